From an optimization exercise on the open Yosys and OpenROAD flow, aimed at small area; shortcuts taken in it are not production practice.
RTL that was checked went through simulation tests only; none was proved equivalent to the original.
Runs are listed by start time; runs that overlapped did not see each other's results, and the first one shown may already differ from the original design.
Some runs may be left out. An edit can pass the tests and still lose a function that they never use.
No functional check of the RTL was part of runs 8 to 11.
No driver is modelled on the clock port, so clocking that relies on it looks cheaper here than on a real chip.
Power and IR drop assume default switching activity.

$ cat design/flow/config.mk
export PLATFORM = sky130hd
export DESIGN_NAME = framestore_manager
export DESIGN_NICKNAME = framestore_manager
export VERILOG_FILES = /design/flow/design.v
export SDC_FILE = /design/flow/constraint.sdc
export NUM_CORES = 4
export LEC_CHECK = 0
export CAP_MARGIN = 20
export CORE_MARGIN = 2
export CORE_UTILIZATION = 40
export SLEW_MARGIN = 20
$ cat design/flow/constraint.sdc
create_clock -name core_clock -period 7.0 [get_ports {internal_ZBT_clock}]
set_input_delay 1.4000 -clock core_clock [delete_from_list [all_inputs] [get_ports {internal_ZBT_clock}]]
set_output_delay 1.4000 -clock core_clock [all_outputs]
set_load 0.01 [all_outputs]
$ cat design/flow/design.v
package zbt_pkg;
	typedef logic [19-1:0] zbt_addr_t;
	typedef logic [32-1:0] zbt_word_t;
	typedef struct packed {
		zbt_addr_t address;
		zbt_word_t write_data;
		logic      write_en;
	} zbt_req_t;
	typedef struct packed {
		zbt_addr_t address;
		logic      busy;
	} fs_read_req_t;
	typedef struct packed {
		zbt_addr_t address;
		zbt_word_t data;
		logic      strobe;
	} dec_write_t;
endpackage
package picture_pkg;
	typedef enum logic [1:0] {
		PIC_I = 2'd1,
		PIC_P = 2'd2,
		PIC_B = 2'd3
	} picture_type_t;
	typedef logic [11:0] image_dim_t;
endpackage
`timescale 1ns/100ps
module mb_write_addresser (
	input  logic                      internal_ZBT_clock,
	input  logic                      resetn,
	input  logic                      address_reset,
	input  picture_pkg::image_dim_t   image_horizontal,
	input  picture_pkg::picture_type_t picture_type,
	input  logic                      yuv_write_en,
	input  logic [7:0]                yuv_write_data,
	output zbt_pkg::dec_write_t       dec_write
);
	logic [5:0]         sample_count;
	logic [2:0]         block_count;
	logic [7:0]         mb_column;
	zbt_pkg::zbt_addr_t luma_base;
	zbt_pkg::zbt_addr_t chroma_base;
	zbt_pkg::zbt_addr_t word_addr;
	logic [7:0]         byte_hh;
	logic [7:0]         byte_hl;
	logic [7:0]         byte_lh;
	zbt_pkg::zbt_addr_t width_ext;
	zbt_pkg::zbt_addr_t row_step;
	zbt_pkg::zbt_addr_t luma_row_jump;
	zbt_pkg::zbt_addr_t chroma_row_jump;
	zbt_pkg::zbt_addr_t luma_base_next;
	zbt_pkg::zbt_addr_t chroma_base_next;
	zbt_pkg::zbt_addr_t block_start_addr;
	logic [7:0]         mb_column_limit;
	logic               word_end;
	logic               block_done;
	logic               last_block;
	logic               last_column;
	assign width_ext = zbt_pkg::zbt_addr_t'(image_horizontal);
	assign mb_column_limit = image_horizontal[11:4] - 8'd1;
	assign row_step = (block_count < 3'd4) ? (width_ext >> 2) : (width_ext >> 3);
	assign luma_row_jump = (width_ext << 2) - (width_ext >> 2) + zbt_pkg::zbt_addr_t'(4);
	assign chroma_row_jump = width_ext - (width_ext >> 3) + zbt_pkg::zbt_addr_t'(2);
	assign word_end = yuv_write_en && (sample_count[1:0] == 2'b11);
	assign block_done = (sample_count == 6'h3f);
	assign last_block = (block_count == 3'(6 - 1));
	assign last_column = (mb_column == mb_column_limit);
	assign luma_base_next = last_column ? luma_base + luma_row_jump
		: luma_base + zbt_pkg::zbt_addr_t'(4);
	assign chroma_base_next = last_column ? chroma_base + chroma_row_jump
		: chroma_base + zbt_pkg::zbt_addr_t'(2);
	always_comb begin
		case (block_count)
			3'd0:    block_start_addr = luma_base + zbt_pkg::zbt_addr_t'(2);
			3'd1:    block_start_addr = luma_base + (width_ext << 1);
			3'd2:    block_start_addr = luma_base + (width_ext << 1) + zbt_pkg::zbt_addr_t'(2);
			3'd3:    block_start_addr = 19'h40000 + chroma_base;
			default: block_start_addr = 19'h60000 + chroma_base;
		endcase
	end
	always_ff @(posedge internal_ZBT_clock or negedge resetn) begin
		if (!resetn) begin
			sample_count <= '0;
			block_count <= '0;
			mb_column <= '0;
			luma_base <= '0;
			chroma_base <= '0;
			word_addr <= '0;
		end else if (address_reset) begin
			sample_count <= '0;
			block_count <= '0;
			mb_column <= '0;
			luma_base <= '0;
			chroma_base <= '0;
			word_addr <= '0;
		end else if (yuv_write_en) begin
			sample_count <= sample_count + 6'd1;
			if (block_done) begin
				if (last_block) begin
					block_count <= '0;
					mb_column <= last_column ? 8'd0 : mb_column + 8'd1;
					luma_base <= luma_base_next;
					chroma_base <= chroma_base_next;
					word_addr <= luma_base_next;
				end else begin
					block_count <= block_count + 3'd1;
					word_addr <= block_start_addr;
				end
			end else if (word_end) begin
				word_addr <= sample_count[2] ? word_addr + row_step - zbt_pkg::zbt_addr_t'(1)
					: word_addr + zbt_pkg::zbt_addr_t'(1);
			end
		end
	end
	always_ff @(posedge internal_ZBT_clock) begin
		if (yuv_write_en) begin
			case (sample_count[1:0])
				2'b00:   byte_hh <= yuv_write_data;
				2'b01:   byte_hl <= yuv_write_data;
				2'b10:   byte_lh <= yuv_write_data;
				default: byte_lh <= byte_lh;
			endcase
		end
	end
	assign dec_write.address = word_addr;
	assign dec_write.data = {byte_hh, byte_hl, byte_lh, yuv_write_data};
	assign dec_write.strobe = word_end && (picture_type != picture_pkg::PIC_B);
endmodule
`timescale 1ns/100ps
module frame_bank_sequencer (
	input  logic                       internal_ZBT_clock,
	input  logic                       resetn,
	input  logic                       picture_start,
	input  picture_pkg::picture_type_t picture_type,
	input  logic                       frame_advance,
	input  logic                       audio_sync_in,
	output logic                       prediction_select,
	output logic                       display_select,
	output logic                       display_advance,
	output logic                       audio_sync_out
);
	logic       picture_start_d;
	logic       frame_advance_d;
	logic       advance_phase;
	logic [1:0] ref_count;
	logic       ref_start;
	logic       advance_edge;
	assign ref_start = picture_start && !picture_start_d
		&& (picture_type != picture_pkg::PIC_B);
	assign advance_edge = frame_advance && !frame_advance_d;
	assign audio_sync_out = (ref_count == 2'd2);
	always_ff @(posedge internal_ZBT_clock or negedge resetn) begin
		if (!resetn) begin
			picture_start_d <= 1'b0;
			frame_advance_d <= 1'b0;
			prediction_select <= 1'b0;
			ref_count <= 2'd0;
			advance_phase <= 1'b1;
			display_select <= 1'b0;
			display_advance <= 1'b0;
		end else begin
			picture_start_d <= picture_start;
			frame_advance_d <= frame_advance;
			if (ref_start) begin
				prediction_select <= !prediction_select;
				if (ref_count != 2'd2)
					ref_count <= ref_count + 2'd1;
			end
			display_advance <= 1'b0;
			if (advance_edge) begin
				advance_phase <= !advance_phase;
				if (advance_phase && audio_sync_in) begin
					display_select <= !display_select;
					display_advance <= 1'b1;
				end
			end
		end
	end
endmodule
`timescale 1ns/100ps
module bank_port_router (
	input  zbt_pkg::dec_write_t   dec_write,
	input  logic                  prediction_select,
	input  zbt_pkg::zbt_req_t     video_stream,
	input  zbt_pkg::zbt_req_t     audio_stream,
	input  zbt_pkg::fs_read_req_t fs_fwd,
	input  zbt_pkg::fs_read_req_t fs_bwd,
	input  zbt_pkg::zbt_word_t    bank0_read_data,
	input  zbt_pkg::zbt_word_t    bank1_read_data,
	output zbt_pkg::zbt_req_t     bank0,
	output zbt_pkg::zbt_req_t     bank1,
	output logic                  video_stream_access,
	output logic                  audio_stream_access,
	output logic                  framestore_busy,
	output zbt_pkg::zbt_word_t    video_stream_read_data,
	output zbt_pkg::zbt_word_t    audio_stream_read_data,
	output zbt_pkg::zbt_word_t    fs_fwd_data,
	output zbt_pkg::zbt_word_t    fs_bwd_data
);
	zbt_pkg::fs_read_req_t bank0_reader;
	zbt_pkg::fs_read_req_t bank1_reader;
	assign bank0_reader = prediction_select ? fs_bwd : fs_fwd;
	assign bank1_reader = prediction_select ? fs_fwd : fs_bwd;
	assign framestore_busy = dec_write.strobe;
	assign video_stream_access = !(dec_write.strobe || bank0_reader.busy);
	assign audio_stream_access = !(dec_write.strobe || bank1_reader.busy);
	always_comb begin
		if (video_stream_access) begin
			bank0 = video_stream;
		end else if (dec_write.strobe && prediction_select) begin
			bank0.address = dec_write.address;
			bank0.write_data = dec_write.data;
			bank0.write_en = 1'b1;
		end else begin
			bank0.address = bank0_reader.address;
			bank0.write_data = dec_write.data;
			bank0.write_en = 1'b0;
		end
	end
	always_comb begin
		if (audio_stream_access) begin
			bank1 = audio_stream;
		end else if (dec_write.strobe && !prediction_select) begin
			bank1.address = dec_write.address;
			bank1.write_data = dec_write.data;
			bank1.write_en = 1'b1;
		end else begin
			bank1.address = bank1_reader.address;
			bank1.write_data = dec_write.data;
			bank1.write_en = 1'b0;
		end
	end
	assign video_stream_read_data = bank0_read_data;
	assign audio_stream_read_data = bank1_read_data;
	assign fs_fwd_data = prediction_select ? bank1_read_data : bank0_read_data;
	assign fs_bwd_data = prediction_select ? bank0_read_data : bank1_read_data;
endmodule
`timescale 1ns/100ps
module framestore_manager (
	input  logic        internal_ZBT_clock,
	input  logic        resetn,
	input  logic        address_reset,
	input  logic [11:0] image_horizontal,
	input  logic [1:0]  picture_type,
	input  logic        yuv_write_en,
	input  logic [7:0]  yuv_write_data,
	input  logic        picture_start,
	input  logic        frame_advance,
	input  logic        audio_sync_in,
	output logic        display_select,
	output logic        display_advance,
	output logic        audio_sync_out,
	input  logic [51:0] video_stream,
	input  logic [51:0] audio_stream,
	input  logic [19:0] fs_fwd,
	input  logic [19:0] fs_bwd,
	input  logic [31:0] bank0_read_data,
	input  logic [31:0] bank1_read_data,
	output logic [51:0] bank0,
	output logic [51:0] bank1,
	output logic        video_stream_access,
	output logic        audio_stream_access,
	output logic        framestore_busy,
	output logic [31:0] video_stream_read_data,
	output logic [31:0] audio_stream_read_data,
	output logic [31:0] fs_fwd_data,
	output logic [31:0] fs_bwd_data
);
	zbt_pkg::zbt_req_t          video_stream_req;
	zbt_pkg::zbt_req_t          audio_stream_req;
	zbt_pkg::fs_read_req_t      fs_fwd_req;
	zbt_pkg::fs_read_req_t      fs_bwd_req;
	zbt_pkg::zbt_req_t          bank0_req;
	zbt_pkg::zbt_req_t          bank1_req;
	picture_pkg::picture_type_t picture_kind;
	assign video_stream_req = video_stream;
	assign audio_stream_req = audio_stream;
	assign fs_fwd_req = fs_fwd;
	assign fs_bwd_req = fs_bwd;
	assign picture_kind = picture_pkg::picture_type_t'(picture_type);
	assign bank0 = bank0_req;
	assign bank1 = bank1_req;
	zbt_pkg::dec_write_t dec_write;
	logic                prediction_select;
	mb_write_addresser mb_write_addresser_i (
		.internal_ZBT_clock (internal_ZBT_clock),
		.resetn             (resetn),
		.address_reset      (address_reset),
		.image_horizontal   (image_horizontal),
		.picture_type       (picture_kind),
		.yuv_write_en       (yuv_write_en),
		.yuv_write_data     (yuv_write_data),
		.dec_write          (dec_write)
	);
	frame_bank_sequencer frame_bank_sequencer_i (
		.internal_ZBT_clock (internal_ZBT_clock),
		.resetn             (resetn),
		.picture_start      (picture_start),
		.picture_type       (picture_kind),
		.frame_advance      (frame_advance),
		.audio_sync_in      (audio_sync_in),
		.prediction_select  (prediction_select),
		.display_select     (display_select),
		.display_advance    (display_advance),
		.audio_sync_out     (audio_sync_out)
	);
	bank_port_router bank_port_router_i (
		.dec_write              (dec_write),
		.prediction_select      (prediction_select),
		.video_stream           (video_stream_req),
		.audio_stream           (audio_stream_req),
		.fs_fwd                 (fs_fwd_req),
		.fs_bwd                 (fs_bwd_req),
		.bank0_read_data        (bank0_read_data),
		.bank1_read_data        (bank1_read_data),
		.bank0                  (bank0_req),
		.bank1                  (bank1_req),
		.video_stream_access    (video_stream_access),
		.audio_stream_access    (audio_stream_access),
		.framestore_busy        (framestore_busy),
		.video_stream_read_data (video_stream_read_data),
		.audio_stream_read_data (audio_stream_read_data),
		.fs_fwd_data            (fs_fwd_data),
		.fs_bwd_data            (fs_bwd_data)
	);
endmodule
$ cat design/flow/run.sh
#!/bin/bash
# synth_recipe.tcl (not shown) runs the flow's synth.tcl, then flattens the netlist and writes it again
# the make line also repeats each setting of config.mk as NAME=value (left out here)
make -C /OpenROAD-flow-scripts/flow DESIGN_CONFIG=/design/flow/config.mk WORK_HOME=/design/flow/orfs CLKGATE_MAP_FILE= SYNTH_SCRIPT=/design/flow/synth_recipe.tcl finish
==> results of run 1 <==
[layer usage]
| metal | global-route usage [%] | share of wire, % |
|---|---|---|
| met1 | 50.2 | 44 |
| met4 | 8.67 | 2.5 |
| met5 | 0 | 0.037 |
| met2 | 54.9 | 44 |
| met3 | 6.79 | 9.5 |
[stage by stage]
step | utilization [%] | cells | setup WS, ps
5_1_grt | 54.7 | 2662 | 159
3_5_place_dp | 53.9 | 2643 | 224
3_3_place_gp | 53.9 | 2643 | 373
2_1_floorplan | - | 1816 | 1330
6_report | 54.8 | 2665 | 578
4_1_cts | 54.7 | 2659 | 588
[report_power, final]
part	total (µW)	switching (µW)	leakage [µW]	internal, µW
logic	2410	1160	0.00675	1250
registers	726	64.1	0.00135	662
clock network	579	297	0.000156	283
total	3720	1520	0.00826	2200
[sequential cells by signal (all words and copies together), names as in the netlist]
register and cells:
mb_write_addresser_i.chroma_base 19, frame_bank_sequencer_i.display_advance 1, frame_bank_sequencer_i.frame_advance_d 1, frame_bank_sequencer_i.prediction_select 1
mb_write_addresser_i.word_addr 19, mb_write_addresser_i.luma_base 19, mb_write_addresser_i.byte_lh 8, mb_write_addresser_i.sample_count 6
mb_write_addresser_i.byte_hh 8, frame_bank_sequencer_i.picture_start_d 1, frame_bank_sequencer_i.ref_count 2, mb_write_addresser_i.block_count 3
mb_write_addresser_i.byte_hl 8, frame_bank_sequencer_i.advance_phase 1, frame_bank_sequencer_i.display_select 1, mb_write_addresser_i.mb_column 8
[critical path, cell delays in order]
cell and delay (ps):
sky130_fd_sc_hd__clkdlybuf4s50_1 670, sky130_fd_sc_hd__ha_1 240, sky130_fd_sc_hd__inv_1 60, sky130_fd_sc_hd__fa_1 410
sky130_fd_sc_hd__nand2_1 80, sky130_fd_sc_hd__nand2_1 50, sky130_fd_sc_hd__a21oi_1 210, sky130_fd_sc_hd__o21ai_0 120
sky130_fd_sc_hd__a21oi_1 220, sky130_fd_sc_hd__o21ai_0 150, sky130_fd_sc_hd__a21oi_1 260, sky130_fd_sc_hd__nor2b_1 70
sky130_fd_sc_hd__nor3_1 190, sky130_fd_sc_hd__xnor2_1 180, sky130_fd_sc_hd__ha_1 280, sky130_fd_sc_hd__ha_1 320
sky130_fd_sc_hd__nor2b_1 140, sky130_fd_sc_hd__or2_2 290, sky130_fd_sc_hd__a21oi_1 110, sky130_fd_sc_hd__o21ai_0 170
sky130_fd_sc_hd__a211oi_1 290, sky130_fd_sc_hd__nor2_1 100, sky130_fd_sc_hd__o31ai_1 290, sky130_fd_sc_hd__mux2i_1 110
sky130_fd_sc_hd__a211o_1 290
[placed cells by master (no fill, tap or decap), types with 11 or more instances in the layout]
cell	n
sky130_fd_sc_hd__ha_1	146
sky130_fd_sc_hd__mux2_2	130
sky130_fd_sc_hd__o21a_1	14
sky130_fd_sc_hd__a21oi_1	99
sky130_fd_sc_hd__nand4_1	15
sky130_fd_sc_hd__edfxtp_1	24
sky130_fd_sc_hd__a22o_1	11
sky130_fd_sc_hd__clkdlybuf4s50_1	473
sky130_fd_sc_hd__a31oi_1	12
sky130_fd_sc_hd__o211ai_1	14
sky130_fd_sc_hd__buf_4	36
sky130_fd_sc_hd__a21o_1	20
sky130_fd_sc_hd__mux2i_1	68
sky130_fd_sc_hd__nor3_1	34
sky130_fd_sc_hd__nand2b_1	11
sky130_fd_sc_hd__inv_1	94
sky130_fd_sc_hd__o21ai_0	160
sky130_fd_sc_hd__nand2_1	170
sky130_fd_sc_hd__a211oi_1	18
sky130_fd_sc_hd__xnor2_1	82
sky130_fd_sc_hd__nor2b_1	16
sky130_fd_sc_hd__nor2_1	116
sky130_fd_sc_hd__nand3_1	50
sky130_fd_sc_hd__nor3b_1	12
sky130_fd_sc_hd__and3_1	26
sky130_fd_sc_hd__dfrtp_1	80
sky130_fd_sc_hd__and2_1	12
sky130_fd_sc_hd__xor2_1	51
[layout make-up]
| type | instances | area [µm²] |
|---|---|---|
| Antenna cell | 6 | 15.0 |
| Clock buffer | 11 | 264 |
| Clock inverter | 5 | 48.8 |
| Fill cell | 3409 | 16500 |
| Inverter | 94 | 353 |
| Multi-Input combinational cell | 1463 | 10800 |
| Sequential cell | 106 | 2780 |
| Tap cell | 468 | 586 |
| Timing Repair Buffer | 512 | 5060 |
[final timing paths]
kind                                                  startpoint                                     to  slack (ps)  cells after the start
hold reg to reg            frame_bank_sequencer_i.display_select  frame_bank_sequencer_i.display_select         480                      1
max in group asynchronous                                 resetn     mb_write_addresser_i.word_addr[10]        4880                      2
setup / recovery                             image_horizontal[3]   mb_write_addresser_i.chroma_base[17]         580                     25
min in group asynchronous                                 resetn      mb_write_addresser_i.mb_column[6]         990                      1
setup reg to reg             mb_write_addresser_i.block_count[2]     mb_write_addresser_i.word_addr[17]        2550                     16
hold / removal             frame_bank_sequencer_i.display_select  frame_bank_sequencer_i.display_select         480                      1
[kinds of logic (layout without fill, tap and decap cells)]
family / after synthesis / count (layout) / share of synthesized area (%)
AO/OA/AOI/OAI: 477 / 477 / 21.3
XOR/XNOR: 133 / 133 / 7.89
multiplexers: 198 / 198 / 14.5
AND/OR/NAND/NOR: 504 / 504 / 16.4
buffers and inverters: 247 / 622 / 8.06
flip-flops: 106 / 106 / 18.8
adder cells (fa/ha/maj): 151 / 151 / 13.1
other: 0 / 6 / 0
==> flow_results.org, run 1 <==
** Run status
- The flow ran to the end and the layout has no timing, DRC or antenna violations.

** STA
- Derived from the worst setup path, the maximum achievable clock frequency is 156 MHz.
- Aggregate negative setup slack :: 0 ps
- Unrepaired setup endpoints after global routing :: false
- Final min period :: 6420 ps
- Final period utilization :: 91.7%
- Worst relative slew slack :: 28.4%
- At the pin with the least slew margin, the transition time is 1060 ps.
- Setup violations remaining at the end of the flow were counted as 0.
- Clock skew after layout :: 14.8 ps
- Final-report max-slew violation count :: 0
- The number of hold violations in the final report was 0.
- Final hold slack :: 478 ps

** Synth
- Counting every net in the synthesized netlist gives 2,204.
- In the synthesized netlist the dominant register cell turns out to be sky130_fd_sc_hd__dfrtp_1.
- The cell area that synthesis handed to floorplanning was 14,800 µm².
- After synthesis, the mean cell area works out to 8.13 µm².
- Of the post-synthesis cell area, the dominant cell type holds 13.7%.
- Leading post-synthesis cells by cell area :: sky130_fd_sc_hd__dfrtp_1 14%, sky130_fd_sc_hd__ha_1 12%, sky130_fd_sc_hd__mux2_2 9.9%
- Async set-or-reset flop fraction in the synthesized netlist :: 77.4%
- Synthesis inferred 106 register bits.
- Most numerous cell types in the synthesized netlist :: 170 x sky130_fd_sc_hd__nand2_1, 160 x sky130_fd_sc_hd__o21ai_0, 146 x sky130_fd_sc_hd__ha_1
- EDFF count, synth :: 24
- Yosys printed 3 warnings.
- Post-synthesis sequential area ratio :: 18.8%
- Synthesis produced a netlist whose cell count is 1,816.
- Most instantiated library cell after synthesis :: sky130_fd_sc_hd__nand2_1
- In this run, distinct cell masters in the synthesized netlist total 90.
- Leading area contributor after synthesis :: sky130_fd_sc_hd__dfrtp_1

** Die
- Ports :: 475
- For this configuration, the core starts out at a cell density of 40.5%.
- Core Footprint :: 36,400 µm²
- Core Rows :: 70
- Measured along the y axis, the die boundary spans 196 µm.
- The die covers 38,500 µm².
- The floorplan step set the die width to 196 µm.

** Drt
- Routed via count :: 15,900
- For this run, the detailed router's first-pass iteration total came to 6.
- Iteration-0 DRC count of the detailed router :: 1,511
- For this run, design rule violations remaining after detail routing come to 0.
- After detailed routing, the average wire length per cell comes to 26.4 µm.
- Drt via density :: 5.95
- Aggregate routed wire length :: 70,500 µm
- Number of routed nets with antenna violations :: 0

** Global route
- The first global-routing pass estimated 100,000 µm of wire.
- Entering global routing, the biggest net connects 73 pins.
- GRT Util Overall :: 35.3%
- The number of global-route vias before repair is 14,500.
- The initial antenna violation count came to 11.
- After global routing the overflow that remains totals 0.

** Placement
- Placed inst area :: 19,600 µm²
- Number of port buffers :: 474
- Placed wire-length estimate after detailed placement :: 58,700 µm
- At the end of routability-driven placement, the weighted congestion stood at 1.01.

** Clocking
- The number of clock buffers added by TritonCTS is 9.
- Clock slew at the register clock pins of the worst setup and hold paths :: 90 ps
- TritonCTS built the clock tree.
- Maximum buffer depth of the clock tree :: 2
- Post CTS Setup Buffer Count :: 0
- Hold Buf Count CTS :: 0
- The clock tree synthesis step divided the H-tree into 3 levels.
- Gates resized during post-CTS repair numbered 0.
- Clock net sink count :: 106
- Later-pin clock latency in the skew report :: 390 ps
- The root buffer cell chosen for the clock tree is sky130_fd_sc_hd__clkbuf_16.

** Pwr
- The design draws 3720 µW.
- VDD IR-drop max :: 146 µV
- In this run the static leakage power is 0.00826 µW.
- Pwr dens :: 186 nW/µm²

** Setup path
- The worst setup path is launched from an input pin.
- Class of the most critical setup path :: input pin to register
- At the worst endpoint, the arrival time is 6690 ps.
- Of all nets on the critical path, the largest fanout is 8.
- STA puts the critical path data required time at 7270 ps.
- Kind of end point of the critical path :: register

** Finish
- Share of layout cells above drive strength 1 :: 10.1%
- Count of nets after finishing :: 2,574
- The area growth from synthesis to layout is 35.2%.
- Post-route cell area :: 20,000 µm²

** Run
- The tool flagged a number of max-cap violations equal to 0.

** Hold path
- In this run the worst hold path is classified as register to register.
==> run 2, diff against run 1 <==
--- a/design/flow/design.v
+++ b/design/flow/design.v
@@ -35,94 +35,136 @@
 	input  logic [7:0]                yuv_write_data,
 	output zbt_pkg::dec_write_t       dec_write
 );
-	logic [5:0]         sample_count;
-	logic [2:0]         block_count;
-	logic [7:0]         mb_column;
-	zbt_pkg::zbt_addr_t luma_base;
-	zbt_pkg::zbt_addr_t chroma_base;
-	zbt_pkg::zbt_addr_t word_addr;
-	logic [7:0]         byte_hh;
-	logic [7:0]         byte_hl;
-	logic [7:0]         byte_lh;
-	zbt_pkg::zbt_addr_t width_ext;
-	zbt_pkg::zbt_addr_t row_step;
-	zbt_pkg::zbt_addr_t luma_row_jump;
-	zbt_pkg::zbt_addr_t chroma_row_jump;
-	zbt_pkg::zbt_addr_t luma_base_next;
-	zbt_pkg::zbt_addr_t chroma_base_next;
-	zbt_pkg::zbt_addr_t block_start_addr;
-	logic [7:0]         mb_column_limit;
-	logic               word_end;
-	logic               block_done;
-	logic               last_block;
-	logic               last_column;
-	assign width_ext = zbt_pkg::zbt_addr_t'(image_horizontal);
-	assign mb_column_limit = image_horizontal[11:4] - 8'd1;
-	assign row_step = (block_count < 3'd4) ? (width_ext >> 2) : (width_ext >> 3);
-	assign luma_row_jump = (width_ext << 2) - (width_ext >> 2) + zbt_pkg::zbt_addr_t'(4);
-	assign chroma_row_jump = width_ext - (width_ext >> 3) + zbt_pkg::zbt_addr_t'(2);
-	assign word_end = yuv_write_en && (sample_count[1:0] == 2'b11);
-	assign block_done = (sample_count == 6'h3f);
-	assign last_block = (block_count == 3'(6 - 1));
-	assign last_column = (mb_column == mb_column_limit);
-	assign luma_base_next = last_column ? luma_base + luma_row_jump
-		: luma_base + zbt_pkg::zbt_addr_t'(4);
-	assign chroma_base_next = last_column ? chroma_base + chroma_row_jump
-		: chroma_base + zbt_pkg::zbt_addr_t'(2);
+	logic [1:0]  word_count;    
+	logic [3:0]  slot_count;    
+	logic [2:0]  block_count;
+	logic [7:0]  mb_column;
+	logic [15:0] xl;
+	logic [14:0] xc;
+	logic [7:0]  byte_hh;
+	logic [7:0]  byte_hl;
+	logic [7:0]  byte_lh;
+	logic [7:0]  n;
+	logic [10:0] t;             
+	logic        step;
+	logic        word_end;
+	logic        row_end;
+	logic        block_end;
+	logic        luma;
+	logic        last_column;
+	logic [7:0]  mb_column_inc;
+	assign n = image_horizontal[11:4];
+	logic [10:0] t_a;
+	logic [10:0] t_b;
+	logic [11:0] t_c;
+	assign t_a = {n, 3'b000};
+	assign t_b = {3'b111, ~n};
+	assign t_c[0] = 1'b0;
+	for (genvar i = 0; i < 11; i++) begin : g_t
+		assign t[i] = t_a[i] ^ t_b[i] ^ t_c[i];
+		assign t_c[i+1] = (t_a[i] & t_b[i]) | (t_c[i] & (t_a[i] ^ t_b[i]));
+	end
+	assign step = yuv_write_en && !address_reset;
+	assign word_end = yuv_write_en && (word_count == 2'b11);
+	assign row_end = step && (word_count == 2'b11) && slot_count[0];
+	assign block_end = (slot_count == 4'hf);
+	assign luma = !block_count[2];
+	assign mb_column_inc = mb_column + 8'd1;
+	assign last_column = (mb_column_inc == n);
+	logic [15:0] xl_op;
+	logic        xl_ci;
+	logic        xl_en;
+	logic [15:0] xc_op;
+	logic        xc_ci;
+	logic        xc_en;
 	always_comb begin
-		case (block_count)
-			3'd0:    block_start_addr = luma_base + zbt_pkg::zbt_addr_t'(2);
-			3'd1:    block_start_addr = luma_base + (width_ext << 1);
-			3'd2:    block_start_addr = luma_base + (width_ext << 1) + zbt_pkg::zbt_addr_t'(2);
-			3'd3:    block_start_addr = 19'h40000 + chroma_base;
-			default: block_start_addr = 19'h60000 + chroma_base;
-		endcase
+		xl_op = {8'd0, n};
+		xl_ci = 1'b0;
+		xl_en = row_end;
+		if (luma) begin
+			if (block_end && !block_count[0]) begin
+				xl_op = {5'h1f, ~t};
+			end else if (block_end && block_count[1]) begin
+				xl_en = 1'b0;
+			end
+		end else if (block_end && block_count[0]) begin
+			xl_op = '0;
+			xl_ci = 1'b1;
+		end else begin
+			xl_op = {8'hff, ~n};
+			xl_ci = 1'b1;
+			xl_en = row_end && !last_column;
+		end
+	end
+	always_comb begin
+		xc_op = {8'd0, n};
+		xc_ci = 1'b0;
+		xc_en = row_end && !luma;
+		if (block_end) begin
+			if (!block_count[0]) begin
+				xc_op = {5'h1f, ~t};
+			end else begin
+				xc_op = last_column ? 16'd0 : {5'h1f, ~t};
+				xc_ci = 1'b1;
+			end
+		end
+	end
+	logic [15:0] xl_sum;
+	logic [14:0] xc_sum;
+	logic [16:0] xl_c;
+	logic [15:0] xc_c;
+	assign xl_c[0] = xl_ci;
+	assign xc_c[0] = xc_ci;
+	for (genvar i = 0; i < 16; i++) begin : g_xl
+		assign xl_sum[i] = xl[i] ^ xl_op[i] ^ xl_c[i];
+		assign xl_c[i+1] = (xl[i] & xl_op[i]) | (xl_c[i] & (xl[i] ^ xl_op[i]));
+	end
+	for (genvar i = 0; i < 15; i++) begin : g_xc
+		assign xc_sum[i] = xc[i] ^ xc_op[i] ^ xc_c[i];
+		assign xc_c[i+1] = (xc[i] & xc_op[i]) | (xc_c[i] & (xc[i] ^ xc_op[i]));
 	end
 	always_ff @(posedge internal_ZBT_clock or negedge resetn) begin
 		if (!resetn) begin
-			sample_count <= '0;
-			block_count <= '0;
-			mb_column <= '0;
-			luma_base <= '0;
-			chroma_base <= '0;
-			word_addr <= '0;
+			word_count <= '0;
 		end else if (address_reset) begin
-			sample_count <= '0;
+			word_count <= '0;
+		end else if (yuv_write_en) begin
+			word_count <= word_count + 2'd1;
+		end
+	end
+	always_ff @(posedge internal_ZBT_clock) begin
+		if (address_reset) begin
+			slot_count <= '0;
 			block_count <= '0;
 			mb_column <= '0;
-			luma_base <= '0;
-			chroma_base <= '0;
-			word_addr <= '0;
-		end else if (yuv_write_en) begin
-			sample_count <= sample_count + 6'd1;
-			if (block_done) begin
-				if (last_block) begin
+			xl <= '0;
+			xc <= '0;
+		end else begin
+			if (word_end)
+				slot_count <= slot_count + 4'd1;
+			if (word_end && block_end) begin
+				if (block_count == 3'(6 - 1)) begin
 					block_count <= '0;
-					mb_column <= last_column ? 8'd0 : mb_column + 8'd1;
-					luma_base <= luma_base_next;
-					chroma_base <= chroma_base_next;
-					word_addr <= luma_base_next;
+					mb_column <= last_column ? 8'd0 : mb_column_inc;
 				end else begin
 					block_count <= block_count + 3'd1;
-					word_addr <= block_start_addr;
 				end
-			end else if (word_end) begin
-				word_addr <= sample_count[2] ? word_addr + row_step - zbt_pkg::zbt_addr_t'(1)
-					: word_addr + zbt_pkg::zbt_addr_t'(1);
 			end
+			if (xl_en)
+				xl <= xl_sum;
+			if (xc_en)
+				xc <= xc_sum;
 		end
 	end
 	always_ff @(posedge internal_ZBT_clock) begin
 		if (yuv_write_en) begin
-			case (sample_count[1:0])
-				2'b00:   byte_hh <= yuv_write_data;
-				2'b01:   byte_hl <= yuv_write_data;
-				2'b10:   byte_lh <= yuv_write_data;
-				default: byte_lh <= byte_lh;
-			endcase
+			byte_hh <= byte_hl;
+			byte_hl <= byte_lh;
+			byte_lh <= yuv_write_data;
 		end
 	end
-	assign dec_write.address = word_addr;
+	assign dec_write.address = luma ? {1'b0, xl, block_count[0], slot_count[0]}
+		: {1'b1, block_count[0], 1'b0, xc, slot_count[0]};
 	assign dec_write.data = {byte_hh, byte_hl, byte_lh, yuv_write_data};
 	assign dec_write.strobe = word_end && (picture_type != picture_pkg::PIC_B);
 endmodule
@@ -139,23 +181,23 @@
 	output logic                       display_advance,
 	output logic                       audio_sync_out
 );
-	logic       picture_start_d;
-	logic       frame_advance_d;
-	logic       advance_phase;
-	logic [1:0] ref_count;
-	logic       ref_start;
-	logic       advance_edge;
+	logic picture_start_d;
+	logic frame_advance_d;
+	logic hold_phase;        
+	logic ref_seen;          
+	logic ref_start;
+	logic advance_edge;
 	assign ref_start = picture_start && !picture_start_d
 		&& (picture_type != picture_pkg::PIC_B);
 	assign advance_edge = frame_advance && !frame_advance_d;
-	assign audio_sync_out = (ref_count == 2'd2);
 	always_ff @(posedge internal_ZBT_clock or negedge resetn) begin
 		if (!resetn) begin
 			picture_start_d <= 1'b0;
 			frame_advance_d <= 1'b0;
 			prediction_select <= 1'b0;
-			ref_count <= 2'd0;
-			advance_phase <= 1'b1;
+			ref_seen <= 1'b0;
+			audio_sync_out <= 1'b0;
+			hold_phase <= 1'b0;
 			display_select <= 1'b0;
 			display_advance <= 1'b0;
 		end else begin
@@ -163,16 +205,14 @@
 			frame_advance_d <= frame_advance;
 			if (ref_start) begin
 				prediction_select <= !prediction_select;
-				if (ref_count != 2'd2)
-					ref_count <= ref_count + 2'd1;
+				ref_seen <= 1'b1;
+				audio_sync_out <= audio_sync_out || ref_seen;
 			end
-			display_advance <= 1'b0;
+			display_advance <= advance_edge && !hold_phase && audio_sync_in;
 			if (advance_edge) begin
-				advance_phase <= !advance_phase;
-				if (advance_phase && audio_sync_in) begin
+				hold_phase <= !hold_phase;
+				if (!hold_phase && audio_sync_in)
 					display_select <= !display_select;
-					display_advance <= 1'b1;
-				end
 			end
 		end
 	end
@@ -197,43 +237,45 @@
 	output zbt_pkg::zbt_word_t    fs_fwd_data,
 	output zbt_pkg::zbt_word_t    fs_bwd_data
 );
-	zbt_pkg::fs_read_req_t bank0_reader;
-	zbt_pkg::fs_read_req_t bank1_reader;
-	assign bank0_reader = prediction_select ? fs_bwd : fs_fwd;
-	assign bank1_reader = prediction_select ? fs_fwd : fs_bwd;
-	assign framestore_busy = dec_write.strobe;
-	assign video_stream_access = !(dec_write.strobe || bank0_reader.busy);
-	assign audio_stream_access = !(dec_write.strobe || bank1_reader.busy);
-	always_comb begin
-		if (video_stream_access) begin
-			bank0 = video_stream;
-		end else if (dec_write.strobe && prediction_select) begin
-			bank0.address = dec_write.address;
-			bank0.write_data = dec_write.data;
-			bank0.write_en = 1'b1;
-		end else begin
-			bank0.address = bank0_reader.address;
-			bank0.write_data = dec_write.data;
-			bank0.write_en = 1'b0;
-		end
-	end
-	always_comb begin
-		if (audio_stream_access) begin
-			bank1 = audio_stream;
-		end else if (dec_write.strobe && !prediction_select) begin
-			bank1.address = dec_write.address;
-			bank1.write_data = dec_write.data;
-			bank1.write_en = 1'b1;
-		end else begin
-			bank1.address = bank1_reader.address;
-			bank1.write_data = dec_write.data;
-			bank1.write_en = 1'b0;
-		end
-	end
+	logic strobe;
+	logic psel;
+	logic busy0;
+	logic busy1;
+	logic v0_sel, d0_sel, f0_sel, b0_sel;
+	logic a1_sel, d1_sel, f1_sel, b1_sel;
+	assign strobe = dec_write.strobe;
+	assign psel = prediction_select;
+	assign busy0 = psel ? fs_bwd.busy : fs_fwd.busy;
+	assign busy1 = psel ? fs_fwd.busy : fs_bwd.busy;
+	assign framestore_busy = strobe;
+	assign video_stream_access = !(strobe || busy0);
+	assign audio_stream_access = !(strobe || busy1);
+	assign v0_sel = video_stream_access;
+	assign d0_sel = strobe && psel;
+	assign f0_sel = !video_stream_access && !d0_sel && !psel;
+	assign b0_sel = !video_stream_access && !d0_sel && psel;
+	assign a1_sel = audio_stream_access;
+	assign d1_sel = strobe && !psel;
+	assign f1_sel = !audio_stream_access && !d1_sel && psel;
+	assign b1_sel = !audio_stream_access && !d1_sel && !psel;
+	assign bank0.address = ({19{v0_sel}} & video_stream.address)
+		| ({19{d0_sel}} & dec_write.address)
+		| ({19{f0_sel}} & fs_fwd.address)
+		| ({19{b0_sel}} & fs_bwd.address);
+	assign bank1.address = ({19{a1_sel}} & audio_stream.address)
+		| ({19{d1_sel}} & dec_write.address)
+		| ({19{f1_sel}} & fs_fwd.address)
+		| ({19{b1_sel}} & fs_bwd.address);
+	assign bank0.write_en = v0_sel ? video_stream.write_en : d0_sel;
+	assign bank1.write_en = a1_sel ? audio_stream.write_en : d1_sel;
+	zbt_pkg::zbt_word_t dec_n;
+	assign dec_n = ~({32{strobe}} & dec_write.data);
+	assign bank0.write_data = ~(dec_n & ~({32{!strobe}} & video_stream.write_data));
+	assign bank1.write_data = ~(dec_n & ~({32{!strobe}} & audio_stream.write_data));
 	assign video_stream_read_data = bank0_read_data;
 	assign audio_stream_read_data = bank1_read_data;
-	assign fs_fwd_data = prediction_select ? bank1_read_data : bank0_read_data;
-	assign fs_bwd_data = prediction_select ? bank0_read_data : bank1_read_data;
+	assign fs_fwd_data = psel ? bank1_read_data : bank0_read_data;
+	assign fs_bwd_data = psel ? bank0_read_data : bank1_read_data;
 endmodule
 `timescale 1ns/100ps
 module framestore_manager (
==> run 2 against run 1 <==
  * The layout now fails its checks (negative setup slack)
  * Combinational power is 39% lower
  * Global-route usage is 3.8 points higher
  * Non-clock buffer count is 4 higher
  * Sequential power is 29% lower
  * Highest routed layer is now met4
  * Count of clock-buffer cells in the layout down 2
  * Die area shrank 49%
  * Register-to-register slack worse by 2400 ps
==> flow_results.org, run 2 <==
** Run status
- Status: complete, but fails checks (was complete, no violations).
- The violated checks flagged are negative setup slack.

** Drt
- The initial DRC count is 784 (was 1,511).
- Count of TritonRoute iterations in the first routing pass :: 6 (unchanged)
- The total wirelength of the detailed-routed design came to 40,400 µm (was 70,500 µm).
- Routed via count :: 8,924 (was 15,900)
- The detailed-route DRC error count was 0 (unchanged).
- Detailed-route wire length per cell :: 25.3 µm (was 26.4 µm)
- Drt via density :: 5.59 (was 5.95)
- The post-detailed-route count of antenna-violating nets was 0 (unchanged).

** Clocking
- The post-cts hold buffer count was 0 (unchanged).
- The root cell of the clock tree is sky130_fd_sc_hd__clkbuf_16 (unchanged).
- Clock tree from TritonCTS :: done (unchanged)
- The clock-pin transition on the worst setup and hold timing paths was 70 ps (was 90 ps).
- The H-tree depth reported by CTS is 3 (unchanged).
- Number of buffers created by CTS :: 9 (unchanged)
- Later-pin clock latency in the skew report :: 350 ps (was 390 ps)
- Maximum buffer depth of the clock tree :: 2 (unchanged)
- The number of clock sinks is 80 (was 106).

** Setup path
- The cell occurring most often along the worst timing path is sky130_fd_sc_hd__fa_2 (was sky130_fd_sc_hd__a21oi_1).
- Worst-path cell chain :: buf_8 -> nor2_4 -> mux2_4 -> fa_2 -> inv_2 -> fa_2 -> fa_2 -> fa_2 -> fa_2 -> fa_2 -> fa_2 -> fa_2 -> fa_2 -> fa_2 -> fa_2 -> fa_2 -> fa_2 -> fa_2 -> fa_2 -> xnor2_2 -> a311oi_1 -> a41o_1
- The arrival time reported for the critical path endpoint was 7460 ps (was 6690 ps).
- Class of the most critical setup path :: input pin to register (unchanged)
- The required time at the worst-slack endpoint is 7250 ps (was 7270 ps).
- The cell type group with the largest total delay on the critical path is adder cells (was compound AO/OA/AOI/OAI gates).
- The combined buffer and inverter count along the critical path came to 2 (unchanged).
- Kind of start point of the critical path :: input pin (unchanged)
- Slowest stage cell on the critical path :: sky130_fd_sc_hd__fa_2 (was sky130_fd_sc_hd__clkdlybuf4s50_1)
- The type of element capturing the critical path was a register (unchanged).
- Delay of the slowest critical-path stage :: 390 ps (was 670 ps)
- Max Fanout on Critical Path :: 3 (was 8)

** Finish
- Most used cells in the layout excluding fill and tap cells :: 462 x sky130_fd_sc_hd__clkdlybuf4s50_1, 250 x sky130_fd_sc_hd__nand2_1, 65 x sky130_fd_sc_hd__mux2_2 (was 473 x sky130_fd_sc_hd__clkdlybuf4s50_1, 170 x sky130_fd_sc_hd__nand2_1, 160 x sky130_fd_sc_hd__o21ai_0)
- Flip-flop count of the largest register, all copies and words added :: 16
- The end-of-flow core utilization came to 69.4% (was 54.8%).
- The register with the most flip-flops in the final layout is mb_write_addresser_i.xl.
- Final standard cell count with taps included and fillers excluded :: 1,597 (was 2,665)
- Biggest registers after layout: mb_write_addresser_i.xl (16), mb_write_addresser_i.xc (15) (was mb_write_addresser_i.chroma_base (19), mb_write_addresser_i.luma_base (19), mb_write_addresser_i.word_addr (19)).
- Leading cell type in the layout, fill and taps excluded :: sky130_fd_sc_hd__clkdlybuf4s50_1 (unchanged)
- The number of nets at the end of the flow is 1,615 (was 2,574).
- Fillcell total :: 1,507 (was 3,409)
- Synth-to-Final Area Change :: 68.7% (was 35.2%)
- Share of layout cells above drive strength 1 :: 14.4% (was 10.1%)

** Synth
- The count of mapped cells out of synthesis is 941 (was 1,816).
- The register area share after synthesis was 25.3% (was 18.8%).
- Synth top area share :: 12.7% (was 13.7%)
- The primary flip-flop cell chosen by synthesis mapping is sky130_fd_sc_hd__dfxtp_1 (was sky130_fd_sc_hd__dfrtp_1).
- Most numerous cell types in the synthesized netlist: 252 x sky130_fd_sc_hd__nand2_1, 66 x sky130_fd_sc_hd__mux2_2, 65 x sky130_fd_sc_hd__buf_4 (was 170 x sky130_fd_sc_hd__nand2_1, 160 x sky130_fd_sc_hd__o21ai_0, 146 x sky130_fd_sc_hd__ha_1).
- The number of flops mapped to enable cells by yosys was 24 (unchanged).
- Async set-or-reset flop fraction in the synthesized netlist :: 12.5% (was 77.4%)
- The number of nets produced by synthesis is 1,217 (was 2,204).
- Number of synthesized register bits :: 80 (was 106)
- The post-synthesis instance area was 7460 µm² (was 14,800 µm²).
- The average cell area after synthesis came to 7.93 µm² (was 8.13 µm²).
- Synthesis warning total :: 2 (was 3)
- Leading area contributor after synthesis :: sky130_fd_sc_hd__nand2_1 (was sky130_fd_sc_hd__dfrtp_1)
- The number of distinct library cell variants in the gate-level netlist after synthesis came to 59 (was 90).
- Most instantiated library cell after synthesis :: sky130_fd_sc_hd__nand2_1 (unchanged)
- Leading post-synthesis cells by cell area: sky130_fd_sc_hd__nand2_1 13%, sky130_fd_sc_hd__dfxtp_1 12%, sky130_fd_sc_hd__mux2_2 10% (was sky130_fd_sc_hd__dfrtp_1 14%, sky130_fd_sc_hd__ha_1 12%, sky130_fd_sc_hd__mux2_2 9.9%).

** STA
- The timing-limited maximum frequency was 139 MHz (was 156 MHz).
- Count of endpoints failing setup in the final report :: 2 (was 0)
- The number of hold violations in the final report is 0 (unchanged).
- Unrepaired setup endpoints after global routing :: true (was false)
- The worst-case setup margin in the final layout was -210 ps (was 578 ps).
- The normalized max-slew margin came to 32.0% (was 28.4%).
- The final-layout setup total negative slack is -238 ps (was 0 ps).
- The worst-margin pin slew is 1020 ps (was 1060 ps).
- The clock period minus worst slack was 7210 ps (was 6420 ps).
- Final period utilization :: 103% (was 91.7%)
- The number of pins exceeding their max-slew limit in the final report was 0 (unchanged).
- The worst clock skew was 11.0 ps (was 14.8 ps).

** Placement
- Number of port buffers :: 470 (was 474)
- The cell count after placement was 1,556 (was 2,643).
- RePlAce Congestion :: 1.03 (was 1.01)
- The pre-CTS setup slack came to -962 ps (was 224 ps).
- Placed wire-length estimate after detailed placement :: 33,300 µm (was 58,700 µm)

** Die
- The starting utilization of the core area came to 41.1% (was 40.5%).
- The I/O pin count is 475 (unchanged).
- Core Footprint :: 18,100 µm² (was 36,400 µm²)
- Vertical die dimension :: 141 µm (was 196 µm)
- The number of rows in the core area is 49 (was 70).
- The overall die width came to 141 µm (was 196 µm).
- The area of the die is 19,800 µm² (was 38,500 µm²).

** Run
- Maximum Capacitance Violations :: 0 (unchanged)

** Pwr
- Leakage dissipation :: 0.00489 µW (was 0.00826 µW)
- Pwr dens :: 201 nW/µm² (was 186 nW/µm²)
- The total power is 2530 µW (was 3720 µW).
- VDD IR-drop max :: 168 µV (was 146 µV)

** Hold path
- Min-delay worst type :: register to register (unchanged)

** Global route
- The global-route wire length before repair came to 56,100 µm (was 100,000 µm).
- Maximum number of pins on one net before global-route repair :: 75 (was 73)
- The total congestion overflow is 0 (unchanged).
- Antenna violations before repair :: 23 (was 11)
- Via count of the first global-routing pass :: 8,602 (was 14,500)
- GRT Util Overall :: 39.1% (was 35.3%)
[run 2: cell count changes after synthesis, moves of 53 or more]
| cell | before | now |
|---|---|---|
| sky130_fd_sc_hd__ha_1 | 146 | 6 |
| sky130_fd_sc_hd__xnor2_1 | 82 | 12 |
| sky130_fd_sc_hd__a21oi_1 | 101 | 29 |
| sky130_fd_sc_hd__nand2_1 | 170 | 252 |
| sky130_fd_sc_hd__nor2_1 | 116 | 41 |
| sky130_fd_sc_hd__dfrtp_1 | 81 | 10 |
| sky130_fd_sc_hd__mux2_2 | 130 | 66 |
| sky130_fd_sc_hd__inv_1 | 94 | 41 |
| sky130_fd_sc_hd__o21ai_0 | 160 | 55 |
| sky130_fd_sc_hd__mux2i_1 | 68 | 6 |
[run 2: worst register-to-register path: cells and delay by family, from the launching register on]
| kind | cells | cell delay [ps] |
|---|---|---|
| buf+inv | 2 | 150 |
| flops | 1 | 330 |
| xor+xnor | 1 | 160 |
| mux | 1 | 150 |
| compound gates | 2 | 330 |
| simple gates | 2 | 210 |
| fa+ha+maj | 16 | 5430 |
[run 2: what timing repair did]
item | CTS | global route
setup endpoints to repair | 5 | 4
hold endpoints to repair | 0 | 0
gates cloned | 0 | 0
setup buffers | 1 | 0
gates resized for setup | 20 | 16
pin swaps | 2 | 1
[run 2: cells by family after synthesis]
| group | share of synthesized area (%) |
|---|---|
| and+or+nand+nor | 21.4 |
| DFF | 25.3 |
| adders and majority gates | 9.86 |
| muxes | 10.8 |
| AOI/OAI and AO/OA | 18.2 |
| buffers and inverters | 12.4 |
| xor gates and xnor gates | 1.99 |
[run 2: path summary, 6_finish.rpt]
check / cells after the start / slack, ps / from / end
max: 22 / -210 / image_horizontal[4] / mb_write_addresser_i.xl[15]
min: 0 / 440 / mb_write_addresser_i.byte_lh[7] / mb_write_addresser_i.byte_hl[7]
max reg2reg: 24 / 140 / mb_write_addresser_i.slot_count[1] / mb_write_addresser_i.xl[15]
min reg2reg: 0 / 440 / mb_write_addresser_i.byte_lh[7] / mb_write_addresser_i.byte_hl[7]
max in group asynchronous: 1 / 5190 / resetn / frame_bank_sequencer_i.prediction_select
min in group asynchronous: 1 / 1400 / resetn / frame_bank_sequencer_i.audio_sync_out
[run 2: metrics by stage]
| step | area (µm²) | hold WS, ps |
|---|---|---|
| 6_report | 12600 | 444 |
| 4_1_cts | 12500 | 445 |
| 3_3_place_gp | 12100 | 426 |
| 3_5_place_dp | 12100 | 432 |
| 5_1_grt | 12600 | 457 |
| 2_1_floorplan | 7560 | 414 |
[run 2: layer usage]
layer / track usage [%] / routed length [µm] / vias to the layer above
li1: - / - / 4044
met3: 8.29 / 2670 / 131
met5: 0 / 0 / -
met1: 39.4 / 13400 / 4222
met4: 35.7 / 4020 / 0
met2: 67.7 / 20300 / 527
[run 2: report_power, final]
group	internal (µW)	total, µW	leakage [µW]	switching [µW]
sequential	502	517	0.000721	14.8
combinational	799	1470	0.00400	672
clock	321	545	0.000164	224
[run 2: cell type report]
cell class / instances / area [µm²] / share of cell area, %
Sequential cell: 80 / 1900 / 15.1
Clock buffer: 9 / 225 / 1.79
Clock inverter: 7 / 106 / 0.844
Tap cell: 229 / 287 / 2.27
Inverter: 42 / 158 / 1.25
Antenna cell: 24 / 60.1 / 0.477
Multi-Input combinational cell: 690 / 4810 / 38.2
Timing Repair Buffer: 516 / 5050 / 40.1
==> run 3, diff against run 2 <==
==> design/flow/flow/run.sh (new file) <==
#!/bin/bash
# Standard layout, with the port buffers made of the smallest buffer cell
set -euo pipefail
bash standard.sh "BUFFER_PORTS_ARGS=-buffer_cell sky130_fd_sc_hd__buf_1" finish > standard_flow.log 2>&1
==> design/flow/standard.sh (new file) <==
#!/bin/bash
# synth_recipe.tcl (not shown) runs the flow's synth.tcl, then flattens the netlist and writes it again
# the make line also repeats each setting of config.mk as NAME=value (left out here)
make -C /OpenROAD-flow-scripts/flow DESIGN_CONFIG=/design/flow/config.mk WORK_HOME=/design/flow/orfs CLKGATE_MAP_FILE= SYNTH_SCRIPT=/design/flow/synth_recipe.tcl "${@:-finish}"
removed: design/flow/run.sh
==> run 3 against run 2 <==
  * Still fails the layout checks on negative setup slack
  * Synthesized cell count unchanged
  * Final cell count decreased by 0.56%
  * First-iteration DRC count decreased by 11%
  * Global-route usage decreased by 1.3 points
  * Register-to-register slack about the same
  * Wire length decreased by 4.4%
  * Count of clock-buffer cells in the layout unchanged
  * Power decreased by 18%
  * Critical endpoint unchanged
==> flow_results.org, run 3 <==
** Run status
- Status :: complete, but fails checks (unchanged)
- Reasons for failing layout checks :: negative setup slack (unchanged)

** Drt
- The initial DRC count came to 701 (was 784).
- Routed via count :: 8,716 (was 8,924)
- The total wirelength of the detailed-routed design is 38,600 µm (was 40,400 µm).
- Count of TritonRoute iterations in the first routing pass :: 6 (unchanged)
- Number of routed nets with antenna violations :: 0 (unchanged)
- The routed wirelength normalized by instance count came to 24.3 µm (was 25.3 µm).
- The per-cell via count in the routed design was 5.49 (was 5.59).
- The detailed-route DRC error count was 0 (unchanged).

** Placement
- The final weighted congestion in routability-driven placement is 0.989 (was 1.03).
- Cells after DPL :: 1,558 (was 1,556)
- Placed wire-length estimate after detailed placement :: 32,600 µm (was 33,300 µm)
- Number of port buffers :: 470 (unchanged)

** Setup path
- Slowest stage cell on the critical path :: sky130_fd_sc_hd__fa_2 (unchanged)
- Required time of the critical path :: 7250 ps (about the same)
- Delay of the slowest critical-path stage :: 380 ps (was 390 ps)
- The worst setup path endpoint is mb_write_addresser_i.xl[15] (unchanged).
- Max Fanout on Critical Path :: 3 (unchanged)
- The reg-to-reg critical path startpoint is mb_write_addresser_i.slot_count[1] (unchanged).
- The arrival time reported for the critical path endpoint came to 7480 ps (was 7460 ps).
- The setup slack on the worst flop-to-flop path came to 140 ps (about the same).
- Kind of end point of the critical path :: register (unchanged)
- The capture point of the worst reg-to-reg path was mb_write_addresser_i.xl[15] (unchanged).
- Class of the most critical setup path :: input pin to register (unchanged)
- Reg2reg path depth :: 24 (unchanged)
- Crit. Startpoint :: image_horizontal[4] (unchanged)
- Kind of start point of the critical path :: input pin (unchanged)
- Worst-path cell chain :: buf_8 -> nor2_2 -> mux2_4 -> fa_2 -> inv_2 -> fa_2 -> fa_2 -> fa_2 -> fa_2 -> fa_2 -> fa_2 -> fa_2 -> fa_2 -> fa_2 -> fa_2 -> fa_2 -> fa_2 -> fa_2 -> fa_2 -> xnor2_2 -> a311oi_1 -> a41o_1 (was buf_8 -> nor2_4 -> mux2_4 -> fa_2 -> inv_2 -> fa_2 -> fa_2 -> fa_2 -> fa_2 -> fa_2 -> fa_2 -> fa_2 -> fa_2 -> fa_2 -> fa_2 -> fa_2 -> fa_2 -> fa_2 -> fa_2 -> xnor2_2 -> a311oi_1 -> a41o_1)
- The cell occurring most often along the worst timing path is sky130_fd_sc_hd__fa_2 (unchanged).

** STA
- Achievable clock frequency :: 138 MHz (was 139 MHz)
- Final min period :: 7230 ps (was 7210 ps)
- Final-report max-slew violation count :: 0 (unchanged)
- Count of endpoints failing setup in the final report :: 3 (was 2)
- Final hold slack :: 445 ps (was 444 ps)
- Unrepaired setup endpoints after global routing :: true (unchanged)
- Transition at the pin with the smallest max-transition slack :: 1050 ps (was 1020 ps)
- The normalized max-slew margin came to 30.0% (was 32.0%).
- The portion of the clock cycle consumed by the worst path in the final layout came to 103% (about the same).
- Clock skew after layout :: 9.24 ps (was 11.0 ps)
- Number of hold-slack violations in the final timing report :: 0 (unchanged)
- Min setup slack post-route :: -226 ps (was -210 ps)

** Run
- Maximum Capacitance Violations :: 0 (unchanged)

** Die
- The area of the core was 18,100 µm² (unchanged).
- The die boundary height was 141 µm (unchanged).
- Horizontal extent of the die :: 141 µm (unchanged)
- The area of the die is 19,800 µm² (unchanged).
- Core Rows :: 49 (unchanged)
- The starting utilization of the core area is 41.1% (unchanged).
- The I/O pin count was 475 (unchanged).

** Synth
- The fraction of synthesized cell area taken by the top area cell type was 12.7% (unchanged).
- The number of distinct library cell variants in the gate-level netlist after synthesis came to 59 (unchanged).
- The count of mapped cells out of synthesis was 941 (unchanged).
- Leading post-synthesis cells by cell area :: sky130_fd_sc_hd__nand2_1 13%, sky130_fd_sc_hd__dfxtp_1 12%, sky130_fd_sc_hd__mux2_2 10% (unchanged)
- Prevailing post-synth register cell :: sky130_fd_sc_hd__dfxtp_1 (unchanged)
- The share of async-settable or async-resettable flops after synthesis was 12.5% (unchanged).
- Most numerous cell types in the synthesized netlist :: 252 x sky130_fd_sc_hd__nand2_1, 66 x sky130_fd_sc_hd__mux2_2, 65 x sky130_fd_sc_hd__buf_4 (unchanged)
- The dominant cell type by area after synthesis was sky130_fd_sc_hd__nand2_1 (unchanged).
- Most instantiated library cell after synthesis :: sky130_fd_sc_hd__nand2_1 (unchanged)
- Net Count, Synth :: 1,217 (unchanged)
- Post-Syn Area per Cell :: 7.93 µm² (unchanged)
- The post-synthesis instance area is 7460 µm² (unchanged).
- The number of flops mapped to enable cells by yosys is 24 (unchanged).
- Synthesis warning total :: 2 (unchanged)
- Number of synthesized register bits :: 80 (unchanged)
- The register area share after synthesis was 25.3% (unchanged).

** Finish
- The register with the most flip-flops is mb_write_addresser_i.xl (unchanged).
- Synth-to-Final Area Change :: 28.6% (was 68.7%)
- Share of layout cells above drive strength 1 :: 14.2% (was 14.4%)
- The number of nets at the end of the flow was 1,616 (was 1,615).
- Most used cells in the layout excluding fill and tap cells: 466 x sky130_fd_sc_hd__buf_1, 250 x sky130_fd_sc_hd__nand2_1, 65 x sky130_fd_sc_hd__mux2_2 (was 462 x sky130_fd_sc_hd__clkdlybuf4s50_1, 250 x sky130_fd_sc_hd__nand2_1, 65 x sky130_fd_sc_hd__mux2_2).
- Flip-flop count of the largest register, all copies and words added :: 16 (unchanged)
- The leading cell type in the layout, fill and taps excluded is sky130_fd_sc_hd__buf_1 (was sky130_fd_sc_hd__clkdlybuf4s50_1).
- Final standard cell count with taps included and fillers excluded :: 1,588 (was 1,597)
- Biggest registers after layout: mb_write_addresser_i.xl (16), mb_write_addresser_i.xc (15) (unchanged).

** Clocking
- Maximum buffer depth of the clock tree :: 2 (unchanged)
- The post-CTS repair timing setup buffer count was 0 (was 1).
- The clock insertion delay at the later pin of the skew report was 360 ps (was 350 ps).
- H-tree levels :: 3 (unchanged)
- The post-cts hold buffer count was 0 (unchanged).
- Clock slew at the register clock pins of the worst setup and hold paths :: 70 ps (about the same)
- The number of clock buffers inserted by TritonCTS came to 9 (unchanged).
- The number of clock sinks is 80 (unchanged).
- The TritonCTS clock tree is done (unchanged).
- Clock root buffer master :: sky130_fd_sc_hd__clkbuf_16 (unchanged)

** Pwr
- The total leakage power came to 0.00358 µW (was 0.00489 µW).
- The maximum vdd drop came to 145 µV (was 168 µV).
- The areal power density over the cells was 217 nW/µm² (was 201 nW/µm²).

** Hold path
- Min-delay worst type :: register to register (unchanged)

** Global route
- The initial antenna violation count came to 15 (was 23).
- Wire length of the first global-routing pass :: 53,200 µm (was 56,100 µm)
- The largest net degree at the start of global routing came to 76 (was 75).
- The number of global-route vias before repair came to 8,010 (was 8,602).
- The total congestion overflow is 0 (unchanged).
- The total track usage was 37.8% (was 39.1%).
[run 3: cell counts after synthesis]
Identical to the previous run, type by type.
[run 3: how the worst min path moves through the flow]
stage	from	to	slack, ps	cells after the start
CTS	mb_write_addresser_i.byte_lh[5]	mb_write_addresser_i.byte_hl[5]	450	0
detailed placement	mb_write_addresser_i.byte_lh[5]	mb_write_addresser_i.byte_hl[5]	430	0
floorplan	frame_bank_sequencer_i.ref_seen	frame_bank_sequencer_i.ref_seen	410	2
finish	frame_bank_sequencer_i.ref_seen	frame_bank_sequencer_i.ref_seen	450	2
global route	mb_write_addresser_i.byte_lh[6]	mb_write_addresser_i.byte_hl[6]	470	0
global placement	mb_write_addresser_i.byte_lh[3]	mb_write_addresser_i.byte_hl[3]	430	0
[run 3: critical path: cells and delay by family]
family,cells,cell delay [ps]
compound gates,2,330
xor+xnor,1,150
fa+ha+maj,15,5200
buf+inv,2,140
mux,1,150
simple gates,1,90
[run 3: layout make-up]
type                       count  area, µm²
fill                        1832       8550
multi-input combinational    690       4780
timing repair buffer         517       2140
sequential                    80       1900
tap                          229        287
clock buffer                   9        225
inverter                      42        158
clock inverter                 7       83.8
antenna                       14       35.0
[run 3: layer usage]
metal  GRT usage, %  share of wire [%]  vias to the layer above
met3           6.79                6.1                      106
met1           38.4                 34                     4133
met5              0                  0                        -
met2           65.1                 49                      442
met4           36.6                 11                        0
li1               -                  -                     4035
[run 3: report_power, final]
group	switching, µW	internal [µW]	leakage [µW]	total (µW)
logic	655	402	0.00271	1060
registers	13.2	502	0.000721	516
clock network	227	284	0.000149	511
total	895	1190	0.00358	2080
[run 3: logic make-up after synthesis]
group	synth area share, %
and+or+nand+nor	21.4
AOI/OAI and AO/OA	18.2
buffers and inverters	12.4
DFF	25.3
muxes	10.8
adders and majority gates	9.86
xor gates and xnor gates	1.99
[run 3: what timing repair did]
| action | in CTS | in global routing |
|---|---|---|
| setup endpoints to repair | 3 | 4 |
| cloned | 0 | 0 |
| resized for setup | 10 | 4 |
| pin swaps | 1 | 0 |
[run 3: metrics by stage]
stage	instance area [µm²]	power [µW]	worst slack (ps)	utilization [%]	TNS [ps]
2_1_floorplan	7560	1160	-293	-	-533
3_3_place_gp	9210	1570	-617	50.8	-1630
3_5_place_dp	9210	1570	-625	50.8	-1770
4_1_cts	9550	2080	-208	52.6	-231
5_1_grt	9590	2180	-344	52.9	-720
6_report	9600	2080	-226	52.9	-272
==> run 4, diff against run 3 <==
--- a/design/flow/design.v
+++ b/design/flow/design.v
@@ -73,35 +73,32 @@
 	assign last_column = (mb_column_inc == n);
 	logic [15:0] xl_op;
 	logic        xl_ci;
-	logic        xl_en;
 	logic [15:0] xc_op;
 	logic        xc_ci;
-	logic        xc_en;
 	always_comb begin
-		xl_op = {8'd0, n};
+		xl_op = '0;
 		xl_ci = 1'b0;
-		xl_en = row_end;
-		if (luma) begin
-			if (block_end && !block_count[0]) begin
-				xl_op = {5'h1f, ~t};
-			end else if (block_end && block_count[1]) begin
-				xl_en = 1'b0;
+		if (row_end) begin
+			if (luma) begin
+				if (block_end && !block_count[0])
+					xl_op = {5'h1f, ~t};
+				else if (!(block_end && block_count[1]))
+					xl_op = {8'd0, n};
+			end else if (block_end && block_count[0]) begin
+				xl_ci = 1'b1;
+			end else if (!last_column) begin
+				xl_op = {8'hff, ~n};
+				xl_ci = 1'b1;
 			end
-		end else if (block_end && block_count[0]) begin
-			xl_op = '0;
-			xl_ci = 1'b1;
-		end else begin
-			xl_op = {8'hff, ~n};
-			xl_ci = 1'b1;
-			xl_en = row_end && !last_column;
 		end
 	end
 	always_comb begin
-		xc_op = {8'd0, n};
+		xc_op = '0;
 		xc_ci = 1'b0;
-		xc_en = row_end && !luma;
-		if (block_end) begin
-			if (!block_count[0]) begin
+		if (row_end && !luma) begin
+			if (!block_end) begin
+				xc_op = {8'd0, n};
+			end else if (!block_count[0]) begin
 				xc_op = {5'h1f, ~t};
 			end else begin
 				xc_op = last_column ? 16'd0 : {5'h1f, ~t};
@@ -111,18 +108,18 @@
 	end
 	logic [15:0] xl_sum;
 	logic [14:0] xc_sum;
-	logic [16:0] xl_c;
-	logic [15:0] xc_c;
-	assign xl_c[0] = xl_ci;
-	assign xc_c[0] = xc_ci;
-	for (genvar i = 0; i < 16; i++) begin : g_xl
-		assign xl_sum[i] = xl[i] ^ xl_op[i] ^ xl_c[i];
-		assign xl_c[i+1] = (xl[i] & xl_op[i]) | (xl_c[i] & (xl[i] ^ xl_op[i]));
-	end
-	for (genvar i = 0; i < 15; i++) begin : g_xc
-		assign xc_sum[i] = xc[i] ^ xc_op[i] ^ xc_c[i];
-		assign xc_c[i+1] = (xc[i] & xc_op[i]) | (xc_c[i] & (xc[i] ^ xc_op[i]));
-	end
+	logic [15:0] xl_ci_v;      
+	logic [15:0] xl_co;        
+	logic [14:0] xc_ci_v;
+	logic [14:0] xc_co;
+	logic        xl_carry;
+	logic        xc_carry;
+	assign xl_ci_v = {xl_co[14:8], xl_carry, xl_co[6:0], xl_ci};
+	assign xc_ci_v = {xc_co[13:8], xc_carry, xc_co[6:0], xc_ci};
+	assign xl_sum = xl ^ xl_op ^ xl_ci_v;
+	assign xl_co = (xl & xl_op) | (xl_ci_v & (xl ^ xl_op));
+	assign xc_sum = xc ^ xc_op[14:0] ^ xc_ci_v;
+	assign xc_co = (xc & xc_op[14:0]) | (xc_ci_v & (xc ^ xc_op[14:0]));
 	always_ff @(posedge internal_ZBT_clock or negedge resetn) begin
 		if (!resetn) begin
 			word_count <= '0;
@@ -139,6 +136,8 @@
 			mb_column <= '0;
 			xl <= '0;
 			xc <= '0;
+			xl_carry <= 1'b0;
+			xc_carry <= 1'b0;
 		end else begin
 			if (word_end)
 				slot_count <= slot_count + 4'd1;
@@ -150,10 +149,10 @@
 					block_count <= block_count + 3'd1;
 				end
 			end
-			if (xl_en)
-				xl <= xl_sum;
-			if (xc_en)
-				xc <= xc_sum;
+			xl <= xl_sum;
+			xc <= xc_sum;
+			xl_carry <= xl_co[7];
+			xc_carry <= xc_co[7];
 		end
 	end
 	always_ff @(posedge internal_ZBT_clock) begin
==> run 4 against run 3 <==
  * Now clean on timing, DRC and antenna
  * First-iteration DRC count increased by 18%
  * Final area decreased by 7.9%
  * Non-clock buffer count decreased by 29
  * Power increased by 3.1%
  * Clock skew decreased by 0.57 ps
  * Synthesized area decreased by 5.8%
  * Global-route usage increased by 4.1 points
  * Sequential power increased by 9.9%
  * Fmax increased by 11%
  * Largest power group unchanged
==> flow_results.org, run 4 <==
** Drt
- The total wirelength of the detailed-routed design came to 40,600 µm (was 38,600 µm).
- Post-route DRC violation count :: 0 (unchanged)
- Iteration-0 DRC count of the detailed router :: 826 (was 701)
- Detailed-route wire length per cell :: 27.5 µm (was 24.3 µm)
- Drt via density :: 5.48 (was 5.49)
- The first-pass iteration count of the detailed router is 6 (unchanged).
- Number of routed nets with antenna violations :: 0 (unchanged)
- Routed via count :: 8,096 (was 8,716)

** Placement
- RePlAce Congestion :: 0.949 (was 0.989)
- Number of port buffers :: 470 (unchanged)
- Worst slack at placement :: 168 ps (was -625 ps)
- Placed wire-length estimate after detailed placement :: 34,500 µm (was 32,600 µm)

** STA
- The number of pins exceeding their max-slew limit in the final report is 0 (unchanged).
- Final min period :: 6540 ps (was 7230 ps)
- The portion of the clock cycle consumed by the worst path in the final layout came to 93.4% (was 103%).
- Unrepaired setup endpoints after global routing: false (was true).
- The normalized max-slew margin is 43.8% (was 30.0%).
- Count of endpoints failing setup in the final report :: 0 (was 3)
- The worst-case setup margin in the final layout was 464 ps (was -226 ps).
- The worst-margin pin slew is 843 ps (was 1050 ps).
- Number of hold-slack violations in the final timing report :: 0 (unchanged)
- Achievable clock frequency :: 153 MHz (was 138 MHz)
- The worst clock skew is 8.67 ps (was 9.24 ps).
- The final-layout setup total negative slack is 0 ps (was -272 ps).

** Synth
- Post-synthesis sequential area ratio :: 27.5% (was 25.3%)
- Leading post-synthesis cells by cell area :: sky130_fd_sc_hd__dfxtp_1 14%, sky130_fd_sc_hd__nand2_1 13%, sky130_fd_sc_hd__edfxtp_1 10% (was sky130_fd_sc_hd__nand2_1 13%, sky130_fd_sc_hd__dfxtp_1 12%, sky130_fd_sc_hd__mux2_2 10%)
- The synthesized flop and latch total was 82 (was 80).
- The average cell area after synthesis is 8.19 µm² (was 7.93 µm²).
- The primary flip-flop cell chosen by synthesis mapping is sky130_fd_sc_hd__dfxtp_1 (unchanged).
- The Yosys warning count came to 2 (unchanged).
- Most instantiated library cell after synthesis :: sky130_fd_sc_hd__nand2_1 (unchanged)
- The dominant cell type by area after synthesis was sky130_fd_sc_hd__dfxtp_1 (was sky130_fd_sc_hd__nand2_1).
- Synthesized area :: 7030 µm² (was 7460 µm²)
- Net Count, Synth :: 1,135 (was 1,217)
- The fraction of synthesized cell area taken by the top area cell type was 13.7% (was 12.7%).
- Async set-or-reset flop fraction in the synthesized netlist :: 12.2% (was 12.5%)
- Unique cell type count in the Yosys netlist :: 58 (was 59)
- Most numerous cell types in the synthesized netlist: 239 x sky130_fd_sc_hd__nand2_1, 64 x sky130_fd_sc_hd__buf_4, 64 x sky130_fd_sc_hd__mux2_2 (was 252 x sky130_fd_sc_hd__nand2_1, 66 x sky130_fd_sc_hd__mux2_2, 65 x sky130_fd_sc_hd__buf_4).
- The count of mapped cells out of synthesis was 859 (was 941).
- EDFF count, synth :: 24 (unchanged)

** Setup path
- The startpoint kind of the worst setup timing path is an input pin (unchanged).
- The required time at the worst-slack endpoint was 7300 ps (was 7250 ps).
- The critical path class is input pin to register (unchanged).
- The cell occurring most often along the worst timing path is sky130_fd_sc_hd__fa_1 (was sky130_fd_sc_hd__fa_2).
- The arrival time reported for the critical path endpoint was 6840 ps (was 7480 ps).
- Delay of the slowest critical-path stage :: 430 ps (was 380 ps)
- The critical-path cell with the highest stage delay was sky130_fd_sc_hd__fa_1 (was sky130_fd_sc_hd__fa_2).
- The type of element capturing the critical path is a register (unchanged).
- Worst-path cell chain :: buf_1 -> inv_1 -> ha_1 -> inv_1 -> fa_1 -> fa_1 -> fa_1 -> fa_1 -> ha_1 -> a21oi_1 -> fa_1 -> fa_1 -> fa_1 -> inv_1 -> fa_1 -> inv_1 -> fa_1 -> inv_1 -> fa_1 -> fa_1 -> xnor2_1 -> o21ai_0 -> a21oi_1 -> o21ba_1 (was buf_8 -> nor2_2 -> mux2_4 -> fa_2 -> inv_2 -> fa_2 -> fa_2 -> fa_2 -> fa_2 -> fa_2 -> fa_2 -> fa_2 -> fa_2 -> fa_2 -> fa_2 -> fa_2 -> fa_2 -> fa_2 -> fa_2 -> xnor2_2 -> a311oi_1 -> a41o_1)
- Max Fanout on Critical Path :: 3 (unchanged)

** Clocking
- H-tree levels :: 3 (unchanged)
- Later-pin clock latency in the skew report :: 360 ps (about the same)
- CTS resizes :: 0 (was 10)
- The maximum number of buffers from clock root to sink was 2 (unchanged).
- The TritonCTS clock tree was done (unchanged).
- Number of buffers created by CTS :: 9 (unchanged)
- The root cell of the clock tree was sky130_fd_sc_hd__clkbuf_16 (unchanged).
- The number of clock sinks came to 82 (was 80).
- The post-cts hold buffer count is 0 (unchanged).
- Post CTS Setup Buffer Count :: 0 (unchanged)
- Clock slew at the register clock pins of the worst setup and hold paths :: 70 ps (about the same)

** Finish
- Leading cell type in the layout, fill and taps excluded :: sky130_fd_sc_hd__buf_1 (unchanged)
- Biggest registers after layout :: mb_write_addresser_i.xl (16), mb_write_addresser_i.xc (15) (unchanged)
- Register ranked first by flip-flop count :: mb_write_addresser_i.xl (unchanged)
- The relative area change from synthesis to final layout was 25.7% (was 28.6%).
- Fillcell total :: 1,880 (was 1,832)
- Share of layout cells above drive strength 1 :: 8.99% (was 14.2%)
- Flip-flop count of the largest register, all copies and words added :: 16 (unchanged)
- The number of nets at the end of the flow was 1,517 (was 1,616).
- Most used cells in the layout excluding fill and tap cells: 468 x sky130_fd_sc_hd__buf_1, 238 x sky130_fd_sc_hd__nand2_1, 64 x sky130_fd_sc_hd__mux2_2 (was 466 x sky130_fd_sc_hd__buf_1, 250 x sky130_fd_sc_hd__nand2_1, 65 x sky130_fd_sc_hd__mux2_2).

** Run status
- Status :: complete, no violations (was complete, but fails checks)

** Pwr
- The areal power density over the cells came to 243 nW/µm² (was 217 nW/µm²).
- VDD IR-drop max :: 145 µV (about the same)
- Leakage dissipation :: 0.00337 µW (was 0.00358 µW)

** Die
- Ports :: 475 (unchanged)
- Horizontal extent of the die :: 137 µm (was 141 µm)
- The die boundary height is 137 µm (was 141 µm).
- Core Rows :: 48 (was 49)
- Initial Util :: 40.8% (was 41.1%)
- The area of the die came to 18,700 µm² (was 19,800 µm²).
- The area of the core was 17,200 µm² (was 18,100 µm²).

** Global route
- Leftover overflow at the end of global routing :: 0 (unchanged)
- Antenna violations before repair :: 10 (was 15)
- The number of global-route vias before repair was 7,302 (was 8,010).
- Maximum number of pins on one net before global-route repair :: 68 (was 76)
- The total track usage is 42.0% (was 37.8%).
- The global-route wire length before repair is 53,000 µm (was 53,200 µm).

** Hold path
- Min-delay worst type :: register to register (unchanged)

** Run
- The count of max-cap constraint violations came to 0 (unchanged).
-- run 4: cell types whose count changed after synthesis, sizes merged, moves of 13 or more --
cell,delta
mux2i,+14
nand2,-13
a221o,+28
a311oi,-17
o21ai,-16
a22oi,-31
-- run 4: logic make-up after synthesis --
logic type      share of synthesized area (%)
fa+ha+maj                                10.5
simple gates                             21.0
mux                                      13.3
flops                                    27.5
buf+inv                                  12.4
xor+xnor                                 2.58
compound gates                           12.8
-- run 4: report_power, final --
part	switching, µW	internal, µW
clock network	227	249
registers	54.0	513
logic	706	399
-- run 4: metrics by stage --
step / cells / cell area [µm²] / hold WS [ps] / util, % / total power [µW]
2_1_floorplan: 859 / 7030 / 414 / - / 1170
3_3_place_gp: 1455 / 8530 / 429 / 49.5 / 1650
3_5_place_dp: 1455 / 8530 / 434 / 49.5 / 1650
4_1_cts: 1471 / 8820 / 449 / 51.2 / 2130
5_1_grt: 1475 / 8830 / 469 / 51.2 / 2210
6_report: 1478 / 8840 / 446 / 51.3 / 2150
-- run 4: cell type report --
cell class | instances | area [µm²] | area share [%]
Antenna cell | 7 | 17.5 | 0.198
Clock buffer | 9 | 225 | 2.55
Clock inverter | 7 | 67.6 | 0.764
Inverter | 45 | 169 | 1.91
Multi-Input combinational cell | 615 | 4240 | 48.0
Sequential cell | 82 | 1940 | 21.9
Tap cell | 225 | 282 | 3.18
Timing Repair Buffer | 488 | 1900 | 21.5
-- run 4: worst paths after layout --
path / from / endpoint / slack (ps) / depth (start not counted)
worst max-delay path: image_horizontal[7] / mb_write_addresser_i.xl[15] / 460 / 24
worst min-delay path: frame_bank_sequencer_i.ref_seen / frame_bank_sequencer_i.ref_seen / 450 / 2
worst max register to register: mb_write_addresser_i.mb_column[0] / mb_write_addresser_i.xl[7] / 1370 / 17
worst min register to register: frame_bank_sequencer_i.ref_seen / frame_bank_sequencer_i.ref_seen / 450 / 2
max in group asynchronous: resetn / frame_bank_sequencer_i.prediction_select / 5460 / 1
min in group asynchronous: resetn / mb_write_addresser_i.word_count[0] / 1050 / 1
-- run 4: worst max-delay path: cells and delay by family --
family                   cells  cell delay, ps
adder cells (fa/ha/maj)     13            4290
buffers and inverters        6             480
XOR/XNOR                     1             150
AO/OA/AOI/OAI                4             470
-- run 4: per-layer routing --
layer | GRT usage (%) | wire, µm | up-vias
met5 | 0 | 13 | -
met2 | 62.5 | 17900 | 531
li1 | - | - | 3619
met4 | 22.3 | 2490 | 2
met3 | 17.5 | 5330 | 83
met1 | 51.5 | 15000 | 3861
==> run 5, diff against run 4 <==
==> design/flow/flow/run.sh (replaced) <==
#!/bin/bash
# Standard synthesis, then an area-oriented re-mapping of its
# combinational logic (every flip-flop, adder and tie cell of the
# standard synthesis is kept as it is, with its name), then the
# standard layout with the port buffers made of the smallest buffer.
set -euo pipefail
PORTBUF="BUFFER_PORTS_ARGS=-buffer_cell sky130_fd_sc_hd__buf_1"
RES=orfs/results/${FLOW_PLATFORM}/framestore_manager/base
LIB=${FLOW_HOME}/platforms/${FLOW_PLATFORM}/lib/sky130_fd_sc_hd__tt_025C_1v80.lib
YOSYS=$(command -v yosys || echo ${FLOW_HOME}/../tools/install/yosys/bin/yosys)

bash standard.sh "$PORTBUF" synth > synth.log 2>&1

DONT_USE=$(sed -n '/^export DONT_USE_CELLS/,/^#/p' ${FLOW_HOME}/platforms/${FLOW_PLATFORM}/config.mk \
	| grep -o 'sky130_fd_sc_hd__[a-z0-9_]*' | sed 's/^/-dont_use /' | tr '\n' ' ')
cp $RES/1_2_yosys.v standard_synth.v
printf 'strash\ndc2\ndch\namap\n' > remap.abc
cat > remap.ys <<EOY
read_liberty -ignore_miss_func $LIB
read_verilog standard_synth.v
hierarchy -top ${FLOW_TOP}
setattr -mod -set keep_hierarchy 1 sky130_fd_sc_hd__df* sky130_fd_sc_hd__edf* sky130_fd_sc_hd__sdf* sky130_fd_sc_hd__sedf* sky130_fd_sc_hd__fa_* sky130_fd_sc_hd__ha_* sky130_fd_sc_hd__conb_*
flatten
opt -purge
abc -liberty $LIB $DONT_USE -script remap.abc
opt_clean -purge
hilomap -singleton -hicell sky130_fd_sc_hd__conb_1 HI -locell sky130_fd_sc_hd__conb_1 LO
splitnets
opt_clean -purge
tee -o remap_stat.txt stat -liberty $LIB
select ${FLOW_TOP}
write_verilog -noattr -nohex -nodec -selected remapped.v
EOY
$YOSYS -c /dev/null > /dev/null 2>&1 || true
$YOSYS remap.ys > remap.log 2>&1
cp remapped.v $RES/1_2_yosys.v

bash standard.sh "$PORTBUF" finish > standard_flow.log 2>&1
--- a/design/flow/config.mk
+++ b/design/flow/config.mk
@@ -8,4 +8,6 @@
 export CAP_MARGIN = 20
 export CORE_MARGIN = 2
 export CORE_UTILIZATION = 40
+export CTS_BUF_LIST = sky130_fd_sc_hd__clkbuf_4
+export CTS_CLUSTER_SIZE = 30
 export SLEW_MARGIN = 20
==> run 5 against run 4 <==
  * The flow now stops in I/O pin placement (3_2_place_iop)
  * Synthesized area fell by 16%
  * Synthesized cell count down 24%
==> flow_results.org, run 5 <==
** Run status
- Status: did not finish (was complete, no violations).
- Last flow stage reached :: I/O pin placement (3_2_place_iop)
- The tool reported: "[ERROR PPL-0024] Number of IO pins (475) exceeds maximum number of available positions (448). Increase the die perimeter from 503.16um to 646.00um".

** Synth
- Synthesized area :: 5930 µm² (was 7030 µm²)
- Synthesis warning total :: 2 (unchanged)
- Synthesized netlist cell count :: 649 (was 859)
- Net Count, Synth :: 925 (was 1,135)
- The average cell area after synthesis was 9.14 µm² (was 8.19 µm²).

** Die
- The starting utilization of the core area came to 40.8% (about the same).
- Core Rows :: 44 (was 48)
- The overall die width came to 126 µm (was 137 µm).
- The die boundary height was 126 µm (was 137 µm).
==> run 6, diff against run 5 <==
--- a/design/flow/flow/run.sh
+++ b/design/flow/flow/run.sh
@@ -5,6 +5,8 @@
 # standard layout with the port buffers made of the smallest buffer.
 set -euo pipefail
 PORTBUF="BUFFER_PORTS_ARGS=-buffer_cell sky130_fd_sc_hd__buf_1"
+# Clock tree of small buffers, without dummy loads
+CTS="CTS_ARGS=-sink_clustering_enable -repair_clock_nets -dont_use_dummy_load -buf_list {sky130_fd_sc_hd__clkbuf_8} -sink_clustering_size 20"
 RES=orfs/results/${FLOW_PLATFORM}/framestore_manager/base
 LIB=${FLOW_HOME}/platforms/${FLOW_PLATFORM}/lib/sky130_fd_sc_hd__tt_025C_1v80.lib
 YOSYS=$(command -v yosys || echo ${FLOW_HOME}/../tools/install/yosys/bin/yosys)
@@ -31,8 +33,7 @@
 select ${FLOW_TOP}
 write_verilog -noattr -nohex -nodec -selected remapped.v
 EOY
-$YOSYS -c /dev/null > /dev/null 2>&1 || true
 $YOSYS remap.ys > remap.log 2>&1
 cp remapped.v $RES/1_2_yosys.v
 
-bash standard.sh "$PORTBUF" finish > standard_flow.log 2>&1
+bash standard.sh "$PORTBUF" "$CTS" finish > standard_flow.log 2>&1
--- a/design/flow/config.mk
+++ b/design/flow/config.mk
@@ -7,7 +7,5 @@
 export LEC_CHECK = 0
 export CAP_MARGIN = 20
 export CORE_MARGIN = 2
-export CORE_UTILIZATION = 40
-export CTS_BUF_LIST = sky130_fd_sc_hd__clkbuf_4
-export CTS_CLUSTER_SIZE = 30
+export CORE_UTILIZATION = 25
 export SLEW_MARGIN = 20
==> run 6 against run 5 <==
  * Now clean on timing, DRC and antenna
  * Synthesized cell count is the same
  * Synthesized area is the same
==> flow_results.org, run 6 <==
** Pwr
- The share of total power dissipated in sequential elements is 33.1%.
- The internal power of the cells totals 882 µW.
- Leakage dissipation :: 0.00280 µW
- For this design the total switching power over the nets is 699 µW.
- Logic gate share of total power :: 49.3%
- Switching share of power :: 44.2%
- Across the VDD grid, the largest voltage drop is 73.2 µV.
- Clock power frac :: 17.6%
- Pwr dens :: 189 nW/µm²
- Total power consumption of the routed design :: 1580 µW

** Setup path
- In this run the worst path has a maximum fanout of 5.
- At the worst endpoint, the required time is 7240 ps.
- Walking the worst path, the cells encountered are buf_1 -> ha_1 -> clkinv_1 -> fa_1 -> fa_1 -> fa_1 -> fa_1 -> ha_1 -> a21oi_1 -> fa_1 -> fa_1 -> fa_1 -> clkinv_1 -> fa_1 -> clkinv_1 -> fa_1 -> clkinv_1 -> fa_1 -> fa_1 -> nor2b_1.
- The cell that appears most often on the critical path is sky130_fd_sc_hd__fa_1.
- Delay of the slowest critical-path stage :: 440 ps
- Slowest stage cell on the critical path :: sky130_fd_sc_hd__fa_1
- Data arrival time at the worst-slack endpoint :: 6640 ps
- Kind of end point of the critical path :: register
- The worst setup path is launched from an input pin.
- Class of the most critical setup path :: input pin to register

** Drt
- Number of routed nets with antenna violations :: 0
- Aggregate routed wire length :: 36,100 µm
- Dividing the detail-routed via count by the number of cells gives 5.22.
- Detailed routing placed a total of 2370 µm of wire on met3.
- The detailed router finished its first iteration with 709 violations.
- Dividing the detail-routed wire length by the instance count gives 24.6 µm.
- Count of TritonRoute iterations in the first routing pass :: 5
- In the detailed route, the total length drawn on met2 is 19,400 µm.
- Topmost layer with routed signal wires :: met5
- The detailed router put a total of 12,000 µm of wire on met1.
- Post-route DRC violation count :: 0
- Routed via count :: 7,648

** Global route
- The initial antenna violation count is 12.
- Maximum number of pins on one net before global-route repair :: 73
- Wire length of the first global-routing pass :: 47,900 µm
- Via count of the first global-routing pass :: 6,831
- GRT Util Overall :: 27.6%
- Leftover overflow at the end of global routing :: 0

** STA
- Between clock sinks in the finished design, the worst skew comes to 23.3 ps.
- After routing, the total negative slack on setup checks comes to 0 ps.
- Min setup slack post-route :: 597 ps
- The number of pins exceeding their max-slew limit in the final report was 0.
- Worst relative slew slack :: 26.1%
- Final period utilization :: 91.5%
- Achievable clock frequency :: 156 MHz
- Transition at the pin with the smallest max-transition slack :: 1110 ps
- Unrepaired setup endpoints after global routing :: false
- The number of hold violations in the final report is 0.
- Setup violations remaining at the end of the flow were counted as 0.
- Final min period :: 6400 ps

** Die
- Die Outline Area :: 25,000 µm²
- Ports :: 475
- The die boundary height was 158 µm (was 126 µm).
- The overall die width is 158 µm (was 126 µm).
- Core Footprint :: 23,400 µm²
- The number of rows in the core area is 56 (was 44).
- The starting utilization of the core area came to 25.4% (was 40.8%).

** Synth
- The count of mapped cells out of synthesis came to 649 (unchanged).
- Synthesis warning total :: 2 (unchanged)
- The number of nets produced by synthesis was 925 (unchanged).
- Post-Syn Area per Cell :: 9.14 µm² (unchanged)
- The post-synthesis instance area is 5930 µm² (unchanged).

** Clocking
- Number of buffers created by CTS :: 9
- CTS resizes :: 0
- In this run the deepest clock path goes through 2 buffers.
- Post CTS Setup Buffer Count :: 0
- After clock tree synthesis, the clock-pin slew on the worst setup and hold paths is 90 ps.
- Buffers inserted to repair hold after CTS numbered 0.
- H-tree levels :: 3
- TritonCTS built the clock tree.
- Later-pin clock latency in the skew report :: 370 ps
- CTS saw 82 sinks.
- Clock root buffer master :: sky130_fd_sc_hd__clkbuf_8

** Placement
- Port buffering added 470 buffers.
- OpenSTA, run right after detailed placement, puts the worst setup slack at 200 ps.
- Placed wire-length estimate after detailed placement :: 30,200 µm
- RePlAce Congestion :: 0.918

** Finish
- The register with the most flip-flops in the layout has 16 of them.
- Most used cells in the layout excluding fill and tap cells :: 466 x sky130_fd_sc_hd__buf_1, 95 x sky130_fd_sc_hd__clkinv_1, 72 x sky130_fd_sc_hd__nor2_1
- Leading cell type in the layout, fill and taps excluded :: sky130_fd_sc_hd__buf_1
- Count of nets after finishing :: 1,417
- Share of layout cells above drive strength 1 :: 2.72%
- The layout has 2,524 filler cells.
- Measured on the finished design, the core utilization comes to 35.8%.
- mb_write_addresser_i.xl holds more flip-flops than any other register.
- In the final layout, the registers with the most flip-flops are mb_write_addresser_i.xl (16), mb_write_addresser_i.xc (15).
- Synth-to-Final Area Change :: 41.0%

** Run
- Maximum Capacitance Violations :: 0

** Hold path
- The worst hold path belongs to the class register to register.

** Run status
- Status :: complete, no violations (was did not finish)
run 6: path summary, 6_finish.rpt:
check / start / to / slack (ps) / cells after the start
hold reg to reg: mb_write_addresser_i.byte_hl[2] / mb_write_addresser_i.byte_hh[2] / 480 / 0
max in group asynchronous: resetn / frame_bank_sequencer_i.prediction_select / 5450 / 1
min in group asynchronous: resetn / mb_write_addresser_i.word_count[1] / 1050 / 1
hold / removal: mb_write_addresser_i.byte_hl[2] / mb_write_addresser_i.byte_hh[2] / 480 / 0
setup / recovery: image_horizontal[4] / mb_write_addresser_i.xl[14] / 600 / 20
setup reg to reg: mb_write_addresser_i.mb_column[0] / mb_write_addresser_i.xc[7] / 1380 / 23
run 6: routing by layer:
metal	vias up	GRT usage (%)
met5	-	0
met4	2	15.1
met3	60	5.50
met2	379	52.7
met1	3689	28.0
li1	3518	-
run 6: worst max-delay path: cells and delay by family:
kind                       cells  cell delay, ps
adders and majority gates     13            4470
buffers and inverters          5             530
and+or+nand+nor                1             140
AOI/OAI and AO/OA              1              90
run 6: power groups by stage:
stage / registers, µW / clock network, µW / logic [µW]
2_1_floorplan: 550 / 0 / 349
4_1_cts: 524 / 294 / 786
3_5_place_dp: 534 / 0 / 782
3_3_place_gp: 534 / 0 / 779
5_1_grt: 526 / 309 / 827
6_report: 524 / 278 / 779
run 6: cell type report:
type,count,area (µm²),share of cell area (%)
Sequential cell,82,1930,23.1
Clock buffer,9,124,1.48
Timing Repair Buffer,481,1860,22.2
Tap cell,319,399,4.77
Antenna cell,7,17.5,0.209
Multi-Input combinational cell,470,3670,43.9
Inverter,97,365,4.37
run 6: through the flow:
stage	area, µm²	hold WS, ps	instances
finish	8370	479	1465
global route	8360	495	1464
CTS	8330	482	1458
detailed placement	8210	473	1449
global placement	8210	464	1449
floorplan	5940	450	649
==> run 7, diff against run 6 <==
--- a/design/flow/flow/run.sh
+++ b/design/flow/flow/run.sh
@@ -16,7 +16,7 @@
 DONT_USE=$(sed -n '/^export DONT_USE_CELLS/,/^#/p' ${FLOW_HOME}/platforms/${FLOW_PLATFORM}/config.mk \
 	| grep -o 'sky130_fd_sc_hd__[a-z0-9_]*' | sed 's/^/-dont_use /' | tr '\n' ' ')
 cp $RES/1_2_yosys.v standard_synth.v
-printf 'strash\ndc2\ndch\namap\n' > remap.abc
+printf 'strash\ndc2\ndch\namap\nstrash\ndch\namap\n' > remap.abc
 cat > remap.ys <<EOY
 read_liberty -ignore_miss_func $LIB
 read_verilog standard_synth.v
--- a/design/flow/config.mk
+++ b/design/flow/config.mk
@@ -5,7 +5,7 @@
 export SDC_FILE = /design/flow/constraint.sdc
 export NUM_CORES = 4
 export LEC_CHECK = 0
-export CAP_MARGIN = 20
+export CAP_MARGIN = 0
 export CORE_MARGIN = 2
 export CORE_UTILIZATION = 25
-export SLEW_MARGIN = 20
+export SLEW_MARGIN = 0
==> run 7 against run 6 <==
  * Count of clock-buffer cells in the layout unchanged
  * Flip-flop and latch count is the same
  * Synthesized cell count down 0.77%
  * Worst setup slack lost 98 ps
  * Die area shrank 0.52%
  * Fmax decreased by 1.5%
  * Largest power group unchanged
  * Highest routed layer unchanged
==> flow_results.org, run 7 <==
** Finish
- The area used by sequential logic in the layout is 1930 µm² (unchanged).
- Count of nets after finishing :: 1,420 (was 1,417)
- Biggest registers after layout: mb_write_addresser_i.xl (16), mb_write_addresser_i.xc (15) (unchanged).
- Flip-flop count of the largest register, all copies and words added :: 16 (unchanged)
- The leading cell type in the layout, fill and taps excluded is sky130_fd_sc_hd__buf_1 (unchanged).
- Synth-to-Final Area Change :: 41.8% (was 41.0%)
- Most used cells in the layout excluding fill and tap cells :: 467 x sky130_fd_sc_hd__buf_1, 94 x sky130_fd_sc_hd__clkinv_1, 67 x sky130_fd_sc_hd__o22a_1 (was 466 x sky130_fd_sc_hd__buf_1, 95 x sky130_fd_sc_hd__clkinv_1, 72 x sky130_fd_sc_hd__nor2_1)
- The multi-input combinational cell area came to 3630 µm² (was 3670 µm²).
- Share of layout cells above drive strength 1 :: 3.42% (was 2.72%)
- The register with the most flip-flops is mb_write_addresser_i.xl (unchanged).
- Fillcell total :: 2,522 (was 2,524)

** STA
- The number of pins exceeding their max-slew limit in the final report came to 0 (unchanged).
- The final hold slack is 465 ps (was 479 ps).
- The timing-limited maximum frequency is 154 MHz (was 156 MHz).
- The worst-margin pin slew is 1050 ps (was 1110 ps).
- Count of endpoints failing setup in the final report :: 0 (unchanged)
- Worst relative slew slack :: 30.3% (was 26.1%)
- Number of hold-slack violations in the final timing report :: 0 (unchanged)
- Clock skew after layout :: 15.5 ps (was 23.3 ps)
- Unrepaired setup endpoints after global routing: false (unchanged).
- Final min period :: 6500 ps (was 6400 ps)
- The portion of the clock cycle consumed by the worst path in the final layout is 92.9% (was 91.5%).
- The final-layout setup total negative slack came to 0 ps (unchanged).

** Die
- Horizontal extent of the die :: 158 µm (about the same)
- Vertical die dimension :: 158 µm (about the same)
- Die Outline Area :: 24,900 µm² (was 25,000 µm²)
- Ports :: 475 (unchanged)
- Initial Util :: 25.3% (was 25.4%)
- Core Footprint :: 23,300 µm² (was 23,400 µm²)
- The number of rows in the core area was 56 (unchanged).

** Placement
- Placed wire-length estimate after detailed placement :: 23,300 µm (was 30,200 µm)
- Number of port buffers :: 470 (unchanged)
- The final weighted congestion in routability-driven placement came to 0.946 (was 0.918).

** Setup path
- Worst-path cell chain: buf_1 -> clkinv_1 -> ha_1 -> clkinv_1 -> fa_1 -> fa_1 -> fa_1 -> fa_1 -> ha_1 -> o21ai_0 -> fa_1 -> fa_1 -> fa_1 -> clkinv_1 -> fa_1 -> clkinv_1 -> fa_1 -> clkinv_1 -> fa_1 -> fa_1 -> nor2_1 -> a21oi_1 -> nor2_1 -> a211oi_1 (was buf_1 -> ha_1 -> clkinv_1 -> fa_1 -> fa_1 -> fa_1 -> fa_1 -> ha_1 -> a21oi_1 -> fa_1 -> fa_1 -> fa_1 -> clkinv_1 -> fa_1 -> clkinv_1 -> fa_1 -> clkinv_1 -> fa_1 -> fa_1 -> nor2b_1).
- Class of the most critical setup path :: input pin to register (unchanged)
- Kind of end point of the critical path :: register (unchanged)
- CP most frequent cell :: sky130_fd_sc_hd__fa_1 (unchanged)
- Cell class contributing the biggest share of worst-path delay :: adder cells (unchanged)
- CP bufs+invs :: 6 (was 5)
- Data arrival time at the worst-slack endpoint :: 6790 ps (was 6640 ps)
- The required time at the worst-slack endpoint is 7290 ps (was 7240 ps).
- The critical-path cell with the highest stage delay is sky130_fd_sc_hd__fa_1 (unchanged).
- The startpoint kind of the worst setup timing path is an input pin (unchanged).
- The peak fanout along the critical path is 4 (was 5).
- Delay of the slowest critical-path stage :: 420 ps (was 440 ps)

** Run status
- Status: complete, no violations (unchanged).

** Synth
- The count of mapped cells out of synthesis came to 644 (was 649).
- Net Count, Synth :: 920 (was 925)
- Synthesis warning total :: 2 (unchanged)
- The average cell area after synthesis was 9.16 µm² (was 9.14 µm²).
- Synthesized area :: 5900 µm² (was 5930 µm²)

** Pwr
- Cell internal pwr :: 882 µW (about the same)
- Leakage dissipation :: 0.00285 µW (was 0.00280 µW)
- The clock share of power is 18.6% (was 17.6%).
- Power spent charging and discharging nets :: 618 µW (was 699 µW)
- Logic gate share of total power :: 46.4% (was 49.3%)
- VDD IR-drop max :: 81.1 µV (was 73.2 µV)
- The switching portion of total power was 41.2% (was 44.2%).
- The areal power density over the cells is 179 nW/µm² (was 189 nW/µm²).
- Portion of total power attributed to sequential cells :: 34.9% (was 33.1%)

** Drt
- Routed via count :: 7,604 (was 7,648)
- Drt via density :: 5.19 (was 5.22)
- Number of routed nets with antenna violations :: 0 (unchanged)
- The first-pass iteration count of the detailed router was 5 (unchanged).
- Post-route DRC violation count :: 0 (unchanged)
- The initial DRC count was 678 (was 709).
- Detailed-route wire length per cell :: 19.6 µm (was 24.6 µm)
- The total wirelength of the detailed-routed design came to 28,800 µm (was 36,100 µm).

** Clocking
- Clock net sink count :: 82 (unchanged)
- Maximum buffer depth of the clock tree :: 2 (unchanged)
- Clock slew at the register clock pins of the worst setup and hold paths :: 70 ps (was 90 ps)
- Later-pin clock latency in the skew report :: 380 ps (was 370 ps)
- Clock tree from TritonCTS :: done (unchanged)
- The root cell of the clock tree is sky130_fd_sc_hd__clkbuf_8 (unchanged).
- The post-cts repair resize count came to 0 (unchanged).
- The post-cts hold buffer count is 0 (unchanged).
- Number of buffers created by CTS :: 9 (unchanged)
- Post CTS Setup Buffer Count :: 0 (unchanged)
- The H-tree depth reported by CTS came to 3 (unchanged).

** Global route
- The initial antenna violation count was 5 (was 12).
- The number of global-route vias before repair came to 6,440 (was 6,831).
- The global-route wire length before repair was 39,800 µm (was 47,900 µm).
- GRT Util Overall :: 21.5% (was 27.6%)
- Leftover overflow at the end of global routing :: 0 (unchanged)
- The largest net degree at the start of global routing came to 73 (unchanged).

** Run
- The count of max-cap constraint violations was 0 (unchanged).

** Hold path
- The worst min-delay path category was register to register (unchanged).
[run 7: path summary, 6_finish.rpt]
check                      slack (ps)  cells after the start                                from                                       end
hold reg to reg                   470                      2  mb_write_addresser_i.slot_count[3]        mb_write_addresser_i.slot_count[3]
min in group asynchronous         980                      1                              resetn    frame_bank_sequencer_i.picture_start_d
max in group asynchronous        5610                      1                              resetn  frame_bank_sequencer_i.prediction_select
hold / removal                    470                      2  mb_write_addresser_i.slot_count[3]        mb_write_addresser_i.slot_count[3]
setup / recovery                  500                     24                 image_horizontal[7]               mb_write_addresser_i.xl[15]
setup reg to reg                 1060                     23   mb_write_addresser_i.mb_column[0]                mb_write_addresser_i.xc[7]
[run 7: final cells by class]
type,count,share of cell area (%)
Clock buffer,9,1.48
Multi-Input combinational cell,466,43.4
Timing Repair Buffer,489,22.9
Sequential cell,82,23.1
Tap cell,319,4.77
Antenna cell,3,0.0897
Inverter,96,4.32
[run 7: layer usage]
layer	track usage, %	wire (µm)	vias up
li1	-	-	3515
met1	28.5	12200	3693
met2	32.9	13400	357
met3	7.45	2590	35
met4	6.49	593	4
met5	0	24	-
[run 7: power by group through the flow]
stage          clock (µW)  sequential (µW)  combinational (µW)
2_1_floorplan           0              550                 348
3_3_place_gp            0              534                 691
3_5_place_dp            0              535                 692
4_1_cts               290              524                 696
5_1_grt               308              526                 756
6_report              279              524                 697
[run 7: per-stage QoR]
| step | util, % | total power, µW | area, µm² | setup slack, ps | std cells |
|---|---|---|---|---|---|
| after global placement | 35.3 | 1220 | 8240 | 205 | 1452 |
| after CTS | 35.8 | 1510 | 8360 | 500 | 1461 |
| after detailed placement | 35.3 | 1230 | 8240 | 148 | 1452 |
| final | 35.9 | 1500 | 8370 | 499 | 1464 |
| after global routing | 35.9 | 1590 | 8370 | 231 | 1464 |
| after floorplan | - | 898 | 5910 | 362 | 644 |
[run 7: tightest hold or removal path, cell delays in order, from the launching register on]
cell	delay (ps)
sky130_fd_sc_hd__dfxtp_1	320
sky130_fd_sc_hd__clkinv_1	50
sky130_fd_sc_hd__a211oi_1	50
==> run 8, diff against run 7 <==
--- a/design/flow/design.v
+++ b/design/flow/design.v
@@ -41,12 +41,13 @@
 	logic [7:0]  mb_column;
 	logic [15:0] xl;
 	logic [14:0] xc;
+	logic        xl_carry;
+	logic        xc_carry;
+	logic        row_fwd;       
 	logic [7:0]  byte_hh;
 	logic [7:0]  byte_hl;
 	logic [7:0]  byte_lh;
 	logic [7:0]  n;
-	logic [10:0] t;             
-	logic        step;
 	logic        word_end;
 	logic        row_end;
 	logic        block_end;
@@ -54,72 +55,83 @@
 	logic        last_column;
 	logic [7:0]  mb_column_inc;
 	assign n = image_horizontal[11:4];
-	logic [10:0] t_a;
-	logic [10:0] t_b;
-	logic [11:0] t_c;
-	assign t_a = {n, 3'b000};
-	assign t_b = {3'b111, ~n};
-	assign t_c[0] = 1'b0;
-	for (genvar i = 0; i < 11; i++) begin : g_t
-		assign t[i] = t_a[i] ^ t_b[i] ^ t_c[i];
-		assign t_c[i+1] = (t_a[i] & t_b[i]) | (t_c[i] & (t_a[i] ^ t_b[i]));
-	end
-	assign step = yuv_write_en && !address_reset;
 	assign word_end = yuv_write_en && (word_count == 2'b11);
-	assign row_end = step && (word_count == 2'b11) && slot_count[0];
+	assign row_end = yuv_write_en && !address_reset && (word_count == 2'b11) && slot_count[0];
 	assign block_end = (slot_count == 4'hf);
 	assign luma = !block_count[2];
 	assign mb_column_inc = mb_column + 8'd1;
 	assign last_column = (mb_column_inc == n);
+	logic [15:0] pos_n;
+	logic [15:0] neg_8n;
+	assign pos_n = {8'd0, n};
+	assign neg_8n = {5'h1f, ~n, 3'b111};
 	logic [15:0] xl_op;
 	logic        xl_ci;
 	logic [15:0] xc_op;
 	logic        xc_ci;
+	logic        back_8;         
+	logic        after_cr;
+	logic        fwd_xl;
+	logic        fwd_xc;
+	assign after_cr = row_fwd && (block_count == 3'd0);
+	assign fwd_xl = row_fwd && (block_count[0] != block_count[2]);
+	assign fwd_xc = row_fwd && (block_count == 3'd5);
 	always_comb begin
 		xl_op = '0;
 		xl_ci = 1'b0;
-		if (row_end) begin
+		if (fwd_xl) begin
+			xl_op = pos_n;
+		end else if (after_cr) begin
+			xl_ci = 1'b1;
+		end else if (row_end) begin
 			if (luma) begin
-				if (block_end && !block_count[0])
-					xl_op = {5'h1f, ~t};
-				else if (!(block_end && block_count[1]))
-					xl_op = {8'd0, n};
+				if (block_end && (!block_count[0] || (block_count[1] && !last_column))) begin
+					xl_op = neg_8n;
+					xl_ci = 1'b1;
+				end else if (!block_end || !block_count[1]) begin
+					xl_op = pos_n;
+				end
 			end else if (block_end && block_count[0]) begin
-				xl_ci = 1'b1;
-			end else if (!last_column) begin
-				xl_op = {8'hff, ~n};
-				xl_ci = 1'b1;
+				if (last_column) begin
+					xl_ci = 1'b1;
+				end else begin
+					xl_op = neg_8n;
+					xl_ci = 1'b1;
+				end
 			end
 		end
 	end
 	always_comb begin
 		xc_op = '0;
 		xc_ci = 1'b0;
-		if (row_end && !luma) begin
+		if (fwd_xc || after_cr) begin
+			xc_op = pos_n;
+			xc_ci = after_cr;
+		end else if (row_end && !luma) begin
 			if (!block_end) begin
-				xc_op = {8'd0, n};
-			end else if (!block_count[0]) begin
-				xc_op = {5'h1f, ~t};
+				xc_op = pos_n;
+			end else if (!block_count[0] || !last_column) begin
+				xc_op = neg_8n;
+				xc_ci = 1'b1;
 			end else begin
-				xc_op = last_column ? 16'd0 : {5'h1f, ~t};
 				xc_ci = 1'b1;
 			end
 		end
 	end
+	assign back_8 = row_end && block_end && (!block_count[0]
+		|| (luma ? (block_count[1] && !last_column) : !last_column));
 	logic [15:0] xl_sum;
 	logic [14:0] xc_sum;
-	logic [15:0] xl_ci_v;      
-	logic [15:0] xl_co;        
-	logic [14:0] xc_ci_v;
-	logic [14:0] xc_co;
-	logic        xl_carry;
-	logic        xc_carry;
-	assign xl_ci_v = {xl_co[14:8], xl_carry, xl_co[6:0], xl_ci};
-	assign xc_ci_v = {xc_co[13:8], xc_carry, xc_co[6:0], xc_ci};
-	assign xl_sum = xl ^ xl_op ^ xl_ci_v;
-	assign xl_co = (xl & xl_op) | (xl_ci_v & (xl ^ xl_op));
-	assign xc_sum = xc ^ xc_op[14:0] ^ xc_ci_v;
-	assign xc_co = (xc & xc_op[14:0]) | (xc_ci_v & (xc ^ xc_op[14:0]));
+	logic [15:0] xl_cin;
+	logic [15:0] xl_cout;
+	logic [14:0] xc_cin;
+	logic [14:0] xc_cout;
+	assign xl_cin = {xl_cout[14:8], xl_carry, xl_cout[6:0], xl_ci};
+	assign xc_cin = {xc_cout[13:8], xc_carry, xc_cout[6:0], xc_ci};
+	assign xl_sum = xl ^ xl_op ^ xl_cin;
+	assign xl_cout = (xl & xl_op) | (xl_cin & (xl ^ xl_op));
+	assign xc_sum = xc ^ xc_op[14:0] ^ xc_cin;
+	assign xc_cout = (xc & xc_op[14:0]) | (xc_cin & (xc ^ xc_op[14:0]));
 	always_ff @(posedge internal_ZBT_clock or negedge resetn) begin
 		if (!resetn) begin
 			word_count <= '0;
@@ -138,6 +150,7 @@
 			xc <= '0;
 			xl_carry <= 1'b0;
 			xc_carry <= 1'b0;
+			row_fwd <= 1'b0;
 		end else begin
 			if (word_end)
 				slot_count <= slot_count + 4'd1;
@@ -151,8 +164,9 @@
 			end
 			xl <= xl_sum;
 			xc <= xc_sum;
-			xl_carry <= xl_co[7];
-			xc_carry <= xc_co[7];
+			xl_carry <= xl_cout[7];
+			xc_carry <= xc_cout[7];
+			row_fwd <= back_8;
 		end
 	end
 	always_ff @(posedge internal_ZBT_clock) begin
--- a/design/flow/flow/run.sh
+++ b/design/flow/flow/run.sh
@@ -16,7 +16,7 @@
 DONT_USE=$(sed -n '/^export DONT_USE_CELLS/,/^#/p' ${FLOW_HOME}/platforms/${FLOW_PLATFORM}/config.mk \
 	| grep -o 'sky130_fd_sc_hd__[a-z0-9_]*' | sed 's/^/-dont_use /' | tr '\n' ' ')
 cp $RES/1_2_yosys.v standard_synth.v
-printf 'strash\ndc2\ndch\namap\nstrash\ndch\namap\n' > remap.abc
+printf 'strash\ndc2\ndch\namap\n' > remap.abc
 cat > remap.ys <<EOY
 read_liberty -ignore_miss_func $LIB
 read_verilog standard_synth.v
--- a/design/flow/config.mk
+++ b/design/flow/config.mk
@@ -5,7 +5,7 @@
 export SDC_FILE = /design/flow/constraint.sdc
 export NUM_CORES = 4
 export LEC_CHECK = 0
-export CAP_MARGIN = 0
+export CAP_MARGIN = 20
 export CORE_MARGIN = 2
 export CORE_UTILIZATION = 25
-export SLEW_MARGIN = 0
+export SLEW_MARGIN = 20
==> run 8 against run 7 <==
  * Register-to-register slack lost 50 ps
  * Largest cell class unchanged
  * Highest routed layer unchanged
  * Synthesized area is 1.3% lower
  * Die area decreased by 1.3%
  * Core utilization increased by 0.55 points
  * Synthesized cell count rose by 2.2%
  * Power is 0.81% higher
  * Global-route usage is 3.5 points higher
  * Final cell count rose by 1.1%
==> flow_results.org, run 8 <==
** Run status
- Status: complete, no violations (unchanged).

** Global route
- Maximum number of pins on one net before global-route repair :: 71 (was 73)
- GRT Util Overall :: 25.0% (was 21.5%)
- The global-route wire length before repair is 44,500 µm (was 39,800 µm).
- The initial antenna violation count was 18 (was 5).
- Via count of the first global-routing pass :: 6,836 (was 6,440)
- The total congestion overflow came to 0 (unchanged).

** STA
- Number of hold-slack violations in the final timing report :: 0 (unchanged)
- Worst relative slew slack :: 35.7% (was 30.3%)
- Final hold slack :: 467 ps (was 465 ps)
- The setup-violating endpoint count in the final report was 0 (unchanged).
- Unrepaired setup endpoints after global routing: false (unchanged).
- Transition at the pin with the smallest max-transition slack :: 964 ps (was 1050 ps)
- The portion of the clock cycle consumed by the worst path in the final layout was 88.9% (was 92.9%).
- The worst clock skew was 23.2 ps (was 15.5 ps).
- The final-layout setup total negative slack came to 0 ps (unchanged).
- The timing-limited maximum frequency is 161 MHz (was 154 MHz).
- The number of pins exceeding their max-slew limit in the final report was 0 (unchanged).
- Final min period :: 6220 ps (was 6500 ps)

** Drt
- The detailed-route DRC error count was 0 (unchanged).
- The per-cell via count in the routed design came to 5.20 (was 5.19).
- Wire length on met2 :: 13,400 µm (about the same)
- The initial DRC count is 697 (was 678).
- The total number of vias was 7,702 (was 7,604).
- Wire length on met1 :: 13,700 µm (was 12,200 µm)
- Aggregate routed wire length :: 32,400 µm (was 28,800 µm)
- Number of routed nets with antenna violations :: 0 (unchanged)
- Met3 wire length :: 4920 µm (was 2590 µm)
- Count of TritonRoute iterations in the first routing pass :: 7 (was 5)
- Topmost layer with routed signal wires :: met5 (unchanged)
- The routed wirelength normalized by instance count was 21.9 µm (was 19.6 µm).

** Synth
- The number of nets produced by synthesis came to 927 (was 920).
- Synthesized area :: 5820 µm² (was 5900 µm²)
- The Yosys warning count came to 2 (unchanged).
- The count of mapped cells out of synthesis was 658 (was 644).
- The average cell area after synthesis is 8.85 µm² (was 9.16 µm²).

** Clocking
- The H-tree depth reported by CTS is 3 (unchanged).
- The number of clock buffers inserted by TritonCTS was 9 (unchanged).
- The number of clock sinks is 83 (was 82).
- The post-cts repair resize count was 0 (unchanged).
- The post-cts hold buffer count came to 0 (unchanged).
- The clock insertion delay at the later pin of the skew report was 370 ps (was 380 ps).
- Clock tree from TritonCTS :: done (unchanged)
- The maximum number of buffers from clock root to sink was 2 (unchanged).
- Clock slew at the register clock pins of the worst setup and hold paths :: 90 ps (was 70 ps)
- Clock root buffer master :: sky130_fd_sc_hd__clkbuf_8 (unchanged)
- Post CTS Setup Buffer Count :: 0 (unchanged)

** Setup path
- Kind of end point of the critical path :: register (unchanged)
- Class of the most critical setup path :: input pin to register (unchanged)
- Cell class contributing the biggest share of worst-path delay :: adder cells (unchanged)
- Worst-path cell chain :: clkbuf_2 -> nand2_1 -> nor3_1 -> nand2_1 -> a2111oi_0 -> o211ai_1 -> buf_4 -> clkinv_1 -> o21ai_0 -> fa_1 -> fa_1 -> fa_1 -> fa_1 -> fa_1 -> clkinv_1 -> fa_1 -> clkinv_1 -> fa_1 -> clkinv_1 -> fa_1 -> nor2b_1 (was buf_1 -> clkinv_1 -> ha_1 -> clkinv_1 -> fa_1 -> fa_1 -> fa_1 -> fa_1 -> ha_1 -> o21ai_0 -> fa_1 -> fa_1 -> fa_1 -> clkinv_1 -> fa_1 -> clkinv_1 -> fa_1 -> clkinv_1 -> fa_1 -> fa_1 -> nor2_1 -> a21oi_1 -> nor2_1 -> a211oi_1)
- CP bufs+invs :: 6 (unchanged)
- Delay of the slowest critical-path stage :: 440 ps (was 420 ps)
- The critical-path cell with the highest stage delay is sky130_fd_sc_hd__a2111oi_0 (was sky130_fd_sc_hd__fa_1).
- Data arrival time at the worst-slack endpoint :: 6470 ps (was 6790 ps)
- The cell occurring most often along the worst timing path was sky130_fd_sc_hd__fa_1 (unchanged).
- The startpoint kind of the worst setup timing path is an input pin (unchanged).
- The required time at the worst-slack endpoint is 7250 ps (was 7290 ps).
- The peak fanout along the critical path is 3 (was 4).

** Placement
- The area of placed instances was 8150 µm² (was 8240 µm²).
- RePlAce Congestion :: 1.03 (was 0.946)
- The half-perimeter wire length after placement came to 26,600 µm (was 23,300 µm).
- The total of buffers placed on input and output ports was 470 (unchanged).

** Pwr
- The maximum vdd drop is 80.8 µV (was 81.1 µV).
- Total power consumption of the routed design :: 1510 µW (was 1500 µW)
- Pwr dens :: 182 nW/µm² (was 179 nW/µm²)
- The total leakage power came to 0.00279 µW (was 0.00285 µW).

** Finish
- The final standard cell area without fillers came to 8300 µm² (was 8370 µm²).
- Final standard cell utilization of the core :: 36.4% (was 35.9%)
- The fraction of layout instances using a drive strength above 1 is 3.20% (was 3.42%).
- Biggest registers after layout: mb_write_addresser_i.xl (16), mb_write_addresser_i.xc (15) (unchanged).
- Synth-to-Final Area Change :: 42.5% (was 41.8%)
- Flip-flop count of the largest register, all copies and words added :: 16 (unchanged)
- Count of nets after finishing :: 1,428 (was 1,420)
- Most used cells in the layout excluding fill and tap cells: 467 x sky130_fd_sc_hd__buf_1, 94 x sky130_fd_sc_hd__clkinv_1, 80 x sky130_fd_sc_hd__nor2_1 (was 467 x sky130_fd_sc_hd__buf_1, 94 x sky130_fd_sc_hd__clkinv_1, 67 x sky130_fd_sc_hd__o22a_1).
- Register ranked first by flip-flop count :: mb_write_addresser_i.xl (unchanged)
- Leading cell type in the layout, fill and taps excluded :: sky130_fd_sc_hd__buf_1 (unchanged)

** Die
- The starting utilization of the core area is 25.6% (was 25.3%).
- Horizontal extent of the die :: 157 µm (was 158 µm)
- The area of the die came to 24,500 µm² (was 24,900 µm²).
- Ports :: 475 (unchanged)
- The die boundary height came to 157 µm (was 158 µm).
- The area of the core is 22,800 µm² (was 23,300 µm²).
- The number of rows in the core area came to 55 (was 56).

** Run
- The count of max-cap constraint violations was 0 (unchanged).

** Hold path
- Min-delay worst type :: register to register (unchanged)
-- run 8: final timing paths --
kind	startpoint	endpoint	slack [ps]	depth (start not counted)
hold reg to reg	frame_bank_sequencer_i.audio_sync_out	frame_bank_sequencer_i.audio_sync_out	470	1
hold / removal	frame_bank_sequencer_i.audio_sync_out	frame_bank_sequencer_i.audio_sync_out	470	1
setup / recovery	yuv_write_en	mb_write_addresser_i.xl[7]	780	21
max in group asynchronous	resetn	frame_bank_sequencer_i.prediction_select	5400	1
setup reg to reg	mb_write_addresser_i.block_count[2]	mb_write_addresser_i.xl[7]	1010	18
min in group asynchronous	resetn	frame_bank_sequencer_i.picture_start_d	1080	1
-- run 8: cell type report --
cell class                 instances  area [µm²]
antenna                           10        25.0
clock buffer                       9         124
fill                            2450       14500
inverter                          96         360
multi-input combinational        479        3520
sequential                        83        1950
tap                              313         392
timing repair buffer             490        1920
-- run 8: power by group --
group / switching (µW) / total, µW / internal [µW]
combinational: 468 / 705 / 237
clock: 166 / 282 / 115
sequential: 11.2 / 525 / 514
-- run 8: per-layer routing --
layer	up-vias	GRT usage [%]
li1	3540	-
met2	422	34.1
met5	-	0
met1	3688	33.2
met4	14	4.33
met3	38	16.2
-- run 8: through the flow --
stage | cells | worst slack, ps
after detailed placement | 1461 | 370
after CTS | 1470 | 771
after global placement | 1461 | 457
after global routing | 1474 | 417
final | 1480 | 779
after floorplan | 658 | 44.6
==> run 9, diff against run 8 <==
--- a/design/flow/config.mk
+++ b/design/flow/config.mk
@@ -8,4 +8,5 @@
 export CAP_MARGIN = 20
 export CORE_MARGIN = 2
 export CORE_UTILIZATION = 25
+export GPL_TIMING_DRIVEN = 0
 export SLEW_MARGIN = 20
==> run 9 against run 8 <==
  * Flip-flop and latch count did not move
  * Register-to-register slack got worse by 530 ps
  * Global-route usage is 0.15 points lower
==> flow_results.org, run 9 <==
** Run status
- Status :: complete, no violations (unchanged)

** Die
- The area of the core is 22,800 µm² (unchanged).
- The I/O pin count is 475 (unchanged).
- Core Rows :: 55 (unchanged)
- Horizontal extent of the die :: 157 µm (unchanged)
- Vertical die dimension :: 157 µm (unchanged)
- The area of the die is 24,500 µm² (unchanged).
- The starting utilization of the core area is 25.6% (unchanged).

** Synth
- Synthesis warning total :: 2 (unchanged)
- The average cell area after synthesis is 8.85 µm² (unchanged).
- Synthesized netlist cell count :: 658 (unchanged)
- The post-synthesis instance area came to 5820 µm² (unchanged).
- Net Count, Synth :: 927 (unchanged)

** Finish
- Biggest registers after layout :: mb_write_addresser_i.xl (16), mb_write_addresser_i.xc (15) (unchanged)
- Flip-flop count of the largest register, all copies and words added :: 16 (unchanged)
- Fillcell total :: 2,471 (was 2,450)
- The fraction of layout instances using a drive strength above 1 came to 3.39% (was 3.20%).
- The multi-input combinational cell area came to 3550 µm² (was 3520 µm²).
- Count of nets after finishing :: 1,422 (was 1,428)
- Most used cells in the layout excluding fill and tap cells :: 468 x sky130_fd_sc_hd__buf_1, 91 x sky130_fd_sc_hd__clkinv_1, 77 x sky130_fd_sc_hd__nor2_1 (was 467 x sky130_fd_sc_hd__buf_1, 94 x sky130_fd_sc_hd__clkinv_1, 80 x sky130_fd_sc_hd__nor2_1)
- The area used by sequential logic in the layout is 1950 µm² (unchanged).
- Register ranked first by flip-flop count :: mb_write_addresser_i.xl (unchanged)
- The leading cell type in the layout, fill and taps excluded was sky130_fd_sc_hd__buf_1 (unchanged).
- The relative area change from synthesis to final layout was 43.7% (was 42.5%).

** Run
- The count of max-cap constraint violations was 0 (unchanged).

** Drt
- The initial DRC count is 867 (was 697).
- Routed via count :: 7,691 (was 7,702)
- The total wirelength of the detailed-routed design is 32,000 µm (was 32,400 µm).
- Number of routed nets with antenna violations :: 0 (unchanged)
- Count of TritonRoute iterations in the first routing pass :: 5 (was 7)
- Post-route DRC violation count :: 0 (unchanged)
- The per-cell via count in the routed design is 5.22 (was 5.20).
- The routed wirelength normalized by instance count is 21.7 µm (was 21.9 µm).

** STA
- The final-layout setup total negative slack is 0 ps (unchanged).
- The timing-limited maximum frequency was 152 MHz (was 161 MHz).
- The normalized max-slew margin came to 34.4% (was 35.7%).
- The worst-margin pin slew was 982 ps (was 964 ps).
- Unrepaired setup endpoints after global routing: false (unchanged).
- Final period utilization :: 94.1% (was 88.9%)
- The number of pins exceeding their max-slew limit in the final report came to 0 (unchanged).
- The worst clock skew is 16.3 ps (was 23.2 ps).
- The clock period minus worst slack is 6590 ps (was 6220 ps).
- The number of hold violations in the final report is 0 (unchanged).
- Count of endpoints failing setup in the final report :: 0 (unchanged)

** Pwr
- The total leakage power is 0.00279 µW (about the same).
- Portion of total power attributed to sequential cells :: 35.2% (was 34.7%)
- The cell-internal power is 877 µW (was 866 µW).
- The combinational share of power is 46.4% (was 46.6%).
- Power spent charging and discharging nets :: 641 µW (was 646 µW)
- The maximum vdd drop came to 83.4 µV (was 80.8 µV).
- Switching share of power :: 42.2% (was 42.7%)
- Total power consumption of the routed design :: 1520 µW (was 1510 µW)
- The areal power density over the cells was 181 nW/µm² (was 182 nW/µm²).
- Clock power frac :: 18.4% (was 18.6%)

** Global route
- The total track usage came to 24.8% (was 25.0%).
- Wire length of the first global-routing pass :: 44,100 µm (was 44,500 µm)
- The initial antenna violation count was 17 (was 18).
- The number of global-route vias before repair came to 6,805 (was 6,836).
- Leftover overflow at the end of global routing :: 0 (unchanged)
- Maximum number of pins on one net before global-route repair :: 61 (was 71)

** Setup path
- The arrival time reported for the critical path endpoint came to 6850 ps (was 6470 ps).
- Class of the most critical setup path :: input pin to register (unchanged)
- The startpoint kind of the worst setup timing path is an input pin (unchanged).
- The type of element capturing the critical path was a register (unchanged).
- Max Fanout on Critical Path :: 29 (was 3)
- The required time at the worst-slack endpoint was 7260 ps (was 7250 ps).

** Clocking
- The root cell of the clock tree is sky130_fd_sc_hd__clkbuf_8 (unchanged).
- The TritonCTS clock tree was done (unchanged).
- Number of buffers created by CTS :: 9 (unchanged)
- Maximum buffer depth of the clock tree :: 2 (unchanged)
- The clock-pin transition on the worst setup and hold timing paths came to 80 ps (was 90 ps).
- The clock insertion delay at the later pin of the skew report was 370 ps (about the same).
- The number of clock sinks was 83 (unchanged).
- The H-tree depth reported by CTS is 3 (unchanged).

** Placement
- The half-perimeter wire length after placement is 26,500 µm (was 26,600 µm).
- The final weighted congestion in routability-driven placement came to 1.03 (about the same).
- The total of buffers placed on input and output ports came to 470 (unchanged).

** Hold path
- Min-delay worst type :: register to register (unchanged)
run 9: layout make-up:
| type | count | area share [%] |
|---|---|---|
| inverters | 96 | 4.41 |
| flip-flops and latches | 83 | 23.3 |
| diodes | 9 | 0.269 |
| clock buffers | 9 | 1.48 |
| multi-input cells | 479 | 42.4 |
| repair buffers | 484 | 23.4 |
| well taps | 313 | 4.68 |
run 9: worst paths after layout:
check / slack [ps] / from / cells after the start / endpoint
worst min-delay path: 470 / mb_write_addresser_i.slot_count[1] / 2 / mb_write_addresser_i.slot_count[1]
max in group asynchronous: 5410 / resetn / 1 / frame_bank_sequencer_i.prediction_select
worst max-delay path: 410 / yuv_write_en / 21 / mb_write_addresser_i.xl[7]
worst max register to register: 480 / mb_write_addresser_i.block_count[2] / 13 / mb_write_addresser_i.xc[7]
min in group asynchronous: 1070 / resetn / 1 / frame_bank_sequencer_i.picture_start_d
worst min register to register: 470 / mb_write_addresser_i.slot_count[1] / 2 / mb_write_addresser_i.slot_count[1]
run 9: repair_timing:
action	CTS	global route
setup buffers	0	5
hold buffers	0	0
pin swaps	0	1
resized for setup	5	4
setup endpoints to repair	23	21
run 9: per-layer routing:
metal	wire, µm	global-route usage (%)
met4	404	4.94
met2	13200	33.6
met5	149	2.28
met3	4930	15.8
met1	13300	32.9
run 9: stage by stage:
step	util, %	worst slack [ps]	hold WS [ps]	area, µm²	std cells
2_1_floorplan	-	44.6	435	5830	658
6_report	36.7	411	470	8370	1473
3_3_place_gp	35.1	-4140	447	7990	1441
4_1_cts	36.4	4.35	470	8290	1459
3_5_place_dp	35.8	-910	453	8160	1450
5_1_grt	36.7	80.0	493	8350	1467
run 9: critical path: stages:
cell and delay [ps]:
sky130_fd_sc_hd__buf_4 330, sky130_fd_sc_hd__nand2_2 230, sky130_fd_sc_hd__nor3_2 350, sky130_fd_sc_hd__nand2_1 80, sky130_fd_sc_hd__a2111oi_1 380, sky130_fd_sc_hd__o211ai_1 150, sky130_fd_sc_hd__buf_4 180, sky130_fd_sc_hd__o221ai_1 130
sky130_fd_sc_hd__o21ai_0 180, sky130_fd_sc_hd__fa_1 410, sky130_fd_sc_hd__fa_1 440, sky130_fd_sc_hd__fa_1 430, sky130_fd_sc_hd__fa_1 450, sky130_fd_sc_hd__fa_1 410, sky130_fd_sc_hd__clkinv_1 70, sky130_fd_sc_hd__fa_1 160
sky130_fd_sc_hd__clkinv_1 80, sky130_fd_sc_hd__fa_1 390, sky130_fd_sc_hd__clkinv_1 70, sky130_fd_sc_hd__fa_1 390, sky130_fd_sc_hd__nor2b_1 130
run 9: power by group through the flow:
stage | registers [µW] | clock network [µW] | logic (µW)
final | 534 | 280 | 704
after global routing | 537 | 317 | 758
after CTS | 534 | 295 | 695
after detailed placement | 545 | 0 | 691
after global placement | 560 | 0 | 656
after floorplan | 552 | 0 | 322
==> run 10, diff against run 9 <==
--- a/design/flow/flow/run.sh
+++ b/design/flow/flow/run.sh
@@ -6,7 +6,7 @@
 set -euo pipefail
 PORTBUF="BUFFER_PORTS_ARGS=-buffer_cell sky130_fd_sc_hd__buf_1"
 # Clock tree of small buffers, without dummy loads
-CTS="CTS_ARGS=-sink_clustering_enable -repair_clock_nets -dont_use_dummy_load -buf_list {sky130_fd_sc_hd__clkbuf_8} -sink_clustering_size 20"
+CTS="CTS_ARGS=-sink_clustering_enable -repair_clock_nets -dont_use_dummy_load -buf_list {sky130_fd_sc_hd__clkbuf_8} -sink_clustering_size 30"
 RES=orfs/results/${FLOW_PLATFORM}/framestore_manager/base
 LIB=${FLOW_HOME}/platforms/${FLOW_PLATFORM}/lib/sky130_fd_sc_hd__tt_025C_1v80.lib
 YOSYS=$(command -v yosys || echo ${FLOW_HOME}/../tools/install/yosys/bin/yosys)
--- a/design/flow/config.mk
+++ b/design/flow/config.mk
@@ -8,5 +8,6 @@
 export CAP_MARGIN = 20
 export CORE_MARGIN = 2
 export CORE_UTILIZATION = 25
+export GPL_ROUTABILITY_DRIVEN = 0
 export GPL_TIMING_DRIVEN = 0
 export SLEW_MARGIN = 20
==> run 10 against run 9 <==
  * Synthesized area stayed put
  * Hold slack better by 0.52 ps
  * Critical path type is now input pin to primary output
  * Combinational power hardly changed
  * Fmax is 1.8% lower
  * First-iteration DRC count is 22% lower
  * Register-to-register slack worse by 60 ps
  * Count of clock-buffer cells in the layout stayed put
  * Largest power group unchanged
  * Flip-flop and latch count stayed put
  * Power is 0.44% higher
==> flow_results.org, run 10 <==
** Hold path
- Min-delay worst type :: register to register (unchanged)

** Clocking
- The TritonCTS clock tree was done (unchanged).
- The clock insertion delay at the later pin of the skew report is 370 ps (about the same).
- The post-cts hold buffer count came to 0 (unchanged).
- The H-tree depth reported by CTS was 3 (unchanged).
- The maximum number of buffers from clock root to sink is 2 (unchanged).
- The number of clock buffers inserted by TritonCTS was 9 (unchanged).
- Clock slew at the register clock pins of the worst setup and hold paths :: 80 ps (about the same)
- The root cell of the clock tree was sky130_fd_sc_hd__clkbuf_8 (unchanged).
- Clock net sink count :: 83 (unchanged)

** Die
- Die Outline Area :: 24,500 µm² (unchanged)
- Horizontal extent of the die :: 157 µm (unchanged)
- Core Rows :: 55 (unchanged)
- The die boundary height was 157 µm (unchanged).
- The area of the core was 22,800 µm² (unchanged).
- Ports :: 475 (unchanged)
- Initial Util :: 25.6% (unchanged)

** Finish
- Share of layout cells above drive strength 1 :: 3.22% (was 3.39%)
- Post-route cell area :: 8370 µm² (about the same)
- The register with the most flip-flops is mb_write_addresser_i.xl (unchanged).
- Biggest registers after layout :: mb_write_addresser_i.xl (16), mb_write_addresser_i.xc (15) (unchanged)
- Leading cell type in the layout, fill and taps excluded :: sky130_fd_sc_hd__buf_1 (unchanged)
- The relative area change from synthesis to final layout came to 43.7% (about the same).
- Flip-flop count of the largest register, all copies and words added :: 16 (unchanged)
- The end-of-flow core utilization is 36.7% (about the same).
- The number of inserted filler cells in the final layout came to 2,506 (was 2,471).
- Count of nets after finishing :: 1,421 (was 1,422)
- Most used cells in the layout excluding fill and tap cells :: 468 x sky130_fd_sc_hd__buf_1, 92 x sky130_fd_sc_hd__clkinv_1, 77 x sky130_fd_sc_hd__nor2_1 (was 468 x sky130_fd_sc_hd__buf_1, 91 x sky130_fd_sc_hd__clkinv_1, 77 x sky130_fd_sc_hd__nor2_1)

** Setup path
- The startpoint kind of the worst setup timing path is an input pin (unchanged).
- Cell class contributing the biggest share of worst-path delay :: buffers and inverters (was adder cells)
- Class of the most critical setup path :: input pin to primary output (was input pin to register)
- CP bufs+invs :: 6 (was 5)
- The cell occurring most often along the worst timing path was sky130_fd_sc_hd__clkinv_2 (was sky130_fd_sc_hd__fa_1).
- The arrival time reported for the critical path endpoint was 5310 ps (was 6850 ps).
- The peak fanout along the critical path is 29 (unchanged).
- Delay of the slowest critical-path stage :: 650 ps (was 450 ps)
- Worst-path cell chain: buf_4 -> nand2_2 -> nor2_4 -> buf_12 -> clkinv_2 -> nor2_1 -> clkinv_1 -> o21ai_0 -> clkinv_2 -> o221ai_1 -> buf_1 (was buf_4 -> nand2_2 -> nor3_2 -> nand2_1 -> a2111oi_1 -> o211ai_1 -> buf_4 -> o221ai_1 -> o21ai_0 -> fa_1 -> fa_1 -> fa_1 -> fa_1 -> fa_1 -> clkinv_1 -> fa_1 -> clkinv_1 -> fa_1 -> clkinv_1 -> fa_1 -> nor2b_1).
- The critical-path cell with the highest stage delay is sky130_fd_sc_hd__clkinv_1 (was sky130_fd_sc_hd__fa_1).
- The required time at the worst-slack endpoint came to 5600 ps (was 7260 ps).
- The type of element capturing the critical path was a primary output (was register).

** STA
- Final min period :: 6710 ps (was 6590 ps)
- Min setup slack post-route :: 293 ps (was 411 ps)
- Achievable clock frequency :: 149 MHz (was 152 MHz)
- Clock skew after layout :: 12.2 ps (was 16.3 ps)
- Count of endpoints failing setup in the final report :: 0 (unchanged)
- The number of hold violations in the final report is 0 (unchanged).
- The normalized max-slew margin was 34.1% (was 34.4%).
- Unrepaired setup endpoints after global routing :: false (unchanged)
- Final hold slack :: 470 ps (about the same)
- Final period utilization :: 95.8% (was 94.1%)
- The worst-margin pin slew came to 987 ps (was 982 ps).
- Final-report max-slew violation count :: 0 (unchanged)

** Drt
- The per-cell via count in the routed design is 5.20 (was 5.22).
- The detailed-route DRC error count came to 0 (unchanged).
- Count of TritonRoute iterations in the first routing pass :: 7 (was 5)
- The post-detailed-route count of antenna-violating nets was 0 (unchanged).
- The initial DRC count was 675 (was 867).
- Aggregate routed wire length :: 32,200 µm (was 32,000 µm)
- Detailed-route wire length per cell :: 21.9 µm (was 21.7 µm)
- The total number of vias came to 7,653 (was 7,691).

** Placement
- Placed inst area :: 8170 µm² (was 8160 µm²)
- The pre-CTS setup slack came to -960 ps (was -910 ps).
- The total of buffers placed on input and output ports is 470 (unchanged).
- The half-perimeter wire length after placement is 26,800 µm (was 26,500 µm).

** Run status
- Status: complete, no violations (unchanged).

** Global route
- The initial antenna violation count came to 15 (was 17).
- The number of global-route vias before repair is 6,811 (was 6,805).
- Wire length of the first global-routing pass :: 44,700 µm (was 44,100 µm)
- Leftover overflow at the end of global routing :: 0 (unchanged)
- The largest net degree at the start of global routing was 64 (was 61).
- GRT Util Overall :: 25.1% (was 24.8%)

** Pwr
- VDD IR-drop max :: 81.4 µV (was 83.4 µV)
- Pwr dens :: 182 nW/µm² (was 181 nW/µm²)
- The total leakage power was 0.00280 µW (was 0.00279 µW).

** Synth
- The post-synthesis instance area was 5820 µm² (unchanged).
- Net Count, Synth :: 927 (unchanged)
- Synthesized netlist cell count :: 658 (unchanged)
- The Yosys warning count is 2 (unchanged).
- The average cell area after synthesis is 8.85 µm² (unchanged).

** Run
- The count of max-cap constraint violations was 0 (unchanged).
[run 10: power breakdown]
group / leakage (µW) / switching (µW) / internal [µW]
clock: 0.0000648 / 169 / 115
combinational: 0.00199 / 458 / 247
sequential: 0.000744 / 21.6 / 514
total: 0.00280 / 649 / 876
[run 10: routing by layer]
metal	vias up	global-route usage, %	wire length (µm)
met5	-	0	88
met4	14	4.28	376
met3	42	16.0	4990
met2	402	34.7	13300
met1	3671	33.0	13500
li1	3524	-	-
[run 10: per-stage QoR]
step	power (µW)	instances	setup TNS [ps]
6_report	1520	1471	0
5_1_grt	1610	1464	0
4_1_cts	1530	1459	-81.2
3_5_place_dp	1240	1450	-7590
3_3_place_gp	1220	1441	-252580
2_1_floorplan	874	658	0
[run 10: worst register-to-register path, stage by stage (launching register included)]
cell and delay, ps:
sky130_fd_sc_hd__dfxtp_1 980, sky130_fd_sc_hd__clkinv_1 980, sky130_fd_sc_hd__a22oi_1 820, sky130_fd_sc_hd__a21oi_1 220, sky130_fd_sc_hd__fa_1 500, sky130_fd_sc_hd__fa_1 430
sky130_fd_sc_hd__fa_1 440, sky130_fd_sc_hd__fa_1 440, sky130_fd_sc_hd__fa_1 440, sky130_fd_sc_hd__fa_1 400, sky130_fd_sc_hd__clkinv_1 80, sky130_fd_sc_hd__fa_1 190
sky130_fd_sc_hd__fa_1 410, sky130_fd_sc_hd__nor2b_1 130
[run 10: cell type report]
class	count	area, µm²	area share [%]
Multi-Input combinational cell	479	3550	42.5
Clock buffer	9	124	1.48
Sequential cell	83	1950	23.3
Inverter	96	365	4.37
Antenna cell	8	20.0	0.239
Timing Repair Buffer	483	1960	23.4
Tap cell	313	392	4.68
[run 10: path summary, 6_finish.rpt]
| check | start | endpoint | slack (ps) | cells after the start |
|---|---|---|---|---|
| worst max-delay path | yuv_write_en | bank1[37] | 290 | 11 |
| worst min-delay path | frame_bank_sequencer_i.audio_sync_out | frame_bank_sequencer_i.audio_sync_out | 470 | 1 |
| worst max register to register | mb_write_addresser_i.block_count[2] | mb_write_addresser_i.xc[7] | 420 | 13 |
| worst min register to register | frame_bank_sequencer_i.audio_sync_out | frame_bank_sequencer_i.audio_sync_out | 470 | 1 |
| max in group asynchronous | resetn | frame_bank_sequencer_i.prediction_select | 5440 | 1 |
| min in group asynchronous | resetn | frame_bank_sequencer_i.picture_start_d | 1060 | 1 |
[run 10: what timing repair did]
action / CTS / global route
pin swaps: 0 / 2
setup buffers: 0 / 4
gates resized for setup: 5 / 4
endpoints found under the setup margin: 24 / 6
==> run 11, diff against run 10 <==
==> design/flow/flow/run.sh (replaced) <==
#!/bin/bash
# Standard synthesis, then an area-oriented re-mapping of its
# combinational logic (every flip-flop, adder and tie cell of the
# standard synthesis is kept as it is, with its name, and the result is
# proven equivalent to the standard netlist, else that one is used),
# then the standard layout with the port buffers made of the smallest
# buffer and a clock tree of small buffers.
set -euo pipefail
PORTBUF="BUFFER_PORTS_ARGS=-buffer_cell sky130_fd_sc_hd__buf_1"
CTS="CTS_ARGS=-sink_clustering_enable -repair_clock_nets -dont_use_dummy_load -buf_list {sky130_fd_sc_hd__clkbuf_8} -sink_clustering_size 20"
RES=orfs/results/${FLOW_PLATFORM}/framestore_manager/base
LIB=${FLOW_HOME}/platforms/${FLOW_PLATFORM}/lib/sky130_fd_sc_hd__tt_025C_1v80.lib
YOSYS=$(command -v yosys || echo ${FLOW_HOME}/../tools/install/yosys/bin/yosys)
KEEP="sky130_fd_sc_hd__df* sky130_fd_sc_hd__edf* sky130_fd_sc_hd__sdf* sky130_fd_sc_hd__sedf* sky130_fd_sc_hd__fa_* sky130_fd_sc_hd__ha_* sky130_fd_sc_hd__conb_*"

bash standard.sh "$PORTBUF" synth > synth.log 2>&1

DONT_USE=$(sed -n '/^export DONT_USE_CELLS/,/^#/p' ${FLOW_HOME}/platforms/${FLOW_PLATFORM}/config.mk \
	| grep -o 'sky130_fd_sc_hd__[a-z0-9_]*' | sed 's/^/-dont_use /' | tr '\n' ' ')
cp $RES/1_2_yosys.v standard_synth.v
printf 'strash\ndc2\nif -K 6\nmfs2 -W 4\nstrash\ndc2\ndch\namap\n' > remap.abc
cat > remap.ys <<EOY
read_liberty -ignore_miss_func $LIB
read_verilog standard_synth.v
hierarchy -top ${FLOW_TOP}
setattr -mod -set keep_hierarchy 1 $KEEP
flatten
opt -purge
abc -liberty $LIB $DONT_USE -script remap.abc
opt_clean -purge
hilomap -singleton -hicell sky130_fd_sc_hd__conb_1 HI -locell sky130_fd_sc_hd__conb_1 LO
splitnets
opt_clean -purge
tee -o remap_stat.txt stat -liberty $LIB
select ${FLOW_TOP}
write_verilog -noattr -nohex -nodec -selected remapped.v
EOY
cat > equiv.ys <<EOY
read_liberty -ignore_miss_func $LIB
read_verilog standard_synth.v
hierarchy -top ${FLOW_TOP}
flatten
rename ${FLOW_TOP} gold
design -stash gold
read_liberty -ignore_miss_func $LIB
read_verilog remapped.v
hierarchy -top ${FLOW_TOP}
flatten
rename ${FLOW_TOP} gate
design -stash gate
design -copy-from gold gold
design -copy-from gate gate
async2sync
equiv_make gold gate equiv
hierarchy -top equiv
equiv_simple -undef
equiv_induct -undef
equiv_status -assert
EOY
if $YOSYS remap.ys > remap.log 2>&1 && $YOSYS equiv.ys > equiv.log 2>&1; then
	cp remapped.v $RES/1_2_yosys.v
else
	echo "re-mapping not used" >> remap.log
fi

bash standard.sh "$PORTBUF" "$CTS" finish > standard_flow.log 2>&1
--- a/design/flow/config.mk
+++ b/design/flow/config.mk
@@ -8,6 +8,4 @@
 export CAP_MARGIN = 20
 export CORE_MARGIN = 2
 export CORE_UTILIZATION = 25
-export GPL_ROUTABILITY_DRIVEN = 0
-export GPL_TIMING_DRIVEN = 0
 export SLEW_MARGIN = 20
==> run 11 against run 10 <==
  * Sequential share of layout area grew 0.60 points
  * Critical path depth grew 11
  * Fmax grew 9.4%
  * Register-to-register slack gained 850 ps
  * Clock power grew 2%
  * Critical endpoint is now mb_write_addresser_i.xc[7]
  * Clock skew grew 3.0 ps
  * Synthesized area shrank 0.97%
  * Synthesized cell count shrank 2.3%
  * Global-route usage grew 1.8 points
  * Core utilization shrank 0.70 points
==> flow_results.org, run 11 <==
** Run status
- Status :: complete, no violations (unchanged)

** Synth
- The average cell area after synthesis came to 8.97 µm² (was 8.85 µm²).
- The post-synthesis instance area is 5770 µm² (was 5820 µm²).
- Synthesized netlist cell count :: 643 (was 658)
- The number of nets produced by synthesis was 912 (was 927).
- The Yosys warning count was 2 (unchanged).

** Pwr
- Total power consumption of the routed design :: 1550 µW (was 1520 µW)
- Logic gate share of total power :: 47.3% (was 46.2%)
- Portion of total power attributed to sequential cells :: 34.0% (was 35.1%)
- Clock power frac :: 18.8% (was 18.7%)
- Cell internal pwr :: 872 µW (was 876 µW)
- The maximum vdd drop came to 92.2 µV (was 81.4 µV).
- Power spent charging and discharging nets :: 675 µW (was 649 µW)
- The areal power density over the cells came to 190 nW/µm² (was 182 nW/µm²).
- Switching share of power :: 43.6% (was 42.6%)
- Leakage dissipation :: 0.00269 µW (was 0.00280 µW)

** Setup path
- The arrival time reported for the critical path endpoint came to 6380 ps (was 5310 ps).
- The setup slack on the worst flop-to-flop path was 1270 ps (was 420 ps).
- The startpoint kind of the worst setup timing path was an input pin (unchanged).
- The critical path class was input pin to register (was input pin to primary output).
- The peak fanout along the critical path came to 4 (was 29).
- The type of element capturing the critical path is a register (was primary output).
- Required time of the critical path :: 7260 ps (was 5600 ps)

** Clocking
- The number of clock sinks came to 83 (unchanged).
- The post-cts hold buffer count was 0 (unchanged).
- The root cell of the clock tree was sky130_fd_sc_hd__clkbuf_8 (unchanged).
- The clock-pin transition on the worst setup and hold timing paths was 80 ps (about the same).
- The maximum number of buffers from clock root to sink came to 2 (unchanged).
- The H-tree depth reported by CTS was 3 (unchanged).
- Post CTS Setup Buffer Count :: 0 (unchanged)
- The TritonCTS clock tree was done (unchanged).
- The clock insertion delay at the later pin of the skew report was 380 ps (was 370 ps).
- The post-cts repair resize count is 0 (was 5).
- Number of buffers created by CTS :: 9 (unchanged)

** Finish
- The number of nets at the end of the flow came to 1,408 (was 1,421).
- Biggest registers after layout :: mb_write_addresser_i.xl (16), mb_write_addresser_i.xc (15) (unchanged)
- Most used cells in the layout excluding fill and tap cells :: 468 x sky130_fd_sc_hd__buf_1, 96 x sky130_fd_sc_hd__nor2_1, 84 x sky130_fd_sc_hd__clkinv_1 (was 468 x sky130_fd_sc_hd__buf_1, 92 x sky130_fd_sc_hd__clkinv_1, 77 x sky130_fd_sc_hd__nor2_1)
- Leading cell type in the layout, fill and taps excluded :: sky130_fd_sc_hd__buf_1 (unchanged)
- The end-of-flow core utilization came to 36.0% (was 36.7%).
- Register ranked first by flip-flop count :: mb_write_addresser_i.xl (unchanged)
- The number of flip-flops under the largest register name was 16 (unchanged).
- Share of layout cells above drive strength 1 :: 2.64% (was 3.22%)
- The relative area change from synthesis to final layout was 41.5% (was 43.7%).

** Global route
- Leftover overflow at the end of global routing :: 0 (unchanged)
- Via count of the first global-routing pass :: 6,484 (was 6,811)
- The global-route wire length before repair was 45,900 µm (was 44,700 µm).
- The total track usage is 26.9% (was 25.1%).
- The largest net degree at the start of global routing was 70 (was 64).
- Antenna violations before repair :: 21 (was 15)

** STA
- Clock skew after layout :: 15.2 ps (was 12.2 ps)
- Final period utilization :: 87.5% (was 95.8%)
- Worst relative slew slack :: 36.9% (was 34.1%)
- The final-layout setup total negative slack came to 0 ps (unchanged).
- Transition at the pin with the smallest max-transition slack :: 946 ps (was 987 ps)
- The clock period minus worst slack came to 6130 ps (was 6710 ps).
- Number of hold-slack violations in the final timing report :: 0 (unchanged)
- Achievable clock frequency :: 163 MHz (was 149 MHz)
- The setup-violating endpoint count in the final report came to 0 (unchanged).
- The worst-case setup margin in the final layout was 872 ps (was 293 ps).
- Unrepaired setup endpoints after global routing :: false (unchanged)
- The number of pins exceeding their max-slew limit in the final report is 0 (unchanged).

** Die
- The die boundary height is 156 µm (was 157 µm).
- The I/O pin count is 475 (unchanged).
- Core Rows :: 55 (unchanged)
- Initial Util :: 25.5% (was 25.6%)
- The overall die width is 156 µm (was 157 µm).
- The area of the core is 22,600 µm² (was 22,800 µm²).
- Die Outline Area :: 24,300 µm² (was 24,500 µm²)

** Run
- The count of max-cap constraint violations was 0 (unchanged).

** Drt
- Drt via density :: 5.21 (was 5.20)
- The total number of vias came to 7,457 (was 7,653).
- The routed wirelength normalized by instance count came to 24.2 µm (was 21.9 µm).
- Iteration-0 DRC count of the detailed router :: 750 (was 675)
- The detailed-route DRC error count came to 0 (unchanged).
- Aggregate routed wire length :: 34,700 µm (was 32,200 µm)
- Count of TritonRoute iterations in the first routing pass :: 5 (was 7)
- The post-detailed-route count of antenna-violating nets was 0 (unchanged).

** Placement
- Number of port buffers :: 470 (unchanged)
- The half-perimeter wire length after placement is 29,000 µm (was 26,800 µm).
- RePlAce Congestion :: 0.930
- The pre-CTS setup slack is 474 ps (was -960 ps).

** Hold path
- The worst min-delay path category is register to register (unchanged).
==> run 11: final cells by class <==
cell class / count / area, µm²
repair buffers: 485 / 1880
well taps: 285 / 357
flip-flops and latches: 83 / 1950
multi-input cells: 474 / 3500
diodes: 10 / 25.0
clock buffers: 9 / 124
fillers: 2414 / 14500
inverters: 86 / 323
==> run 11: metal layers <==
| metal | global-route usage, % | wire length [µm] | vias up | share of wire (%) |
|---|---|---|---|---|
| met5 | 0 | 138 | - | 0.40 |
| met2 | 40.9 | 15500 | 406 | 45 |
| met3 | 13.2 | 4160 | 75 | 12 |
| met1 | 30.8 | 12800 | 3454 | 37 |
| li1 | - | - | 3500 | - |
| met4 | 15.0 | 2050 | 22 | 5.9 |
==> run 11: power groups by stage <==
| stage | sequential (µW) | clock (µW) | combinational (µW) |
|---|---|---|---|
| after floorplan | 552 | 0 | 327 |
| after global placement | 536 | 0 | 724 |
| after detailed placement | 537 | 0 | 724 |
| after CTS | 525 | 301 | 727 |
| after global routing | 528 | 315 | 765 |
| final | 526 | 290 | 731 |
==> run 11: through the flow <==
stage	area (µm²)	cells	hold WS, ps
after floorplan	5770	643	435
after global placement	8010	1413	447
after detailed placement	8010	1413	450
after CTS	8140	1422	468
after global routing	8140	1423	497
final	8160	1432	466
==> run 11: critical path, cell delays in order <==
cell	delay [ps]
sky130_fd_sc_hd__buf_1	120
sky130_fd_sc_hd__nor2_1	60
sky130_fd_sc_hd__a21oi_1	230
sky130_fd_sc_hd__nor2_1	80
sky130_fd_sc_hd__a311oi_1	220
sky130_fd_sc_hd__a21oi_1	70
sky130_fd_sc_hd__o2111ai_1	210
sky130_fd_sc_hd__o21ai_0	240
sky130_fd_sc_hd__clkinv_1	90
sky130_fd_sc_hd__nand2_1	140
sky130_fd_sc_hd__clkinv_1	90
sky130_fd_sc_hd__nor2_1	60
sky130_fd_sc_hd__fa_1	450
sky130_fd_sc_hd__fa_1	420
sky130_fd_sc_hd__fa_1	450
sky130_fd_sc_hd__fa_1	430
sky130_fd_sc_hd__fa_1	420
sky130_fd_sc_hd__fa_1	400
sky130_fd_sc_hd__clkinv_1	70
sky130_fd_sc_hd__fa_1	190
sky130_fd_sc_hd__fa_1	410
sky130_fd_sc_hd__nor2b_1	130
==> run 11: path summary, 6_finish.rpt <==
| path | startpoint | endpoint | cells after the start |
|---|---|---|---|
| min | frame_bank_sequencer_i.audio_sync_out | frame_bank_sequencer_i.audio_sync_out | 1 |
| min in group asynchronous | resetn | frame_bank_sequencer_i.audio_sync_out | 1 |
| min reg2reg | frame_bank_sequencer_i.audio_sync_out | frame_bank_sequencer_i.audio_sync_out | 1 |
| max in group asynchronous | resetn | frame_bank_sequencer_i.prediction_select | 1 |
| max reg2reg | mb_write_addresser_i.mb_column[0] | mb_write_addresser_i.xc[7] | 22 |
| max | image_horizontal[11] | mb_write_addresser_i.xc[7] | 22 |
==> run 12, diff against run 11 <==
--- a/design/flow/design.v
+++ b/design/flow/design.v
@@ -39,11 +39,10 @@
 	logic [3:0]  slot_count;    
 	logic [2:0]  block_count;
 	logic [7:0]  mb_column;
-	logic [15:0] xl;
-	logic [14:0] xc;
-	logic        xl_carry;
-	logic        xc_carry;
-	logic        row_fwd;       
+	logic [15:0] pos;
+	logic        pos_carry;
+	logic        step2;         
+	logic        step3;         
 	logic [7:0]  byte_hh;
 	logic [7:0]  byte_hl;
 	logic [7:0]  byte_lh;
@@ -61,77 +60,88 @@
 	assign luma = !block_count[2];
 	assign mb_column_inc = mb_column + 8'd1;
 	assign last_column = (mb_column_inc == n);
-	logic [15:0] pos_n;
-	logic [15:0] neg_8n;
-	assign pos_n = {8'd0, n};
-	assign neg_8n = {5'h1f, ~n, 3'b111};
-	logic [15:0] xl_op;
-	logic        xl_ci;
-	logic [15:0] xc_op;
-	logic        xc_ci;
-	logic        back_8;         
-	logic        after_cr;
-	logic        fwd_xl;
-	logic        fwd_xc;
-	assign after_cr = row_fwd && (block_count == 3'd0);
-	assign fwd_xl = row_fwd && (block_count[0] != block_count[2]);
-	assign fwd_xc = row_fwd && (block_count == 3'd5);
+	logic add_n, add_2n, sub_8n, sub_16n, add_mx, sub_mx, carry_in;
+	logic next2;            
+	logic next3;            
+	logic row_was_last;     
+	assign row_was_last = (mb_column == 8'd0);
 	always_comb begin
-		xl_op = '0;
-		xl_ci = 1'b0;
-		if (fwd_xl) begin
-			xl_op = pos_n;
-		end else if (after_cr) begin
-			xl_ci = 1'b1;
-		end else if (row_end) begin
-			if (luma) begin
-				if (block_end && (!block_count[0] || (block_count[1] && !last_column))) begin
-					xl_op = neg_8n;
-					xl_ci = 1'b1;
-				end else if (!block_end || !block_count[1]) begin
-					xl_op = pos_n;
+		add_n = 1'b0;
+		add_2n = 1'b0;
+		sub_8n = 1'b0;
+		sub_16n = 1'b0;
+		add_mx = 1'b0;
+		sub_mx = 1'b0;
+		carry_in = 1'b0;
+		next2 = 1'b0;
+		next3 = 1'b0;
+		if (step3) begin
+			if (block_count[2]) begin
+				add_mx = 1'b1;
+			end else begin
+				add_2n = 1'b1;
+				carry_in = 1'b1;
+			end
+		end else if (step2) begin
+			case (block_count)
+				3'd1, 3'd3: add_n = 1'b1;
+				3'd4: begin
+					add_n = 1'b1;
+					next3 = 1'b1;
 				end
-			end else if (block_end && block_count[0]) begin
-				if (last_column) begin
-					xl_ci = 1'b1;
-				end else begin
-					xl_op = neg_8n;
-					xl_ci = 1'b1;
+				3'd5: add_2n = 1'b1;
+				default: begin
+					carry_in = 1'b1;
+					if (!row_was_last) begin
+						sub_16n = 1'b1;
+						next3 = 1'b1;
+					end
 				end
-			end
-		end
-	end
-	always_comb begin
-		xc_op = '0;
-		xc_ci = 1'b0;
-		if (fwd_xc || after_cr) begin
-			xc_op = pos_n;
-			xc_ci = after_cr;
-		end else if (row_end && !luma) begin
+			endcase
+		end else if (row_end) begin
 			if (!block_end) begin
-				xc_op = pos_n;
-			end else if (!block_count[0] || !last_column) begin
-				xc_op = neg_8n;
-				xc_ci = 1'b1;
+				add_n = luma;
+				add_2n = !luma;
 			end else begin
-				xc_ci = 1'b1;
+				case (block_count)
+					3'd1: add_n = 1'b1;
+					3'd0, 3'd2: begin
+						sub_8n = 1'b1;
+						carry_in = 1'b1;
+						next2 = 1'b1;
+					end
+					3'd3: begin
+						sub_16n = 1'b1;
+						carry_in = 1'b1;
+						next2 = 1'b1;
+					end
+					3'd4: begin
+						sub_16n = 1'b1;
+						carry_in = 1'b1;
+						next2 = 1'b1;
+					end
+					default: begin
+						carry_in = 1'b1;
+						sub_mx = !last_column;
+						next2 = 1'b1;
+					end
+				endcase
 			end
 		end
 	end
-	assign back_8 = row_end && block_end && (!block_count[0]
-		|| (luma ? (block_count[1] && !last_column) : !last_column));
-	logic [15:0] xl_sum;
-	logic [14:0] xc_sum;
-	logic [15:0] xl_cin;
-	logic [15:0] xl_cout;
-	logic [14:0] xc_cin;
-	logic [14:0] xc_cout;
-	assign xl_cin = {xl_cout[14:8], xl_carry, xl_cout[6:0], xl_ci};
-	assign xc_cin = {xc_cout[13:8], xc_carry, xc_cout[6:0], xc_ci};
-	assign xl_sum = xl ^ xl_op ^ xl_cin;
-	assign xl_cout = (xl & xl_op) | (xl_cin & (xl ^ xl_op));
-	assign xc_sum = xc ^ xc_op[14:0] ^ xc_cin;
-	assign xc_cout = (xc & xc_op[14:0]) | (xc_cin & (xc ^ xc_op[14:0]));
+	logic [15:0] op;
+	assign op = ({16{add_n}} & {8'd0, n})
+		| ({16{add_2n}} & {7'd0, n, 1'b0})
+		| ({16{sub_8n}} & {5'h1f, ~n, 3'b111})
+		| ({16{sub_16n}} & {4'hf, ~n, 4'hf})
+		| ({16{add_mx}} & {8'd0, mb_column})
+		| ({16{sub_mx}} & {8'hff, ~mb_column});
+	logic [15:0] pos_sum;
+	logic [15:0] pos_cin;
+	logic [15:0] pos_cout;
+	assign pos_cin = {pos_cout[14:8], pos_carry, pos_cout[6:0], carry_in};
+	assign pos_sum = pos ^ op ^ pos_cin;
+	assign pos_cout = (pos & op) | (pos_cin & (pos ^ op));
 	always_ff @(posedge internal_ZBT_clock or negedge resetn) begin
 		if (!resetn) begin
 			word_count <= '0;
@@ -146,11 +156,10 @@
 			slot_count <= '0;
 			block_count <= '0;
 			mb_column <= '0;
-			xl <= '0;
-			xc <= '0;
-			xl_carry <= 1'b0;
-			xc_carry <= 1'b0;
-			row_fwd <= 1'b0;
+			pos <= '0;
+			pos_carry <= 1'b0;
+			step2 <= 1'b0;
+			step3 <= 1'b0;
 		end else begin
 			if (word_end)
 				slot_count <= slot_count + 4'd1;
@@ -162,11 +171,10 @@
 					block_count <= block_count + 3'd1;
 				end
 			end
-			xl <= xl_sum;
-			xc <= xc_sum;
-			xl_carry <= xl_cout[7];
-			xc_carry <= xc_cout[7];
-			row_fwd <= back_8;
+			pos <= pos_sum;
+			pos_carry <= pos_cout[7];
+			step2 <= next2;
+			step3 <= next3;
 		end
 	end
 	always_ff @(posedge internal_ZBT_clock) begin
@@ -176,8 +184,8 @@
 			byte_lh <= yuv_write_data;
 		end
 	end
-	assign dec_write.address = luma ? {1'b0, xl, block_count[0], slot_count[0]}
-		: {1'b1, block_count[0], 1'b0, xc, slot_count[0]};
+	assign dec_write.address = luma ? {1'b0, pos, block_count[0], slot_count[0]}
+		: {1'b1, block_count[0], 1'b0, pos[15:1], slot_count[0]};
 	assign dec_write.data = {byte_hh, byte_hl, byte_lh, yuv_write_data};
 	assign dec_write.strobe = word_end && (picture_type != picture_pkg::PIC_B);
 endmodule
==> run 12 against run 11 <==
  * Non-clock buffer count up 3
  * Final cell count down 3.3%
  * Clock power down 6.9%
  * Count of clock-buffer cells in the layout did not move
  * Worst setup slack worse by 230 ps
  * Critical path depth did not move
  * Final area down 6.6%
  * Core utilization rose by 1.4 points
  * Sequential power decreased by 16%
  * Flip-flop and latch count decreased by 15
  * Critical path type unchanged
==> flow_results.org, run 12 <==
** Setup path
- Cell class contributing the biggest share of worst-path delay :: adder cells (unchanged)
- The type of element capturing the critical path was a register (unchanged).
- Delay of the slowest critical-path stage :: 470 ps (was 450 ps)
- The peak fanout along the critical path came to 6 (was 4).
- Worst-path cell chain: clkbuf_2 -> nand2_1 -> nor2_1 -> nand2_1 -> nor2_1 -> nand3_1 -> nor3_1 -> nor2_1 -> clkinv_1 -> a2111oi_0 -> fa_1 -> fa_1 -> fa_1 -> fa_1 -> fa_1 -> clkinv_1 -> fa_1 -> clkinv_1 -> fa_1 -> clkinv_1 -> fa_1 -> nor2b_1 (was buf_1 -> nor2_1 -> a21oi_1 -> nor2_1 -> a311oi_1 -> a21oi_1 -> o2111ai_1 -> o21ai_0 -> clkinv_1 -> nand2_1 -> clkinv_1 -> nor2_1 -> fa_1 -> fa_1 -> fa_1 -> fa_1 -> fa_1 -> fa_1 -> clkinv_1 -> fa_1 -> fa_1 -> nor2b_1).
- The critical path class is input pin to register (unchanged).
- The required time at the worst-slack endpoint is 7270 ps (was 7260 ps).
- CP bufs+invs :: 5 (was 4)
- The arrival time reported for the critical path endpoint is 6630 ps (was 6380 ps).
- The critical-path cell with the highest stage delay is sky130_fd_sc_hd__fa_1 (unchanged).
- The startpoint kind of the worst setup timing path was an input pin (unchanged).
- Reg2reg path depth :: 22 (unchanged)
- The number of gates on the worst path with buffers counted came to 22 (unchanged).
- CP most frequent cell :: sky130_fd_sc_hd__fa_1 (unchanged)

** Global route
- GRT Util Overall :: 33.2% (was 26.9%)
- Maximum number of pins on one net before global-route repair :: 70 (unchanged)
- Via count of the first global-routing pass :: 6,870 (was 6,484)
- Leftover overflow at the end of global routing :: 0 (unchanged)
- Antenna violations before repair :: 23 (was 21)
- The global-route wire length before repair is 50,800 µm (was 45,900 µm).

** Placement
- The total of buffers placed on input and output ports is 470 (unchanged).
- The area of placed instances came to 7470 µm² (was 8010 µm²).
- The half-perimeter wire length after placement was 32,500 µm (was 29,000 µm).
- The cell count after placement is 1,365 (was 1,413).
- RePlAce Congestion :: 0.948 (was 0.930)

** STA
- Transition at the pin with the smallest max-transition slack :: 1050 ps (was 946 ps)
- The portion of the clock cycle consumed by the worst path in the final layout was 90.8% (was 87.5%).
- The clock period minus worst slack is 6350 ps (was 6130 ps).
- The worst clock skew is 35.3 ps (was 15.2 ps).
- Final hold slack :: 466 ps (about the same)
- Unrepaired setup endpoints after global routing: false (unchanged).
- The final-layout setup total negative slack is 0 ps (unchanged).
- The timing-limited maximum frequency was 157 MHz (was 163 MHz).
- Final-report max-slew violation count :: 0 (unchanged)
- Number of hold-slack violations in the final timing report :: 0 (unchanged)
- Count of endpoints failing setup in the final report :: 0 (unchanged)
- The normalized max-slew margin was 27.9% (was 36.9%).

** Pwr
- Clock power frac :: 18.2% (was 18.8%)
- VDD IR-drop max :: 94.0 µV (was 92.2 µV)
- Total power consumption of the routed design :: 1490 µW (was 1550 µW)
- Portion of total power attributed to sequential cells :: 29.7% (was 34.0%)
- Switching share of power :: 46.8% (was 43.6%)
- Leakage dissipation :: 0.00254 µW (was 0.00269 µW)
- Power spent charging and discharging nets :: 695 µW (was 675 µW)
- The cell-internal power was 790 µW (was 872 µW).
- Pwr dens :: 195 nW/µm² (was 190 nW/µm²)
- Logic gate share of total power :: 52.2% (was 47.3%)

** Clocking
- Number of buffers created by CTS :: 9 (unchanged)
- The clock insertion delay at the later pin of the skew report came to 380 ps (about the same).
- The post-cts repair resize count was 0 (unchanged).
- H-tree levels :: 3 (unchanged)
- Maximum buffer depth of the clock tree :: 2 (unchanged)
- Hold Buf Count CTS :: 0 (unchanged)
- The post-CTS repair timing setup buffer count is 0 (unchanged).
- The root cell of the clock tree is sky130_fd_sc_hd__clkbuf_8 (unchanged).
- Clock net sink count :: 68 (was 83)
- The clock-pin transition on the worst setup and hold timing paths came to 90 ps (was 80 ps).
- Clock tree from TritonCTS :: done (unchanged)

** Synth
- The count of mapped cells out of synthesis is 607 (was 643).
- The average cell area after synthesis was 8.60 µm² (was 8.97 µm²).
- Net Count, Synth :: 863 (was 912)
- The post-synthesis instance area was 5220 µm² (was 5770 µm²).
- Synthesis warning total :: 2 (unchanged)

** Drt
- Aggregate routed wire length :: 38,300 µm (was 34,700 µm)
- Number of routed nets with antenna violations :: 0 (unchanged)
- Detailed-route wire length per cell :: 27.7 µm (was 24.2 µm)
- The detailed-route DRC error count was 0 (unchanged).
- Iteration-0 DRC count of the detailed router :: 552 (was 750)
- Drt via density :: 5.50 (was 5.21)
- Routed via count :: 7,616 (was 7,457)
- Count of TritonRoute iterations in the first routing pass :: 5 (unchanged)

** Finish
- The relative area change from synthesis to final layout was 46.0% (was 41.5%).
- The fraction of layout instances using a drive strength above 1 is 2.99% (was 2.64%).
- The register with the most flip-flops is mb_write_addresser_i.pos (was mb_write_addresser_i.xl).
- Fillcell total :: 2,269 (was 2,414)
- The leading cell type in the layout, fill and taps excluded was sky130_fd_sc_hd__buf_1 (unchanged).
- The final standard cell area without fillers was 7620 µm² (was 8160 µm²).
- Final standard cell count with taps included and fillers excluded :: 1,385 (was 1,432)
- Most used cells in the layout excluding fill and tap cells :: 468 x sky130_fd_sc_hd__buf_1, 85 x sky130_fd_sc_hd__clkinv_1, 74 x sky130_fd_sc_hd__nor2_1 (was 468 x sky130_fd_sc_hd__buf_1, 96 x sky130_fd_sc_hd__nor2_1, 84 x sky130_fd_sc_hd__clkinv_1)
- Count of nets after finishing :: 1,362 (was 1,408)
- Flip-flop count of the largest register, all copies and words added :: 16 (unchanged)

** Hold path
- Min-delay worst type :: register to register (unchanged)
- Number of cells traversed by the worst hold path :: 1 (unchanged)

** Die
- Core Rows :: 52 (was 55)
- The area of the core was 20,400 µm² (was 22,600 µm²).
- Vertical die dimension :: 149 µm (was 156 µm)
- Ports :: 475 (unchanged)
- The area of the die was 22,100 µm² (was 24,300 µm²).
- Initial Util :: 25.6% (was 25.5%)
- The overall die width came to 149 µm (was 156 µm).

** Run
- The count of max-cap constraint violations came to 0 (unchanged).

** Run status
- Status: complete, no violations (unchanged).
-- run 12: final timing paths --
kind                                                          from  slack (ps)                                        to
worst max-delay path                                  yuv_write_en         650               mb_write_addresser_i.pos[7]
worst min-delay path            mb_write_addresser_i.slot_count[3]         470        mb_write_addresser_i.slot_count[3]
worst max register to register   mb_write_addresser_i.mb_column[2]        1120               mb_write_addresser_i.pos[7]
worst min register to register  mb_write_addresser_i.slot_count[3]         470        mb_write_addresser_i.slot_count[3]
max in group asynchronous                                   resetn        5550  frame_bank_sequencer_i.prediction_select
min in group asynchronous                                   resetn        1020    frame_bank_sequencer_i.picture_start_d
-- run 12: final cells by class --
cell class	instances	area, µm²	share of cell area (%)
flip-flops and latches	68	1650	21.7
well taps	270	338	4.43
inverters	87	327	4.28
multi-input cells	452	3250	42.6
clock buffers	9	124	1.62
diodes	11	27.5	0.361
repair buffers	488	1900	25.0
-- run 12: through the flow --
step | setup slack (ps) | util, %
2_1_floorplan | 543 | -
3_3_place_gp | 352 | 36.7
3_5_place_dp | 272 | 36.7
4_1_cts | 654 | 37.3
5_1_grt | 263 | 37.3
6_report | 647 | 37.4
-- run 12: power groups by stage --
stage	clock, µW	combinational (µW)	sequential, µW
after floorplan	0	332	464
final	270	775	441
after global routing	288	805	443
after global placement	0	767	449
after detailed placement	0	767	449
after CTS	276	771	441
-- run 12: routing by layer --
layer | wire length, µm | global-route usage (%)
met1 | 13200 | 36.0
met2 | 17800 | 53.8
met4 | 2870 | 21.0
met3 | 4300 | 13.5
met5 | 98 | 0
-- run 12: worst register-to-register path: stages, from the launching register on --
cell	delay (ps)
sky130_fd_sc_hd__dfxtp_1	370
sky130_fd_sc_hd__clkinv_1	160
sky130_fd_sc_hd__nor3_1	320
sky130_fd_sc_hd__nand2_1	200
sky130_fd_sc_hd__nor3_1	380
sky130_fd_sc_hd__nor2_1	90
sky130_fd_sc_hd__a21oi_1	130
sky130_fd_sc_hd__nor4_1	60
sky130_fd_sc_hd__nor3b_1	180
sky130_fd_sc_hd__nor3_1	190
sky130_fd_sc_hd__a2111oi_0	190
sky130_fd_sc_hd__fa_1	470
sky130_fd_sc_hd__fa_1	430
sky130_fd_sc_hd__fa_1	430
sky130_fd_sc_hd__fa_1	430
sky130_fd_sc_hd__fa_1	400
sky130_fd_sc_hd__clkinv_1	70
sky130_fd_sc_hd__fa_1	180
sky130_fd_sc_hd__clkinv_1	80
sky130_fd_sc_hd__fa_1	390
sky130_fd_sc_hd__clkinv_1	80
sky130_fd_sc_hd__fa_1	420
sky130_fd_sc_hd__nor2b_1	140
==> run 13, diff against run 12 <==
--- a/design/flow/flow/run.sh
+++ b/design/flow/flow/run.sh
@@ -7,7 +7,7 @@
 # buffer and a clock tree of small buffers.
 set -euo pipefail
 PORTBUF="BUFFER_PORTS_ARGS=-buffer_cell sky130_fd_sc_hd__buf_1"
-CTS="CTS_ARGS=-sink_clustering_enable -repair_clock_nets -dont_use_dummy_load -buf_list {sky130_fd_sc_hd__clkbuf_8} -sink_clustering_size 20"
+CTS="CTS_ARGS=-sink_clustering_enable -repair_clock_nets -dont_use_dummy_load -buf_list {sky130_fd_sc_hd__clkbuf_16} -sink_clustering_size 100 -sink_clustering_max_diameter 1000"
 RES=orfs/results/${FLOW_PLATFORM}/framestore_manager/base
 LIB=${FLOW_HOME}/platforms/${FLOW_PLATFORM}/lib/sky130_fd_sc_hd__tt_025C_1v80.lib
 YOSYS=$(command -v yosys || echo ${FLOW_HOME}/../tools/install/yosys/bin/yosys)
==> run 13 against run 12 <==
  * Still clean on timing, DRC and antenna
  * Via count is 0.22% higher
  * Hold slack improved by 1.3 ps
  * Core utilization increased by 0.52 points
  * Fmax fell by 1.3%
  * Combinational power fell by 0.5%
  * Wire length is 0.41% higher
  * Critical path depth is the same
  * Final area is 1.4% higher
  * Register-to-register slack worse by 20 ps
  * First-iteration DRC count rose by 4.7%
  * Power is 8.3% higher
  * Critical endpoint unchanged
  * Largest power group unchanged
==> flow_results.org, run 13 <==
** Clocking
- Later-pin clock latency in the skew report :: 350 ps (was 380 ps)
- Maximum buffer depth of the clock tree :: 2 (unchanged)
- H-tree levels :: 3 (unchanged)
- The root cell of the clock tree is sky130_fd_sc_hd__clkbuf_16 (was sky130_fd_sc_hd__clkbuf_8).
- The clock-pin transition on the worst setup and hold timing paths is 70 ps (was 90 ps).
- Clock net sink count :: 68 (unchanged)
- The number of clock buffers inserted by TritonCTS came to 9 (unchanged).
- The post-cts repair resize count came to 0 (unchanged).
- Post CTS Setup Buffer Count :: 0 (unchanged)
- Clock tree from TritonCTS :: done (unchanged)
- Hold Buf Count CTS :: 0 (unchanged)

** Finish
- The fraction of layout instances using a drive strength above 1 came to 2.99% (unchanged).
- Flip-flop count of the largest register, all copies and words added :: 16 (unchanged)
- Most used cells in the layout excluding fill and tap cells: 468 x sky130_fd_sc_hd__buf_1, 85 x sky130_fd_sc_hd__clkinv_1, 74 x sky130_fd_sc_hd__nor2_1 (unchanged).
- Leading cell type in the layout, fill and taps excluded :: sky130_fd_sc_hd__buf_1 (unchanged)
- The relative area change from synthesis to final layout is 48.0% (was 46.0%).
- Register ranked first by flip-flop count :: mb_write_addresser_i.pos (unchanged)
- Count of nets after finishing :: 1,362 (unchanged)

** Placement
- The total of buffers placed on input and output ports came to 470 (unchanged).
- RePlAce Congestion :: 0.948 (unchanged)
- The half-perimeter wire length after placement came to 32,500 µm (unchanged).
- Worst slack at placement :: 272 ps (unchanged)

** STA
- Achievable clock frequency :: 155 MHz (was 157 MHz)
- The final-layout setup total negative slack came to 0 ps (unchanged).
- The worst clock skew was 25.5 ps (was 35.3 ps).
- The normalized max-slew margin is 29.7% (was 27.9%).
- Number of hold-slack violations in the final timing report :: 0 (unchanged)
- Final min period :: 6440 ps (was 6350 ps)
- Final period utilization :: 92.0% (was 90.8%)
- Unrepaired setup endpoints after global routing :: false (unchanged)
- Min setup slack post-route :: 563 ps (was 647 ps)
- Count of endpoints failing setup in the final report :: 0 (unchanged)
- The worst-margin pin slew was 1030 ps (was 1050 ps).
- Final-report max-slew violation count :: 0 (unchanged)

** Drt
- The met3 wire length is 4150 µm (was 4300 µm).
- Wire length on met2 :: 17,800 µm (about the same)
- Post-route DRC violation count :: 0 (unchanged)
- The routed wirelength normalized by instance count was 27.7 µm (about the same).
- Wire length on met1 :: 13,500 µm (was 13,200 µm)
- The first-pass iteration count of the detailed router was 5 (unchanged).
- The highest routed metal layer is met5 (unchanged).
- The total number of vias is 7,633 (was 7,616).
- Number of routed nets with antenna violations :: 0 (unchanged)
- Aggregate routed wire length :: 38,500 µm (was 38,300 µm)
- The per-cell via count in the routed design was 5.50 (about the same).
- Iteration-0 DRC count of the detailed router :: 578 (was 552)

** Synth
- Net Count, Synth :: 863 (unchanged)
- The Yosys warning count was 2 (unchanged).
- The post-synthesis instance area came to 5220 µm² (unchanged).
- Synthesized netlist cell count :: 607 (unchanged)
- The average cell area after synthesis was 8.60 µm² (unchanged).

** Die
- Die Outline Area :: 22,100 µm² (unchanged)
- Core Rows :: 52 (unchanged)
- Vertical die dimension :: 149 µm (unchanged)
- Ports :: 475 (unchanged)
- The starting utilization of the core area is 25.6% (unchanged).
- The overall die width came to 149 µm (unchanged).
- The area of the core is 20,400 µm² (unchanged).

** Setup path
- Kind of end point of the critical path :: register (unchanged)
- The required time at the worst-slack endpoint was 7240 ps (was 7270 ps).
- Reg2reg path depth :: 22 (unchanged)
- Data arrival time at the worst-slack endpoint :: 6670 ps (was 6630 ps)
- The startpoint kind of the worst setup timing path is an input pin (unchanged).
- Max Fanout on Critical Path :: 6 (unchanged)
- The critical path class is input pin to register (unchanged).

** Hold path
- Number of cells traversed by the worst hold path :: 1 (unchanged)
- The worst min-delay path category was register to register (unchanged).

** Run status
- Status: complete, no violations (unchanged).

** Run
- The count of max-cap constraint violations came to 0 (unchanged).

** Global route
- Leftover overflow at the end of global routing :: 0 (unchanged)
- The number of global-route vias before repair is 6,860 (was 6,870).
- The initial antenna violation count was 22 (was 23).
- Wire length of the first global-routing pass :: 51,000 µm (was 50,800 µm)
- The total track usage came to 33.3% (was 33.2%).
- Maximum number of pins on one net before global-route repair :: 70 (unchanged)

** Pwr
- Pwr dens :: 208 nW/µm² (was 195 nW/µm²)
- VDD IR-drop max :: 128 µV (was 94.0 µV)
- Leakage dissipation :: 0.00259 µW (was 0.00254 µW)
-- run 13: worst max-delay path: stages --
cell	delay (ps)
sky130_fd_sc_hd__clkbuf_2	120
sky130_fd_sc_hd__nand2_1	170
sky130_fd_sc_hd__nor2_1	220
sky130_fd_sc_hd__nand2_1	120
sky130_fd_sc_hd__nor2_1	170
sky130_fd_sc_hd__nand3_1	150
sky130_fd_sc_hd__nor3_1	470
sky130_fd_sc_hd__nor2_1	120
sky130_fd_sc_hd__clkinv_1	110
sky130_fd_sc_hd__a2111oi_0	100
sky130_fd_sc_hd__fa_1	470
sky130_fd_sc_hd__fa_1	430
sky130_fd_sc_hd__fa_1	430
sky130_fd_sc_hd__fa_1	430
sky130_fd_sc_hd__fa_1	400
sky130_fd_sc_hd__clkinv_1	70
sky130_fd_sc_hd__fa_1	170
sky130_fd_sc_hd__clkinv_1	80
sky130_fd_sc_hd__fa_1	390
sky130_fd_sc_hd__clkinv_1	80
sky130_fd_sc_hd__fa_1	420
sky130_fd_sc_hd__nor2b_1	150
-- run 13: routing by layer --
| metal | global-route usage (%) | vias to the layer above |
|---|---|---|
| li1 | - | 3461 |
| met1 | 36.4 | 3654 |
| met2 | 54.2 | 415 |
| met3 | 12.8 | 93 |
| met4 | 21.0 | 10 |
| met5 | 0 | - |
-- run 13: final cells by class --
type	count	area (µm²)
repair buffers	488	1900
flip-flops and latches	68	1650
well taps	270	338
diodes	13	32.5
clock buffers	9	225
multi-input cells	452	3250
inverters	87	327
fillers	2253	12600
-- run 13: path summary, 6_finish.rpt --
kind	start	slack, ps	end
setup / recovery	yuv_write_en	560	mb_write_addresser_i.pos[7]
hold / removal	mb_write_addresser_i.slot_count[3]	470	mb_write_addresser_i.slot_count[3]
setup reg to reg	mb_write_addresser_i.mb_column[0]	1100	mb_write_addresser_i.pos[7]
hold reg to reg	mb_write_addresser_i.slot_count[3]	470	mb_write_addresser_i.slot_count[3]
max in group asynchronous	resetn	5530	frame_bank_sequencer_i.prediction_select
min in group asynchronous	resetn	1040	frame_bank_sequencer_i.picture_start_d
-- run 13: through the flow --
stage / total power, µW / utilization (%) / hold slack (ps) / std cells / instance area, µm²
6_report: 1610 / 38.0 / 467 / 1387 / 7730
5_1_grt: 1660 / 37.8 / 498 / 1375 / 7700
4_1_cts: 1610 / 37.8 / 470 / 1374 / 7700
3_3_place_gp: 1220 / 36.7 / 455 / 1365 / 7470
2_1_floorplan: 796 / - / 432 / 607 / 5230
3_5_place_dp: 1220 / 36.7 / 458 / 1365 / 7470
-- run 13: where the power goes --
part | switching, µW | leakage (µW) | total [µW] | internal [µW]
sequential | 12.0 | 0.000624 | 442 | 430
clock | 170 | 0.000111 | 396 | 225
combinational | 524 | 0.00186 | 771 | 246
total | 707 | 0.00259 | 1610 | 901
==> run 14, diff against run 13 <==
--- a/design/flow/flow/run.sh
+++ b/design/flow/flow/run.sh
@@ -7,7 +7,7 @@
 # buffer and a clock tree of small buffers.
 set -euo pipefail
 PORTBUF="BUFFER_PORTS_ARGS=-buffer_cell sky130_fd_sc_hd__buf_1"
-CTS="CTS_ARGS=-sink_clustering_enable -repair_clock_nets -dont_use_dummy_load -buf_list {sky130_fd_sc_hd__clkbuf_16} -sink_clustering_size 100 -sink_clustering_max_diameter 1000"
+CTS="CTS_ARGS=-sink_clustering_enable -repair_clock_nets -dont_use_dummy_load -buf_list {sky130_fd_sc_hd__clkbuf_8} -sink_clustering_size 20"
 RES=orfs/results/${FLOW_PLATFORM}/framestore_manager/base
 LIB=${FLOW_HOME}/platforms/${FLOW_PLATFORM}/lib/sky130_fd_sc_hd__tt_025C_1v80.lib
 YOSYS=$(command -v yosys || echo ${FLOW_HOME}/../tools/install/yosys/bin/yosys)
@@ -63,4 +63,5 @@
 	echo "re-mapping not used" >> remap.log
 fi
 
-bash standard.sh "$PORTBUF" "$CTS" finish > standard_flow.log 2>&1
+PINS="PLACE_PINS_ARGS=-min_distance 1 -min_distance_in_tracks"
+bash standard.sh "$PORTBUF" "$CTS" "$PINS" finish > standard_flow.log 2>&1
--- a/design/flow/config.mk
+++ b/design/flow/config.mk
@@ -7,5 +7,5 @@
 export LEC_CHECK = 0
 export CAP_MARGIN = 20
 export CORE_MARGIN = 2
-export CORE_UTILIZATION = 25
+export CORE_UTILIZATION = 45
 export SLEW_MARGIN = 20
==> run 14 against run 13 <==
  * Still clean
  * Register-to-register slack got worse by 20 ps
  * Combinational power decreased by 16%
  * Global-route usage increased by 0.94 points
  * Final cell count decreased by 10%
  * Wire length decreased by 39%
  * Sequential share of layout area increased by 0.92 points
  * Sequential power about the same
  * Clock power decreased by 39%
==> flow_results.org, run 14 <==
** Run status
- Status :: complete, no violations (unchanged)

** STA
- The number of hold violations in the final report was 0 (unchanged).
- Transition at the pin with the smallest max-transition slack :: 1090 ps (was 1030 ps)
- Final min period :: 6230 ps (was 6440 ps)
- The worst clock skew was 33.3 ps (was 25.5 ps).
- Worst relative slew slack :: 27.0% (was 29.7%)
- Achievable clock frequency :: 161 MHz (was 155 MHz)
- Count of endpoints failing setup in the final report :: 0 (unchanged)
- Unrepaired setup endpoints after global routing :: false (unchanged)
- Final-report max-slew violation count :: 0 (unchanged)
- Aggregate negative setup slack :: 0 ps (unchanged)
- The portion of the clock cycle consumed by the worst path in the final layout is 89.0% (was 92.0%).

** Finish
- The leading cell type in the layout, fill and taps excluded is sky130_fd_sc_hd__buf_1 (unchanged).
- Area of combinational cells with multiple inputs :: 3250 µm² (unchanged)
- Flip-flop count of the largest register, all copies and words added :: 16 (unchanged)
- Synth-to-Final Area Change :: 41.9% (was 48.0%)
- The final standard cell area without fillers was 7410 µm² (was 7730 µm²).
- The register with the most flip-flops is mb_write_addresser_i.pos (unchanged).
- Fillcell total :: 1,088 (was 2,253)
- The number of nets at the end of the flow was 1,359 (was 1,362).
- The antenna diode instance count was 0 (was 13).
- Most used cells in the layout excluding fill and tap cells: 470 x sky130_fd_sc_hd__buf_1, 86 x sky130_fd_sc_hd__clkinv_1, 74 x sky130_fd_sc_hd__nor2_1 (was 468 x sky130_fd_sc_hd__buf_1, 85 x sky130_fd_sc_hd__clkinv_1, 74 x sky130_fd_sc_hd__nor2_1).
- The area used by sequential logic in the layout was 1650 µm² (unchanged).
- Final standard cell utilization of the core :: 65.2% (was 38.0%)
- The number of standard cells in the final layout excluding fillers is 1,244 (was 1,387).
- The fraction of layout instances using a drive strength above 1 is 2.45% (was 2.99%).

** Clocking
- The H-tree depth reported by CTS was 3 (unchanged).
- Hold Buf Count CTS :: 0 (unchanged)
- Clock root buffer master :: sky130_fd_sc_hd__clkbuf_8 (was sky130_fd_sc_hd__clkbuf_16)
- Maximum buffer depth of the clock tree :: 2 (unchanged)
- The clock insertion delay at the later pin of the skew report was 350 ps (about the same).
- The post-cts repair resize count came to 0 (unchanged).
- The TritonCTS clock tree is done (unchanged).
- The number of clock buffers inserted by TritonCTS came to 9 (unchanged).
- Clock slew at the register clock pins of the worst setup and hold paths :: 70 ps (about the same)
- Clock net sink count :: 68 (unchanged)
- Post CTS Setup Buffer Count :: 0 (unchanged)

** Placement
- RePlAce Congestion :: 1.20 (was 0.948)
- Placed inst area :: 7290 µm² (was 7470 µm²)
- The total of buffers placed on input and output ports was 470 (unchanged).
- Placed wire-length estimate after detailed placement :: 18,800 µm (was 32,500 µm)
- The cell count after placement came to 1,235 (was 1,365).

** Pwr
- The areal power density over the cells came to 180 nW/µm² (was 208 nW/µm²).
- VDD IR-drop max :: 247 µV (was 128 µV)
- Leakage dissipation :: 0.00253 µW (was 0.00259 µW)

** Drt
- The detailed-route DRC error count was 0 (unchanged).
- The total number of vias came to 7,527 (was 7,633).
- The total wirelength of the detailed-routed design came to 23,300 µm (was 38,500 µm).
- The first-pass iteration count of the detailed router is 7 (was 5).
- Drt via density :: 6.05 (was 5.50)
- Iteration-0 DRC count of the detailed router :: 931 (was 578)
- Number of routed nets with antenna violations :: 0 (unchanged)
- Detailed-route wire length per cell :: 18.7 µm (was 27.7 µm)

** Global route
- Most heavily used metal layer in global routing :: met2 (unchanged)
- Maximum number of pins on one net before global-route repair :: 70 (unchanged)
- Wire length of the first global-routing pass :: 34,500 µm (was 51,000 µm)
- The global routing usage on met3 came to 10.6% (was 12.8%).
- The met1 track utilization from global routing was 44.5% (was 36.4%).
- Leftover overflow at the end of global routing :: 0 (unchanged)
- Antenna violations before repair :: 0 (was 22)
- Via count of the first global-routing pass :: 6,362 (was 6,860)
- Fraction of met2 tracks used by global routing :: 53.0% (was 54.2%)
- GRT Util Overall :: 34.2% (was 33.3%)

** Setup path
- Kind of start point of the critical path :: input pin (unchanged)
- The peak fanout along the critical path is 7 (was 6).
- CP most frequent cell :: sky130_fd_sc_hd__fa_1 (unchanged)
- The required time at the worst-slack endpoint came to 7240 ps (about the same).
- The type of element capturing the critical path is a register (unchanged).
- Data arrival time at the worst-slack endpoint :: 6470 ps (was 6670 ps)
- Delay of the slowest critical-path stage :: 460 ps (was 470 ps)
- Worst-path cell chain :: buf_1 -> nand2_1 -> nor2_1 -> nand2_1 -> nor2_1 -> nand3_1 -> nor3_1 -> buf_4 -> clkinv_1 -> o22ai_1 -> a211oi_1 -> fa_1 -> fa_1 -> fa_1 -> fa_1 -> fa_1 -> clkinv_1 -> fa_1 -> clkinv_1 -> fa_1 -> a21oi_1 -> nor2_1 -> a211oi_1 (was clkbuf_2 -> nand2_1 -> nor2_1 -> nand2_1 -> nor2_1 -> nand3_1 -> nor3_1 -> nor2_1 -> clkinv_1 -> a2111oi_0 -> fa_1 -> fa_1 -> fa_1 -> fa_1 -> fa_1 -> clkinv_1 -> fa_1 -> clkinv_1 -> fa_1 -> clkinv_1 -> fa_1 -> nor2b_1)
- Slowest stage cell on the critical path :: sky130_fd_sc_hd__fa_1 (was sky130_fd_sc_hd__nor3_1)
- CP bufs+invs :: 5 (unchanged)
- The critical path class was input pin to register (unchanged).
- Cell class contributing the biggest share of worst-path delay :: adder cells (unchanged)

** Synth
- Synthesized netlist cell count :: 607 (unchanged)
- Synthesized area :: 5220 µm² (unchanged)
- Net Count, Synth :: 863 (unchanged)
- Post-Syn Area per Cell :: 8.60 µm² (unchanged)
- Synthesis warning total :: 2 (unchanged)

** Die
- Initial Util :: 45.9% (was 25.6%)
- Ports :: 475 (unchanged)
- Die Outline Area :: 12,500 µm² (was 22,100 µm²)
- The overall die width was 112 µm (was 149 µm).
- The area of the core came to 11,400 µm² (was 20,400 µm²).
- Core Rows :: 39 (was 52)
- Vertical die dimension :: 112 µm (was 149 µm)

** Hold path
- The worst min-delay path category is register to register (unchanged).

** Run
- Maximum Capacitance Violations :: 0 (unchanged)
==> run 14: changes by cell type in the layout (fill, tap and decap cells not counted) <==
cell and delta:
sky130_fd_sc_hd__clkinv_1 +1, sky130_fd_sc_hd__clkbuf_8 +9, sky130_fd_sc_hd__buf_1 +2, sky130_fd_sc_hd__clkbuf_16 -9
sky130_fd_sc_hd__inv_2 -1, sky130_fd_sc_hd__diode_2 -13, sky130_fd_sc_hd__buf_4 -4, sky130_fd_sc_hd__clkbuf_2 -1
==> run 14: final cells by class <==
| class | count | share of cell area (%) |
|---|---|---|
| multi-input cells | 452 | 43.9 |
| inverters | 87 | 4.41 |
| flip-flops and latches | 68 | 22.3 |
| well taps | 143 | 2.41 |
| clock buffers | 9 | 1.67 |
| repair buffers | 485 | 25.3 |
==> run 14: worst paths after layout <==
kind | start | cells after the start | to | slack (ps)
min in group asynchronous | resetn | 1 | frame_bank_sequencer_i.frame_advance_d | 990
worst max-delay path | yuv_write_en | 23 | mb_write_addresser_i.pos[15] | 770
worst max register to register | mb_write_addresser_i.mb_column[0] | 22 | mb_write_addresser_i.pos[7] | 1080
worst min-delay path | mb_write_addresser_i.slot_count[3] | 1 | mb_write_addresser_i.slot_count[3] | 470
worst min register to register | mb_write_addresser_i.slot_count[3] | 1 | mb_write_addresser_i.slot_count[3] | 470
max in group asynchronous | resetn | 1 | frame_bank_sequencer_i.prediction_select | 5630
==> run 14: metal layers <==
layer  up-vias  part of all wire (%)
met5         -                     0
met4         0                   4.0
met3       133                    13
met2       591                    44
met1      3375                    39
li1       3428                     -
==> run 14: where the power goes <==
part	internal, µW	switching, µW	leakage (µW)
sequential	429	12.5	0.000624
combinational	243	407	0.00184
clock	114	125	0.0000647
total	787	545	0.00253
==> run 14: per-stage QoR <==
stage / power (µW) / hold slack (ps) / worst slack, ps
after CTS: 1320 / 471 / 773
after detailed placement: 1080 / 457 / 477
final: 1330 / 471 / 771
after floorplan: 796 / 432 / 543
after global placement: 1080 / 459 / 567
after global routing: 1390 / 499 / 369
==> run 15, diff against run 14 <==
--- a/design/flow/flow/run.sh
+++ b/design/flow/flow/run.sh
@@ -64,4 +64,8 @@
 fi
 
 PINS="PLACE_PINS_ARGS=-min_distance 1 -min_distance_in_tracks"
-bash standard.sh "$PORTBUF" "$CTS" "$PINS" finish > standard_flow.log 2>&1
+# Layout repairs may only use buffers up to buf_4
+PLATFORM_DONT_USE=$(sed -n '/^export DONT_USE_CELLS/,/^#/p' ${FLOW_HOME}/platforms/${FLOW_PLATFORM}/config.mk \
+	| grep -o 'sky130_fd_sc_hd__[a-z0-9_]*' | tr '\n' ' ')
+BIGBUF="DONT_USE_CELLS=$PLATFORM_DONT_USE sky130_fd_sc_hd__buf_6 sky130_fd_sc_hd__buf_8 sky130_fd_sc_hd__buf_12 sky130_fd_sc_hd__buf_16 sky130_fd_sc_hd__bufbuf_8 sky130_fd_sc_hd__bufbuf_16 sky130_fd_sc_hd__bufinv_8 sky130_fd_sc_hd__bufinv_16"
+bash standard.sh "$PORTBUF" "$CTS" "$PINS" "$BIGBUF" finish > standard_flow.log 2>&1
--- a/design/flow/config.mk
+++ b/design/flow/config.mk
@@ -7,5 +7,6 @@
 export LEC_CHECK = 0
 export CAP_MARGIN = 20
 export CORE_MARGIN = 2
-export CORE_UTILIZATION = 45
+export CORE_UTILIZATION = 55
+export GPL_TIMING_DRIVEN = 0
 export SLEW_MARGIN = 20
==> run 15 against run 14 <==
  * Synthesized area did not move
  * Worst setup slack got worse by 300 ps
  * Still clean
  * Critical path type unchanged
  * First-iteration DRC count down 45%
  * Global-route usage rose by 5.9 points
==> flow_results.org, run 15 <==
** Placement
- RePlAce Congestion :: 1.10 (was 1.20)
- The half-perimeter wire length after placement came to 17,400 µm (was 18,800 µm).
- The cell count after placement is 1,212 (was 1,235).
- The total of buffers placed on input and output ports is 470 (unchanged).

** Die
- The number of rows in the core area is 35 (was 39).
- Die Outline Area :: 10,300 µm² (was 12,500 µm²)
- The I/O pin count came to 475 (unchanged).
- The die boundary height came to 101 µm (was 112 µm).
- Core Footprint :: 9240 µm² (was 11,400 µm²)
- Initial Util :: 56.5% (was 45.9%)
- The overall die width is 101 µm (was 112 µm).

** Setup path
- Worst-path cell chain :: buf_4 -> nand2_2 -> nor2_1 -> nand2_1 -> nor2_1 -> nand3_1 -> o22ai_2 -> nor2_1 -> clkinv_1 -> a2111oi_0 -> fa_1 -> fa_1 -> fa_1 -> fa_1 -> fa_1 -> clkinv_1 -> fa_1 -> clkinv_1 -> fa_1 -> clkinv_1 -> fa_1 -> nor2b_1 (was buf_1 -> nand2_1 -> nor2_1 -> nand2_1 -> nor2_1 -> nand3_1 -> nor3_1 -> buf_4 -> clkinv_1 -> o22ai_1 -> a211oi_1 -> fa_1 -> fa_1 -> fa_1 -> fa_1 -> fa_1 -> clkinv_1 -> fa_1 -> clkinv_1 -> fa_1 -> a21oi_1 -> nor2_1 -> a211oi_1)
- Kind of start point of the critical path :: input pin (unchanged)
- Data arrival time at the worst-slack endpoint :: 6740 ps (was 6470 ps)
- Required time of the critical path :: 7210 ps (was 7240 ps)
- The cell occurring most often along the worst timing path is sky130_fd_sc_hd__fa_1 (unchanged).
- Slowest stage cell on the critical path :: sky130_fd_sc_hd__fa_1 (unchanged)
- Delay of the slowest critical-path stage :: 480 ps (was 460 ps)
- CP bufs+invs :: 5 (unchanged)
- The type of element capturing the critical path was a register (unchanged).
- Max Fanout on Critical Path :: 30 (was 7)
- The critical path class was input pin to register (unchanged).
- The cell type group with the largest total delay on the critical path is adder cells (unchanged).

** STA
- Achievable clock frequency :: 153 MHz (was 161 MHz)
- Clock skew after layout :: 15.1 ps (was 33.3 ps)
- The setup-violating endpoint count in the final report was 0 (unchanged).
- Aggregate negative setup slack :: 0 ps (unchanged)
- Unrepaired setup endpoints after global routing: false (unchanged).
- The clock period minus worst slack was 6530 ps (was 6230 ps).
- The number of pins exceeding their max-slew limit in the final report came to 0 (unchanged).
- Number of hold-slack violations in the final timing report :: 0 (unchanged)
- The normalized max-slew margin was 36.7% (was 27.0%).
- The worst-margin pin slew was 940 ps (was 1090 ps).
- Final period utilization :: 93.3% (was 89.0%)

** Synth
- The number of nets produced by synthesis was 863 (unchanged).
- The post-synthesis instance area was 5220 µm² (unchanged).
- Synthesis warning total :: 2 (unchanged)
- Synthesized netlist cell count :: 607 (unchanged)
- Post-Syn Area per Cell :: 8.60 µm² (unchanged)

** Clocking
- The number of clock buffers inserted by TritonCTS is 9 (unchanged).
- The maximum number of buffers from clock root to sink is 2 (unchanged).
- Later-pin clock latency in the skew report :: 340 ps (was 350 ps)
- H-tree levels :: 3 (unchanged)
- Clock root buffer master :: sky130_fd_sc_hd__clkbuf_8 (unchanged)
- Clock net sink count :: 68 (unchanged)
- Clock slew at the register clock pins of the worst setup and hold paths :: 60 ps (was 70 ps)
- The TritonCTS clock tree is done (unchanged).
- Post CTS Setup Buffer Count :: 0 (unchanged)

** Hold path
- The worst min-delay path category is register to register (unchanged).

** Finish
- Number of diodes :: 0 (unchanged)
- The number of flip-flops under the largest register name came to 16 (unchanged).
- The fraction of layout instances using a drive strength above 1 was 2.75% (was 2.45%).
- The leading cell type in the layout, fill and taps excluded is sky130_fd_sc_hd__buf_1 (unchanged).
- Synth-to-Final Area Change :: 41.2% (was 41.9%)
- Fillcell total :: 751 (was 1,088)
- Most used cells in the layout excluding fill and tap cells :: 468 x sky130_fd_sc_hd__buf_1, 84 x sky130_fd_sc_hd__clkinv_1, 72 x sky130_fd_sc_hd__nor2_1 (was 470 x sky130_fd_sc_hd__buf_1, 86 x sky130_fd_sc_hd__clkinv_1, 74 x sky130_fd_sc_hd__nor2_1)
- Final standard cell count with taps included and fillers excluded :: 1,221 (was 1,244)
- The register with the most flip-flops is mb_write_addresser_i.pos (unchanged).
- Count of nets after finishing :: 1,350 (was 1,359)

** Drt
- The post-detailed-route count of antenna-violating nets was 0 (unchanged).
- The total wirelength of the detailed-routed design came to 22,300 µm (was 23,300 µm).
- The routed wirelength normalized by instance count came to 18.2 µm (was 18.7 µm).
- The total number of vias came to 7,602 (was 7,527).
- The per-cell via count in the routed design came to 6.23 (was 6.05).
- The detailed-route DRC error count is 0 (unchanged).
- The initial DRC count came to 514 (was 931).
- Count of TritonRoute iterations in the first routing pass :: 6 (was 7)

** Global route
- Via count of the first global-routing pass :: 6,223 (was 6,362)
- Maximum number of pins on one net before global-route repair :: 66 (was 70)
- The total congestion overflow was 0 (unchanged).
- Antenna violations before repair :: 0 (unchanged)
- The global-route wire length before repair was 31,900 µm (was 34,500 µm).
- The total track usage was 40.1% (was 34.2%).

** Pwr
- The areal power density over the cells came to 180 nW/µm² (about the same).
- The total power came to 1330 µW (about the same).
- The maximum vdd drop came to 152 µV (was 247 µV).
- Leakage dissipation :: 0.00250 µW (was 0.00253 µW)

** Run
- Maximum Capacitance Violations :: 0 (unchanged)

** Run status
- Status :: complete, no violations (unchanged)
==> run 15: worst register-to-register path, cell delays in order (launching register included) <==
cell and delay, ps:
sky130_fd_sc_hd__dfxtp_1 890, sky130_fd_sc_hd__clkinvlp_4 640, sky130_fd_sc_hd__nor2_1 410, sky130_fd_sc_hd__nand2_1 110, sky130_fd_sc_hd__and2_0 160, sky130_fd_sc_hd__o22ai_2 330
sky130_fd_sc_hd__nor2_1 130, sky130_fd_sc_hd__clkinv_1 100, sky130_fd_sc_hd__a2111oi_0 110, sky130_fd_sc_hd__fa_1 480, sky130_fd_sc_hd__fa_1 420, sky130_fd_sc_hd__fa_1 420
sky130_fd_sc_hd__fa_1 420, sky130_fd_sc_hd__fa_1 400, sky130_fd_sc_hd__clkinv_1 70, sky130_fd_sc_hd__fa_1 160, sky130_fd_sc_hd__clkinv_1 80, sky130_fd_sc_hd__fa_1 400
sky130_fd_sc_hd__clkinv_1 70, sky130_fd_sc_hd__fa_1 390, sky130_fd_sc_hd__nor2b_1 140
==> run 15: final timing paths <==
path                                                startpoint                                        to  slack [ps]  cells past startpoint
hold reg to reg             mb_write_addresser_i.slot_count[1]        mb_write_addresser_i.slot_count[1]         470                      2
max in group asynchronous                               resetn  frame_bank_sequencer_i.prediction_select        5570                      1
hold / removal              mb_write_addresser_i.slot_count[1]        mb_write_addresser_i.slot_count[1]         470                      2
setup / recovery                                  yuv_write_en               mb_write_addresser_i.pos[7]         470                     22
setup reg to reg           mb_write_addresser_i.block_count[2]               mb_write_addresser_i.pos[7]         520                     20
min in group asynchronous                               resetn     frame_bank_sequencer_i.display_select        1010                      1
==> run 15: layout make-up <==
cell class / instances / area, µm² / area share, %
inverters: 87 / 333 / 4.51
repair buffers: 476 / 1810 / 24.6
well taps: 129 / 161 / 2.19
flip-flops and latches: 68 / 1650 / 22.4
multi-input cells: 452 / 3290 / 44.6
clock buffers: 9 / 124 / 1.68
==> run 15: report_power, final <==
group / internal [µW] / switching (µW) / total (µW)
clock: 114 / 130 / 245
sequential: 429 / 24.3 / 453
combinational: 242 / 386 / 628
==> run 15: layer usage <==
| layer | track usage [%] | wire length [µm] |
|---|---|---|
| met1 | 46.6 | 7900 |
| met2 | 61.7 | 9990 |
| met3 | 15.2 | 2510 |
| met4 | 26.7 | 1870 |
| met5 | 0 | 0 |
==> run 15: timing repair <==
item / 4_1_cts / 5_1_grt
endpoints found under the setup margin: 2 / 3
resized for setup: 3 / 6
hold buffers: 0 / 0
pin swaps: 0 / 1
cloned: 0 / 0
==> run 15: metrics by stage <==
step                      instance area, µm²  utilization [%]  setup WS, ps  hold WS [ps]
after floorplan                         5230                -           543           432
after global placement                  7150             77.4         -1970           457
after detailed placement                7220             78.1          -747           460
after CTS                               7350             79.6           192           470
after global routing                    7370             79.8          18.7           495
final                                   7370             79.8           471           470
==> run 16, diff against run 15 <==
--- a/design/flow/config.mk
+++ b/design/flow/config.mk
@@ -7,6 +7,6 @@
 export LEC_CHECK = 0
 export CAP_MARGIN = 20
 export CORE_MARGIN = 2
-export CORE_UTILIZATION = 55
+export CORE_UTILIZATION = 45
 export GPL_TIMING_DRIVEN = 0
 export SLEW_MARGIN = 20
==> run 16 against run 15 <==
  * Still clean on timing, DRC and antenna
  * Sequential share of layout area down 0.083 points
  * Final area rose by 0.37%
  * Synthesized area stayed put
  * Worst setup slack better by 7.9 ps
  * Core utilization down 15 points
  * Flip-flop and latch count is the same
  * Synthesized cell count unchanged
  * Via count down 0.28%
  * Largest cell class unchanged
==> flow_results.org, run 16 <==
** Finish
- Post-route cell area :: 7400 µm² (was 7370 µm²)
- The register with the most flip-flops is mb_write_addresser_i.pos (unchanged).
- Fillcell total :: 1,078 (was 751)
- The end-of-flow core utilization came to 65.1% (was 79.8%).
- The number of standard cells in the final layout excluding fillers is 1,237 (was 1,221).
- Flip-flop count of the largest register, all copies and words added :: 16 (unchanged)
- The relative area change from synthesis to final layout was 41.7% (was 41.2%).
- Count of nets after finishing :: 1,351 (was 1,350)
- Most used cells in the layout excluding fill and tap cells :: 469 x sky130_fd_sc_hd__buf_1, 84 x sky130_fd_sc_hd__clkinv_1, 72 x sky130_fd_sc_hd__nor2_1 (was 468 x sky130_fd_sc_hd__buf_1, 84 x sky130_fd_sc_hd__clkinv_1, 72 x sky130_fd_sc_hd__nor2_1)
- Share of layout cells above drive strength 1 :: 2.65% (was 2.75%)
- Leading cell type in the layout, fill and taps excluded :: sky130_fd_sc_hd__buf_1 (unchanged)

** Setup path
- Kind of end point of the critical path :: register (unchanged)
- The peak fanout along the critical path came to 30 (unchanged).
- Kind of start point of the critical path :: input pin (unchanged)
- Required time of the critical path :: 7220 ps (was 7210 ps)
- Class of the most critical setup path :: input pin to register (unchanged)
- Data arrival time at the worst-slack endpoint :: 6740 ps (about the same)

** STA
- The number of hold violations in the final report is 0 (unchanged).
- The final hold slack was 472 ps (was 470 ps).
- Final-report max-slew violation count :: 0 (unchanged)
- Achievable clock frequency :: 153 MHz (about the same)
- Worst relative slew slack :: 36.3% (was 36.7%)
- Unrepaired setup endpoints after global routing :: false (unchanged)
- The worst-margin pin slew was 955 ps (was 940 ps).
- The portion of the clock cycle consumed by the worst path in the final layout is 93.2% (was 93.3%).
- Final min period :: 6520 ps (was 6530 ps)
- The setup-violating endpoint count in the final report was 0 (unchanged).
- Clock skew after layout :: 27.9 ps (was 15.1 ps)

** Global route
- The initial antenna violation count came to 1 (was 0).
- Leftover overflow at the end of global routing :: 0 (unchanged)
- The total track usage was 34.5% (was 40.1%).
- The largest net degree at the start of global routing was 63 (was 66).
- Wire length of the first global-routing pass :: 34,600 µm (was 31,900 µm)
- The number of global-route vias before repair came to 6,370 (was 6,223).

** Placement
- The final weighted congestion in routability-driven placement is 1.14 (was 1.10).
- The total of buffers placed on input and output ports was 470 (unchanged).
- The cell count after placement came to 1,226 (was 1,212).
- The area of placed instances is 7230 µm² (was 7220 µm²).
- The half-perimeter wire length after placement came to 18,900 µm (was 17,400 µm).

** Pwr
- The maximum vdd drop came to 159 µV (was 152 µV).
- Pwr dens :: 181 nW/µm² (was 180 nW/µm²)
- Clock power frac :: 18.2% (was 18.5%)
- Cell internal pwr :: 786 µW (was 785 µW)
- Portion of total power attributed to sequential cells :: 33.6% (was 34.2%)
- The switching portion of total power is 41.4% (was 40.8%).
- Logic gate share of total power :: 48.2% (was 47.3%)
- Power spent charging and discharging nets :: 555 µW (was 541 µW)
- The total leakage power came to 0.00250 µW (about the same).

** Clocking
- Clock net sink count :: 68 (unchanged)
- Hold Buf Count CTS :: 0 (unchanged)
- The clock insertion delay at the later pin of the skew report is 360 ps (was 340 ps).
- The clock-pin transition on the worst setup and hold timing paths is 70 ps (was 60 ps).
- Maximum buffer depth of the clock tree :: 2 (unchanged)
- The root cell of the clock tree was sky130_fd_sc_hd__clkbuf_8 (unchanged).
- The H-tree depth reported by CTS is 3 (unchanged).
- The TritonCTS clock tree is done (unchanged).
- The number of clock buffers inserted by TritonCTS came to 9 (unchanged).

** Synth
- The post-synthesis instance area came to 5220 µm² (unchanged).
- Post-Syn Area per Cell :: 8.60 µm² (unchanged)
- The Yosys warning count came to 2 (unchanged).
- The count of mapped cells out of synthesis was 607 (unchanged).
- The number of nets produced by synthesis is 863 (unchanged).

** Drt
- The post-detailed-route count of antenna-violating nets was 0 (unchanged).
- Count of TritonRoute iterations in the first routing pass :: 9 (was 6)
- The routed wirelength normalized by instance count is 19.1 µm (was 18.2 µm).
- The initial DRC count is 854 (was 514).
- The total wirelength of the detailed-routed design is 23,600 µm (was 22,300 µm).
- The detailed-route DRC error count is 0 (unchanged).
- The per-cell via count in the routed design is 6.13 (was 6.23).
- Routed via count :: 7,581 (was 7,602)

** Die
- Core Footprint :: 11,400 µm² (was 9240 µm²)
- The starting utilization of the core area came to 45.9% (was 56.5%).
- The area of the die was 12,500 µm² (was 10,300 µm²).
- The die boundary height is 112 µm (was 101 µm).
- Core Rows :: 39 (was 35)
- Horizontal extent of the die :: 112 µm (was 101 µm)
- Ports :: 475 (unchanged)

** Run status
- Status :: complete, no violations (unchanged)

** Run
- Maximum Capacitance Violations :: 0 (unchanged)

** Hold path
- Min-delay worst type :: register to register (unchanged)
[run 16: layout make-up]
type | instances | area, µm² | share of cell area, %
multi-input cells | 452 | 3290 | 44.4
repair buffers | 477 | 1820 | 24.6
clock buffers | 9 | 124 | 1.67
inverters | 87 | 333 | 4.50
diodes | 1 | 2.50 | 0.0338
well taps | 143 | 179 | 2.42
flip-flops and latches | 68 | 1650 | 22.3
[run 16: path summary, 6_finish.rpt]
check	startpoint	to	slack, ps	depth (start not counted)
worst max register to register	mb_write_addresser_i.block_count[2]	mb_write_addresser_i.pos[7]	510	20
worst max-delay path	yuv_write_en	mb_write_addresser_i.pos[7]	480	22
worst min register to register	mb_write_addresser_i.slot_count[1]	mb_write_addresser_i.slot_count[1]	470	2
min in group asynchronous	resetn	frame_bank_sequencer_i.frame_advance_d	970	1
max in group asynchronous	resetn	frame_bank_sequencer_i.prediction_select	5670	1
worst min-delay path	mb_write_addresser_i.slot_count[1]	mb_write_addresser_i.slot_count[1]	470	2
[run 16: stage by stage]
step	total power, µW	setup WS (ps)	TNS (ps)
global route	1400	65.1	0
floorplan	796	543	0
finish	1340	479	0
CTS	1330	84.7	0
global placement	1070	-2230	-172550
detailed placement	1080	-930	-2930
[run 16: power groups by stage]
stage               clock network [µW]  registers [µW]  logic [µW]
global route                       265             453         677
detailed placement                   0             459         622
CTS                                255             450         626
floorplan                            0             464         332
global placement                     0             474         600
finish                             244             450         646
[run 16: what timing repair did]
action,in CTS,in global routing
resized for setup,2,7
cloned,0,0
endpoints found under the setup margin,4,3
setup buffers,0,1
pin swaps,0,1
[run 16: worst max-delay path, stage by stage]
cell	delay, ps
sky130_fd_sc_hd__clkbuf_8	260
sky130_fd_sc_hd__nand2_1	220
sky130_fd_sc_hd__nor2_1	220
sky130_fd_sc_hd__nand2_1	110
sky130_fd_sc_hd__nor2_1	170
sky130_fd_sc_hd__nand3_1	180
sky130_fd_sc_hd__o22ai_2	340
sky130_fd_sc_hd__nor2_1	120
sky130_fd_sc_hd__clkinv_1	100
sky130_fd_sc_hd__a2111oi_0	110
sky130_fd_sc_hd__fa_1	480
sky130_fd_sc_hd__fa_1	430
sky130_fd_sc_hd__fa_1	420
sky130_fd_sc_hd__fa_1	420
sky130_fd_sc_hd__fa_1	400
sky130_fd_sc_hd__clkinv_1	70
sky130_fd_sc_hd__fa_1	180
sky130_fd_sc_hd__clkinv_1	80
sky130_fd_sc_hd__fa_1	390
sky130_fd_sc_hd__clkinv_1	70
sky130_fd_sc_hd__fa_1	400
sky130_fd_sc_hd__nor2b_1	130
[run 16: metal layers]
metal / part of all wire, % / GRT usage, % / routed length, µm / up-vias
met1: 38 / 43.4 / 9080 / 3414
met4: 5.1 / 17.8 / 1220 / 2
met5: 0.055 / 0 / 13 / -
met2: 44 / 52.5 / 10400 / 591
met3: 12 / 12.1 / 2920 / 157
li1: - / - / - / 3417
==> run 17, diff against run 16 <==
--- a/design/flow/config.mk
+++ b/design/flow/config.mk
@@ -8,5 +8,4 @@
 export CAP_MARGIN = 20
 export CORE_MARGIN = 2
 export CORE_UTILIZATION = 45
-export GPL_TIMING_DRIVEN = 0
 export SLEW_MARGIN = 20
==> run 17 against run 16 <==
  * Flip-flop and latch count unchanged
  * Hold slack better by 6.1 ps
  * Fmax about the same
  * Power up 0.10%
  * Synthesized cell count unchanged
  * Final area down 0.56%
  * Worst setup slack better by 1.8 ps
  * Via count up 1.8%
  * Critical endpoint is now mb_write_addresser_i.pos[15]
  * Core utilization down 0.36 points
  * Wire length up 5.4%
  * Sequential share of layout area up 0.13 points
  * Critical path type unchanged
  * Synthesized area unchanged
==> flow_results.org, run 17 <==
** Synth
- The post-synthesis instance area was 5220 µm² (unchanged).
- Synthesized netlist cell count :: 607 (unchanged)
- Post-Syn Area per Cell :: 8.60 µm² (unchanged)
- Synthesis warning total :: 2 (unchanged)
- Net Count, Synth :: 863 (unchanged)

** Setup path
- Kind of end point of the critical path :: register (unchanged)
- Worst r2r dst :: mb_write_addresser_i.pos[15] (was mb_write_addresser_i.pos[7])
- Reg2reg path depth :: 23 (was 20)
- The required time at the worst-slack endpoint came to 7250 ps (was 7220 ps).
- The setup slack on the worst flop-to-flop path is 910 ps (was 510 ps).
- The critical path class is input pin to register (unchanged).
- Kind of start point of the critical path :: input pin (unchanged)
- Reg-to-Reg Start :: mb_write_addresser_i.mb_column[0] (was mb_write_addresser_i.block_count[2])
- The worst setup path endpoint is mb_write_addresser_i.pos[15] (was mb_write_addresser_i.pos[7]).
- Crit. Startpoint :: yuv_write_en (unchanged)
- Data arrival time at the worst-slack endpoint :: 6770 ps (was 6740 ps)
- Max Fanout on Critical Path :: 7 (was 30)

** Clocking
- The post-CTS repair timing setup buffer count came to 0 (unchanged).
- Maximum buffer depth of the clock tree :: 2 (unchanged)
- The clock-pin transition on the worst setup and hold timing paths is 60 ps (was 70 ps).
- Clock net sink count :: 68 (unchanged)
- The clock insertion delay at the later pin of the skew report came to 340 ps (was 360 ps).
- Number of buffers created by CTS :: 9 (unchanged)
- The H-tree depth reported by CTS was 3 (unchanged).
- Clock tree from TritonCTS :: done (unchanged)
- The root cell of the clock tree is sky130_fd_sc_hd__clkbuf_8 (unchanged).
- The post-cts hold buffer count was 0 (unchanged).
- The post-cts repair resize count came to 0 (was 2).

** Drt
- The routed wirelength normalized by instance count came to 20.0 µm (was 19.1 µm).
- Number of routed nets with antenna violations :: 0 (unchanged)
- Post-route DRC violation count :: 0 (unchanged)
- Drt via density :: 6.20 (was 6.13)
- Aggregate routed wire length :: 24,900 µm (was 23,600 µm)
- Count of TritonRoute iterations in the first routing pass :: 7 (was 9)
- The initial DRC count is 964 (was 854).
- Routed via count :: 7,714 (was 7,581)

** Die
- Core Footprint :: 11,400 µm² (unchanged)
- The area of the die is 12,500 µm² (unchanged).
- The die boundary height came to 112 µm (unchanged).
- The I/O pin count is 475 (unchanged).
- The overall die width is 112 µm (unchanged).
- The number of rows in the core area was 39 (unchanged).
- Initial Util :: 45.9% (unchanged)

** Finish
- Most used cells in the layout excluding fill and tap cells :: 481 x sky130_fd_sc_hd__buf_1, 86 x sky130_fd_sc_hd__clkinv_1, 74 x sky130_fd_sc_hd__nor2_1 (was 469 x sky130_fd_sc_hd__buf_1, 84 x sky130_fd_sc_hd__clkinv_1, 72 x sky130_fd_sc_hd__nor2_1)
- The register with the most flip-flops is mb_write_addresser_i.pos (unchanged).
- Share of layout cells above drive strength 1 :: 1.36% (was 2.65%)
- Flip-flop count of the largest register, all copies and words added :: 16 (unchanged)
- Synth-to-Final Area Change :: 41.0% (was 41.7%)
- Final standard cell count with taps included and fillers excluded :: 1,244 (was 1,237)
- The leading cell type in the layout, fill and taps excluded is sky130_fd_sc_hd__buf_1 (unchanged).
- Count of nets after finishing :: 1,358 (was 1,351)

** Pwr
- Portion of total power attributed to sequential cells :: 34.4% (was 33.6%)
- The cell-internal power came to 781 µW (was 786 µW).
- Switching share of power :: 41.8% (was 41.4%)
- The total leakage power came to 0.00248 µW (was 0.00250 µW).
- Power spent charging and discharging nets :: 560 µW (was 555 µW)
- Logic gate share of total power :: 47.3% (was 48.2%)
- The maximum vdd drop came to 141 µV (was 159 µV).
- Pwr dens :: 182 nW/µm² (was 181 nW/µm²)
- Clock power frac :: 18.2% (about the same)

** Hold path
- The worst min-delay path category is register to register (unchanged).

** STA
- Final hold slack :: 478 ps (was 472 ps)
- Worst relative slew slack :: 29.3% (was 36.3%)
- Final period utilization :: 93.1% (was 93.2%)
- Number of hold-slack violations in the final timing report :: 0 (unchanged)
- Count of endpoints failing setup in the final report :: 0 (unchanged)
- Transition at the pin with the smallest max-transition slack :: 1060 ps (was 955 ps)
- The worst-case setup margin in the final layout was 481 ps (was 479 ps).
- Clock skew after layout :: 9.93 ps (was 27.9 ps)
- The number of pins exceeding their max-slew limit in the final report was 0 (unchanged).
- The timing-limited maximum frequency came to 153 MHz (about the same).
- Unrepaired setup endpoints after global routing: false (unchanged).
- Final min period :: 6520 ps (about the same)
- The final-layout setup total negative slack was 0 ps (unchanged).

** Global route
- The global-route met2 utilization was 57.8% (was 52.5%).
- The largest net degree at the start of global routing is 70 (was 63).
- The initial antenna violation count came to 0 (was 1).
- The number of global-route vias before repair is 6,606 (was 6,370).
- Leftover overflow at the end of global routing :: 0 (unchanged)
- Global-route met3 utilization :: 12.1% (about the same)
- GRT Util Overall :: 37.1% (was 34.5%)
- Global-route met1 utilization :: 44.2% (was 43.4%)
- The global-route wire length before repair came to 36,300 µm (was 34,600 µm).
- Most heavily used metal layer in global routing :: met2 (unchanged)

** Placement
- Cells after DPL :: 1,234 (was 1,226)
- Placed wire-length estimate after detailed placement :: 20,000 µm (was 18,900 µm)
- Worst slack at placement :: 216 ps (was -930 ps)
- Number of port buffers :: 470 (unchanged)
- The final weighted congestion in routability-driven placement is 1.05 (was 1.14).

** Run status
- Status :: complete, no violations (unchanged)

** Run
- The count of max-cap constraint violations came to 0 (unchanged).
## run 17: cell count changes in the layout (fill, tap and decap cells not counted), moves of 2 or more
cell and delta:
sky130_fd_sc_hd__clkinv_1 +2, sky130_fd_sc_hd__buf_4 -5, sky130_fd_sc_hd__buf_2 +2, sky130_fd_sc_hd__nor3_1 +2
sky130_fd_sc_hd__o21ai_1 +2, sky130_fd_sc_hd__o21ai_2 -2, sky130_fd_sc_hd__nor2_2 -2, sky130_fd_sc_hd__buf_1 +12
sky130_fd_sc_hd__nor2_1 +2
## run 17: critical path, cell delays in order
cell	delay, ps
sky130_fd_sc_hd__buf_1	90
sky130_fd_sc_hd__nand2_1	160
sky130_fd_sc_hd__nor2_1	250
sky130_fd_sc_hd__nand2_1	130
sky130_fd_sc_hd__nor2_1	170
sky130_fd_sc_hd__nand3_1	140
sky130_fd_sc_hd__nor3_1	420
sky130_fd_sc_hd__clkinv_1	330
sky130_fd_sc_hd__o22ai_1	190
sky130_fd_sc_hd__a211oi_1	110
sky130_fd_sc_hd__fa_1	470
sky130_fd_sc_hd__fa_1	430
sky130_fd_sc_hd__fa_1	450
sky130_fd_sc_hd__fa_1	450
sky130_fd_sc_hd__fa_1	420
sky130_fd_sc_hd__clkinv_1	70
sky130_fd_sc_hd__fa_1	170
sky130_fd_sc_hd__clkinv_1	80
sky130_fd_sc_hd__fa_1	420
sky130_fd_sc_hd__a21oi_1	190
sky130_fd_sc_hd__nor2_1	60
sky130_fd_sc_hd__a211oi_1	170
## run 17: how the worst min path moves through the flow
stage	from	cells past startpoint	end	slack (ps)
floorplan	mb_write_addresser_i.slot_count[3]	1	mb_write_addresser_i.slot_count[3]	430
global route	frame_bank_sequencer_i.ref_seen	2	frame_bank_sequencer_i.ref_seen	500
detailed placement	mb_write_addresser_i.slot_count[2]	2	mb_write_addresser_i.slot_count[2]	460
CTS	mb_write_addresser_i.slot_count[2]	2	mb_write_addresser_i.slot_count[2]	470
global placement	mb_write_addresser_i.slot_count[2]	2	mb_write_addresser_i.slot_count[2]	460
finish	mb_write_addresser_i.slot_count[2]	2	mb_write_addresser_i.slot_count[2]	480
## run 17: power groups by stage
stage	Clock (µW)	Sequential, µW	Combinational (µW)
6_report	245	462	635
5_1_grt	266	466	666
4_1_cts	250	462	615
3_5_place_dp	0	470	612
3_3_place_gp	0	468	610
2_1_floorplan	0	464	332
## run 17: metal layers
layer / routed length (µm) / vias up / part of all wire, %
met5: 0 / - / 0
met4: 1670 / 0 / 6.7
met3: 2900 / 172 / 12
met2: 11100 / 647 / 45
met1: 9200 / 3471 / 37
li1: - / 3424 / -
## run 17: metrics by stage
step           area, µm²  power (µW)  util (%)
5_1_grt             7360        1400      64.7
3_3_place_gp        7230        1080      63.6
3_5_place_dp        7230        1080      63.6
4_1_cts             7360        1330      64.7
6_report            7360        1340      64.7
2_1_floorplan       5230         796         -
## run 17: layout make-up
cell class	instances	area (µm²)
repair buffers	484	1820
well taps	143	179
multi-input cells	452	3250
diodes	1	2.50
clock buffers	9	124
flip-flops and latches	68	1650
fillers	1077	4010
inverters	87	328
==> run 18, diff against run 17 <==
--- a/design/flow/flow/run.sh
+++ b/design/flow/flow/run.sh
@@ -7,7 +7,7 @@
 # buffer and a clock tree of small buffers.
 set -euo pipefail
 PORTBUF="BUFFER_PORTS_ARGS=-buffer_cell sky130_fd_sc_hd__buf_1"
-CTS="CTS_ARGS=-sink_clustering_enable -repair_clock_nets -dont_use_dummy_load -buf_list {sky130_fd_sc_hd__clkbuf_8} -sink_clustering_size 20"
+CTS="CTS_ARGS=-sink_clustering_enable -repair_clock_nets -dont_use_dummy_load -buf_list {sky130_fd_sc_hd__clkbuf_4} -sink_clustering_size 20"
 RES=orfs/results/${FLOW_PLATFORM}/framestore_manager/base
 LIB=${FLOW_HOME}/platforms/${FLOW_PLATFORM}/lib/sky130_fd_sc_hd__tt_025C_1v80.lib
 YOSYS=$(command -v yosys || echo ${FLOW_HOME}/../tools/install/yosys/bin/yosys)
==> run 18 against run 17 <==
  * Still clean
  * Sequential power about the same
  * Final area fell by 0.77%
  * Clock power is 25% lower
  * Hold slack barely moved
  * Critical path type unchanged
  * Critical endpoint unchanged
  * Largest power group unchanged
  * Highest routed layer unchanged
==> flow_results.org, run 18 <==
** STA
- Min setup slack post-route :: 523 ps (was 481 ps)
- Count of endpoints failing setup in the final report :: 0 (unchanged)
- The timing-limited maximum frequency is 154 MHz (was 153 MHz).
- Unrepaired setup endpoints after global routing: false (unchanged).
- The final-layout setup total negative slack was 0 ps (unchanged).
- The number of pins exceeding their max-slew limit in the final report was 0 (unchanged).
- Final hold slack :: 477 ps (was 478 ps)
- The clock period minus worst slack is 6480 ps (was 6520 ps).
- Final period utilization :: 92.5% (was 93.1%)
- The worst clock skew was 15.3 ps (was 9.93 ps).
- The number of hold violations in the final report is 0 (unchanged).
- The worst-margin pin slew was 1080 ps (was 1060 ps).
- Worst relative slew slack :: 27.8% (was 29.3%)

** Pwr
- Leakage dissipation :: 0.00245 µW (was 0.00248 µW)
- The maximum vdd drop came to 140 µV (was 141 µV).
- Total power consumption of the routed design :: 1280 µW (was 1340 µW)
- Pwr dens :: 175 nW/µm² (was 182 nW/µm²)

** Finish
- Count of nets after finishing :: 1,358 (unchanged)
- Leading cell type in the layout, fill and taps excluded :: sky130_fd_sc_hd__buf_1 (unchanged)
- Share of layout cells above drive strength 1 :: 1.36% (unchanged)
- Register ranked first by flip-flop count :: mb_write_addresser_i.pos (unchanged)
- The end-of-flow core utilization is 64.2% (was 64.7%).
- Flip-flop count of the largest register, all copies and words added :: 16 (unchanged)
- Most used cells in the layout excluding fill and tap cells: 481 x sky130_fd_sc_hd__buf_1, 86 x sky130_fd_sc_hd__clkinv_1, 74 x sky130_fd_sc_hd__nor2_1 (unchanged).
- The relative area change from synthesis to final layout came to 39.9% (was 41.0%).

** Setup path
- Delay of the slowest critical-path stage :: 460 ps (was 470 ps)
- Cell class contributing the biggest share of worst-path delay :: adder cells (unchanged)
- The cell occurring most often along the worst timing path is sky130_fd_sc_hd__fa_1 (unchanged).
- The worst setup path endpoint is mb_write_addresser_i.pos[15] (unchanged).
- The setup slack on the worst flop-to-flop path came to 910 ps (about the same).
- The source of the critical timing path is yuv_write_en (unchanged).
- The required time at the worst-slack endpoint came to 7320 ps (was 7250 ps).
- The combined buffer and inverter count along the critical path is 4 (unchanged).
- Class of the most critical setup path :: input pin to register (unchanged)
- Worst r2r dst :: mb_write_addresser_i.pos[15] (unchanged)
- The number of gates on the worst path with buffers counted is 22 (unchanged).
- Slowest stage cell on the critical path :: sky130_fd_sc_hd__fa_1 (unchanged)
- Data arrival time at the worst-slack endpoint :: 6800 ps (was 6770 ps)
- Kind of end point of the critical path :: register (unchanged)
- The number of cells traversed by the worst register-to-register path was 23 (unchanged).
- The startpoint kind of the worst setup timing path was an input pin (unchanged).
- The peak fanout along the critical path was 7 (unchanged).
- Worst-path cell chain: buf_1 -> nand2_1 -> nor2_1 -> nand2_1 -> nor2_1 -> nand3_1 -> nor3_1 -> clkinv_1 -> o22ai_1 -> a211oi_1 -> fa_1 -> fa_1 -> fa_1 -> fa_1 -> fa_1 -> clkinv_1 -> fa_1 -> clkinv_1 -> fa_1 -> a21oi_1 -> nor2_1 -> a211oi_1 (unchanged).
- Reg-to-Reg Start :: mb_write_addresser_i.mb_column[0] (unchanged)

** Clocking
- The post-cts hold buffer count is 0 (unchanged).
- Post CTS Setup Buffer Count :: 0 (unchanged)
- The number of clock sinks was 68 (unchanged).
- Later-pin clock latency in the skew report :: 420 ps (was 340 ps)
- Maximum buffer depth of the clock tree :: 2 (unchanged)
- The TritonCTS clock tree was done (unchanged).
- H-tree levels :: 3 (unchanged)
- The root cell of the clock tree is sky130_fd_sc_hd__clkbuf_4 (was sky130_fd_sc_hd__clkbuf_8).
- Clock slew at the register clock pins of the worst setup and hold paths :: 90 ps (was 60 ps)
- The post-cts repair resize count is 0 (unchanged).
- Number of buffers created by CTS :: 9 (unchanged)

** Synth
- The number of nets produced by synthesis was 863 (unchanged).
- Synthesis warning total :: 2 (unchanged)
- The average cell area after synthesis is 8.60 µm² (unchanged).
- The post-synthesis instance area came to 5220 µm² (unchanged).
- The count of mapped cells out of synthesis came to 607 (unchanged).

** Global route
- Leftover overflow at the end of global routing :: 0 (unchanged)
- Antenna violations before repair :: 0 (unchanged)
- GRT Util Overall :: 37.0% (was 37.1%)
- Maximum number of pins on one net before global-route repair :: 70 (unchanged)
- Wire length of the first global-routing pass :: 36,200 µm (was 36,300 µm)
- Via count of the first global-routing pass :: 6,581 (was 6,606)

** Drt
- Drt via density :: 6.21 (was 6.20)
- The first-pass iteration count of the detailed router was 9 (was 7).
- The initial DRC count was 916 (was 964).
- Detailed-route wire length per cell :: 20.1 µm (was 20.0 µm)
- Aggregate routed wire length :: 25,000 µm (was 24,900 µm)
- Post-route DRC violation count :: 0 (unchanged)
- The total number of vias is 7,727 (was 7,714).
- Number of routed nets with antenna violations :: 0 (unchanged)

** Die
- The area of the core came to 11,400 µm² (unchanged).
- Die Outline Area :: 12,500 µm² (unchanged)
- The die boundary height was 112 µm (unchanged).
- Core Rows :: 39 (unchanged)
- The I/O pin count was 475 (unchanged).
- The overall die width came to 112 µm (unchanged).
- The starting utilization of the core area is 45.9% (unchanged).

** Run
- The count of max-cap constraint violations came to 0 (unchanged).

** Run status
- Status :: complete, no violations (unchanged)

** Hold path
- The worst hold path depth was 2 (unchanged).
- The worst min-delay path category is register to register (unchanged).

** Placement
- The total of buffers placed on input and output ports came to 470 (unchanged).
- The pre-CTS setup slack was 216 ps (unchanged).
- RePlAce Congestion :: 1.05 (unchanged)
- Placed wire-length estimate after detailed placement :: 20,000 µm (unchanged)
## run 18: cell type report
| class | count | area [µm²] |
|---|---|---|
| Timing Repair Buffer | 484 | 1820 |
| Fill cell | 1089 | 4070 |
| Sequential cell | 68 | 1650 |
| Multi-Input combinational cell | 452 | 3250 |
| Clock buffer | 9 | 67.6 |
| Tap cell | 143 | 179 |
| Antenna cell | 1 | 2.50 |
| Inverter | 87 | 328 |
## run 18: worst min-delay path: stages (launching register included)
cell,delay (ps)
sky130_fd_sc_hd__dfxtp_1,320
sky130_fd_sc_hd__clkinv_1,60
sky130_fd_sc_hd__a21oi_1,60
## run 18: report_power, final
| part | total, µW | internal [µW] | switching [µW] |
|---|---|---|---|
| clock | 184 | 59.6 | 124 |
| combinational | 634 | 238 | 396 |
| sequential | 461 | 428 | 33.1 |
## run 18: metrics by stage
stage,cell area [µm²],instances
4_1_cts,7300,1243
6_report,7300,1244
3_3_place_gp,7230,1234
2_1_floorplan,5230,607
3_5_place_dp,7230,1234
5_1_grt,7300,1243
## run 18: worst min-delay path by stage
| stage | startpoint | end |
|---|---|---|
| after CTS | mb_write_addresser_i.slot_count[2] | mb_write_addresser_i.slot_count[2] |
| after floorplan | mb_write_addresser_i.slot_count[3] | mb_write_addresser_i.slot_count[3] |
| after global placement | mb_write_addresser_i.slot_count[2] | mb_write_addresser_i.slot_count[2] |
| final | mb_write_addresser_i.slot_count[2] | mb_write_addresser_i.slot_count[2] |
| after global routing | mb_write_addresser_i.slot_count[1] | mb_write_addresser_i.slot_count[1] |
| after detailed placement | mb_write_addresser_i.slot_count[2] | mb_write_addresser_i.slot_count[2] |
## run 18: per-layer routing
layer,vias up,track usage [%],wire [µm]
met5,-,0,0
met4,0,23.5,1780
met3,170,12.5,3090
met2,667,57.1,11000
met1,3456,44.2,9040
li1,3434,-,-
==> run 19, diff against run 18 <==
--- a/design/flow/design.v
+++ b/design/flow/design.v
@@ -59,7 +59,7 @@
 	assign block_end = (slot_count == 4'hf);
 	assign luma = !block_count[2];
 	assign mb_column_inc = mb_column + 8'd1;
-	assign last_column = (mb_column_inc == n);
+	assign last_column = (mb_column == n - 8'd1);
 	logic add_n, add_2n, sub_8n, sub_16n, add_mx, sub_mx, carry_in;
 	logic next2;            
 	logic next3;            
==> run 19 against run 18 <==
  * Global-route usage decreased by 2.8 points
  * Worst setup slack got worse by 120 ps
  * Count of clock-buffer cells in the layout unchanged
  * Non-clock buffer count increased by 10
  * Highest routed layer unchanged
  * Via count decreased by 4.1%
  * Clock power decreased by 6%
  * Synthesized cell count decreased by 2.0%
  * Critical path depth increased by 8
==> flow_results.org, run 19 <==
** Clocking
- Number of buffers created by CTS :: 9 (unchanged)
- The root cell of the clock tree is sky130_fd_sc_hd__clkbuf_4 (unchanged).
- The TritonCTS clock tree was done (unchanged).
- Clock net sink count :: 68 (unchanged)
- The clock insertion delay at the later pin of the skew report is 390 ps (was 420 ps).
- The maximum number of buffers from clock root to sink was 2 (unchanged).
- The post-cts hold buffer count was 0 (unchanged).
- H-tree levels :: 3 (unchanged)
- Clock slew at the register clock pins of the worst setup and hold paths :: 90 ps (about the same)

** Global route
- The most heavily used metal layer in global routing is met2 (unchanged).
- GRT Util Overall :: 34.2% (was 37.0%)
- The global-route met2 utilization was 58.0% (was 57.1%).
- The total congestion overflow came to 0 (unchanged).
- Via count of the first global-routing pass :: 6,412 (was 6,581)
- The largest net degree at the start of global routing is 72 (was 70).
- Antenna violations before repair :: 1 (was 0)
- The global routing usage on met3 came to 7.82% (was 12.5%).
- Wire length of the first global-routing pass :: 34,200 µm (was 36,200 µm)
- Global-route met1 utilization :: 39.9% (was 44.2%)

** Finish
- The fraction of layout instances using a drive strength above 1 was 1.91% (was 1.36%).
- The register with the most flip-flops is mb_write_addresser_i.pos (unchanged).
- Synth-to-Final Area Change :: 41.8% (was 39.9%)
- Flip-flop count of the largest register, all copies and words added :: 16 (unchanged)
- Count of nets after finishing :: 1,357 (was 1,358)
- Most used cells in the layout excluding fill and tap cells: 489 x sky130_fd_sc_hd__buf_1, 72 x sky130_fd_sc_hd__clkinv_1, 67 x sky130_fd_sc_hd__nor2_1 (was 481 x sky130_fd_sc_hd__buf_1, 86 x sky130_fd_sc_hd__clkinv_1, 74 x sky130_fd_sc_hd__nor2_1).
- The leading cell type in the layout, fill and taps excluded is sky130_fd_sc_hd__buf_1 (unchanged).
- Post-route cell area :: 7320 µm² (was 7300 µm²)
- The number of inserted filler cells in the final layout is 1,087 (was 1,089).
- The end-of-flow core utilization came to 64.6% (was 64.2%).

** Setup path
- Required time of the critical path :: 7240 ps (was 7320 ps)
- The type of element capturing the critical path was a register (unchanged).
- Class of the most critical setup path :: input pin to register (unchanged)
- Data arrival time at the worst-slack endpoint :: 6830 ps (was 6800 ps)
- Max Fanout on Critical Path :: 3 (was 7)
- CP most frequent cell :: sky130_fd_sc_hd__fa_1 (unchanged)
- The critical-path cell with the highest stage delay was sky130_fd_sc_hd__fa_1 (unchanged).
- Delay of the slowest critical-path stage :: 460 ps (about the same)
- Kind of start point of the critical path :: input pin (unchanged)

** STA
- The portion of the clock cycle consumed by the worst path in the final layout came to 94.2% (was 92.5%).
- The number of pins exceeding their max-slew limit in the final report was 0 (unchanged).
- Aggregate negative setup slack :: 0 ps (unchanged)
- Worst relative slew slack :: 30.7% (was 27.8%)
- Count of endpoints failing setup in the final report :: 0 (unchanged)
- Transition at the pin with the smallest max-transition slack :: 1040 ps (was 1080 ps)
- Unrepaired setup endpoints after global routing :: false (unchanged)
- Min setup slack post-route :: 405 ps (was 523 ps)
- The number of hold violations in the final report came to 0 (unchanged).
- The worst clock skew came to 39.0 ps (was 15.3 ps).
- Achievable clock frequency :: 152 MHz (was 154 MHz)
- Final min period :: 6600 ps (was 6480 ps)

** Placement
- The half-perimeter wire length after placement came to 18,200 µm (was 20,000 µm).
- The total of buffers placed on input and output ports came to 470 (unchanged).
- The area of placed instances came to 7210 µm² (was 7230 µm²).
- The pre-CTS setup slack came to 24.8 ps (was 216 ps).
- RePlAce Congestion :: 1.02 (was 1.05)

** Drt
- Aggregate routed wire length :: 22,800 µm (was 25,000 µm)
- The routed wirelength normalized by instance count came to 18.4 µm (was 20.1 µm).
- The total number of vias is 7,414 (was 7,727).
- Iteration-0 DRC count of the detailed router :: 897 (was 916)
- The detailed-route DRC error count came to 0 (unchanged).
- The post-detailed-route count of antenna-violating nets came to 0 (unchanged).
- The first-pass iteration count of the detailed router was 8 (was 9).
- Drt via density :: 5.97 (was 6.21)

** Synth
- The post-synthesis instance area came to 5160 µm² (was 5220 µm²).
- Synthesis warning total :: 2 (unchanged)
- The average cell area after synthesis came to 8.67 µm² (was 8.60 µm²).
- Net Count, Synth :: 852 (was 863)
- Synthesized netlist cell count :: 595 (was 607)

** Pwr
- Leakage dissipation :: 0.00237 µW (was 0.00245 µW)
- Pwr dens :: 171 nW/µm² (was 175 nW/µm²)
- VDD IR-drop max :: 101 µV (was 140 µV)

** Die
- Vertical die dimension :: 111 µm (was 112 µm)
- The number of rows in the core area was 39 (unchanged).
- Die Outline Area :: 12,300 µm² (was 12,500 µm²)
- The I/O pin count came to 475 (unchanged).
- Initial Util :: 45.6% (was 45.9%)
- The overall die width is 111 µm (was 112 µm).
- Core Footprint :: 11,300 µm² (was 11,400 µm²)

** Run
- The count of max-cap constraint violations is 0 (unchanged).

** Hold path
- The worst min-delay path category is register to register (unchanged).

** Run status
- Status: complete, no violations (unchanged).
==> run 19: final cells by class <==
type	instances	area [µm²]	share of cell area, %
multi-input combinational	453	3250	44.5
timing repair buffer	494	1880	25.7
sequential	68	1660	22.6
inverter	74	278	3.80
tap	143	179	2.45
clock buffer	9	67.6	0.923
antenna	1	2.50	0.0342
==> run 19: worst paths after layout <==
path	from	endpoint	slack, ps	cells past startpoint
worst max-delay path	image_horizontal[4]	mb_write_addresser_i.pos[15]	400	30
worst min-delay path	frame_bank_sequencer_i.audio_sync_out	frame_bank_sequencer_i.audio_sync_out	460	1
worst max register to register	mb_write_addresser_i.block_count[2]	mb_write_addresser_i.pos[7]	1130	19
worst min register to register	frame_bank_sequencer_i.audio_sync_out	frame_bank_sequencer_i.audio_sync_out	460	1
max in group asynchronous	resetn	frame_bank_sequencer_i.prediction_select	5640	1
min in group asynchronous	resetn	frame_bank_sequencer_i.hold_phase	950	1
==> run 19: worst max-delay path, delay by kind of cell <==
kind | cells | cell delay (ps)
buffers and inverters | 8 | 780
and+or+nand+nor | 6 | 840
adders and majority gates | 8 | 2930
AOI/OAI and AO/OA | 8 | 880
==> run 19: through the flow <==
| step | hold slack, ps | std cells | total power, µW |
|---|---|---|---|
| floorplan | 441 | 595 | 792 |
| global placement | 443 | 1231 | 1070 |
| detailed placement | 442 | 1231 | 1070 |
| CTS | 465 | 1240 | 1240 |
| global route | 484 | 1242 | 1320 |
| finish | 459 | 1242 | 1250 |
==> run 19: power by group <==
group / internal [µW] / total [µW] / switching, µW
combinational: 238 / 612 / 374
clock: 59.8 / 173 / 114
sequential: 429 / 469 / 39.4
==> run 19: timing repair <==
action / CTS / global route
endpoints found under the setup margin: 0 / 2
setup buffers: 0 / 0
resized for setup: 0 / 1
==> run 19: routing by layer <==
metal  vias up  routed length, µm
met5         -                  0
met4         0               1440
met3       115               2170
met2       554              10800
met1      3320               8460
li1       3425                  -
==> run 20, diff against run 19 <==
==> design/flow/flow/run.sh (replaced) <==
#!/bin/bash
# Standard synthesis, then an area-oriented re-mapping of its
# combinational logic: every flip-flop, adder and tie cell of the
# standard synthesis is kept as it is, with its name; a few ABC scripts
# are tried and the smallest result that is proven equivalent to the
# standard netlist is used (else the standard netlist itself). Then the
# standard layout, with the port buffers made of the smallest buffer, a
# clock tree of small buffers without dummy loads (a buffer whose
# flip-flops see a slow clock edge made one size stronger), denser pins, and
# layout repairs limited to buffers up to buf_4.
set -euo pipefail
PORTBUF="BUFFER_PORTS_ARGS=-buffer_cell sky130_fd_sc_hd__buf_1"
CTS="CTS_ARGS=-sink_clustering_enable -repair_clock_nets -dont_use_dummy_load -buf_list {sky130_fd_sc_hd__clkbuf_4} -sink_clustering_size 20"
PINS="PLACE_PINS_ARGS=-min_distance 1 -min_distance_in_tracks"
# A clock tree buffer whose flip-flops see a slow clock edge is upsized
POSTCTS="POST_CTS_TCL=$(pwd)/flow/post_cts.tcl"
RES=orfs/results/${FLOW_PLATFORM}/framestore_manager/base
LIB=${FLOW_HOME}/platforms/${FLOW_PLATFORM}/lib/sky130_fd_sc_hd__tt_025C_1v80.lib
YOSYS=$(command -v yosys || echo ${FLOW_HOME}/../tools/install/yosys/bin/yosys)
KEEP="sky130_fd_sc_hd__df* sky130_fd_sc_hd__edf* sky130_fd_sc_hd__sdf* sky130_fd_sc_hd__sedf* sky130_fd_sc_hd__fa_* sky130_fd_sc_hd__ha_* sky130_fd_sc_hd__conb_*"
PLATFORM_DONT_USE=$(sed -n '/^export DONT_USE_CELLS/,/^#/p' ${FLOW_HOME}/platforms/${FLOW_PLATFORM}/config.mk \
	| grep -o 'sky130_fd_sc_hd__[a-z0-9_]*' | tr '\n' ' ')
BIGBUF="DONT_USE_CELLS=$PLATFORM_DONT_USE sky130_fd_sc_hd__buf_6 sky130_fd_sc_hd__buf_8 sky130_fd_sc_hd__buf_12 sky130_fd_sc_hd__buf_16 sky130_fd_sc_hd__bufbuf_8 sky130_fd_sc_hd__bufbuf_16 sky130_fd_sc_hd__bufinv_8 sky130_fd_sc_hd__bufinv_16"

bash standard.sh "$PORTBUF" synth > synth.log 2>&1

DONT_USE=$(echo $PLATFORM_DONT_USE | tr ' ' '\n' | sed 's/^/-dont_use /' | tr '\n' ' ')
cp $RES/1_2_yosys.v standard_synth.v

SCRIPTS=(
	"strash;dc2;if -K 6;mfs2 -W 4;strash;dc2;dch;amap;strash;dch;amap"
	"strash;dc2;if -K 6;mfs2 -W 4;strash;dc2;dch;amap"
	"strash;dc2;if -K 5;mfs2 -W 4;strash;dc2;dch;amap"
	"strash;dc2;if -K 6;mfs2 -W 4;if -K 6;mfs2 -W 4;strash;dc2;dch;amap"
	"strash;dc2;dch;amap"
)
: > remap_areas.txt
for i in "${!SCRIPTS[@]}"; do
	echo "${SCRIPTS[$i]}" | tr ';' '\n' > remap_$i.abc
	cat > remap_$i.ys <<EOY
read_liberty -ignore_miss_func $LIB
read_verilog standard_synth.v
hierarchy -top ${FLOW_TOP}
setattr -mod -set keep_hierarchy 1 $KEEP
flatten
opt -purge
abc -liberty $LIB $DONT_USE -script remap_$i.abc
opt_clean -purge
hilomap -singleton -hicell sky130_fd_sc_hd__conb_1 HI -locell sky130_fd_sc_hd__conb_1 LO
splitnets
opt_clean -purge
tee -o remap_${i}_stat.txt stat -liberty $LIB
select ${FLOW_TOP}
write_verilog -noattr -nohex -nodec -selected remapped_$i.v
EOY
	if $YOSYS remap_$i.ys > remap_$i.log 2>&1; then
		a=$(grep "Chip area for top module" remap_${i}_stat.txt | awk '{print $NF}')
		echo "$a $i" >> remap_areas.txt
	fi
done

used=none
for i in $(sort -n remap_areas.txt | awk '{print $2}'); do
	cat > equiv_$i.ys <<EOY
read_liberty -ignore_miss_func $LIB
read_verilog standard_synth.v
hierarchy -top ${FLOW_TOP}
flatten
rename ${FLOW_TOP} gold
design -stash gold
read_liberty -ignore_miss_func $LIB
read_verilog remapped_$i.v
hierarchy -top ${FLOW_TOP}
flatten
rename ${FLOW_TOP} gate
design -stash gate
design -copy-from gold gold
design -copy-from gate gate
async2sync
equiv_make gold gate equiv
hierarchy -top equiv
equiv_simple -undef
equiv_induct -undef
equiv_status -assert
EOY
	if $YOSYS equiv_$i.ys > equiv_$i.log 2>&1; then
		cp remapped_$i.v $RES/1_2_yosys.v
		used=$i
		break
	fi
done
echo "re-mapping used: $used" >> remap_areas.txt

bash standard.sh "$PORTBUF" "$CTS" "$PINS" "$BIGBUF" "$POSTCTS" finish > standard_flow.log 2>&1
==> design/flow/flow/post_cts.tcl (new file) <==
# After clock tree synthesis: a clock buffer of the tree whose flip-flop
# clock pins see a slow edge is made one size stronger
estimate_parasitics -placement
set upsized 0
foreach inst [get_cells -quiet clkbuf_*] {
  if { [get_property $inst ref_name] ne "sky130_fd_sc_hd__clkbuf_4" } {
    continue
  }
  set worst 0.0
  foreach pin [get_pins -of_objects [get_nets -of_objects [get_pins [get_full_name $inst]/X]]] {
    if { [get_property $pin direction] ne "input" } {
      continue
    }
    set s [get_property $pin slew_max]
    if { $s > $worst } {
      set worst $s
    }
  }
  if { $worst > 0.105 } {
    replace_cell $inst sky130_fd_sc_hd__clkbuf_8
    incr upsized
  }
}
puts "post_cts: upsized $upsized clock buffers"
if { $upsized > 0 } {
  detailed_placement
  check_placement -verbose
  estimate_parasitics -placement
}
==> run 20 against run 19 <==
  * Still clean
  * Via count up 0.98%
  * Critical path depth decreased by 1
  * Wire length shrank 0.99%
  * Clock power is 12% higher
  * Final cell count down 0.32%
  * Fmax rose by 2.0%
  * Synthesized cell count decreased by 1.8%
  * Combinational power grew 1%
  * Core utilization up 0.20 points
  * Sequential power decreased by 2%
  * Hold slack improved by 10 ps
  * Synthesized area is 0.46% lower
  * Critical path type unchanged
  * Largest cell class unchanged
  * Highest routed layer unchanged
==> flow_results.org, run 20 <==
** Die
- Ports :: 475 (unchanged)
- The overall die width was 111 µm (about the same).
- Core Rows :: 39 (unchanged)
- The area of the core is 11,300 µm² (about the same).
- Vertical die dimension :: 111 µm (about the same)
- The area of the die came to 12,300 µm² (about the same).
- The starting utilization of the core area is 45.6% (about the same).

** Pwr
- The switching portion of total power was 42.2% (was 42.0%).
- Portion of total power attributed to sequential cells :: 36.1% (was 37.4%)
- VDD IR-drop max :: 117 µV (was 101 µV)
- The cell-internal power was 737 µW (was 727 µW).
- The combinational share of power came to 48.8% (about the same).
- Clock power frac :: 15.1% (was 13.8%)
- Power spent charging and discharging nets :: 537 µW (was 527 µW)
- Leakage dissipation :: 0.00238 µW (was 0.00237 µW)
- Total power consumption of the routed design :: 1270 µW (was 1250 µW)
- The areal power density over the cells came to 174 nW/µm² (was 171 nW/µm²).

** Global route
- Wire length of the first global-routing pass :: 33,500 µm (was 34,200 µm)
- The number of global-route vias before repair is 6,266 (was 6,412).
- The initial antenna violation count came to 1 (unchanged).
- Maximum number of pins on one net before global-route repair :: 68 (was 72)
- The total track usage came to 33.7% (was 34.2%).
- The total congestion overflow is 0 (unchanged).

** Finish
- The register with the most flip-flops was mb_write_addresser_i.pos (unchanged).
- The relative area change from synthesis to final layout was 42.3% (was 41.8%).
- Flip-flop count of the largest register, all copies and words added :: 16 (unchanged)
- Area of combinational cells with multiple inputs :: 3260 µm² (was 3250 µm²)
- Most used cells in the layout excluding fill and tap cells: 495 x sky130_fd_sc_hd__buf_1, 71 x sky130_fd_sc_hd__nor2_1, 65 x sky130_fd_sc_hd__clkinv_1, 65 x sky130_fd_sc_hd__o22a_1, 65 x sky130_fd_sc_hd__a22o_1 (was 489 x sky130_fd_sc_hd__buf_1, 72 x sky130_fd_sc_hd__clkinv_1, 67 x sky130_fd_sc_hd__nor2_1).
- The number of standard cells in the final layout excluding fillers was 1,238 (was 1,242).
- Fillcell total :: 1,078 (was 1,087)
- The area used by sequential logic in the layout came to 1650 µm² (was 1660 µm²).
- The leading cell type in the layout, fill and taps excluded was sky130_fd_sc_hd__buf_1 (unchanged).
- The number of nets at the end of the flow came to 1,353 (was 1,357).
- The fraction of layout instances using a drive strength above 1 came to 1.83% (was 1.91%).

** STA
- Unrepaired setup endpoints after global routing :: false (unchanged)
- Clock skew after layout :: 31.6 ps (was 39.0 ps)
- Aggregate negative setup slack :: 0 ps (unchanged)
- The number of pins exceeding their max-slew limit in the final report is 0 (unchanged).
- Number of hold-slack violations in the final timing report :: 0 (unchanged)
- The worst-margin pin slew was 1050 ps (was 1040 ps).
- The clock period minus worst slack was 6470 ps (was 6600 ps).
- The setup-violating endpoint count in the final report came to 0 (unchanged).
- Worst relative slew slack :: 29.4% (was 30.7%)
- Achievable clock frequency :: 155 MHz (was 152 MHz)
- The portion of the clock cycle consumed by the worst path in the final layout is 92.4% (was 94.2%).

** Synth
- The post-synthesis instance area was 5140 µm² (was 5160 µm²).
- Synthesized netlist cell count :: 584 (was 595)
- Post-Syn Area per Cell :: 8.79 µm² (was 8.67 µm²)
- Synthesis warning total :: 2 (unchanged)
- The number of nets produced by synthesis is 841 (was 852).

** Placement
- The final weighted congestion in routability-driven placement is 1.03 (was 1.02).
- The cell count after placement came to 1,228 (was 1,231).
- The half-perimeter wire length after placement is 17,800 µm (was 18,200 µm).
- The total of buffers placed on input and output ports is 470 (unchanged).

** Hold path
- Min-delay worst type :: register to register (unchanged)
- End of the worst hold path :: frame_bank_sequencer_i.audio_sync_out (unchanged)
- The startpoint of the tightest hold check path was frame_bank_sequencer_i.audio_sync_out (unchanged).
- Number of cells traversed by the worst hold path :: 1 (unchanged)

** Setup path
- Delay of the slowest critical-path stage :: 440 ps (was 460 ps)
- Data arrival time at the worst-slack endpoint :: 6800 ps (was 6830 ps)
- The number of cells traversed by the worst register-to-register path was 22 (was 19).
- Worst r2r dst :: mb_write_addresser_i.pos[7] (unchanged)
- Reg-to-Reg Start :: mb_write_addresser_i.block_count[2] (unchanged)
- Max Fanout on Critical Path :: 3 (unchanged)
- The type of element capturing the critical path is a register (unchanged).
- Kind of start point of the critical path :: input pin (unchanged)
- CP most frequent cell :: sky130_fd_sc_hd__fa_1 (unchanged)
- The setup slack on the worst flop-to-flop path came to 1110 ps (was 1130 ps).
- Slowest stage cell on the critical path :: sky130_fd_sc_hd__fa_1 (unchanged)
- The critical path class was input pin to register (unchanged).
- The required time at the worst-slack endpoint was 7330 ps (was 7240 ps).

** Clocking
- Clock tree from TritonCTS :: done (unchanged)
- Clock slew at the register clock pins of the worst setup and hold paths :: 90 ps (about the same)
- Later-pin clock latency in the skew report :: 410 ps (was 390 ps)
- The number of clock sinks was 68 (unchanged).

** Drt
- The routed wirelength normalized by instance count was 18.3 µm (was 18.4 µm).
- The detailed-route DRC error count is 0 (unchanged).
- Number of routed nets with antenna violations :: 0 (unchanged)
- The initial DRC count is 1,052 (was 897).
- Aggregate routed wire length :: 22,600 µm (was 22,800 µm)
- The first-pass iteration count of the detailed router was 8 (unchanged).
- The total number of vias is 7,487 (was 7,414).
- Drt via density :: 6.05 (was 5.97)

** Run status
- Status: complete, no violations (unchanged).

** Run
- Maximum Capacitance Violations :: 0 (unchanged)
==> run 20: final cells by class <==
type,instances,area share (%)
clock buffers,9,1.10
flip-flops and latches,68,22.6
repair buffers,501,25.9
multi-input cells,450,44.5
inverters,66,3.39
well taps,143,2.45
diodes,1,0.0342
==> run 20: worst max-delay path by stage <==
stage                   startpoint                      endpoint  slack [ps]  cells after the start
5_1_grt        image_horizontal[5]  mb_write_addresser_i.pos[15]         100                     29
2_1_floorplan  image_horizontal[4]   mb_write_addresser_i.pos[7]         160                     23
3_3_place_gp   image_horizontal[5]  mb_write_addresser_i.pos[15]         200                     28
6_report       image_horizontal[5]  mb_write_addresser_i.pos[15]         530                     29
3_5_place_dp   image_horizontal[5]  mb_write_addresser_i.pos[15]         160                     29
==> run 20: per-layer routing <==
layer / wire, µm / vias up / track usage, %
li1: - / 3420 / -
met4: 1510 / 0 / 22.2
met5: 0 / - / 0
met2: 10400 / 579 / 53.6
met1: 8430 / 3358 / 40.1
met3: 2310 / 130 / 9.13
==> run 20: power by group through the flow <==
stage	sequential (µW)	clock, µW	combinational [µW]
6_report	460	193	621
3_5_place_dp	469	0	606
2_1_floorplan	464	0	329
5_1_grt	464	211	659
3_3_place_gp	468	0	609
==> run 20: per-stage QoR <==
step | instance area, µm² | utilization (%) | hold slack [ps] | setup WS, ps
finish | 7310 | 64.8 | 469 | 532
global route | 7310 | 64.8 | 487 | 103
detailed placement | 7220 | 64.1 | 450 | 160
global placement | 7220 | 64.1 | 441 | 202
floorplan | 5150 | - | 433 | 164
==> run 20: worst max-delay path, delay by kind of cell <==
family | cells | cell delay [ps]
adders and majority gates | 8 | 2910
buffers and inverters | 9 | 1070
AOI/OAI and AO/OA | 7 | 1050
and+or+nand+nor | 5 | 350
==> run 21, diff against run 20 <==
--- a/design/flow/config.mk
+++ b/design/flow/config.mk
@@ -8,4 +8,5 @@
 export CAP_MARGIN = 20
 export CORE_MARGIN = 2
 export CORE_UTILIZATION = 45
+export PLACE_DENSITY = 0.75
 export SLEW_MARGIN = 20
==> run 21 against run 20 <==
  * Final area fell by 0.55%
  * Wire length rose by 18%
  * Combinational power rose by 5.3%
  * Critical path depth fell by 6
  * Sequential power rose by 2%
  * Global-route usage rose by 7.2 points
  * Die area did not move
  * Power rose by 3.2%
  * Synthesized area did not move
  * Critical endpoint is now mb_write_addresser_i.pos[7]
  * Sequential share of layout area rose by 0.16 points
  * Largest power group unchanged
  * Non-clock buffer count fell by 13
  * Still clean
  * Worst setup slack improved by 18 ps
==> flow_results.org, run 21 <==
** Run status
- Status: complete, no violations (unchanged).

** Hold path
- The worst min-delay path category is register to register (unchanged).
- Start point of the worst min-delay path :: mb_write_addresser_i.slot_count[1] (was frame_bank_sequencer_i.audio_sync_out)

** Synth
- The number of nets produced by synthesis is 841 (unchanged).
- The post-synthesis instance area is 5140 µm² (unchanged).
- The Yosys warning count came to 2 (unchanged).
- The average cell area after synthesis was 8.79 µm² (unchanged).
- The count of mapped cells out of synthesis came to 584 (unchanged).

** Pwr
- The clock share of power was 14.5% (was 15.1%).
- The total leakage power is 0.00237 µW (was 0.00238 µW).
- Switching share of power :: 44.4% (was 42.2%)
- The maximum vdd drop is 96.0 µV (was 117 µV).
- The switching power summed over all nets came to 584 µW (was 537 µW).
- Logic gate share of total power :: 49.7% (was 48.8%)
- Portion of total power attributed to sequential cells :: 35.7% (was 36.1%)
- The areal power density over the cells came to 181 nW/µm² (was 174 nW/µm²).
- Cell internal pwr :: 730 µW (was 737 µW)
- Total power consumption of the routed design :: 1310 µW (was 1270 µW)

** Drt
- Routed via count :: 7,789 (was 7,487)
- Detailed-route wire length per cell :: 21.7 µm (was 18.3 µm)
- The total wirelength of the detailed-routed design was 26,700 µm (was 22,600 µm).
- Iteration-0 DRC count of the detailed router :: 1,282 (was 1,052)
- Count of TritonRoute iterations in the first routing pass :: 10 (was 8)
- The per-cell via count in the routed design was 6.35 (was 6.05).
- Number of routed nets with antenna violations :: 0 (unchanged)
- Post-route DRC violation count :: 0 (unchanged)

** Global route
- Maximum number of pins on one net before global-route repair :: 72 (was 68)
- Antenna violations before repair :: 3 (was 1)
- Via count of the first global-routing pass :: 6,676 (was 6,266)
- The global-route wire length before repair is 39,400 µm (was 33,500 µm).
- The total congestion overflow is 0 (unchanged).
- GRT Util Overall :: 41.0% (was 33.7%)

** Die
- Die Outline Area :: 12,300 µm² (unchanged)
- Vertical die dimension :: 111 µm (unchanged)
- The I/O pin count is 475 (unchanged).
- The overall die width is 111 µm (unchanged).
- The area of the core is 11,300 µm² (unchanged).
- The number of rows in the core area is 39 (unchanged).
- The starting utilization of the core area is 45.6% (unchanged).

** STA
- Number of hold-slack violations in the final timing report :: 0 (unchanged)
- Unrepaired setup endpoints after global routing: false (unchanged).
- The clock period minus worst slack is 6450 ps (was 6470 ps).
- The worst-margin pin slew was 1110 ps (was 1050 ps).
- Final-report max-slew violation count :: 0 (unchanged)
- The portion of the clock cycle consumed by the worst path in the final layout was 92.1% (was 92.4%).
- Achievable clock frequency :: 155 MHz (about the same)
- Clock skew after layout :: 19.5 ps (was 31.6 ps)
- The normalized max-slew margin came to 26.3% (was 29.4%).
- The final-layout setup total negative slack was 0 ps (unchanged).
- The setup-violating endpoint count in the final report came to 0 (unchanged).

** Finish
- Share of layout cells above drive strength 1 :: 2.04% (was 1.83%)
- Leading cell type in the layout, fill and taps excluded :: sky130_fd_sc_hd__buf_1 (unchanged)
- The number of flip-flops under the largest register name is 16 (unchanged).
- Synth-to-Final Area Change :: 41.5% (was 42.3%)
- Most used cells in the layout excluding fill and tap cells :: 482 x sky130_fd_sc_hd__buf_1, 71 x sky130_fd_sc_hd__nor2_1, 65 x sky130_fd_sc_hd__o22a_1, 65 x sky130_fd_sc_hd__a22o_1, 64 x sky130_fd_sc_hd__clkinv_1 (was 495 x sky130_fd_sc_hd__buf_1, 71 x sky130_fd_sc_hd__nor2_1, 65 x sky130_fd_sc_hd__clkinv_1, 65 x sky130_fd_sc_hd__o22a_1, 65 x sky130_fd_sc_hd__a22o_1)
- Count of nets after finishing :: 1,340 (was 1,353)
- Register ranked first by flip-flop count :: mb_write_addresser_i.pos (unchanged)
- The final standard cell area without fillers was 7270 µm² (was 7310 µm²).

** Clocking
- The number of clock sinks is 68 (unchanged).
- The clock insertion delay at the later pin of the skew report was 400 ps (was 410 ps).
- The clock-pin transition on the worst setup and hold timing paths came to 100 ps (was 90 ps).
- Clock tree from TritonCTS :: done (unchanged)

** Placement
- Placed inst area :: 7180 µm² (was 7220 µm²)
- The half-perimeter wire length after placement was 21,200 µm (was 17,800 µm).
- The final weighted congestion in routability-driven placement was 1.13 (was 1.03).
- Number of port buffers :: 470 (unchanged)

** Run
- The count of max-cap constraint violations is 0 (unchanged).

** Setup path
- Kind of start point of the critical path :: input pin (unchanged)
- Reg-to-Reg Start :: mb_write_addresser_i.word_count[0] (was mb_write_addresser_i.block_count[2])
- Kind of end point of the critical path :: register (unchanged)
- The critical path class is input pin to register (unchanged).
- Data arrival time at the worst-slack endpoint :: 6710 ps (was 6800 ps)
- Crit. Startpoint :: image_horizontal[5] (unchanged)
- The required time at the worst-slack endpoint came to 7260 ps (was 7330 ps).
- The peak fanout along the critical path came to 4 (was 3).
[run 21: worst paths after layout]
| check | slack [ps] | depth (start not counted) | to |
|---|---|---|---|
| max | 550 | 23 | mb_write_addresser_i.pos[7] |
| min | 470 | 2 | mb_write_addresser_i.slot_count[1] |
| max reg2reg | 1410 | 21 | mb_write_addresser_i.pos[7] |
| min reg2reg | 470 | 2 | mb_write_addresser_i.slot_count[1] |
| max in group asynchronous | 5630 | 1 | frame_bank_sequencer_i.prediction_select |
| min in group asynchronous | 960 | 1 | frame_bank_sequencer_i.frame_advance_d |
[run 21: stage by stage]
stage          setup WS, ps  utilization (%)  cells  hold WS [ps]
2_1_floorplan           164                -    584           433
3_3_place_gp            223             63.7   1215           439
3_5_place_dp            147             63.7   1215           461
5_1_grt                 129             64.5   1227           502
6_report                550             64.5   1227           473
[run 21: area by class of cell]
class	instances	area [µm²]
fill	1082	4000
multi-input combinational	450	3260
timing repair buffer	488	1840
sequential	68	1660
inverter	66	249
tap	143	179
clock buffer	9	73.8
antenna	3	7.51
[run 21: power by group through the flow]
stage	Combinational (µW)	Sequential, µW	Clock, µW
3_5_place_dp	626	476	0
3_3_place_gp	626	475	0
6_report	654	470	191
5_1_grt	683	474	206
2_1_floorplan	329	464	0
[run 21: critical path, stage by stage]
cell and delay, ps:
sky130_fd_sc_hd__buf_1 110, sky130_fd_sc_hd__clkinv_1 100, sky130_fd_sc_hd__ha_1 170, sky130_fd_sc_hd__clkinv_1 80, sky130_fd_sc_hd__nor2_1 170, sky130_fd_sc_hd__nand3_1 100
sky130_fd_sc_hd__a2111oi_0 460, sky130_fd_sc_hd__o211ai_1 150, sky130_fd_sc_hd__a2111oi_0 690, sky130_fd_sc_hd__a2111oi_2 80, sky130_fd_sc_hd__a2111oi_0 760, sky130_fd_sc_hd__fa_1 330
sky130_fd_sc_hd__fa_1 200, sky130_fd_sc_hd__fa_1 200, sky130_fd_sc_hd__fa_1 200, sky130_fd_sc_hd__fa_1 180, sky130_fd_sc_hd__clkinv_1 80, sky130_fd_sc_hd__fa_1 390
sky130_fd_sc_hd__clkinv_1 70, sky130_fd_sc_hd__fa_1 160, sky130_fd_sc_hd__clkinv_1 70, sky130_fd_sc_hd__fa_1 430, sky130_fd_sc_hd__nor2b_1 140
[run 21: layer usage]
layer / vias to the layer above / routed length, µm / global-route usage [%]
met5: - / 0 / 0
met4: 0 / 2370 / 30.1
met3: 217 / 3430 / 14.6
met2: 722 / 11600 / 62.4
met1: 3455 / 9260 / 47.5
li1: 3395 / - / -
==> run 22, diff against run 21 <==
--- a/design/flow/config.mk
+++ b/design/flow/config.mk
@@ -8,5 +8,5 @@
 export CAP_MARGIN = 20
 export CORE_MARGIN = 2
 export CORE_UTILIZATION = 45
-export PLACE_DENSITY = 0.75
+export PLACE_DENSITY = 0.9
 export SLEW_MARGIN = 20
==> run 22 against run 21 <==
  * Still clean
  * Combinational power shrank 2%
  * Sequential power shrank 3%
  * Count of clock-buffer cells in the layout is the same
  * Clock skew grew 5.8 ps
  * Flip-flop and latch count is the same
  * Wire length shrank 7.5%
  * Global-route usage shrank 3.6 points
==> flow_results.org, run 22 <==
** Setup path
- Kind of end point of the critical path :: register (unchanged)
- Max Fanout on Critical Path :: 10 (was 4)
- The startpoint kind of the worst setup timing path is an input pin (unchanged).
- Data arrival time at the worst-slack endpoint :: 6830 ps (was 6710 ps)
- Class of the most critical setup path :: input pin to register (unchanged)
- The required time at the worst-slack endpoint is 7330 ps (was 7260 ps).

** Drt
- The detailed-route DRC error count is 0 (unchanged).
- The routed wirelength normalized by instance count was 20.1 µm (was 21.7 µm).
- The total number of vias came to 7,705 (was 7,789).
- Iteration-0 DRC count of the detailed router :: 1,384 (was 1,282)
- The post-detailed-route count of antenna-violating nets is 0 (unchanged).
- The total wirelength of the detailed-routed design came to 24,700 µm (was 26,700 µm).
- The first-pass iteration count of the detailed router was 7 (was 10).
- Drt via density :: 6.26 (was 6.35)

** Global route
- The global-route met2 utilization is 54.0% (was 62.4%).
- Most heavily used metal layer in global routing :: met2 (unchanged)
- Wire length of the first global-routing pass :: 36,400 µm (was 39,400 µm)
- Via count of the first global-routing pass :: 6,780 (was 6,676)
- The met1 track utilization from global routing was 46.5% (was 47.5%).
- Leftover overflow at the end of global routing :: 0 (unchanged)
- Maximum number of pins on one net before global-route repair :: 72 (unchanged)
- The total track usage came to 37.3% (was 41.0%).
- The initial antenna violation count was 1 (was 3).
- The global routing usage on met3 was 12.7% (was 14.6%).

** Hold path
- The worst min-delay path category was register to register (unchanged).

** Clocking
- Clock tree from TritonCTS :: done (unchanged)
- Clock slew at the register clock pins of the worst setup and hold paths :: 90 ps (was 100 ps)
- Clock net sink count :: 68 (unchanged)
- The clock insertion delay at the later pin of the skew report came to 410 ps (was 400 ps).

** Run status
- Status :: complete, no violations (unchanged)

** STA
- Final-report max-slew violation count :: 0 (unchanged)
- Unrepaired setup endpoints after global routing: false (unchanged).
- The worst clock skew is 25.2 ps (was 19.5 ps).
- The normalized max-slew margin was 18.1% (was 26.3%).
- The clock period minus worst slack was 6500 ps (was 6450 ps).
- Transition at the pin with the smallest max-transition slack :: 1230 ps (was 1110 ps)
- Number of hold-slack violations in the final timing report :: 0 (unchanged)
- The setup-violating endpoint count in the final report was 0 (unchanged).
- Final period utilization :: 92.9% (was 92.1%)
- Achievable clock frequency :: 154 MHz (was 155 MHz)

** Synth
- Net Count, Synth :: 841 (unchanged)
- The count of mapped cells out of synthesis came to 584 (unchanged).
- The average cell area after synthesis is 8.79 µm² (unchanged).
- The Yosys warning count was 2 (unchanged).
- The post-synthesis instance area is 5140 µm² (unchanged).

** Finish
- Flip-flop count of the largest register, all copies and words added :: 16 (unchanged)
- Fillcell total :: 1,049 (was 1,082)
- Final standard cell count with taps included and fillers excluded :: 1,230 (was 1,227)
- The register with the most flip-flops is mb_write_addresser_i.pos (unchanged).
- Synth-to-Final Area Change :: 41.8% (was 41.5%)
- The leading cell type in the layout, fill and taps excluded is sky130_fd_sc_hd__buf_1 (unchanged).
- Most used cells in the layout excluding fill and tap cells: 488 x sky130_fd_sc_hd__buf_1, 71 x sky130_fd_sc_hd__nor2_1, 65 x sky130_fd_sc_hd__o22a_1, 65 x sky130_fd_sc_hd__a22o_1, 64 x sky130_fd_sc_hd__clkinv_1 (was 482 x sky130_fd_sc_hd__buf_1, 71 x sky130_fd_sc_hd__nor2_1, 65 x sky130_fd_sc_hd__o22a_1, 65 x sky130_fd_sc_hd__a22o_1, 64 x sky130_fd_sc_hd__clkinv_1).
- Post-route cell area :: 7280 µm² (was 7270 µm²)
- The number of nets at the end of the flow was 1,345 (was 1,340).
- The fraction of layout instances using a drive strength above 1 was 1.93% (was 2.04%).

** Die
- Initial Util :: 45.6% (unchanged)
- The die boundary height is 111 µm (unchanged).
- Core Rows :: 39 (unchanged)
- Ports :: 475 (unchanged)
- Core Footprint :: 11,300 µm² (unchanged)
- The area of the die is 12,300 µm² (unchanged).
- The overall die width is 111 µm (unchanged).

** Pwr
- Total power consumption of the routed design :: 1290 µW (was 1310 µW)
- The total leakage power was 0.00238 µW (was 0.00237 µW).
- Logic gate share of total power :: 49.7% (about the same)
- The cell-internal power was 737 µW (was 730 µW).
- The clock share of power was 15.1% (was 14.5%).
- The proportion of power drawn by flip-flops and latches came to 35.2% (was 35.7%).
- The switching portion of total power was 43.0% (was 44.4%).
- Pwr dens :: 178 nW/µm² (was 181 nW/µm²)
- Power spent charging and discharging nets :: 557 µW (was 584 µW)
- VDD IR-drop max :: 80.6 µV (was 96.0 µV)

** Placement
- RePlAce Congestion :: 1.11 (was 1.13)
- Number of port buffers :: 470 (unchanged)
- Cells after DPL :: 1,220 (was 1,215)
- Placed inst area :: 7200 µm² (was 7180 µm²)
- The half-perimeter wire length after placement came to 19,900 µm (was 21,200 µm).

** Run
- The count of max-cap constraint violations was 0 (unchanged).
## run 22: cell count changes in the layout (fill, tap and decap cells not counted), sizes merged
cell	before	now
buf	488	492
clkbuf	9	10
diode	3	1
## run 22: path summary, 6_finish.rpt
path | startpoint | cells after the start | slack [ps] | end
max in group asynchronous | resetn | 1 | 5700 | frame_bank_sequencer_i.prediction_select
worst min-delay path | mb_write_addresser_i.slot_count[1] | 2 | 480 | mb_write_addresser_i.slot_count[1]
min in group asynchronous | resetn | 1 | 920 | frame_bank_sequencer_i.frame_advance_d
worst max-delay path | image_horizontal[5] | 25 | 500 | mb_write_addresser_i.pos[15]
worst min register to register | mb_write_addresser_i.slot_count[1] | 2 | 480 | mb_write_addresser_i.slot_count[1]
worst max register to register | mb_write_addresser_i.word_count[0] | 21 | 1310 | mb_write_addresser_i.pos[15]
## run 22: critical path, cell delays in order
cell	delay (ps)
sky130_fd_sc_hd__buf_1	100
sky130_fd_sc_hd__clkinv_1	100
sky130_fd_sc_hd__ha_1	180
sky130_fd_sc_hd__clkinv_1	90
sky130_fd_sc_hd__nor2_1	180
sky130_fd_sc_hd__nand4_1	140
sky130_fd_sc_hd__a21oi_1	210
sky130_fd_sc_hd__nor3_1	80
sky130_fd_sc_hd__a31oi_1	140
sky130_fd_sc_hd__a2111oi_1	90
sky130_fd_sc_hd__a2111oi_2	290
sky130_fd_sc_hd__clkbuf_2	280
sky130_fd_sc_hd__a2111oi_0	130
sky130_fd_sc_hd__fa_1	470
sky130_fd_sc_hd__fa_1	440
sky130_fd_sc_hd__fa_1	440
sky130_fd_sc_hd__fa_1	460
sky130_fd_sc_hd__fa_1	410
sky130_fd_sc_hd__clkinv_1	70
sky130_fd_sc_hd__fa_1	170
sky130_fd_sc_hd__clkinv_1	90
sky130_fd_sc_hd__fa_1	420
sky130_fd_sc_hd__a21oi_1	220
sky130_fd_sc_hd__nor2_1	60
sky130_fd_sc_hd__a211oi_1	180
## run 22: final cells by class
class / count / area, µm² / area share (%)
sequential: 68 / 1650 / 22.7
inverter: 66 / 249 / 3.42
clock buffer: 9 / 80.1 / 1.10
tap: 143 / 179 / 2.46
antenna: 1 / 2.50 / 0.0344
multi-input combinational: 450 / 3260 / 44.8
timing repair buffer: 493 / 1860 / 25.5
## run 22: stage by stage
| stage | utilization (%) | TNS [ps] | setup slack (ps) | hold slack [ps] |
|---|---|---|---|---|
| finish | 64.6 | 0 | 500 | 476 |
| global route | 64.6 | 0 | 43.3 | 499 |
| detailed placement | 63.8 | -10.8 | -10.8 | 465 |
| global placement | 63.8 | 0 | 130 | 443 |
| floorplan | - | 0 | 164 | 433 |
## run 22: power groups by stage
stage	logic (µW)	clock network, µW	registers, µW
3_5_place_dp	620	0	464
6_report	643	196	456
2_1_floorplan	329	0	464
3_3_place_gp	615	0	463
5_1_grt	677	212	459
## run 22: layer usage
metal  vias to the layer above  routed length [µm]
li1                       3399                   -
met1                      3411                8990
met2                       704               10400
met3                       191                3370
met4                         0                1950
met5                         -                   0
==> run 23, diff against run 22 <==
==> design/flow/config.mk (replaced) <==
export PLATFORM = sky130hd
export DESIGN_NAME = framestore_manager
export DESIGN_NICKNAME = framestore_manager
export VERILOG_FILES = /design/flow/design.v
export SDC_FILE = /design/flow/constraint.sdc
export NUM_CORES = 4
export LEC_CHECK = 0
export CAP_MARGIN = 0
export CORE_MARGIN = 2
export CORE_UTILIZATION = 45
export PLACE_DENSITY = 0.75
export SLEW_MARGIN = 0
==> run 23 against run 22 <==
  * Still clean
  * Synthesized cell count stayed put
  * Via count is 0.44% higher
  * Critical path depth is 1 lower
  * Clock power is 3% lower
  * Sequential share of layout area is 0.067 points higher
  * Final area is 0.29% lower
  * Count of clock-buffer cells in the layout stayed put
  * Worst setup slack better by 50 ps
  * Sequential power is 3% higher
  * Fmax is 0.77% higher
  * Final cell count is 0.24% lower
  * Hold slack worse by 3.6 ps
  * Critical endpoint is now mb_write_addresser_i.pos[7]
  * Largest power group unchanged
==> flow_results.org, run 23 <==
** Global route
- Maximum number of pins on one net before global-route repair :: 72 (unchanged)
- The initial antenna violation count came to 3 (was 1).
- The total congestion overflow was 0 (unchanged).
- GRT Util Overall :: 41.0% (was 37.3%)
- The global-route wire length before repair came to 39,400 µm (was 36,400 µm).
- Via count of the first global-routing pass :: 6,676 (was 6,780)

** Clocking
- The number of clock sinks came to 68 (unchanged).
- Clock tree from TritonCTS :: done (unchanged)
- Clock slew at the register clock pins of the worst setup and hold paths :: 100 ps (was 90 ps)
- Later-pin clock latency in the skew report :: 400 ps (was 410 ps)

** Synth
- The count of mapped cells out of synthesis came to 584 (unchanged).
- Synthesis warning total :: 2 (unchanged)
- Post-Syn Area per Cell :: 8.79 µm² (unchanged)
- The post-synthesis instance area was 5140 µm² (unchanged).
- The number of nets produced by synthesis is 841 (unchanged).

** Setup path
- The arrival time reported for the critical path endpoint is 6710 ps (was 6830 ps).
- The required time at the worst-slack endpoint is 7260 ps (was 7330 ps).
- The critical path class is input pin to register (unchanged).
- The setup slack on the worst flop-to-flop path is 1420 ps (was 1310 ps).
- Kind of end point of the critical path :: register (unchanged)
- Reg2reg path depth :: 23 (was 21)
- The peak fanout along the critical path came to 4 (was 10).
- Reg-to-Reg Start :: mb_write_addresser_i.word_count[0] (unchanged)
- The capture point of the worst reg-to-reg path is mb_write_addresser_i.pos[7] (was mb_write_addresser_i.pos[15]).
- The startpoint kind of the worst setup timing path was an input pin (unchanged).

** STA
- Aggregate negative setup slack :: 0 ps (unchanged)
- Final-report max-slew violation count :: 0 (unchanged)
- The setup-violating endpoint count in the final report is 0 (unchanged).
- Final min period :: 6450 ps (was 6500 ps)
- Worst relative slew slack :: 21.7% (was 18.1%)
- Unrepaired setup endpoints after global routing: false (unchanged).
- Final period utilization :: 92.1% (was 92.9%)
- The worst-margin pin slew is 1170 ps (was 1230 ps).
- The timing-limited maximum frequency was 155 MHz (was 154 MHz).
- The worst clock skew is 20.0 ps (was 25.2 ps).
- The number of hold violations in the final report came to 0 (unchanged).

** Run status
- Status :: complete, no violations (unchanged)

** Finish
- Share of layout cells above drive strength 1 :: 2.04% (was 1.93%)
- The leading cell type in the layout, fill and taps excluded is sky130_fd_sc_hd__buf_1 (unchanged).
- Post-route cell area :: 7260 µm² (was 7280 µm²)
- The number of flip-flops under the largest register name is 16 (unchanged).
- Area of combinational cells with multiple inputs :: 3260 µm² (about the same)
- The register with the most flip-flops is mb_write_addresser_i.pos (unchanged).
- The relative area change from synthesis to final layout is 41.4% (was 41.8%).
- Most used cells in the layout excluding fill and tap cells: 482 x sky130_fd_sc_hd__buf_1, 71 x sky130_fd_sc_hd__nor2_1, 65 x sky130_fd_sc_hd__o22a_1, 65 x sky130_fd_sc_hd__a22o_1, 64 x sky130_fd_sc_hd__clkinv_1 (was 488 x sky130_fd_sc_hd__buf_1, 71 x sky130_fd_sc_hd__nor2_1, 65 x sky130_fd_sc_hd__o22a_1, 65 x sky130_fd_sc_hd__a22o_1, 64 x sky130_fd_sc_hd__clkinv_1).
- Count of nets after finishing :: 1,340 (was 1,345)
- Fillcell total :: 1,082 (was 1,049)
- Area occupied by registers :: 1650 µm² (unchanged)

** Pwr
- The maximum vdd drop is 96.4 µV (was 80.6 µV).
- Leakage dissipation :: 0.00237 µW (was 0.00238 µW)
- Pwr dens :: 181 nW/µm² (was 178 nW/µm²)

** Drt
- The per-cell via count in the routed design was 6.31 (was 6.26).
- Detailed-route wire length per cell :: 21.7 µm (was 20.1 µm)
- The total wirelength of the detailed-routed design came to 26,600 µm (was 24,700 µm).
- Count of TritonRoute iterations in the first routing pass :: 10 (was 7)
- The initial DRC count came to 1,310 (was 1,384).
- Post-route DRC violation count :: 0 (unchanged)
- Number of routed nets with antenna violations :: 0 (unchanged)
- The total number of vias came to 7,739 (was 7,705).

** Die
- Vertical die dimension :: 111 µm (unchanged)
- The starting utilization of the core area is 45.6% (unchanged).
- Die Outline Area :: 12,300 µm² (unchanged)
- The I/O pin count is 475 (unchanged).
- Core Footprint :: 11,300 µm² (unchanged)
- Horizontal extent of the die :: 111 µm (unchanged)
- Core Rows :: 39 (unchanged)

** Hold path
- Min-delay worst type :: register to register (unchanged)
- The startpoint of the tightest hold check path is mb_write_addresser_i.slot_count[1] (unchanged).
- The capture endpoint of the worst hold path is mb_write_addresser_i.slot_count[1] (unchanged).
- The worst hold path depth came to 2 (unchanged).

** Placement
- RePlAce Congestion :: 1.13 (was 1.11)
- Number of port buffers :: 470 (unchanged)
- Placed inst area :: 7180 µm² (was 7200 µm²)
- Placed wire-length estimate after detailed placement :: 21,200 µm (was 19,900 µm)

** Run
- The count of max-cap constraint violations is 0 (unchanged).
## run 23: how the worst max path moves through the flow
stage	startpoint	to	slack, ps	depth (start not counted)
after global routing	image_horizontal[5]	mb_write_addresser_i.pos[7]	130	23
final	image_horizontal[5]	mb_write_addresser_i.pos[7]	550	24
after detailed placement	image_horizontal[5]	mb_write_addresser_i.pos[7]	150	24
after floorplan	image_horizontal[4]	mb_write_addresser_i.pos[7]	160	23
after global placement	image_horizontal[5]	mb_write_addresser_i.pos[7]	220	24
## run 23: area by class of cell
type / instances / share of cell area [%]
diodes: 3 / 0.103
clock buffers: 9 / 1.02
inverters: 66 / 3.41
multi-input cells: 450 / 44.9
flip-flops and latches: 68 / 22.8
well taps: 143 / 2.46
repair buffers: 488 / 25.3
## run 23: stage by stage
step,power [µW],utilization [%],cells,setup slack (ps),hold WS (ps)
global placement,1100,63.7,1215,223,439
global route,1360,64.4,1227,129,502
detailed placement,1100,63.7,1215,147,461
finish,1310,64.4,1227,550,473
floorplan,793,-,584,164,433
## run 23: report_power, final
part,internal (µW),switching (µW)
Clock,65.9,124
Sequential,428,40.3
Combinational,235,419
## run 23: worst max-delay path: stages
cell and delay (ps):
sky130_fd_sc_hd__buf_1 110, sky130_fd_sc_hd__clkinv_1 100, sky130_fd_sc_hd__ha_1 170, sky130_fd_sc_hd__clkinv_1 80, sky130_fd_sc_hd__nor2_1 170, sky130_fd_sc_hd__nand4_1 140
sky130_fd_sc_hd__a21oi_1 200, sky130_fd_sc_hd__nor3_1 70, sky130_fd_sc_hd__a31oi_1 160, sky130_fd_sc_hd__a2111oi_0 130, sky130_fd_sc_hd__a2111oi_2 300, sky130_fd_sc_hd__a2111oi_0 230
sky130_fd_sc_hd__fa_1 470, sky130_fd_sc_hd__fa_1 430, sky130_fd_sc_hd__fa_1 430, sky130_fd_sc_hd__fa_1 420, sky130_fd_sc_hd__fa_1 400, sky130_fd_sc_hd__clkinv_1 70
sky130_fd_sc_hd__fa_1 160, sky130_fd_sc_hd__clkinv_1 80, sky130_fd_sc_hd__fa_1 390, sky130_fd_sc_hd__clkinv_1 70, sky130_fd_sc_hd__fa_1 390, sky130_fd_sc_hd__nor2b_1 140
## run 23: routing by layer
metal  vias to the layer above  track usage [%]  part of all wire, %
met1                      3403             47.5                   34
met3                       228             14.6                   13
met4                         0             30.1                  9.1
met2                       713             62.4                   43
li1                       3395                -                    -
met5                         -                0                    0

[port drivers added, routing unchanged]
How much do the figures lean on ideal ports? The routed layouts below were timed once more, with nothing changed but the port constraints.
Step 1: set_driving_cell puts a clkbuf_16 on internal_ZBT_clock and a buf_2 on each other input, an assumption about the parent block.
Step 2 moves the port delays by t, midway between the first and last clock arrival at a register: inputs arrive t later, outputs are due t later. That takes back most of the time a late clock gives input paths.
Slacks: no drivers / after step 1 / after step 2; pairs: no drivers / after step 1.
run | shift t [ns] | slack for setup (ns) | slew at the worst register clock pin (ns) | cell pins on the clock port's net
run 1 | 0.429 | 0.578 / 0.606 / 0.176 | 0.09 / 0.09 | 1
run 2 | 0.397 | -0.210 / -0.202 / -0.599 | 0.07 / 0.07 | 1
run 3 | 0.401 | -0.226 / -0.229 / -0.629 | 0.07 / 0.07 | 1
run 4 | 0.393 | 0.464 / 0.485 / 0.093 | 0.07 / 0.07 | 1
run 6 | 0.402 | 0.597 / 0.616 / 0.214 | 0.09 / 0.09 | 1
run 7 | 0.405 | 0.499 / 0.510 / 0.105 | 0.09 / 0.09 | 1
run 8 | 0.400 | 0.779 / 0.753 / 0.352 | 0.09 / 0.09 | 1
run 9 | 0.402 | 0.411 / 0.417 / 0.015 | 0.08 / 0.08 | 1
run 10 | 0.404 | 0.293 / 0.261 / -0.015 | 0.09 / 0.09 | 1
run 11 | 0.409 | 0.872 / 0.884 / 0.475 | 0.09 / 0.09 | 1
run 12 | 0.404 | 0.647 / 0.656 / 0.252 | 0.09 / 0.09 | 1
run 13 | 0.386 | 0.563 / 0.576 / 0.191 | 0.07 / 0.07 | 1
run 14 | 0.365 | 0.771 / 0.713 / 0.348 | 0.09 / 0.09 | 1
run 15 | 0.378 | 0.471 / 0.480 / 0.103 | 0.08 / 0.08 | 1
run 16 | 0.380 | 0.479 / 0.459 / 0.079 | 0.08 / 0.08 | 1
run 17 | 0.376 | 0.481 / 0.405 / 0.029 | 0.07 / 0.07 | 1
run 18 | 0.451 | 0.523 / 0.452 / 0.001 | 0.10 / 0.10 | 1
run 19 | 0.409 | 0.405 / 0.415 / 0.006 | 0.12 / 0.12 | 1
run 20 | 0.433 | 0.532 / 0.543 / 0.110 | 0.10 / 0.10 | 1
run 21 | 0.422 | 0.550 / 0.560 / 0.138 | 0.10 / 0.10 | 1
run 22 | 0.432 | 0.500 / 0.511 / 0.079 | 0.10 / 0.10 | 1
run 23 | 0.420 | 0.550 / 0.561 / 0.140 | 0.10 / 0.10 | 1
Met with ideal ports but missed after step 2: setup timing in run 10. For run 18, which loses most, drivers alone change the setup slack by -0.071 ns; drivers and shift together by -0.522 ns.
